This is an optimization exercise on Yosys and OpenROAD, whose aim is small area and few clock cycles per item, not a production implementation. Function was checked by simulation only, so behaviour that the tests miss may differ from the original. Order is by start time. A run may have started before the one above it ended, and the first run may already hold edits. Some runs may be left out. An edit can pass the tests and still lose a function that they never use. No activity file was given, so power comes from the tool's default toggle rates.

<file path="flow/config.mk">
export PLATFORM = sky130hd
export DESIGN_NAME = pcs_tx_top
export DESIGN_NICKNAME = pcs_tx_top
export VERILOG_FILES = /design/flow/design.v
export SDC_FILE = /design/flow/constraint.sdc
export NUM_CORES = 4
export LEC_CHECK = 0
export CAP_MARGIN = 20
export CORE_MARGIN = 2
export CORE_UTILIZATION = 40
export SLEW_MARGIN = 20
</file>
<file path="flow/constraint.sdc">
create_clock -name core_clock -period 6.4 [get_ports {CLK}]
set_input_delay 1.2800 -clock core_clock [delete_from_list [all_inputs] [get_ports {CLK}]]
set_output_delay 1.2800 -clock core_clock [all_outputs]
set_load 0.01 [all_outputs]
</file>
<file path="flow/design.v">
  localparam int lane_width = 8;
  localparam int lane_count = 8;
  localparam int code_w     = 7;  
  localparam logic [1:0] kind_data  = 2'd0;
  localparam logic [1:0] kind_ctrl  = 2'd1;
  localparam logic [1:0] kind_start = 2'd2;
  localparam logic [1:0] kind_term  = 2'd3;
  localparam logic [lane_width-1:0] char_idle    = 8'h07;
  localparam logic [lane_width-1:0] char_start   = 8'hfb;
  localparam logic [lane_width-1:0] char_term    = 8'hfd;
  localparam logic [lane_width-1:0] char_error   = 8'hfe;
  localparam logic [lane_width-1:0] char_order   = 8'h9c;  
  localparam logic [lane_width-1:0] char_fsig    = 8'h5c;  
  localparam logic [lane_width-1:0] char_idle_r  = 8'h1c;
  localparam logic [lane_width-1:0] char_idle_a  = 8'h7c;
  localparam logic [lane_width-1:0] char_idle_k  = 8'hbc;
  localparam logic [lane_width-1:0] char_code_3c = 8'h3c;
  localparam logic [lane_width-1:0] char_code_dc = 8'hdc;
  localparam logic [lane_width-1:0] char_code_f7 = 8'hf7;
  localparam logic [6:0] ctl_idle   = 7'h00;
  localparam logic [6:0] ctl_idle_a = 7'h4b;
  localparam logic [6:0] ctl_idle_k = 7'h55;
  localparam logic [6:0] ctl_idle_r = 7'h2d;
  localparam logic [6:0] ctl_3c     = 7'h33;
  localparam logic [6:0] ctl_dc     = 7'h66;
  localparam logic [6:0] ctl_f7     = 7'h78;
  localparam logic [6:0] ctl_error  = 7'h1e;
  localparam int block_width   = 66;
  localparam int payload_width = 64;
  localparam int scram_width   = 58;
  localparam logic [1:0] sync_data = 2'b10;
  localparam logic [1:0] sync_ctrl = 2'b01;
  localparam logic [3:0] order_fsig = 4'hf;
  localparam logic [7:0] type_ctrl       = 8'h1e;  
  localparam logic [7:0] type_ctrl_ord   = 8'h2d;
  localparam logic [7:0] type_ctrl_start = 8'h33;
  localparam logic [7:0] type_ord_start  = 8'h66;
  localparam logic [7:0] type_ord_ord    = 8'h55;
  localparam logic [7:0] type_start      = 8'h78;
  localparam logic [7:0] type_ord_ctrl   = 8'h4b;
  localparam logic [63:0] type_term = 64'hff_e1_d2_cc_b4_aa_99_87;
`timescale 1ns/1ps
module control_lane_decoder (
  input  logic [7:0] lane_char,
  input  logic       is_ctrl,
  output logic [1:0] lane_kind,
  output logic       is_order,
  output logic       is_fsig,
  output logic [6:0] ctl_code
);
  localparam int lane_width = 8;
  localparam int lane_count = 8;
  localparam int code_w     = 7;  
  localparam logic [1:0] kind_data  = 2'd0;
  localparam logic [1:0] kind_ctrl  = 2'd1;
  localparam logic [1:0] kind_start = 2'd2;
  localparam logic [1:0] kind_term  = 2'd3;
  localparam logic [lane_width-1:0] char_idle    = 8'h07;
  localparam logic [lane_width-1:0] char_start   = 8'hfb;
  localparam logic [lane_width-1:0] char_term    = 8'hfd;
  localparam logic [lane_width-1:0] char_error   = 8'hfe;
  localparam logic [lane_width-1:0] char_order   = 8'h9c;  
  localparam logic [lane_width-1:0] char_fsig    = 8'h5c;  
  localparam logic [lane_width-1:0] char_idle_r  = 8'h1c;
  localparam logic [lane_width-1:0] char_idle_a  = 8'h7c;
  localparam logic [lane_width-1:0] char_idle_k  = 8'hbc;
  localparam logic [lane_width-1:0] char_code_3c = 8'h3c;
  localparam logic [lane_width-1:0] char_code_dc = 8'hdc;
  localparam logic [lane_width-1:0] char_code_f7 = 8'hf7;
  localparam logic [6:0] ctl_idle   = 7'h00;
  localparam logic [6:0] ctl_idle_a = 7'h4b;
  localparam logic [6:0] ctl_idle_k = 7'h55;
  localparam logic [6:0] ctl_idle_r = 7'h2d;
  localparam logic [6:0] ctl_3c     = 7'h33;
  localparam logic [6:0] ctl_dc     = 7'h66;
  localparam logic [6:0] ctl_f7     = 7'h78;
  localparam logic [6:0] ctl_error  = 7'h1e;
  localparam int block_width   = 66;
  localparam int payload_width = 64;
  localparam int scram_width   = 58;
  localparam logic [1:0] sync_data = 2'b10;
  localparam logic [1:0] sync_ctrl = 2'b01;
  localparam logic [3:0] order_fsig = 4'hf;
  localparam logic [7:0] type_ctrl       = 8'h1e;  
  localparam logic [7:0] type_ctrl_ord   = 8'h2d;
  localparam logic [7:0] type_ctrl_start = 8'h33;
  localparam logic [7:0] type_ord_start  = 8'h66;
  localparam logic [7:0] type_ord_ord    = 8'h55;
  localparam logic [7:0] type_start      = 8'h78;
  localparam logic [7:0] type_ord_ctrl   = 8'h4b;
  localparam logic [63:0] type_term = 64'hff_e1_d2_cc_b4_aa_99_87;
  always_comb
  begin
    lane_kind = kind_ctrl;
    is_order = 1'b0;
    is_fsig = 1'b0;
    ctl_code = ctl_error;  
    if (!is_ctrl)
    begin
      lane_kind = kind_data;
      ctl_code = ctl_idle;
    end
    else
      case (lane_char)
        char_start:   lane_kind = kind_start;
        char_term:    lane_kind = kind_term;
        char_order:   is_order = 1'b1;
        char_fsig:
        begin
          is_order = 1'b1;
          is_fsig = 1'b1;
        end
        char_idle:    ctl_code = ctl_idle;
        char_idle_a:  ctl_code = ctl_idle_a;
        char_idle_k:  ctl_code = ctl_idle_k;
        char_idle_r:  ctl_code = ctl_idle_r;
        char_code_3c: ctl_code = ctl_3c;
        char_code_dc: ctl_code = ctl_dc;
        char_code_f7: ctl_code = ctl_f7;
        default:      ctl_code = ctl_error;
      endcase
  end
endmodule
`timescale 1ns/1ps
module block_encoder (
  input  logic        CLK,
  input  logic        reset,
  input  logic        in_valid,
  input  logic [63:0] in_data,
  input  logic [7:0]  in_ctrl,
  output logic        blk_valid,
  output logic [65:0] blk_block
);
  localparam int lane_width = 8;
  localparam int lane_count = 8;
  localparam int code_w     = 7;  
  localparam logic [1:0] kind_data  = 2'd0;
  localparam logic [1:0] kind_ctrl  = 2'd1;
  localparam logic [1:0] kind_start = 2'd2;
  localparam logic [1:0] kind_term  = 2'd3;
  localparam logic [lane_width-1:0] char_idle    = 8'h07;
  localparam logic [lane_width-1:0] char_start   = 8'hfb;
  localparam logic [lane_width-1:0] char_term    = 8'hfd;
  localparam logic [lane_width-1:0] char_error   = 8'hfe;
  localparam logic [lane_width-1:0] char_order   = 8'h9c;  
  localparam logic [lane_width-1:0] char_fsig    = 8'h5c;  
  localparam logic [lane_width-1:0] char_idle_r  = 8'h1c;
  localparam logic [lane_width-1:0] char_idle_a  = 8'h7c;
  localparam logic [lane_width-1:0] char_idle_k  = 8'hbc;
  localparam logic [lane_width-1:0] char_code_3c = 8'h3c;
  localparam logic [lane_width-1:0] char_code_dc = 8'hdc;
  localparam logic [lane_width-1:0] char_code_f7 = 8'hf7;
  localparam logic [6:0] ctl_idle   = 7'h00;
  localparam logic [6:0] ctl_idle_a = 7'h4b;
  localparam logic [6:0] ctl_idle_k = 7'h55;
  localparam logic [6:0] ctl_idle_r = 7'h2d;
  localparam logic [6:0] ctl_3c     = 7'h33;
  localparam logic [6:0] ctl_dc     = 7'h66;
  localparam logic [6:0] ctl_f7     = 7'h78;
  localparam logic [6:0] ctl_error  = 7'h1e;
  localparam int block_width   = 66;
  localparam int payload_width = 64;
  localparam int scram_width   = 58;
  localparam logic [1:0] sync_data = 2'b10;
  localparam logic [1:0] sync_ctrl = 2'b01;
  localparam logic [3:0] order_fsig = 4'hf;
  localparam logic [7:0] type_ctrl       = 8'h1e;  
  localparam logic [7:0] type_ctrl_ord   = 8'h2d;
  localparam logic [7:0] type_ctrl_start = 8'h33;
  localparam logic [7:0] type_ord_start  = 8'h66;
  localparam logic [7:0] type_ord_ord    = 8'h55;
  localparam logic [7:0] type_start      = 8'h78;
  localparam logic [7:0] type_ord_ctrl   = 8'h4b;
  localparam logic [63:0] type_term = 64'hff_e1_d2_cc_b4_aa_99_87;
  localparam logic [lane_count-1:0] off_lanes = 8'b1110_1110;
  logic [1:0]                   lane_kind [lane_count];
  logic [lane_count-1:0]        is_order;
  logic [lane_count-1:0]        is_fsig;
  logic [lane_count*code_w-1:0] codes;
  logic [lane_count-1:0]        data_l;
  logic [lane_count-1:0]        cntl_l;
  logic [lane_count-1:0]        term_l;
  logic [lane_count-1:0]        start_l;
  logic [lane_count-1:0]        term_fmt;
  logic                         pos_bad;
  logic [3:0]                   order0;
  logic [3:0]                   order4;
  logic [lane_count*code_w-1:0] term_field;
  logic [7:0]                   term_type;
  logic [block_width-1:0]       blk_next;
  for (genvar i = 0; i < lane_count; i++)
  begin : g_lane
    localparam logic [lane_count-1:0] below = (1 << i) - 1;
    localparam logic [lane_count-1:0] above = ~((2 << i) - 1);
    control_lane_decoder decoder_i (
      .lane_char (in_data[i*lane_width +: lane_width]),
      .is_ctrl   (in_ctrl[i]),
      .lane_kind (lane_kind[i]),
      .is_order  (is_order[i]),
      .is_fsig   (is_fsig[i]),
      .ctl_code  (codes[i*code_w +: code_w])
    );
    assign data_l[i] = lane_kind[i] == kind_data;
    assign cntl_l[i] = lane_kind[i] == kind_ctrl && !is_order[i];
    assign term_l[i] = lane_kind[i] == kind_term;
    assign start_l[i] = lane_kind[i] == kind_start;
    assign term_fmt[i] = term_l[i] && &(data_l | ~below) && &(cntl_l | ~above);
  end
  assign pos_bad = |((start_l | is_order) & off_lanes);
  assign order0 = is_fsig[0] ? order_fsig : 4'h0;
  assign order4 = is_fsig[4] ? order_fsig : 4'h0;
  always_comb
  begin
    term_type = type_term[7:0];
    term_field = '0;
    for (int t = 0; t < lane_count; t++)
      if (term_fmt[t])
      begin
        term_type = type_term[8*t +: 8];
        for (int i = 0; i < lane_count; i++)
          if (i < t)
            term_field[i*lane_width +: lane_width] = in_data[i*lane_width +: lane_width];
          else if (i > t)
            term_field[i*code_w +: code_w] = codes[i*code_w +: code_w];
      end
  end
  always_comb
  begin
    blk_next = {{lane_count{ctl_error}}, type_ctrl, sync_ctrl};  
    if (in_ctrl == '0)
      blk_next = {in_data, sync_data};
    else if (!pos_bad)
    begin
      if (&cntl_l)
        blk_next = {codes, type_ctrl, sync_ctrl};
      else if (&cntl_l[3:0] && is_order[4] && &data_l[7:5])
        blk_next = {in_data[63:40], order4, codes[27:0], type_ctrl_ord, sync_ctrl};
      else if (&cntl_l[3:0] && start_l[4] && &data_l[7:5])
        blk_next = {in_data[63:40], 4'h0, codes[27:0], type_ctrl_start, sync_ctrl};
      else if (is_order[0] && &data_l[3:1] && start_l[4] && &data_l[7:5])
        blk_next = {in_data[63:40], 4'h0, order0, in_data[31:8], type_ord_start, sync_ctrl};
      else if (is_order[0] && &data_l[3:1] && is_order[4] && &data_l[7:5])
        blk_next = {in_data[63:40], order4, order0, in_data[31:8], type_ord_ord, sync_ctrl};
      else if (start_l[0] && &data_l[7:1])
        blk_next = {in_data[63:8], type_start, sync_ctrl};
      else if (is_order[0] && &data_l[3:1] && &cntl_l[7:4])
        blk_next = {codes[55:28], order0, in_data[31:8], type_ord_ctrl, sync_ctrl};
      else if (|term_fmt)
        blk_next = {term_field, term_type, sync_ctrl};
    end
  end
  always_ff @(posedge CLK)
  begin
    if (reset)
      blk_valid <= 1'b0;
    else
      blk_valid <= in_valid;
    if (in_valid)
      blk_block <= blk_next;
  end
endmodule
`timescale 1ns/1ps
module block_fifo #(
  parameter int DEPTH = 4,
  parameter int WIDTH = 66
) (
  input  logic             CLK,
  input  logic             reset,
  input  logic             wr_valid,
  input  logic [WIDTH-1:0] wr_data,
  output logic             fifo_valid,
  output logic [WIDTH-1:0] fifo_data,
  input  logic             pop,
  output logic             credit
);
  localparam int ptr_w = DEPTH > 1 ? $clog2(DEPTH) : 1;
  localparam int cnt_w = $clog2(DEPTH + 1);
  logic [WIDTH-1:0] mem [DEPTH];
  logic [ptr_w-1:0] rd_ptr;
  logic [ptr_w-1:0] wr_ptr;
  logic [cnt_w-1:0] count;
  logic             do_pop;
  function automatic logic [ptr_w-1:0] next_ptr(input logic [ptr_w-1:0] ptr);
    next_ptr = ptr == DEPTH - 1 ? {ptr_w{1'b0}} : ptr + 1'b1;
  endfunction
  assign fifo_valid = count != '0;
  assign fifo_data = mem[rd_ptr];
  assign do_pop = pop && fifo_valid;
  assign credit = do_pop;  
  always_ff @(posedge CLK)
  begin
    if (reset)
    begin
      rd_ptr <= '0;
      wr_ptr <= '0;
      count <= '0;
    end
    else
    begin
      if (wr_valid)
        wr_ptr <= next_ptr(wr_ptr);
      if (do_pop)
        rd_ptr <= next_ptr(rd_ptr);
      if (wr_valid && !do_pop)
        count <= count + 1'b1;
      else if (!wr_valid && do_pop)
        count <= count - 1'b1;
    end
    if (wr_valid)
      mem[wr_ptr] <= wr_data;
  end
endmodule
`timescale 1ns/1ps
module block_scrambler #(
  parameter int OUT_CREDITS = 4
) (
  input  logic                  CLK,
  input  logic                  reset,
  input  logic                  fifo_valid,
  input  logic [65:0]           fifo_block,
  output logic                  fifo_pop,
  input  logic                  out_credit,
  output logic                  out_valid,
  output logic [65:0]           out_block
);
  localparam int lane_width = 8;
  localparam int lane_count = 8;
  localparam int code_w     = 7;  
  localparam logic [1:0] kind_data  = 2'd0;
  localparam logic [1:0] kind_ctrl  = 2'd1;
  localparam logic [1:0] kind_start = 2'd2;
  localparam logic [1:0] kind_term  = 2'd3;
  localparam logic [lane_width-1:0] char_idle    = 8'h07;
  localparam logic [lane_width-1:0] char_start   = 8'hfb;
  localparam logic [lane_width-1:0] char_term    = 8'hfd;
  localparam logic [lane_width-1:0] char_error   = 8'hfe;
  localparam logic [lane_width-1:0] char_order   = 8'h9c;  
  localparam logic [lane_width-1:0] char_fsig    = 8'h5c;  
  localparam logic [lane_width-1:0] char_idle_r  = 8'h1c;
  localparam logic [lane_width-1:0] char_idle_a  = 8'h7c;
  localparam logic [lane_width-1:0] char_idle_k  = 8'hbc;
  localparam logic [lane_width-1:0] char_code_3c = 8'h3c;
  localparam logic [lane_width-1:0] char_code_dc = 8'hdc;
  localparam logic [lane_width-1:0] char_code_f7 = 8'hf7;
  localparam logic [6:0] ctl_idle   = 7'h00;
  localparam logic [6:0] ctl_idle_a = 7'h4b;
  localparam logic [6:0] ctl_idle_k = 7'h55;
  localparam logic [6:0] ctl_idle_r = 7'h2d;
  localparam logic [6:0] ctl_3c     = 7'h33;
  localparam logic [6:0] ctl_dc     = 7'h66;
  localparam logic [6:0] ctl_f7     = 7'h78;
  localparam logic [6:0] ctl_error  = 7'h1e;
  localparam int block_width   = 66;
  localparam int payload_width = 64;
  localparam int scram_width   = 58;
  localparam logic [1:0] sync_data = 2'b10;
  localparam logic [1:0] sync_ctrl = 2'b01;
  localparam logic [3:0] order_fsig = 4'hf;
  localparam logic [7:0] type_ctrl       = 8'h1e;  
  localparam logic [7:0] type_ctrl_ord   = 8'h2d;
  localparam logic [7:0] type_ctrl_start = 8'h33;
  localparam logic [7:0] type_ord_start  = 8'h66;
  localparam logic [7:0] type_ord_ord    = 8'h55;
  localparam logic [7:0] type_start      = 8'h78;
  localparam logic [7:0] type_ord_ctrl   = 8'h4b;
  localparam logic [63:0] type_term = 64'hff_e1_d2_cc_b4_aa_99_87;
  localparam int cnt_w = $clog2(OUT_CREDITS + 1);
  localparam int tap = 39;  
  localparam int chain_w = scram_width + payload_width;
  logic [cnt_w-1:0]       credits;
  logic [scram_width-1:0] state;
  logic [chain_w-1:0]     chain;
  assign fifo_pop = fifo_valid && credits != '0;
  always_comb
  begin
    chain = '0;
    chain[scram_width-1:0] = state;
    for (int i = 0; i < payload_width; i++)
      chain[scram_width + i] = fifo_block[2 + i] ^ chain[scram_width - tap + i] ^ chain[i];
  end
  always_ff @(posedge CLK)
  begin
    if (reset)
      credits <= OUT_CREDITS;
    else if (fifo_pop && !out_credit)
      credits <= credits - 1'b1;
    else if (!fifo_pop && out_credit)
      credits <= credits + 1'b1;
  end
  always_ff @(posedge CLK)
  begin
    if (reset)
    begin
      out_valid <= 1'b0;
      state <= '0;
    end
    else
    begin
      out_valid <= fifo_pop;
      if (fifo_pop)
        state <= chain[chain_w-1 -: scram_width];  
    end
    if (fifo_pop)
      out_block <= {chain[chain_w-1 -: payload_width], fifo_block[1:0]};
  end
endmodule
`timescale 1ns/1ps
module pcs_tx_top #(
  parameter int DEPTH = 4,
  parameter int OUT_CREDITS = 4
) (
  input  logic        CLK,
  input  logic        reset,
  input  logic        in_valid,
  input  logic [63:0] in_data,
  input  logic [7:0]  in_ctrl,
  output logic        in_credit,
  input  logic        out_credit,
  output logic        out_valid,
  output logic [65:0] out_block
);
  localparam int lane_width = 8;
  localparam int lane_count = 8;
  localparam int code_w     = 7;  
  localparam logic [1:0] kind_data  = 2'd0;
  localparam logic [1:0] kind_ctrl  = 2'd1;
  localparam logic [1:0] kind_start = 2'd2;
  localparam logic [1:0] kind_term  = 2'd3;
  localparam logic [lane_width-1:0] char_idle    = 8'h07;
  localparam logic [lane_width-1:0] char_start   = 8'hfb;
  localparam logic [lane_width-1:0] char_term    = 8'hfd;
  localparam logic [lane_width-1:0] char_error   = 8'hfe;
  localparam logic [lane_width-1:0] char_order   = 8'h9c;  
  localparam logic [lane_width-1:0] char_fsig    = 8'h5c;  
  localparam logic [lane_width-1:0] char_idle_r  = 8'h1c;
  localparam logic [lane_width-1:0] char_idle_a  = 8'h7c;
  localparam logic [lane_width-1:0] char_idle_k  = 8'hbc;
  localparam logic [lane_width-1:0] char_code_3c = 8'h3c;
  localparam logic [lane_width-1:0] char_code_dc = 8'hdc;
  localparam logic [lane_width-1:0] char_code_f7 = 8'hf7;
  localparam logic [6:0] ctl_idle   = 7'h00;
  localparam logic [6:0] ctl_idle_a = 7'h4b;
  localparam logic [6:0] ctl_idle_k = 7'h55;
  localparam logic [6:0] ctl_idle_r = 7'h2d;
  localparam logic [6:0] ctl_3c     = 7'h33;
  localparam logic [6:0] ctl_dc     = 7'h66;
  localparam logic [6:0] ctl_f7     = 7'h78;
  localparam logic [6:0] ctl_error  = 7'h1e;
  localparam int block_width   = 66;
  localparam int payload_width = 64;
  localparam int scram_width   = 58;
  localparam logic [1:0] sync_data = 2'b10;
  localparam logic [1:0] sync_ctrl = 2'b01;
  localparam logic [3:0] order_fsig = 4'hf;
  localparam logic [7:0] type_ctrl       = 8'h1e;  
  localparam logic [7:0] type_ctrl_ord   = 8'h2d;
  localparam logic [7:0] type_ctrl_start = 8'h33;
  localparam logic [7:0] type_ord_start  = 8'h66;
  localparam logic [7:0] type_ord_ord    = 8'h55;
  localparam logic [7:0] type_start      = 8'h78;
  localparam logic [7:0] type_ord_ctrl   = 8'h4b;
  localparam logic [63:0] type_term = 64'hff_e1_d2_cc_b4_aa_99_87;
  logic   blk_valid;
  logic [block_width-1:0] blk_block;
  logic   fifo_valid;
  logic [block_width-1:0] fifo_block;
  logic   fifo_pop;
  block_encoder block_encoder_i (
    .CLK       (CLK),
    .reset     (reset),
    .in_valid  (in_valid),
    .in_data   (in_data),
    .in_ctrl   (in_ctrl),
    .blk_valid (blk_valid),
    .blk_block (blk_block)
  );
  block_fifo #(
    .DEPTH (DEPTH),
    .WIDTH (block_width)
  ) block_fifo_i (
    .CLK        (CLK),
    .reset      (reset),
    .wr_valid   (blk_valid),
    .wr_data    (blk_block),
    .fifo_valid (fifo_valid),
    .fifo_data  (fifo_block),
    .pop        (fifo_pop),
    .credit     (in_credit)
  );
  block_scrambler #(
    .OUT_CREDITS (OUT_CREDITS)
  ) block_scrambler_i (
    .CLK        (CLK),
    .reset      (reset),
    .fifo_valid (fifo_valid),
    .fifo_block (fifo_block),
    .fifo_pop   (fifo_pop),
    .out_credit (out_credit),
    .out_valid  (out_valid),
    .out_block  (out_block)
  );
endmodule
</file>
<file path="flow/run.sh">
#!/bin/bash
# synth_recipe.tcl (not shown) runs the flow's synth.tcl, then flattens the netlist and writes it again
# the make line also repeats each setting of config.mk as NAME=value (left out here)
make -C /OpenROAD-flow-scripts/flow DESIGN_CONFIG=/design/flow/config.mk WORK_HOME=/design/flow/orfs CLKGATE_MAP_FILE= SYNTH_SCRIPT=/design/flow/synth_recipe.tcl finish
</file>
==> summary.txt, run 1 <==
Status
  • Status: complete, no violations

Route
  • Antenna viol nets, final: 0
  • TritonRoute pass-1 iters: 6
  • Avg WL per Cell: 23.6 um
  • First-iteration detailed-routing DRC count: 1408
  • M1 WL: 27.3 mm
  • Vias per cell: 5.72
  • Metal3 WL: 3.31 mm
  • Met2 wire len: 28.1 mm
  • Vias post-DR: 14600
  • Total Wirelength: 60.2 mm
  • DR DRC count: 0
  • Top sig layer: met4

STA
  • Final period utilization: 73.9%
  • Final Hold Fails: 0
  • Worst Max-Slew Pin Slew: 1.08 ns
  • Worst Clk Skew: 0.0177 ns
  • Final setup viols: 0
  • Fin. max-slew vios: 0
  • Fin crit period: 4.73 ns
  • Unrepaired setup endpoints after global routing: false
  • Fin Setup TNS: 0 ns
  • Slew headroom: 27.9%
  • Peak Freq: 0.211 GHz

Power
  • Final Power: 10.3 mW
  • Max IR drop VDD: 0.276 mV
  • Cell Pwr Density: 405 nW/um2
  • Pleak: 8.26 nW

CTS
  • Clk latency of the worst-skew pair: 0.55 ns
  • Clock Sinks: 468
  • # resized after CTS: 0
  • Htree depth: 2
  • # Post-CTS Setup Buffers: 0
  • CTS root buf: clkbuf_16
  • CTS max path bufs: 3
  • CTS tree: built
  • Hold_buf cts: 0
  • Clock-pin slew on the worst setup and hold paths: 0.06 ns
  • CTS Buf Count: 45

Worst setup path
  • Buffers & Inverters on Critical Path: 1
  • Critical path startpoint: in_data[49]
  • WS Path Type: input pin to register
  • Worst Path Required: 6.79 ns
  • Crit path DAT: 5.12 ns
  • Critical R2R Launch: block_fifo_i.count[0]
  • CP endpoint kind: register
  • CP dominant cell by count: or4_1
  • Critical path peak fanout: 16
  • CP Cell Sequence: clkdlybuf4s50_1, nand4bb_1, or4_1, nand3_2, or4_1, nor4_2, or2_1, a221o_1
  • CP max stage delay: 0.91 ns
  • Critical path launch point type: input pin
  • Slowest-stage cell, CP: or4_1
  • Largest delay contributor family on the critical path: simple AND/OR/NAND/NOR gates

Cells and area
  • Share of cells above drive strength 1: 10.8%
  • Register area: 13300 um2
  • Antenna cells: 0
  • Layout area overhead: 16.3%
  • # fillers: 4749
  • Area occupied by multi-input gates: 8040 um2
  • Fin nets: 1908

Logic synthesis
  • Synth Register Bits: 468
  • Top FF cell, synth: edfxtp_1
  • Share of the synthesized area in the top cell type: 54.3%
  • Register area share after synthesis: 60.9%
  • Number of flops mapped to enable cells by yosys: 396
  • Yosys cell types: 92
  • Syn Inst Count: 1713
  • Mapped Nets: 1798
  • Cell taking the most area after synthesis: edfxtp_1
  • Top post-synthesis cells by area: edfxtp_1 54%, mux4_2 6.8%, dfxtp_1 6.6%
  • Synth Area per Inst: 12.8 um2
  • Yosys warnings: 5
  • Ys async rst share: 0%
  • Synth Cell Area: 21900 um2

Min path
  • Hold crit path type: register to register
  • Hold path start: block_scrambler_i.state[11]

Die
  • Die area: 56600 um2
  • Die width: 238 um
  • Initial Util: 40.6%
  • Top-level port count: 144
  • Core ar.: 53900 um2
  • Rows: 85
  • Die Ht: 238 um

Global routing
  • GRT Total Usage: 21.2%
  • Global-route wire length before repair: 90.4 mm
  • Initial antenna violation count: 0
  • Largest net degree at the start of global routing: 71
  • Vias in the first global route: 14100
  • GRT overflow: 0

Placed design
  • Input/output buffers: 143
  • GPL Wtd Cong: 0.948
  • Hpwl dp: 42.9 mm

Flow run
  • # Max-Cap Violations: 0
[power breakdown]
group | internal [mW] | switching [mW] | total [mW]
combinational | 1.49 | 1.91 | 3.39
sequential | 3.99 | 0.284 | 4.27
clock | 1.54 | 1.10 | 2.65
total | 7.01 | 3.30 | 10.3
[state kept, by name (all words and copies together), names as in the netlist, named ones only]
| signal | cells |
|---|---|
| block_encoder_i.blk_valid | 1 |
| block_fifo_i.mem | 264 |
| block_fifo_i.wr_ptr | 2 |
| block_fifo_i.rd_ptr | 2 |
| block_fifo_i.count | 3 |
| block_scrambler_i.out_block | 66 |
| block_encoder_i.blk_block | 66 |
| block_scrambler_i.credits | 3 |
| block_scrambler_i.out_valid | 1 |
| block_scrambler_i.state | 58 |
[cells in the final DEF (no fill, tap or decap), drive strengths merged, types with 44 or more instances in the layout]
master	instances
edfxtp	396
nand2	172
clkdlybuf4s50	141
xnor2	120
nor2	113
a21oi	100
o21ai	73
dfxtp	72
mux4	66
clkbuf	54
nand3	44
[cells by family after synthesis]
family                   count (synthesis)  synth area share, %
AND/OR/NAND/NOR                        532                 12.4
flip-flops                             468                 60.9
AO/OA/AOI/OAI                          320                 9.38
XOR/XNOR                               150                 6.00
buffers and inverters                  135                 2.49
multiplexers                            99                 8.30
adder cells (fa/ha/maj)                  9                0.583
[cells in the mapped netlist (30+ instances only)]
| master | instances |
|---|---|
| nor2_1 | 112 |
| mux2i_1 | 32 |
| a21oi_1 | 97 |
| dfxtp_1 | 72 |
| nand3_1 | 43 |
| o21ai_0 | 62 |
| clkbuf_1 | 73 |
| nor3_1 | 36 |
| mux4_2 | 66 |
| xor2_1 | 30 |
| edfxtp_1 | 396 |
| inv_1 | 32 |
| nand2_1 | 172 |
| xnor2_1 | 120 |
[final timing paths]
kind,endpoint,slack [ns],cells after the start
worst max register to register,block_scrambler_i.credits[2],3.00,10
worst max-delay path,block_encoder_i.blk_block[10],1.67,8
worst min register to register,block_scrambler_i.state[11],0.47,2
worst min-delay path,block_scrambler_i.state[11],0.47,2
[worst register-to-register path: stages (launching register included)]
cell and delay (ns):
dfxtp_1 0.40, or3_1 0.19, o31ai_4 0.08, buf_4 0.29
inv_4 0.74, ha_1 0.33, inv_1 0.08, fa_1 0.43
xor2_1 0.16, o21ai_0 0.15, or3b_2 0.44
[area by class of cell]
type	instances	area share (%)
clock buffer	54	4.84
clock inverter	29	1.03
inverter	33	0.496
multi-input combinational	1110	31.6
sequential	468	52.4
tap	696	3.42
timing repair buffer	165	6.23
[metal layers]
layer / track usage [%] / vias to the layer above
met1: 30.6 / 7214
li1: - / 6708
met3: 2.38 / 97
met2: 34.1 / 584
met4: 5.95 / 0
met5: 0 / -
[through the flow]
| step | cell area [um2] | utilization (%) | setup WS, ns | cells | hold WS, ns |
|---|---|---|---|---|---|
| global placement | 24000 | 44.4 | 1.23 | 2472 | 0.455 |
| global route | 25500 | 47.2 | 1.56 | 2555 | 0.485 |
| floorplan | 21900 | - | 1.66 | 1713 | 0.448 |
| finish | 25500 | 47.2 | 1.67 | 2555 | 0.468 |
| CTS | 25500 | 47.2 | 1.81 | 2555 | 0.468 |
| detailed placement | 24000 | 44.4 | 1.23 | 2472 | 0.459 |
Testbench counts, summed over its fixed seeds: cycles 12,024, words 12,000.
==> run 2, diff against run 1 <==
--- a/flow/design.v
+++ b/flow/design.v
@@ -43,7 +43,10 @@
 module control_lane_decoder (
   input  logic [7:0] lane_char,
   input  logic       is_ctrl,
-  output logic [1:0] lane_kind,
+  output logic       is_data,
+  output logic       is_cntl,   
+  output logic       is_start,
+  output logic       is_term,
   output logic       is_order,
   output logic       is_fsig,
   output logic [6:0] ctl_code
@@ -89,47 +92,30 @@
   localparam logic [7:0] type_start      = 8'h78;
   localparam logic [7:0] type_ord_ctrl   = 8'h4b;
   localparam logic [63:0] type_term = 64'hff_e1_d2_cc_b4_aa_99_87;
+  assign is_data  = !is_ctrl;
+  assign is_start = is_ctrl && lane_char == char_start;
+  assign is_term  = is_ctrl && lane_char == char_term;
+  assign is_order = is_ctrl && (lane_char == char_order || lane_char == char_fsig);
+  assign is_cntl  = is_ctrl && !is_start && !is_term && !is_order;
+  assign is_fsig  = lane_char[6];  
   always_comb
-  begin
-    lane_kind = kind_ctrl;
-    is_order = 1'b0;
-    is_fsig = 1'b0;
-    ctl_code = ctl_error;  
-    if (!is_ctrl)
-    begin
-      lane_kind = kind_data;
-      ctl_code = ctl_idle;
-    end
-    else
-      case (lane_char)
-        char_start:   lane_kind = kind_start;
-        char_term:    lane_kind = kind_term;
-        char_order:   is_order = 1'b1;
-        char_fsig:
-        begin
-          is_order = 1'b1;
-          is_fsig = 1'b1;
-        end
-        char_idle:    ctl_code = ctl_idle;
-        char_idle_a:  ctl_code = ctl_idle_a;
-        char_idle_k:  ctl_code = ctl_idle_k;
-        char_idle_r:  ctl_code = ctl_idle_r;
-        char_code_3c: ctl_code = ctl_3c;
-        char_code_dc: ctl_code = ctl_dc;
-        char_code_f7: ctl_code = ctl_f7;
-        default:      ctl_code = ctl_error;
-      endcase
-  end
+    case (lane_char)
+      char_idle:    ctl_code = ctl_idle;
+      char_idle_a:  ctl_code = ctl_idle_a;
+      char_idle_k:  ctl_code = ctl_idle_k;
+      char_idle_r:  ctl_code = ctl_idle_r;
+      char_code_3c: ctl_code = ctl_3c;
+      char_code_dc: ctl_code = ctl_dc;
+      char_code_f7: ctl_code = ctl_f7;
+      default:      ctl_code = ctl_error;
+    endcase
 endmodule
 `timescale 1ns/1ps
 module block_encoder (
-  input  logic        CLK,
-  input  logic        reset,
-  input  logic        in_valid,
   input  logic [63:0] in_data,
   input  logic [7:0]  in_ctrl,
-  output logic        blk_valid,
-  output logic [65:0] blk_block
+  output logic        blk_ctrl,
+  output logic [63:0] blk_payload
 );
   localparam int lane_width = 8;
   localparam int lane_count = 8;
@@ -172,156 +158,160 @@
   localparam logic [7:0] type_start      = 8'h78;
   localparam logic [7:0] type_ord_ctrl   = 8'h4b;
   localparam logic [63:0] type_term = 64'hff_e1_d2_cc_b4_aa_99_87;
-  localparam logic [lane_count-1:0] off_lanes = 8'b1110_1110;
-  logic [1:0]                   lane_kind [lane_count];
-  logic [lane_count-1:0]        is_order;
-  logic [lane_count-1:0]        is_fsig;
-  logic [lane_count*code_w-1:0] codes;
-  logic [lane_count-1:0]        data_l;
-  logic [lane_count-1:0]        cntl_l;
-  logic [lane_count-1:0]        term_l;
-  logic [lane_count-1:0]        start_l;
-  logic [lane_count-1:0]        term_fmt;
-  logic                         pos_bad;
-  logic [3:0]                   order0;
-  logic [3:0]                   order4;
-  logic [lane_count*code_w-1:0] term_field;
-  logic [7:0]                   term_type;
-  logic [block_width-1:0]       blk_next;
+  logic [7:0]  d, c, s, t, o, f;
+  logic [55:0] codes;
+  logic        f_cc, f_co, f_cs, f_os, f_oo, f_s, f_oc, f_err;
+  logic [7:0]  f_t;
+  logic [7:0]  use_code;   
+  logic [7:0]  use_data;   
+  logic [7:0]  use_shift;  
+  logic [7:0]  blk_type;
   for (genvar i = 0; i < lane_count; i++)
   begin : g_lane
-    localparam logic [lane_count-1:0] below = (1 << i) - 1;
-    localparam logic [lane_count-1:0] above = ~((2 << i) - 1);
     control_lane_decoder decoder_i (
       .lane_char (in_data[i*lane_width +: lane_width]),
       .is_ctrl   (in_ctrl[i]),
-      .lane_kind (lane_kind[i]),
-      .is_order  (is_order[i]),
-      .is_fsig   (is_fsig[i]),
+      .is_data   (d[i]),
+      .is_cntl   (c[i]),
+      .is_start  (s[i]),
+      .is_term   (t[i]),
+      .is_order  (o[i]),
+      .is_fsig   (f[i]),
       .ctl_code  (codes[i*code_w +: code_w])
     );
-    assign data_l[i] = lane_kind[i] == kind_data;
-    assign cntl_l[i] = lane_kind[i] == kind_ctrl && !is_order[i];
-    assign term_l[i] = lane_kind[i] == kind_term;
-    assign start_l[i] = lane_kind[i] == kind_start;
-    assign term_fmt[i] = term_l[i] && &(data_l | ~below) && &(cntl_l | ~above);
   end
-  assign pos_bad = |((start_l | is_order) & off_lanes);
-  assign order0 = is_fsig[0] ? order_fsig : 4'h0;
-  assign order4 = is_fsig[4] ? order_fsig : 4'h0;
+  assign f_cc = &c;
+  assign f_co = &c[3:0] && o[4] && &d[7:5];
+  assign f_cs = &c[3:0] && s[4] && &d[7:5];
+  assign f_os = o[0] && &d[3:1] && s[4] && &d[7:5];
+  assign f_oo = o[0] && &d[3:1] && o[4] && &d[7:5];
+  assign f_s  = s[0] && &d[7:1];
+  assign f_oc = o[0] && &d[3:1] && &c[7:4];
+  for (genvar i = 0; i < lane_count; i++)
+  begin : g_term
+    if (i == 0)
+      assign f_t[i] = t[i] && &c[7:i+1];
+    else if (i == lane_count - 1)
+      assign f_t[i] = &d[i-1:0] && t[i];
+    else
+      assign f_t[i] = &d[i-1:0] && t[i] && &c[7:i+1];
+  end
+  assign f_err = !(f_cc || f_co || f_cs || f_os || f_oo || f_s || f_oc || |f_t);
   always_comb
   begin
-    term_type = type_term[7:0];
-    term_field = '0;
-    for (int t = 0; t < lane_count; t++)
-      if (term_fmt[t])
+    use_code = {4'h0, {4{f_co || f_cs}}} | {{4{f_oc}}, 4'h0} | {8{f_cc}};
+    use_data = {{3{f_co || f_cs || f_os || f_oo}}, 1'b0, {3{f_os || f_oo || f_oc}}, 1'b0}
+             | {{7{f_s}}, 1'b0};
+    use_shift = '0;
+    for (int k = 0; k < lane_count; k++)
+    begin
+      for (int i = 0; i < lane_count; i++)
       begin
-        term_type = type_term[8*t +: 8];
-        for (int i = 0; i < lane_count; i++)
-          if (i < t)
-            term_field[i*lane_width +: lane_width] = in_data[i*lane_width +: lane_width];
-          else if (i > t)
-            term_field[i*code_w +: code_w] = codes[i*code_w +: code_w];
+        if (i > k)
+          use_code[i] = use_code[i] | f_t[k];
+        if (i < k)
+          use_shift[i] = use_shift[i] | f_t[k];
       end
+    end
   end
   always_comb
   begin
-    blk_next = {{lane_count{ctl_error}}, type_ctrl, sync_ctrl};  
-    if (in_ctrl == '0)
-      blk_next = {in_data, sync_data};
-    else if (!pos_bad)
-    begin
-      if (&cntl_l)
-        blk_next = {codes, type_ctrl, sync_ctrl};
-      else if (&cntl_l[3:0] && is_order[4] && &data_l[7:5])
-        blk_next = {in_data[63:40], order4, codes[27:0], type_ctrl_ord, sync_ctrl};
-      else if (&cntl_l[3:0] && start_l[4] && &data_l[7:5])
-        blk_next = {in_data[63:40], 4'h0, codes[27:0], type_ctrl_start, sync_ctrl};
-      else if (is_order[0] && &data_l[3:1] && start_l[4] && &data_l[7:5])
-        blk_next = {in_data[63:40], 4'h0, order0, in_data[31:8], type_ord_start, sync_ctrl};
-      else if (is_order[0] && &data_l[3:1] && is_order[4] && &data_l[7:5])
-        blk_next = {in_data[63:40], order4, order0, in_data[31:8], type_ord_ord, sync_ctrl};
-      else if (start_l[0] && &data_l[7:1])
-        blk_next = {in_data[63:8], type_start, sync_ctrl};
-      else if (is_order[0] && &data_l[3:1] && &cntl_l[7:4])
-        blk_next = {codes[55:28], order0, in_data[31:8], type_ord_ctrl, sync_ctrl};
-      else if (|term_fmt)
-        blk_next = {term_field, term_type, sync_ctrl};
-    end
+    blk_type = 8'h00;
+    if (f_cc || f_err) blk_type = blk_type | type_ctrl;
+    if (f_co) blk_type = blk_type | type_ctrl_ord;
+    if (f_cs) blk_type = blk_type | type_ctrl_start;
+    if (f_os) blk_type = blk_type | type_ord_start;
+    if (f_oo) blk_type = blk_type | type_ord_ord;
+    if (f_s)  blk_type = blk_type | type_start;
+    if (f_oc) blk_type = blk_type | type_ord_ctrl;
+    for (int k = 0; k < lane_count; k++)
+      if (f_t[k]) blk_type = blk_type | type_term[8*k +: 8];
   end
-  always_ff @(posedge CLK)
+  always_comb
   begin
-    if (reset)
-      blk_valid <= 1'b0;
-    else
-      blk_valid <= in_valid;
-    if (in_valid)
-      blk_block <= blk_next;
+    blk_ctrl = in_ctrl != '0;
+    blk_payload = '0;
+    for (int i = 1; i < lane_count; i++)
+      if (use_data[i])
+        blk_payload[8*i +: 8] = blk_payload[8*i +: 8] | in_data[8*i +: 8];
+    for (int i = 0; i < lane_count - 1; i++)
+      if (use_shift[i])
+        blk_payload[8*i+8 +: 8] = blk_payload[8*i+8 +: 8] | in_data[8*i +: 8];
+    for (int i = 0; i < lane_count; i++)
+      if (use_code[i])
+        blk_payload[8+7*i +: 7] = blk_payload[8+7*i +: 7] | codes[7*i +: 7];
+      else if (f_err)
+        blk_payload[8+7*i +: 7] = blk_payload[8+7*i +: 7] | ctl_error;
+    if (f_os || f_oo || f_oc)
+      blk_payload[32 +: 4] = blk_payload[32 +: 4] | {4{f[0]}};
+    if (f_co || f_oo)
+      blk_payload[36 +: 4] = blk_payload[36 +: 4] | {4{f[4]}};
+    blk_payload[7:0] = blk_type;
+    if (!blk_ctrl)
+      blk_payload = in_data;
   end
 endmodule
 `timescale 1ns/1ps
 module block_fifo #(
-  parameter int DEPTH = 4,
-  parameter int WIDTH = 66
+  parameter int WIDTH = 65
 ) (
   input  logic             CLK,
   input  logic             reset,
   input  logic             wr_valid,
   input  logic [WIDTH-1:0] wr_data,
-  output logic             fifo_valid,
-  output logic [WIDTH-1:0] fifo_data,
-  input  logic             pop,
-  output logic             credit
+  output logic [WIDTH-1:0] newest,
+  output logic             head_valid,
+  output logic             head_next,   
+  output logic [WIDTH-1:0] head_data,
+  input  logic             pop
 );
-  localparam int ptr_w = DEPTH > 1 ? $clog2(DEPTH) : 1;
-  localparam int cnt_w = $clog2(DEPTH + 1);
-  logic [WIDTH-1:0] mem [DEPTH];
-  logic [ptr_w-1:0] rd_ptr;
-  logic [ptr_w-1:0] wr_ptr;
-  logic [cnt_w-1:0] count;
-  logic             do_pop;
-  function automatic logic [ptr_w-1:0] next_ptr(input logic [ptr_w-1:0] ptr);
-    next_ptr = ptr == DEPTH - 1 ? {ptr_w{1'b0}} : ptr + 1'b1;
-  endfunction
-  assign fifo_valid = count != '0;
-  assign fifo_data = mem[rd_ptr];
-  assign do_pop = pop && fifo_valid;
-  assign credit = do_pop;  
+  logic [WIDTH-1:0] e0, e1, e2, e3;
+  logic             v0, v1, v2, v3;
+  logic             rdy1, rdy2, rdy3;
+  logic             m01, m12, m23;
+  assign rdy3 = !v3 || pop;
+  assign m23  = v2 && rdy3;
+  assign rdy2 = !v2 || m23;
+  assign m12  = v1 && rdy2;
+  assign rdy1 = !v1 || m12;
+  assign m01  = v0 && rdy1;
+  assign newest = e0;
+  assign head_valid = v3;
+  assign head_next = m23 || (v3 && !pop);
+  assign head_data = e3;
   always_ff @(posedge CLK)
   begin
     if (reset)
     begin
-      rd_ptr <= '0;
-      wr_ptr <= '0;
-      count <= '0;
+      v0 <= 1'b0;
+      v1 <= 1'b0;
+      v2 <= 1'b0;
+      v3 <= 1'b0;
     end
     else
     begin
-      if (wr_valid)
-        wr_ptr <= next_ptr(wr_ptr);
-      if (do_pop)
-        rd_ptr <= next_ptr(rd_ptr);
-      if (wr_valid && !do_pop)
-        count <= count + 1'b1;
-      else if (!wr_valid && do_pop)
-        count <= count - 1'b1;
+      v0 <= wr_valid || (v0 && !m01);
+      v1 <= m01 || (v1 && !m12);
+      v2 <= m12 || (v2 && !m23);
+      v3 <= head_next;
     end
-    if (wr_valid)
-      mem[wr_ptr] <= wr_data;
+    if (reset)
+      e0 <= '0;
+    else if (wr_valid)
+      e0 <= wr_data;
+    if (m01)
+      e1 <= e0;
+    if (m12)
+      e2 <= e1;
+    if (m23)
+      e3 <= e2;
   end
 endmodule
 `timescale 1ns/1ps
-module block_scrambler #(
-  parameter int OUT_CREDITS = 4
-) (
-  input  logic                  CLK,
-  input  logic                  reset,
-  input  logic                  fifo_valid,
-  input  logic [65:0]           fifo_block,
-  output logic                  fifo_pop,
-  input  logic                  out_credit,
-  output logic                  out_valid,
-  output logic [65:0]           out_block
+module block_scrambler (
+  input  logic [57:0] state,
+  input  logic [63:0] payload,
+  output logic [63:0] scrambled
 );
   localparam int lane_width = 8;
   localparam int lane_count = 8;
@@ -364,45 +354,17 @@
   localparam logic [7:0] type_start      = 8'h78;
   localparam logic [7:0] type_ord_ctrl   = 8'h4b;
   localparam logic [63:0] type_term = 64'hff_e1_d2_cc_b4_aa_99_87;
-  localparam int cnt_w = $clog2(OUT_CREDITS + 1);
   localparam int tap = 39;  
   localparam int chain_w = scram_width + payload_width;
-  logic [cnt_w-1:0]       credits;
-  logic [scram_width-1:0] state;
-  logic [chain_w-1:0]     chain;
-  assign fifo_pop = fifo_valid && credits != '0;
+  logic [chain_w-1:0] chain;
   always_comb
   begin
     chain = '0;
     chain[scram_width-1:0] = state;
     for (int i = 0; i < payload_width; i++)
-      chain[scram_width + i] = fifo_block[2 + i] ^ chain[scram_width - tap + i] ^ chain[i];
-  end
-  always_ff @(posedge CLK)
-  begin
-    if (reset)
-      credits <= OUT_CREDITS;
-    else if (fifo_pop && !out_credit)
-      credits <= credits - 1'b1;
-    else if (!fifo_pop && out_credit)
-      credits <= credits + 1'b1;
-  end
-  always_ff @(posedge CLK)
-  begin
-    if (reset)
-    begin
-      out_valid <= 1'b0;
-      state <= '0;
-    end
-    else
-    begin
-      out_valid <= fifo_pop;
-      if (fifo_pop)
-        state <= chain[chain_w-1 -: scram_width];  
-    end
-    if (fifo_pop)
-      out_block <= {chain[chain_w-1 -: payload_width], fifo_block[1:0]};
+      chain[scram_width + i] = payload[i] ^ chain[scram_width - tap + i] ^ chain[i];
   end
+  assign scrambled = chain[chain_w-1 -: payload_width];
 endmodule
 `timescale 1ns/1ps
 module pcs_tx_top #(
@@ -460,43 +422,58 @@
   localparam logic [7:0] type_start      = 8'h78;
   localparam logic [7:0] type_ord_ctrl   = 8'h4b;
   localparam logic [63:0] type_term = 64'hff_e1_d2_cc_b4_aa_99_87;
-  logic   blk_valid;
-  logic [block_width-1:0] blk_block;
-  logic   fifo_valid;
-  logic [block_width-1:0] fifo_block;
-  logic   fifo_pop;
+  localparam int cnt_w = $clog2(OUT_CREDITS + 1);
+  logic        enc_ctrl;
+  logic [63:0] enc_payload;
+  logic [63:0] scr_payload;
+  logic [64:0] newest;
+  logic        head_valid;
+  logic        head_next;
+  logic [cnt_w-1:0] credits_next;
+  logic [64:0] head;
+  logic        pop;
+  logic [cnt_w-1:0] credits;
   block_encoder block_encoder_i (
-    .CLK       (CLK),
-    .reset     (reset),
-    .in_valid  (in_valid),
-    .in_data   (in_data),
-    .in_ctrl   (in_ctrl),
-    .blk_valid (blk_valid),
-    .blk_block (blk_block)
+    .in_data     (in_data),
+    .in_ctrl     (in_ctrl),
+    .blk_ctrl    (enc_ctrl),
+    .blk_payload (enc_payload)
+  );
+  block_scrambler block_scrambler_i (
+    .state     (newest[64:7]),
+    .payload   (enc_payload),
+    .scrambled (scr_payload)
   );
   block_fifo #(
-    .DEPTH (DEPTH),
-    .WIDTH (block_width)
+    .WIDTH (65)
   ) block_fifo_i (
     .CLK        (CLK),
     .reset      (reset),
-    .wr_valid   (blk_valid),
-    .wr_data    (blk_block),
-    .fifo_valid (fifo_valid),
-    .fifo_data  (fifo_block),
-    .pop        (fifo_pop),
-    .credit     (in_credit)
-  );
-  block_scrambler #(
-    .OUT_CREDITS (OUT_CREDITS)
-  ) block_scrambler_i (
-    .CLK        (CLK),
-    .reset      (reset),
-    .fifo_valid (fifo_valid),
-    .fifo_block (fifo_block),
-    .fifo_pop   (fifo_pop),
-    .out_credit (out_credit),
-    .out_valid  (out_valid),
-    .out_block  (out_block)
+    .wr_valid   (in_valid),
+    .wr_data    ({scr_payload, enc_ctrl}),
+    .newest     (newest),
+    .head_valid (head_valid),
+    .head_next  (head_next),
+    .head_data  (head),
+    .pop        (pop)
   );
+  assign pop = head_valid && credits != '0;
+  assign out_valid = pop;
+  assign in_credit = head_next && credits_next != '0;
+  assign out_block = {head[64:1], !head[0], head[0]};
+  always_comb
+  begin
+    credits_next = credits;
+    if (pop && !out_credit)
+      credits_next = credits - 1'b1;
+    else if (!pop && out_credit)
+      credits_next = credits + 1'b1;
+  end
+  always_ff @(posedge CLK)
+  begin
+    if (reset)
+      credits <= OUT_CREDITS;
+    else
+      credits <= credits_next;
+  end
 endmodule
==> run 2 against run 1 <==
Net effect: sequential cell count down 201; non-clock buffer count down 4; maximum frequency down 11%; clock power down about 40%; design area down 34%; cell count down 26%; combinational power down 82%; critical path depth up 3; critical path type unchanged; critical endpoint is now block_fifo_i.e0[43]; largest cell class unchanged; largest power group unchanged.
==> summary.txt, run 2 <==
Min path
  • WHS Endpoint: block_fifo_i.e2[54]
  • Hold path cells: 0 (-2)
  • Hold crit path type: register to register
  • Hold path start: block_fifo_i.e1[54]

STA
  • Final setup viols: 0 (unchanged)
  • Worst Max-Slew Pin Slew: 0.951 ns (-0.131 ns)
  • Slew headroom: 34.9% (+7.1 points)
  • Worst Clk Skew: 0.0167 ns (-0.00104 ns)
  • Fin crit period: 5.30 ns (+0.567 ns)
  • Fin Setup TNS: 0 ns (unchanged)
  • Fin. max-slew vios: 0 (unchanged)
  • Unrepaired setup endpoints after global routing: false
  • Final period utilization: 82.7% (+8.9 points)
  • Worst Hold Slack: 0.413 ns (-0.0555 ns)
  • Peak Freq: 0.189 GHz (-11%)
  • Final Hold Fails: 0 (unchanged)

Logic synthesis
  • Synth Register Bits: 267 (-43%)
  • Register area share after synthesis: 52.0% (-8.8 points)
  • Share of the synthesized area in the top cell type: 41.8% (-13 points)
  • Syn Inst Count: 1309 (-24%)
  • Number of flops mapped to enable cells by yosys: 195 (-51%)
  • Synth Cell Area: 14000 um2 (-36%)
  • Most frequent cell after synthesis: edfxtp_1
  • Synth Area per Inst: 10.7 um2 (-16%)
  • Cell taking the most area after synthesis: edfxtp_1
  • Yosys warnings: 5 (unchanged)
  • Top cells by count, synth: 195 x edfxtp_1, 145 x nor2_1, 104 x nand2_1, 104 x xnor2_1, 72 x dfxtp_1
  • Top post-synthesis cells by area: edfxtp_1 42%, dfxtp_1 10%, xnor2_1 6.5%
  • Top FF cell, synth: edfxtp_1
  • Yosys cell types: 104 (+13%)
  • Ys async rst share: 0% (unchanged)
  • Mapped Nets: 1388 (-23%)

Placed design
  • GPL Wtd Cong: 0.971 (+2.4%)
  • Input/output buffers: 143 (unchanged)
  • Hpwl dp: 31.0 mm (-28%)
  • Inst Count DP: 1850 (-25%)
  • Post-DP Area: 15900 um2 (-34%)

Cells and area
  • Final cell count without fillers: 1895 (-26%)
  • Commonest non-fill, non-tap cells in the layout: 195 x edfxtp_1, 145 x nor2_1, 141 x clkdlybuf4s50_1, 104 x nand2_1, 104 x xnor2_1
  • Share of cells above drive strength 1: 7.43% (-3.3 points)
  • Antenna cells: 0 (unchanged)
  • Fin nets: 1501 (-21%)
  • Commonest non-fill, non-tap cell in the layout: edfxtp_1
  • Layout area overhead: 19.5%
  • Final Util: 48.5% (+1.3 points)
  • Fin area: 16800 um2 (-34%)

CTS
  • Htree depth: 1 (-1)
  • CTS tree: built
  • Hold_buf cts: 0 (unchanged)
  • # resized after CTS: 0 (unchanged)
  • Clock Sinks: 267 (-43%)
  • Clk latency of the worst-skew pair: 0.51 ns (-0.04 ns)
  • # Post-CTS Setup Buffers: 0 (unchanged)
  • Clock-pin slew on the worst setup and hold paths: 0.06 ns (about the same)
  • CTS max path bufs: 3 (unchanged)
  • CTS Buf Count: 25 (-44%)
  • CTS root buf: clkbuf_16

Die
  • Top-level port count: 144 (unchanged)
  • Die area: 36600 um2 (-35%)
  • Die width: 191 um (-20%)
  • Rows: 68 (-20%)
  • Initial Util: 40.6% (about the same)
  • Core ar.: 34500 um2 (-36%)
  • Die Ht: 191 um (-20%)

Route
  • Vias per cell: 5.73 (+0.30%)
  • Avg WL per Cell: 21.6 um (-8.3%)
  • DR DRC count: 0 (unchanged)
  • TritonRoute pass-1 iters: 6 (unchanged)
  • Total Wirelength: 41.0 mm (-32%)
  • Vias post-DR: 10900 (-26%)
  • First-iteration detailed-routing DRC count: 1137 (-19%)
  • Antenna viol nets, final: 0 (unchanged)

Worst setup path
  • Critical path peak fanout: 28 (+12)
  • CP dominant cell by count: xnor2_1
  • Largest delay contributor family on the critical path: compound AO/OA/AOI/OAI gates
  • Worst R2R Path Depth: 6 (-4)
  • R2r setup slk: 3.97 ns (+0.97 ns)
  • Critical path launch point type: input pin
  • CP endpoint kind: register
  • CP max stage delay: 0.86 ns (-0.05 ns)
  • Worst Path Required: 6.81 ns (+0.02 ns)
  • WS Path Type: input pin to register
  • Crit path DAT: 5.71 ns (+0.59 ns)
  • Reg-to-reg critical path endpoint: block_fifo_i.e1[18]
  • Critical R2R Launch: credits[0]
  • CP Cell Sequence: clkdlybuf4s50_1, nand4_1, o311a_1, o2111ai_1, o31ai_2, a21oi_2, nand3_4, a41oi_1, xnor2_1, xnor2_1, a211oi_1
  • Buffers & Inverters on Critical Path: 1 (unchanged)
  • Slowest-stage cell, CP: o31ai_2

Power
  • Max IR drop VDD: 0.173 mV (-37%)
  • Cell Pwr Density: 255 nW/um2 (-37%)
  • Pleak: 5.64 nW (-32%)

Global routing
  • Largest net degree at the start of global routing: 72 (+1.4%)
  • Initial antenna violation count: 0 (unchanged)
  • GRT overflow: 0 (unchanged)
  • Global-route wire length before repair: 61.8 mm (-32%)
  • GRT Total Usage: 22.3% (+1.0 points)
  • Vias in the first global route: 10100 (-29%)

Flow run
  • # Max-Cap Violations: 0 (unchanged)

Status
  • Status: complete, no violations
-- run 2: cell count changes after synthesis, moves of 11 or more --
| cell | previous run | this run |
|---|---|---|
| nor2_1 | 112 | 145 |
| nand2_1 | 172 | 104 |
| mux4_2 | 66 | 0 |
| or4_1 | 15 | 2 |
| inv_1 | 32 | 18 |
| a221oi_1 | 2 | 13 |
| a21oi_1 | 97 | 62 |
| clkbuf_1 | 73 | 51 |
| a211oi_1 | 3 | 40 |
| edfxtp_1 | 396 | 195 |
| xnor2_1 | 120 | 104 |
| o21ai_0 | 62 | 48 |
-- run 2: power by group --
group | total, mW | switching, mW | internal [mW]
clock network | 1.59 | 0.606 | 0.988
logic | 0.604 | 0.337 | 0.267
registers | 2.08 | 0.102 | 1.98
total | 4.28 | 1.05 | 3.23
-- run 2: final cells by class --
cell class,instances,area [um2]
flip-flops and latches,267,7300
multi-input cells,948,6360
clock buffers,32,672
well taps,455,569
clock inverters,13,228
repair buffers,161,1560
fillers,3184,17800
inverters,19,71.3
-- run 2: logic make-up (layout without fill, tap and decap cells) --
family	after synthesis	count (layout)	share of synthesized area, %
and+or+nand+nor	457	457	16.8
AOI/OAI and AO/OA	318	318	16.8
DFF	267	267	52.0
xor gates and xnor gates	137	137	8.91
buffers and inverters	94	225	2.79
muxes	33	33	2.40
adders and majority gates	3	3	0.268
-- run 2: routing by layer --
layer	global-route usage, %	part of all wire, %
met5	0	0
met4	8.96	4.3
met3	3.05	6.8
met2	34.2	45
met1	31.7	44
-- run 2: stage by stage --
step	power (mW)	setup slack, ns
after global routing	4.44	0.958
after detailed placement	2.72	0.687
after global placement	2.71	0.720
after CTS	4.31	1.19
final	4.28	1.10
after floorplan	2.49	0.0707
-- run 2: worst max path at each step --
stage,start,slack (ns),end,cells past startpoint
floorplan,credits[0],0.07,block_fifo_i.e1[0],5
global placement,in_data[54],0.72,block_fifo_i.e0[63],12
detailed placement,in_data[54],0.69,block_fifo_i.e0[61],11
CTS,in_data[54],1.19,block_fifo_i.e0[61],11
global route,in_data[54],0.96,block_fifo_i.e0[63],12
finish,in_data[54],1.10,block_fifo_i.e0[43],11
Testbench counts for the RTL of run 2, summed over its fixed seeds: cycles 12,032, words 12,000.
==> run 3, diff against run 2 <==
--- a/flow/design.v
+++ b/flow/design.v
@@ -92,23 +92,30 @@
   localparam logic [7:0] type_start      = 8'h78;
   localparam logic [7:0] type_ord_ctrl   = 8'h4b;
   localparam logic [63:0] type_term = 64'hff_e1_d2_cc_b4_aa_99_87;
+  logic lo_c, lo_7, hi_0, hi_f;
+  logic x, y, z;
+  logic sel_c, idle, f7, other;
+  assign lo_c = lane_char[3:0] == 4'hc;
+  assign lo_7 = lane_char[3:0] == 4'h7;
+  assign hi_0 = lane_char[7:4] == 4'h0;
+  assign hi_f = lane_char[7:4] == 4'hf;
+  assign {x, y, z} = lane_char[7:5];
   assign is_data  = !is_ctrl;
-  assign is_start = is_ctrl && lane_char == char_start;
-  assign is_term  = is_ctrl && lane_char == char_term;
-  assign is_order = is_ctrl && (lane_char == char_order || lane_char == char_fsig);
+  assign is_start = is_ctrl && hi_f && lane_char[3:0] == 4'hb;
+  assign is_term  = is_ctrl && hi_f && lane_char[3:0] == 4'hd;
+  assign is_order = is_ctrl && lo_c && lane_char[4] && !z && (x != y);
   assign is_cntl  = is_ctrl && !is_start && !is_term && !is_order;
-  assign is_fsig  = lane_char[6];  
+  assign is_fsig  = y;  
+  assign sel_c = lo_c && lane_char[4] && !(x && y && z);
+  assign idle  = lo_7 && hi_0;
+  assign f7    = lo_7 && hi_f;
+  assign other = !idle && !f7;
   always_comb
-    case (lane_char)
-      char_idle:    ctl_code = ctl_idle;
-      char_idle_a:  ctl_code = ctl_idle_a;
-      char_idle_k:  ctl_code = ctl_idle_k;
-      char_idle_r:  ctl_code = ctl_idle_r;
-      char_code_3c: ctl_code = ctl_3c;
-      char_code_dc: ctl_code = ctl_dc;
-      char_code_f7: ctl_code = ctl_f7;
-      default:      ctl_code = ctl_error;
-    endcase
+    if (sel_c)
+      ctl_code = {x || y, !(z && (x || y)), z && !y, !x && (y == z), x || !z,
+                  x ? y : z, !(x && y)};
+    else
+      ctl_code = {f7, f7, !idle, !idle, other, other, 1'b0};
 endmodule
 `timescale 1ns/1ps
 module block_encoder (
@@ -160,11 +167,11 @@
   localparam logic [63:0] type_term = 64'hff_e1_d2_cc_b4_aa_99_87;
   logic [7:0]  d, c, s, t, o, f;
   logic [55:0] codes;
-  logic        f_cc, f_co, f_cs, f_os, f_oo, f_s, f_oc, f_err;
+  logic        lo_c, lo_o, lo_s, lo_d, lo_t;
+  logic        hi_c, hi_o, hi_s, hi_d, hi_t;
+  logic        f_cc, f_co, f_cs, f_os, f_oo, f_s, f_oc, f_d;
   logic [7:0]  f_t;
-  logic [7:0]  use_code;   
-  logic [7:0]  use_data;   
-  logic [7:0]  use_shift;  
+  logic        any_t, valid, plain;
   logic [7:0]  blk_type;
   for (genvar i = 0; i < lane_count; i++)
   begin : g_lane
@@ -180,44 +187,43 @@
       .ctl_code  (codes[i*code_w +: code_w])
     );
   end
-  assign f_cc = &c;
-  assign f_co = &c[3:0] && o[4] && &d[7:5];
-  assign f_cs = &c[3:0] && s[4] && &d[7:5];
-  assign f_os = o[0] && &d[3:1] && s[4] && &d[7:5];
-  assign f_oo = o[0] && &d[3:1] && o[4] && &d[7:5];
-  assign f_s  = s[0] && &d[7:1];
-  assign f_oc = o[0] && &d[3:1] && &c[7:4];
-  for (genvar i = 0; i < lane_count; i++)
+  assign lo_c = &c[3:0];
+  assign lo_o = o[0] && &d[3:1];
+  assign lo_s = s[0] && &d[3:1];
+  assign lo_d = &d[3:0];
+  assign hi_c = &c[7:4];
+  assign hi_o = o[4] && &d[7:5];
+  assign hi_s = s[4] && &d[7:5];
+  assign hi_d = &d[7:4];
+  for (genvar k = 0; k < lane_count; k++)
   begin : g_term
-    if (i == 0)
-      assign f_t[i] = t[i] && &c[7:i+1];
-    else if (i == lane_count - 1)
-      assign f_t[i] = &d[i-1:0] && t[i];
+    localparam int b = k < 4 ? 0 : 4;
+    logic below, above;
+    if (k == b)
+      assign below = 1'b1;
     else
-      assign f_t[i] = &d[i-1:0] && t[i] && &c[7:i+1];
-  end
-  assign f_err = !(f_cc || f_co || f_cs || f_os || f_oo || f_s || f_oc || |f_t);
-  always_comb
-  begin
-    use_code = {4'h0, {4{f_co || f_cs}}} | {{4{f_oc}}, 4'h0} | {8{f_cc}};
-    use_data = {{3{f_co || f_cs || f_os || f_oo}}, 1'b0, {3{f_os || f_oo || f_oc}}, 1'b0}
-             | {{7{f_s}}, 1'b0};
-    use_shift = '0;
-    for (int k = 0; k < lane_count; k++)
-    begin
-      for (int i = 0; i < lane_count; i++)
-      begin
-        if (i > k)
-          use_code[i] = use_code[i] | f_t[k];
-        if (i < k)
-          use_shift[i] = use_shift[i] | f_t[k];
-      end
-    end
+      assign below = &d[k-1:b];
+    if (k == b + 3)
+      assign above = 1'b1;
+    else
+      assign above = &c[b+3:k+1];
+    assign f_t[k] = below && t[k] && above && (k < 4 ? hi_c : lo_d);
   end
+  assign any_t = |f_t;
+  assign f_cc = lo_c && hi_c;
+  assign f_co = lo_c && hi_o;
+  assign f_cs = lo_c && hi_s;
+  assign f_os = lo_o && hi_s;
+  assign f_oo = lo_o && hi_o;
+  assign f_oc = lo_o && hi_c;
+  assign f_s  = lo_s && hi_d;
+  assign f_d  = lo_d && hi_d;
+  assign plain = f_cc || f_co || f_cs || f_os || f_oo || f_oc || f_s || f_d;
+  assign valid = plain || any_t;
   always_comb
   begin
     blk_type = 8'h00;
-    if (f_cc || f_err) blk_type = blk_type | type_ctrl;
+    if (f_cc || !valid) blk_type = blk_type | type_ctrl;
     if (f_co) blk_type = blk_type | type_ctrl_ord;
     if (f_cs) blk_type = blk_type | type_ctrl_start;
     if (f_os) blk_type = blk_type | type_ord_start;
@@ -229,31 +235,30 @@
   end
   always_comb
   begin
-    blk_ctrl = in_ctrl != '0;
+    blk_ctrl = !f_d;
     blk_payload = '0;
-    for (int i = 1; i < lane_count; i++)
-      if (use_data[i])
+    blk_payload[7:0] = blk_type;
+    for (int i = 0; i < lane_count; i++)
+    begin
+      if (d[i] && plain)
         blk_payload[8*i +: 8] = blk_payload[8*i +: 8] | in_data[8*i +: 8];
-    for (int i = 0; i < lane_count - 1; i++)
-      if (use_shift[i])
+      if (i < lane_count - 1 && d[i] && any_t)
         blk_payload[8*i+8 +: 8] = blk_payload[8*i+8 +: 8] | in_data[8*i +: 8];
-    for (int i = 0; i < lane_count; i++)
-      if (use_code[i])
+      if (c[i] && valid)
         blk_payload[8+7*i +: 7] = blk_payload[8+7*i +: 7] | codes[7*i +: 7];
-      else if (f_err)
+      if (!valid)
         blk_payload[8+7*i +: 7] = blk_payload[8+7*i +: 7] | ctl_error;
-    if (f_os || f_oo || f_oc)
+    end
+    if (o[0] && valid)
       blk_payload[32 +: 4] = blk_payload[32 +: 4] | {4{f[0]}};
-    if (f_co || f_oo)
+    if (o[4] && valid)
       blk_payload[36 +: 4] = blk_payload[36 +: 4] | {4{f[4]}};
-    blk_payload[7:0] = blk_type;
-    if (!blk_ctrl)
-      blk_payload = in_data;
   end
 endmodule
 `timescale 1ns/1ps
 module block_fifo #(
-  parameter int WIDTH = 65
+  parameter int WIDTH = 65,
+  parameter int HIST = 58
 ) (
   input  logic             CLK,
   input  logic             reset,
@@ -296,9 +301,11 @@
       v3 <= head_next;
     end
     if (reset)
-      e0 <= '0;
+      e0[WIDTH-1 -: HIST] <= '0;
     else if (wr_valid)
-      e0 <= wr_data;
+      e0[WIDTH-1 -: HIST] <= wr_data[WIDTH-1 -: HIST];
+    if (wr_valid)
+      e0[WIDTH-HIST-1:0] <= wr_data[WIDTH-HIST-1:0];
     if (m01)
       e1 <= e0;
     if (m12)
==> run 3 against run 2 <==
Net effect: highest routed layer unchanged; non-clock buffer count grew 14; clock-buffer cell count grew 2; maximum frequency shrank 2.3%; combinational power shrank 3%; sequential cell count is the same; global-route usage shrank 0.73 points; design area shrank 3.4%; register-to-register slack is essentially flat; largest power group unchanged; synthesized cell count shrank 13%; wire length shrank 9.1%.
==> summary.txt, run 3 <==
CTS
  • CTS Buf Count: 27 (+8.0%)
  • Clock-pin slew on the worst setup and hold paths: 0.06 ns (about the same)
  • CTS root buf: clkbuf_16
  • Htree depth: 1 (unchanged)
  • CTS max path bufs: 3 (unchanged)
  • Hold_buf cts: 0 (unchanged)
  • CTS tree: built
  • Clk latency of the worst-skew pair: 0.53 ns (+0.02 ns)
  • # resized after CTS: 0 (unchanged)
  • Clock Sinks: 267 (unchanged)
  • # Post-CTS Setup Buffers: 0 (unchanged)

Global routing
  • Global-route wire length before repair: 56.3 mm (-8.8%)
  • GRT overflow: 0 (unchanged)
  • Vias in the first global route: 9185 (-8.8%)
  • Largest net degree at the start of global routing: 75 (+4.2%)
  • Initial antenna violation count: 0 (unchanged)
  • GRT Total Usage: 21.6% (-0.73 points)

Route
  • Vias post-DR: 9829 (-9.5%)
  • DR DRC count: 0 (unchanged)
  • Vias per cell: 5.62 (-1.9%)
  • First-iteration detailed-routing DRC count: 966 (-15%)
  • Antenna viol nets, final: 0 (unchanged)
  • Avg WL per Cell: 21.3 um (-1.4%)
  • TritonRoute pass-1 iters: 7 (+1)
  • Total Wirelength: 37.3 mm (-9.1%)

Worst setup path
  • WS Path Type: input pin to register
  • Crit path DAT: 5.84 ns (+0.13 ns)
  • Reg-to-reg critical path endpoint: block_fifo_i.e1[47]
  • Worst R2R Path Depth: 6 (unchanged)
  • Critical path peak fanout: 14 (-50%)
  • Critical path launch point type: input pin
  • R2r setup slk: 3.98 ns (about the same)
  • CP endpoint kind: register
  • Critical R2R Launch: credits[0]
  • Worst Path Required: 6.82 ns (about the same)

Power
  • Pleak: 5.62 nW (-0.33%)
  • Share of power burned in registers: 48.5% (about the same)
  • P_int: 3.26 mW (+0.90%)
  • Max IR drop VDD: 0.161 mV (-7.2%)
  • Switching power: 1.05 mW (+0.39%)
  • Clock power frac: 37.9% (+0.6 points)
  • Cell Pwr Density: 266 nW/um2 (+4.4%)
  • Logic pwr share: 13.6% (-0.5 points)
  • Switching Fraction: 24.4% (-0.094 points)

Placed design
  • Inst Count DP: 1698 (-8.2%)
  • Hpwl dp: 28.1 mm (-9.1%)
  • GPL Wtd Cong: 0.918 (-5.4%)
  • Input/output buffers: 143 (unchanged)

Logic synthesis
  • Number of flops mapped to enable cells by yosys: 202 (+3.6%)
  • Synth Register Bits: 267 (unchanged)
  • Cell taking the most area after synthesis: edfxtp_1
  • Mapped Nets: 1236 (-11%)
  • Share of the synthesized area in the top cell type: 45.9% (+4.1 points)
  • Top FF cell, synth: edfxtp_1
  • Synth Cell Area: 13200 um2 (-5.7%)
  • Ys async rst share: 0% (unchanged)
  • Yosys cell types: 83 (-20%)
  • Synth Area per Inst: 11.7 um2 (+8.9%)
  • Most frequent cell after synthesis: edfxtp_1
  • Top post-synthesis cells by area: edfxtp_1 46%, dfxtp_1 9.8%, xnor2_1 5.8%
  • Register area share after synthesis: 55.7% (+3.7 points)
  • Syn Inst Count: 1133 (-13%)
  • Yosys warnings: 9 (+4)
  • Top cells by count, synth: 202 x edfxtp_1, 91 x nor2_1, 87 x xnor2_1, 65 x dfxtp_1, 62 x a21oi_1

STA
  • Final Hold Fails: 0 (unchanged)
  • Worst Max-Slew Pin Slew: 1.02 ns (+0.0650 ns)
  • Fin Setup TNS: 0 ns (unchanged)
  • Worst Clk Skew: 0.0320 ns (+0.0153 ns)
  • Unrepaired setup endpoints after global routing: false
  • Final period utilization: 84.7% (+2.0 points)
  • Final setup viols: 0 (unchanged)
  • Slew headroom: 32.0% (-2.9 points)
  • Fin. max-slew vios: 0 (unchanged)
  • Peak Freq: 0.184 GHz (-2.3%)
  • Fin crit period: 5.42 ns (+0.126 ns)

Cells and area
  • Antenna cells: 0 (unchanged)
  • Commonest non-fill, non-tap cells in the layout: 202 x edfxtp_1, 141 x clkdlybuf4s50_1, 91 x nor2_1, 87 x xnor2_1, 65 x dfxtp_1
  • Commonest non-fill, non-tap cell in the layout: edfxtp_1
  • Share of cells above drive strength 1: 9.26% (+1.8 points)
  • Final Util: 49.7% (+1.2 points)
  • Layout area overhead: 22.4%
  • Fin nets: 1388 (-7.5%)
  • Final cell count without fillers: 1748 (-7.8%)

Status
  • Status: complete, no violations

Die
  • Rows: 66 (-2.9%)
  • Core ar.: 32500 um2 (-5.8%)
  • Die Ht: 186 um (-2.8%)
  • Top-level port count: 144 (unchanged)
  • Die area: 34500 um2 (-5.6%)
  • Initial Util: 40.6% (about the same)
  • Die width: 186 um (-2.8%)

Min path
  • WHS Endpoint: block_fifo_i.e3[47]
  • Hold path start: block_fifo_i.e2[47]
  • Hold crit path type: register to register
  • Hold path cells: 0 (unchanged)

Flow run
  • # Max-Cap Violations: 0 (unchanged)
run 3: metrics by stage:
stage          setup slack (ns)  hold WS, ns  area (um2)  total power, mW
2_1_floorplan            0.0559        0.400       13200             2.48
3_5_place_dp              0.587        0.405       15200             2.71
6_report                  0.979        0.407       16200             4.31
5_1_grt                   0.591        0.415       16200             4.48
4_1_cts                    1.16        0.410       16200             4.35
3_3_place_gp              0.640        0.402       15200             2.70
run 3: power by group through the flow:
| stage | logic, mW | registers (mW) | clock network [mW] |
|---|---|---|---|
| floorplan | 0.388 | 2.09 | 0 |
| global placement | 0.574 | 2.13 | 0 |
| detailed placement | 0.580 | 2.13 | 0 |
| CTS | 0.584 | 2.09 | 1.67 |
| global route | 0.636 | 2.10 | 1.74 |
| finish | 0.585 | 2.09 | 1.63 |
run 3: routing by layer:
layer | GRT usage (%) | vias up | part of all wire [%]
met5 | 0 | - | 0
met4 | 4.98 | 0 | 2.2
met3 | 3.17 | 51 | 7.3
met2 | 34.6 | 424 | 46
met1 | 30.8 | 4721 | 45
li1 | - | 4633 | -
run 3: worst max path at each step:
stage,startpoint,endpoint,cells after the start
final,in_data[30],block_fifo_i.e0[51],13
after global routing,in_data[38],block_fifo_i.e0[58],13
after CTS,in_data[30],block_fifo_i.e0[58],12
after detailed placement,in_data[30],block_fifo_i.e0[58],12
after global placement,in_data[58],block_fifo_i.e0[55],13
after floorplan,credits[0],block_fifo_i.e1[0],5
run 3: logic make-up (layout without fill, tap and decap cells):
kind of cell / count (synthesis) / in the layout / synth area share [%]
AOI/OAI and AO/OA: 264 / 264 / 14.9
muxes: 15 / 15 / 1.14
and+or+nand+nor: 349 / 349 / 14.2
buffers and inverters: 92 / 265 / 2.94
DFF: 267 / 267 / 55.7
adders and majority gates: 27 / 27 / 2.56
xor gates and xnor gates: 119 / 119 / 8.52
run 3: critical path: stages:
cell             delay, ns
clkdlybuf4s50_1       0.54
ha_1                  0.31
and4_1                0.26
nand3_1               0.09
nand3_1               0.25
o41ai_1               0.78
a21oi_2               0.36
nor2_1                0.85
a222oi_1              0.32
buf_4                 0.24
xnor2_1               0.15
or3_1                 0.31
o311ai_0              0.09
run 3: final cells by class:
class	count	area, um2
Clock inverter	16	206
Timing Repair Buffer	175	1660
Tap cell	442	553
Inverter	40	150
Sequential cell	267	7370
Multi-Input combinational cell	774	5500
Fill cell	2941	16400
Clock buffer	34	743
Testbench counts for the RTL of run 3, summed over its fixed seeds: cycles 12,032, words 12,000.
==> run 4, diff against run 3 <==
--- a/flow/config.mk
+++ b/flow/config.mk
@@ -7,5 +7,8 @@
 export LEC_CHECK = 0
 export CAP_MARGIN = 20
 export CORE_MARGIN = 2
-export CORE_UTILIZATION = 40
+export CORE_UTILIZATION = 65
+export CTS_BUF_LIST = sky130_fd_sc_hd__clkbuf_16
+export CTS_CLUSTER_DIAMETER = 60
+export CTS_CLUSTER_SIZE = 30
 export SLEW_MARGIN = 20
==> run 4 against run 3 <==
Net effect: core utilization is 27 points higher; combinational power is 6.5% higher; synthesized cell count stayed put; clock-buffer cell count is 19 lower; largest cell class unchanged.
==> summary.txt, run 4 <==
Route
  • DR DRC count: 0 (unchanged)
  • TritonRoute pass-1 iters: 7 (unchanged)
  • First-iteration detailed-routing DRC count: 1531 (+58%)
  • Avg WL per Cell: 24.7 um (+16%)
  • Total Wirelength: 38.0 mm (+2.1%)
  • Vias per cell: 6.79 (+21%)
  • Antenna viol nets, final: 0 (unchanged)
  • Vias post-DR: 10400 (+6.2%)

Worst setup path
  • CP endpoint kind: register
  • Critical path startpoint: in_data[55]
  • CP max stage delay: 0.79 ns (-0.06 ns)
  • R2r setup slk: 3.93 ns (-0.05 ns)
  • Setup crit end: block_fifo_i.e0[63]
  • Worst Path Required: 6.80 ns (-0.02 ns)
  • Critical path peak fanout: 12 (-2)
  • Critical path launch point type: input pin
  • Worst R2R Path Depth: 6 (unchanged)
  • Critical R2R Launch: credits[0]
  • Reg-to-reg critical path endpoint: block_fifo_i.e1[9]
  • Crit path DAT: 5.77 ns (-0.07 ns)
  • WS Path Type: input pin to register
  • Slowest-stage cell, CP: or4_1
  • CP Cell Sequence: clkdlybuf4s50_1, inv_1, ha_1, nor2b_1, nand4_1, nand3_2, or4_1, a31oi_2, nor3_1, buf_4, a211o_1, xnor2_1, xnor3_1, a211oi_1

Power
  • P_int: 2.72 mW (-17%)
  • Max IR drop VDD: 0.165 mV (+2.4%)
  • Switching power: 1.03 mW (-1.7%)
  • Clock power frac: 27.3% (-11 points)
  • Pleak: 5.35 nW (-4.9%)
  • Cell Pwr Density: 243 nW/um2 (-8.7%)
  • Logic pwr share: 16.6% (+3.0 points)
  • Share of power burned in registers: 56.1% (+7.6 points)
  • Final Power: 3.75 mW (-13%)
  • Switching Fraction: 27.5% (+3.2 points)

Logic synthesis
  • Top cells by count, synth: 202 x edfxtp_1, 91 x nor2_1, 87 x xnor2_1, 65 x dfxtp_1, 62 x a21oi_1
  • Synth Cell Area: 13200 um2 (unchanged)
  • Top FF cell, synth: edfxtp_1
  • Mapped Nets: 1236 (unchanged)
  • Synth Area per Inst: 11.7 um2 (unchanged)
  • Top post-synthesis cells by area: edfxtp_1 46%, dfxtp_1 9.8%, xnor2_1 5.8%
  • Syn Inst Count: 1133 (unchanged)
  • Number of flops mapped to enable cells by yosys: 202 (unchanged)
  • Most frequent cell after synthesis: edfxtp_1
  • Synth Register Bits: 267 (unchanged)
  • Cell taking the most area after synthesis: edfxtp_1
  • Register area share after synthesis: 55.7% (unchanged)
  • Yosys warnings: 9 (unchanged)
  • Yosys cell types: 83 (unchanged)
  • Share of the synthesized area in the top cell type: 45.9% (unchanged)
  • Ys async rst share: 0% (unchanged)

Cells and area
  • Layout area overhead: 16.5%
  • Share of cells above drive strength 1: 6.86% (-2.4 points)
  • Commonest non-fill, non-tap cells in the layout: 202 x edfxtp_1, 141 x clkdlybuf4s50_1, 91 x nor2_1, 87 x xnor2_1, 65 x dfxtp_1
  • Area occupied by multi-input gates: 5490 um2 (-0.11%)
  • # fillers: 1168 (-60%)
  • Commonest non-fill, non-tap cell in the layout: edfxtp_1
  • Final Util: 76.6% (+27 points)
  • Register area: 7370 um2 (unchanged)
  • Fin nets: 1365 (-1.7%)
  • Antenna cells: 0 (unchanged)

CTS
  • Clock Sinks: 267 (unchanged)
  • Clock-pin slew on the worst setup and hold paths: 0.11 ns (+0.05 ns)
  • Clk latency of the worst-skew pair: 0.50 ns (-0.03 ns)
  • Hold_buf cts: 0 (unchanged)
  • Htree depth: 1 (unchanged)
  • CTS tree: built
  • CTS max path bufs: 3 (unchanged)
  • # Post-CTS Setup Buffers: 0 (unchanged)
  • # resized after CTS: 0 (unchanged)
  • CTS root buf: clkbuf_16
  • CTS Buf Count: 14 (-48%)

Global routing
  • Initial antenna violation count: 0 (unchanged)
  • Global-route wire length before repair: 58.6 mm (+4.0%)
  • GRT Total Usage: 35.5% (+14 points)
  • Largest net degree at the start of global routing: 76 (+1.3%)
  • Vias in the first global route: 9666 (+5.2%)
  • GRT overflow: 0 (unchanged)

Die
  • Die Ht: 147 um (-21%)
  • Rows: 52 (-21%)
  • Die width: 147 um (-21%)
  • Die area: 21500 um2 (-38%)
  • Core ar.: 20100 um2 (-38%)
  • Top-level port count: 144 (unchanged)
  • Initial Util: 65.8% (+25 points)

STA
  • Slew headroom: 24.3% (-7.7 points)
  • Peak Freq: 0.186 GHz (+0.89%)
  • Fin crit period: 5.37 ns (-0.0480 ns)
  • Worst Max-Slew Pin Slew: 1.11 ns (+0.0903 ns)
  • Fin. max-slew vios: 0 (unchanged)
  • Fin Setup TNS: 0 ns (unchanged)
  • Final Hold Fails: 0 (unchanged)
  • Final period utilization: 84.0% (-0.75 points)
  • Final setup viols: 0 (unchanged)
  • Unrepaired setup endpoints after global routing: false
  • Worst Clk Skew: 0.0204 ns (-0.0116 ns)

Placed design
  • GPL Wtd Cong: 1.01 (+11%)
  • Hpwl dp: 27.2 mm (-3.4%)
  • Input/output buffers: 143 (unchanged)

Status
  • Status: complete, no violations

Min path
  • Hold path start: block_fifo_i.e2[36]
  • Hold crit path type: register to register

Flow run
  • # Max-Cap Violations: 0 (unchanged)
-- run 4: cell families after synthesis --
group,count (synthesis),share of synthesized area [%]
adders and majority gates,27,2.56
xor gates and xnor gates,119,8.52
buffers and inverters,92,2.94
AOI/OAI and AO/OA,264,14.9
DFF,267,55.7
and+or+nand+nor,349,14.2
muxes,15,1.14
-- run 4: worst min-delay path by stage --
stage,slack [ns],end,depth (start not counted)
floorplan,0.40,block_fifo_i.e1[0],0
global placement,0.40,block_fifo_i.e3[1],0
detailed placement,0.40,block_fifo_i.e1[3],0
CTS,0.43,block_fifo_i.e2[8],0
global route,0.42,block_fifo_i.e3[36],0
finish,0.42,block_fifo_i.e3[36],0
-- run 4: final cells by class --
cell class	count	share of cell area, %
flip-flops and latches	267	47.8
clock inverters	8	0.609
inverters	40	0.975
repair buffers	165	10.3
multi-input cells	774	35.7
clock buffers	15	2.44
well taps	270	2.19
-- run 4: per-stage QoR --
stage | cells | hold slack, ns | instance area [um2] | setup WS (ns)
after floorplan | 1133 | 0.400 | 13200 | 0.0559
after global placement | 1516 | 0.401 | 14900 | 0.617
after detailed placement | 1516 | 0.405 | 14900 | 0.634
after CTS | 1539 | 0.427 | 15400 | 1.15
after global routing | 1539 | 0.422 | 15400 | 0.845
final | 1539 | 0.417 | 15400 | 1.03
-- run 4: critical path: cells and delay by family --
| kind | cells | cell delay [ns] |
|---|---|---|
| compound gates | 3 | 0.98 |
| xor+xnor | 2 | 0.79 |
| fa+ha+maj | 1 | 0.28 |
| buf+inv | 3 | 0.93 |
| simple gates | 5 | 1.52 |
-- run 4: power by group through the flow --
| stage | logic [mW] | registers (mW) | clock network, mW |
|---|---|---|---|
| global route | 0.659 | 2.11 | 1.08 |
| finish | 0.623 | 2.10 | 1.02 |
| detailed placement | 0.588 | 2.13 | 0 |
| floorplan | 0.388 | 2.09 | 0 |
| global placement | 0.555 | 2.12 | 0 |
| CTS | 0.607 | 2.10 | 1.02 |
-- run 4: per-layer routing --
metal	part of all wire (%)	vias to the layer above	global-route usage, %
li1	-	4570	-
met1	38	4899	49.6
met2	45	830	55.8
met3	11	144	6.28
met4	5.1	0	14.4
met5	0	-	0
==> run 5, diff against run 4 <==
==> flow/flow/run.sh (new file) <==
#!/bin/bash
# the standard layout, with the smallest buffer on each port.
export BUFFER_PORTS_ARGS="-buffer_cell sky130_fd_sc_hd__buf_1"
bash standard.sh > standard.log 2>&1
==> flow/standard.sh (new file) <==
#!/bin/bash
# synth_recipe.tcl (not shown) runs the flow's synth.tcl, then flattens the netlist and writes it again
# the make line also repeats each setting of config.mk as NAME=value (left out here)
make -C /OpenROAD-flow-scripts/flow DESIGN_CONFIG=/design/flow/config.mk WORK_HOME=/design/flow/orfs CLKGATE_MAP_FILE= SYNTH_SCRIPT=/design/flow/synth_recipe.tcl "${@:-finish}"
--- a/flow/config.mk
+++ b/flow/config.mk
@@ -8,7 +8,4 @@
 export CAP_MARGIN = 20
 export CORE_MARGIN = 2
 export CORE_UTILIZATION = 65
-export CTS_BUF_LIST = sky130_fd_sc_hd__clkbuf_16
-export CTS_CLUSTER_DIAMETER = 60
-export CTS_CLUSTER_SIZE = 30
 export SLEW_MARGIN = 20
removed: flow/run.sh
==> run 5 against run 4 <==
Net effect: still clean on timing, DRC and antenna; global-route usage up 1.9 points; design area down 3.8%; power up 12%; sequential cell count unchanged; critical path type unchanged; critical endpoint is now block_fifo_i.e0[31]; largest cell class unchanged; highest routed layer unchanged.
==> summary.txt, run 5 <==
Power
  • Switching power: 1.13 mW (+9.4%)
  • Share of power burned in registers: 50.0% (-6.1 points)
  • Cell Pwr Density: 284 nW/um2 (+17%)
  • Final Power: 4.21 mW (+12%)
  • Clock power frac: 35.9% (+8.6 points)
  • Switching Fraction: 26.8% (-0.73 points)
  • Pleak: 5.09 nW (-4.7%)
  • Logic pwr share: 14.0% (-2.6 points)
  • P_int: 3.08 mW (+13%)
  • Max IR drop VDD: 0.192 mV (+16%)

Logic synthesis
  • Share of the synthesized area in the top cell type: 45.9% (unchanged)
  • Number of flops mapped to enable cells by yosys: 202 (unchanged)
  • Ys async rst share: 0% (unchanged)
  • Top FF cell, synth: edfxtp_1
  • Synth Cell Area: 13200 um2 (unchanged)
  • Top post-synthesis cells by area: edfxtp_1 46%, dfxtp_1 9.8%, xnor2_1 5.8%
  • Cell taking the most area after synthesis: edfxtp_1
  • Top cells by count, synth: 202 x edfxtp_1, 91 x nor2_1, 87 x xnor2_1, 65 x dfxtp_1, 62 x a21oi_1
  • Synth Register Bits: 267 (unchanged)
  • Yosys warnings: 9 (unchanged)
  • Most frequent cell after synthesis: edfxtp_1
  • Syn Inst Count: 1133 (unchanged)
  • Synth Area per Inst: 11.7 um2 (unchanged)
  • Mapped Nets: 1236 (unchanged)
  • Register area share after synthesis: 55.7% (unchanged)
  • Yosys cell types: 83 (unchanged)

STA
  • Unrepaired setup endpoints after global routing: false
  • Fin. max-slew vios: 0 (unchanged)
  • Worst Clk Skew: 0.0393 ns (+0.0189 ns)
  • Fin crit period: 5.18 ns (-0.195 ns)
  • Final period utilization: 80.9% (-3.0 points)
  • Worst Max-Slew Pin Slew: 1.10 ns (-0.00687 ns)
  • Final setup viols: 0 (unchanged)
  • Slew headroom: 24.8% (+0.47 points)
  • Final Hold Fails: 0 (unchanged)
  • Fin Setup TNS: 0 ns (unchanged)
  • Peak Freq: 0.193 GHz (+3.8%)

Die
  • Die area: 21500 um2 (unchanged)
  • Die width: 147 um (unchanged)
  • Core ar.: 20100 um2 (unchanged)
  • Rows: 52 (unchanged)
  • Top-level port count: 144 (unchanged)
  • Initial Util: 65.8% (unchanged)
  • Die Ht: 147 um (unchanged)

Worst setup path
  • Slowest-stage cell, CP: or4_1
  • CP dominant cell by count: o211ai_1
  • Critical path peak fanout: 12 (unchanged)
  • Reg-to-reg critical path endpoint: block_fifo_i.e1[46]
  • R2r setup slk: 3.88 ns (-0.05 ns)
  • CP max stage delay: 0.78 ns (about the same)
  • Critical path startpoint: in_data[38]
  • Critical path launch point type: input pin
  • CP endpoint kind: register
  • Critical R2R Launch: credits[0]
  • WS Path Type: input pin to register
  • Worst R2R Path Depth: 6 (unchanged)
  • Buffers & Inverters on Critical Path: 3 (unchanged)
  • Worst Path Required: 6.79 ns (about the same)
  • Crit path DAT: 5.57 ns (-0.20 ns)
  • CP Cell Sequence: buf_1, inv_1, ha_1, nand3b_1, or3_1, o211ai_1, or4_1, a31o_2, buf_4, nand2_1, a22oi_1, o211ai_1, xnor2_1, a211oi_1
  • Largest delay contributor family on the critical path: compound AO/OA/AOI/OAI gates

Global routing
  • GRT Total Usage: 37.4% (+1.9 points)
  • Vias in the first global route: 9934 (+2.8%)
  • GRT overflow: 0 (unchanged)
  • Largest net degree at the start of global routing: 76 (unchanged)
  • Global-route wire length before repair: 61.4 mm (+4.9%)
  • Initial antenna violation count: 0 (unchanged)

Route
  • First-iteration detailed-routing DRC count: 1507 (-1.6%)
  • Total Wirelength: 40.0 mm (+5.1%)
  • Antenna viol nets, final: 0 (unchanged)
  • TritonRoute pass-1 iters: 8 (+1)
  • Vias post-DR: 10700 (+2.1%)
  • DR DRC count: 0 (unchanged)
  • Vias per cell: 6.86 (+1.1%)
  • Avg WL per Cell: 25.7 um (+4.1%)

Placed design
  • GPL Wtd Cong: 1.00 (-1.4%)
  • Hpwl dp: 26.6 mm (-2.2%)
  • Inst Count DP: 1510 (-0.40%)
  • Input/output buffers: 143 (unchanged)

Min path
  • Hold path start: block_fifo_i.e1[54]
  • Hold path cells: 0 (unchanged)
  • WHS Endpoint: block_fifo_i.e2[54]
  • Hold crit path type: register to register

Cells and area
  • Commonest non-fill, non-tap cell in the layout: edfxtp_1
  • Layout area overhead: 12.1%
  • Fin nets: 1369 (+0.29%)
  • Area occupied by multi-input gates: 5490 um2 (unchanged)
  • Antenna cells: 0 (unchanged)
  • Share of cells above drive strength 1: 7.55% (+0.70 points)
  • Final cell count without fillers: 1554 (+0.97%)
  • Register area: 7370 um2 (unchanged)
  • # fillers: 1315 (+13%)
  • Commonest non-fill, non-tap cells in the layout: 202 x edfxtp_1, 141 x buf_1, 91 x nor2_1, 87 x xnor2_1, 65 x dfxtp_1

Flow run
  • # Max-Cap Violations: 0 (unchanged)

CTS
  • CTS root buf: clkbuf_16
  • CTS Buf Count: 24 (+10)
  • Clock Sinks: 267 (unchanged)
  • CTS tree: built
  • Hold_buf cts: 0 (unchanged)
  • # resized after CTS: 0 (unchanged)
  • Htree depth: 1 (unchanged)
  • Clock-pin slew on the worst setup and hold paths: 0.08 ns (-0.03 ns)
  • Clk latency of the worst-skew pair: 0.54 ns (+0.04 ns)
  • CTS max path bufs: 3 (unchanged)
  • # Post-CTS Setup Buffers: 0 (unchanged)

Status
  • Status: complete, no violations
## run 5: cell types whose count changed in the layout (fill, tap and decap cells not counted), sizes merged
cell / previous run / this run
clkbuf: 15 / 36
clkinv: 4 / 6
inv: 44 / 41
buf: 24 / 157
clkdlybuf4s50: 141 / 0
bufinv: 0 / 3
## run 5: power by group through the flow
stage                     registers [mW]  logic (mW)  clock network [mW]
after floorplan                     2.09       0.388                   0
after global placement              2.12       0.515                   0
after detailed placement            2.13       0.543                   0
after CTS                           2.10       0.573                1.50
after global routing                2.11       0.625                1.57
final                               2.11       0.591                1.51
## run 5: worst max path at each step
stage                           to  slack, ns  depth (start not counted)
4_1_cts        block_fifo_i.e0[31]       1.44                         14
6_report       block_fifo_i.e0[31]       1.22                         14
2_1_floorplan   block_fifo_i.e1[0]       0.06                          5
3_5_place_dp   block_fifo_i.e0[31]       1.08                         14
5_1_grt        block_fifo_i.e0[31]       1.03                         14
3_3_place_gp   block_fifo_i.e0[62]       1.11                         14
## run 5: final cells by class
class | instances | share of cell area [%]
Sequential cell | 267 | 49.7
Multi-Input combinational cell | 774 | 37.1
Clock buffer | 34 | 4.51
Timing Repair Buffer | 159 | 4.45
Tap cell | 270 | 2.28
Inverter | 40 | 1.01
Clock inverter | 10 | 0.954
## run 5: logic make-up (layout without fill, tap and decap cells)
family	count (synthesis)	in the layout	share of synthesized area, %
compound gates	264	264	14.9
xor+xnor	119	119	8.52
fa+ha+maj	27	27	2.56
buf+inv	92	243	2.94
flops	267	267	55.7
mux	15	15	1.14
simple gates	349	349	14.2
## run 5: per-layer routing
layer | wire length, um | GRT usage [%]
met5 | 0 | 0
met4 | 1890 | 15.1
met3 | 4660 | 8.19
met2 | 18000 | 57.5
met1 | 15400 | 52.2
## run 5: through the flow
stage / instance area, um2 / hold WS [ns] / utilization, % / worst slack [ns]
finish: 14800 / 0.403 / 73.7 / 1.22
global route: 14800 / 0.424 / 73.7 / 1.03
CTS: 14800 / 0.403 / 73.7 / 1.44
detailed placement: 14000 / 0.405 / 69.7 / 1.08
global placement: 14000 / 0.401 / 69.7 / 1.11
floorplan: 13200 / 0.400 / - / 0.0559
==> run 6, diff against run 5 <==
==> flow/flow/run.sh (replaced) <==
#!/bin/bash
# the standard layout, with the smallest buffer on each port and a clock tree
# of small buffers over small clusters.
export BUFFER_PORTS_ARGS="-buffer_cell sky130_fd_sc_hd__buf_1"
export CTS_ARGS="-sink_clustering_enable -repair_clock_nets -dont_use_dummy_load -sink_clustering_size 10 -sink_clustering_max_diameter 30 -buf_list sky130_fd_sc_hd__clkbuf_4"
bash standard.sh > standard.log 2>&1
==> run 6 against run 5 <==
Net effect: global-route usage down 3.9 points; clock power down 49%; design area down 3.5%; synthesized area unchanged; non-clock buffer count unchanged; cell count down 0.32%; die area unchanged; maximum frequency up 5.7%; sequential cell count unchanged; via count down 4.0%; first-iteration DRC count down 8.6%; critical endpoint is now block_fifo_i.e0[54]; highest routed layer unchanged.
==> summary.txt, run 6 <==
STA
  • Worst Max-Slew Pin Slew: 1.05 ns (-0.0523 ns)
  • Final setup viols: 0 (unchanged)
  • Slew headroom: 29.5% (+4.7 points)
  • Fin Setup TNS: 0 ns (unchanged)
  • Unrepaired setup endpoints after global routing: false
  • Peak Freq: 0.204 GHz (+5.7%)
  • Final Hold Fails: 0 (unchanged)
  • Fin crit period: 4.90 ns (-0.280 ns)
  • Worst Clk Skew: 0.0853 ns (+0.0460 ns)
  • Final period utilization: 76.5% (-4.4 points)
  • Fin. max-slew vios: 0 (unchanged)

Logic synthesis
  • Yosys warnings: 9 (unchanged)
  • Ys async rst share: 0% (unchanged)
  • Register area share after synthesis: 55.7% (unchanged)
  • Syn Inst Count: 1133 (unchanged)
  • Mapped Nets: 1236 (unchanged)
  • Top FF cell, synth: edfxtp_1
  • Number of flops mapped to enable cells by yosys: 202 (unchanged)
  • Top cells by count, synth: 202 x edfxtp_1, 91 x nor2_1, 87 x xnor2_1, 65 x dfxtp_1, 62 x a21oi_1
  • Most frequent cell after synthesis: edfxtp_1
  • Top post-synthesis cells by area: edfxtp_1 46%, dfxtp_1 9.8%, xnor2_1 5.8%
  • Synth Register Bits: 267 (unchanged)
  • Cell taking the most area after synthesis: edfxtp_1
  • Synth Area per Inst: 11.7 um2 (unchanged)
  • Yosys cell types: 83 (unchanged)
  • Synth Cell Area: 13200 um2 (unchanged)
  • Share of the synthesized area in the top cell type: 45.9% (unchanged)

Route
  • First-iteration detailed-routing DRC count: 1378 (-8.6%)
  • Avg WL per Cell: 23.0 um (-11%)
  • Vias post-DR: 10200 (-4.0%)
  • Vias per cell: 6.61 (-3.7%)
  • DR DRC count: 0 (unchanged)
  • Antenna viol nets, final: 0 (unchanged)
  • TritonRoute pass-1 iters: 6 (-2)
  • Total Wirelength: 35.6 mm (-11%)

CTS
  • CTS max path bufs: 3 (unchanged)
  • Htree depth: 2 (+1)
  • Hold_buf cts: 0 (unchanged)
  • CTS root buf: clkbuf_4
  • # Post-CTS Setup Buffers: 0 (unchanged)
  • CTS tree: built
  • CTS Buf Count: 38 (+58%)
  • # resized after CTS: 0 (unchanged)
  • Clock-pin slew on the worst setup and hold paths: 0.10 ns (+0.02 ns)
  • Clock Sinks: 267 (unchanged)
  • Clk latency of the worst-skew pair: 0.64 ns (+0.10 ns)

Flow run
  • # Max-Cap Violations: 0 (unchanged)

Cells and area
  • Commonest non-fill, non-tap cells in the layout: 202 x edfxtp_1, 141 x buf_1, 91 x nor2_1, 87 x xnor2_1, 65 x dfxtp_1
  • Commonest non-fill, non-tap cell in the layout: edfxtp_1
  • Layout area overhead: 8.14%
  • Share of cells above drive strength 1: 7.75% (+0.19 points)
  • Final cell count without fillers: 1549 (-0.32%)
  • # fillers: 1452 (+10%)
  • Fin nets: 1383 (+1.0%)

Power
  • Max IR drop VDD: 0.127 mV (-34%)
  • Cell Pwr Density: 239 nW/um2 (-16%)
  • Final Power: 3.41 mW (-19%)
  • Pleak: 4.87 nW (-4.4%)

Worst setup path
  • Slowest-stage cell, CP: or4_1
  • Critical path launch point type: input pin
  • CP Cell Sequence: buf_1, inv_1, ha_1, nand3b_1, or3_1, o211ai_1, or4_1, a31o_2, buf_4, a21oi_2, a222oi_1, xnor2_1, nor3_1, a311o_1
  • CP max stage delay: 0.78 ns (about the same)
  • CP endpoint kind: register
  • Critical path peak fanout: 12 (unchanged)
  • Buffers & Inverters on Critical Path: 3 (unchanged)
  • Worst Path Required: 6.87 ns (+0.08 ns)
  • Crit path DAT: 5.37 ns (-0.20 ns)
  • Largest delay contributor family on the critical path: compound AO/OA/AOI/OAI gates
  • WS Path Type: input pin to register

Global routing
  • Initial antenna violation count: 1 (+1)
  • GRT overflow: 0 (unchanged)
  • Global-route wire length before repair: 55.3 mm (-9.9%)
  • Largest net degree at the start of global routing: 76 (unchanged)
  • Vias in the first global route: 9447 (-4.9%)
  • GRT Total Usage: 33.5% (-3.9 points)

Die
  • Rows: 52 (unchanged)
  • Initial Util: 65.8% (unchanged)
  • Top-level port count: 144 (unchanged)
  • Die width: 147 um (unchanged)
  • Die Ht: 147 um (unchanged)
  • Core ar.: 20100 um2 (unchanged)
  • Die area: 21500 um2 (unchanged)

Placed design
  • Hpwl dp: 26.6 mm (unchanged)
  • Inst Count DP: 1510 (unchanged)
  • GPL Wtd Cong: 1.00 (unchanged)
  • Input/output buffers: 143 (unchanged)

Min path
  • Hold crit path type: register to register

Status
  • Status: complete, no violations
==> run 6: cell counts after synthesis <==
No cell type changed its count.
==> run 6: final timing paths <==
path         depth (start not counted)  slack (ns)           startpoint             endpoint
max                                 14        1.50          in_data[38]  block_fifo_i.e0[54]
min                                  0        0.35  block_fifo_i.e1[53]  block_fifo_i.e2[53]
max reg2reg                          6        3.90           credits[0]  block_fifo_i.e1[46]
min reg2reg                          0        0.35  block_fifo_i.e1[53]  block_fifo_i.e2[53]
==> run 6: logic make-up (layout without fill, tap and decap cells) <==
| group | count (synthesis) | count (layout) | synth area share (%) |
|---|---|---|---|
| buf+inv | 92 | 237 | 2.94 |
| compound gates | 264 | 264 | 14.9 |
| fa+ha+maj | 27 | 27 | 2.56 |
| flops | 267 | 267 | 55.7 |
| mux | 15 | 15 | 1.14 |
| simple gates | 349 | 349 | 14.2 |
| xor+xnor | 119 | 119 | 8.52 |
| other cells | 0 | 1 | 0 |
==> run 6: per-stage QoR <==
step | worst slack, ns | hold WS, ns | cell area (um2) | util, %
2_1_floorplan | 0.0559 | 0.400 | 13200 | -
3_3_place_gp | 1.11 | 0.401 | 14000 | 69.7
3_5_place_dp | 1.08 | 0.405 | 14000 | 69.7
4_1_cts | 1.65 | 0.349 | 14300 | 71.1
5_1_grt | 1.35 | 0.352 | 14300 | 71.1
6_report | 1.50 | 0.352 | 14300 | 71.1
==> run 6: routing by layer <==
metal  vias to the layer above  share of wire [%]  global-route usage [%]
li1                       4623                  -                       -
met1                      4812                 41                    48.5
met2                       699                 45                    51.6
met3                       108                9.7                    5.75
met4                         0                3.7                    11.9
met5                         -                  0                       0
==> run 6: layout make-up <==
cell class | instances | area, um2 | share of cell area (%)
inverters | 40 | 150 | 1.05
clock buffers | 38 | 285 | 2.00
flip-flops and latches | 267 | 7370 | 51.5
well taps | 270 | 338 | 2.36
repair buffers | 159 | 659 | 4.61
multi-input cells | 774 | 5490 | 38.4
diodes | 1 | 2.50 | 0.0175
==> run 6: worst register-to-register path, stage by stage, from the launching register on <==
cell	delay, ns
dfxtp_1	0.42
inv_1	0.07
ha_1	0.20
ha_1	0.24
and3_1	0.26
a21boi_4	0.17
buf_4	0.65
==> run 6: where the power goes <==
group / internal (mW) / switching (mW)
clock network: 0.273 / 0.490
logic: 0.234 / 0.325
registers: 1.99 / 0.103
==> run 7, diff against run 6 <==
==> flow/flow/run.sh (replaced) <==
#!/bin/bash
# The standard layout (standard.sh) with three changes to how it is made:
# - synthesis maps with an area-oriented ABC script (flow/abc_area.script,
#   used through ABC_AREA=1 from a copy of the ORFS scripts folder; every
#   other script is ORFS's own, unchanged);
# - each port gets the smallest buffer, sky130_fd_sc_hd__buf_1;
# - the clock tree uses small clusters of clkbuf_4 without dummy loads.
set -euo pipefail
rm -rf scripts_area
cp -r "$FLOW_HOME/scripts" scripts_area
cp flow/abc_area.script scripts_area/abc_area.script
export SCRIPTS_DIR="$PWD/scripts_area"
export BUFFER_PORTS_ARGS="-buffer_cell sky130_fd_sc_hd__buf_1"
export CTS_ARGS="-sink_clustering_enable -repair_clock_nets -dont_use_dummy_load -sink_clustering_size 10 -sink_clustering_max_diameter 30 -buf_list sky130_fd_sc_hd__clkbuf_4"
bash standard.sh > standard.log 2>&1
==> flow/flow/abc_area.script (new file) <==
strash
&get -n
&deepsyn -T 20
&put
dch -f
map -D 3000
topo
stime -c
--- a/flow/config.mk
+++ b/flow/config.mk
@@ -5,6 +5,7 @@
 export SDC_FILE = /design/flow/constraint.sdc
 export NUM_CORES = 4
 export LEC_CHECK = 0
+export ABC_AREA = 1
 export CAP_MARGIN = 20
 export CORE_MARGIN = 2
 export CORE_UTILIZATION = 65
==> run 7 against run 6 <==
Net effect: first-iteration DRC count up 1.4%; non-clock buffer count up 16; critical path depth up 11; synthesized cell count up 0.62%; setup slack worse by 0.97 ns; critical endpoint is now block_fifo_i.e0[60].
==> summary.txt, run 7 <==
CTS
  • Clock Sinks: 267 (unchanged)
  • Clk latency of the worst-skew pair: 0.67 ns (+0.03 ns)
  • CTS root buf: clkbuf_4
  • CTS tree: built
  • # Post-CTS Setup Buffers: 0 (unchanged)
  • CTS Buf Count: 40 (+5.3%)
  • Hold_buf cts: 0 (unchanged)
  • Clock-pin slew on the worst setup and hold paths: 0.10 ns (about the same)
  • # resized after CTS: 0 (unchanged)
  • CTS max path bufs: 3 (unchanged)
  • Htree depth: 2 (unchanged)

Worst setup path
  • Worst R2R Path Depth: 9 (+3)
  • Critical path startpoint: in_data[2]
  • Slowest-stage cell, CP: nor4_1
  • Critical path launch point type: input pin
  • CP endpoint kind: register
  • Critical path peak fanout: 9 (-3)
  • Worst Path Required: 6.92 ns (+0.05 ns)
  • Crit path DAT: 6.38 ns (+1.01 ns)
  • WS Path Type: input pin to register
  • CP max stage delay: 0.54 ns (-0.24 ns)
  • CP dominant cell by count: clkinv_1
  • Critical R2R Launch: credits[0]

Route
  • First-iteration detailed-routing DRC count: 1397 (+1.4%)
  • Total Wirelength: 37.5 mm (+5.2%)
  • TritonRoute pass-1 iters: 6 (unchanged)
  • Vias per cell: 6.34 (-4.2%)
  • Vias post-DR: 10100 (-1.6%)
  • Avg WL per Cell: 23.6 um (+2.5%)
  • DR DRC count: 0 (unchanged)
  • Antenna viol nets, final: 0 (unchanged)

Cells and area
  • Fin nets: 1460 (+5.6%)
  • Layout area overhead: 11.5%
  • Final cell count without fillers: 1590 (+2.6%)
  • Commonest non-fill, non-tap cell in the layout: edfxtp_1
  • Share of cells above drive strength 1: 6.64% (-1.1 points)
  • Final Util: 73.3% (+2.2 points)
  • Commonest non-fill, non-tap cells in the layout: 202 x edfxtp_1, 156 x clkinv_1, 147 x nand2_1, 143 x buf_1, 104 x nor2_1

Logic synthesis
  • Ys async rst share: 0% (unchanged)
  • Synth Cell Area: 12200 um2 (-7.6%)
  • Simple-gate area share of the yosys netlist: 12.4% (-1.8 points)
  • Mapped Nets: 1243 (+0.57%)
  • Most frequent cell after synthesis: edfxtp_1
  • Syn Inst Count: 1140 (+0.62%)
  • Compound-gate portion of the synthesized area: 12.0% (-2.9 points)
  • Xor/xnor share of the synthesized area: 7.81% (-0.71 points)
  • Register area share after synthesis: 60.3% (+4.6 points)
  • Top FF cell, synth: edfxtp_1
  • Yosys cell types: 36 (-57%)
  • Top post-synthesis cells by area: edfxtp_1 50%, dfxtp_1 11%, xor2_1 5.7%
  • Post-synthesis adder-cell area fraction: 2.76% (+0.21 points)
  • Number of flops mapped to enable cells by yosys: 202 (unchanged)
  • Share of the synthesized area in the top cell type: 49.6% (+3.8 points)
  • Yosys warnings: 9 (unchanged)
  • Synth Register Bits: 267 (unchanged)
  • Mux contribution to synthesized area: 0% (-1.1 points)
  • Main combinational cell family by area after synthesis: simple AND/OR/NAND/NOR gates
  • Cell taking the most area after synthesis: edfxtp_1
  • Top cells by count, synth: 202 x edfxtp_1, 156 x clkinv_1, 147 x nand2_1, 108 x nor2_1, 80 x xor2_1
  • Synth Area per Inst: 10.7 um2 (-8.1%)

Die
  • Initial Util: 65.8% (about the same)
  • Die area: 19900 um2 (-7.4%)
  • Core ar.: 18600 um2 (-7.6%)
  • Rows: 50 (-3.8%)
  • Top-level port count: 144 (unchanged)
  • Die width: 141 um (-3.8%)
  • Die Ht: 141 um (-3.8%)

STA
  • Fin crit period: 5.86 ns (+0.965 ns)
  • Worst Max-Slew Pin Slew: 0.853 ns (-0.194 ns)
  • Slew headroom: 43.1% (+14 points)
  • Final Hold Fails: 0 (unchanged)
  • Fin Setup TNS: 0 ns (unchanged)
  • Worst Clk Skew: 0.121 ns (+0.0359 ns)
  • Final period utilization: 91.6% (+15 points)
  • Unrepaired setup endpoints after global routing: false
  • Fin. max-slew vios: 0 (unchanged)
  • Peak Freq: 0.171 GHz (-16%)
  • Final setup viols: 0 (unchanged)

Placed design
  • Inst Count DP: 1549 (+2.6%)
  • GPL Wtd Cong: 1.04 (+4.4%)
  • Hpwl dp: 27.6 mm (+4.0%)
  • Input/output buffers: 143 (unchanged)

Min path
  • Hold crit path type: register to register
  • Hold path start: block_fifo_i.e1[44]
  • Hold path cells: 0 (unchanged)

Flow run
  • # Max-Cap Violations: 0 (unchanged)

Power
  • Final Power: 3.50 mW (+2.6%)
  • Cell Pwr Density: 257 nW/um2 (+7.6%)
  • Pleak: 4.73 nW (-2.8%)
  • Max IR drop VDD: 0.146 mV (+15%)

Global routing
  • GRT Total Usage: 37.8% (+4.3 points)
  • Vias in the first global route: 9596 (+1.6%)
  • Initial antenna violation count: 1 (unchanged)
  • GRT overflow: 0 (unchanged)
  • Largest net degree at the start of global routing: 66 (-13%)
  • Global-route wire length before repair: 56.4 mm (+2.0%)

Status
  • Status: complete, no violations
[run 7: area by class of cell]
cell class | count | area (um2)
fillers | 1212 | 4950
flip-flops and latches | 267 | 7370
inverters | 156 | 586
multi-input cells | 717 | 4300
clock buffers | 40 | 300
well taps | 234 | 293
diodes | 1 | 2.50
repair buffers | 175 | 777
[run 7: path summary, 6_finish.rpt]
kind,end,slack (ns)
hold / removal,block_fifo_i.e2[44],0.37
hold reg to reg,block_fifo_i.e2[44],0.37
setup reg to reg,block_fifo_i.e1[38],3.73
setup / recovery,block_fifo_i.e0[60],0.54
[run 7: through the flow]
step / hold WS, ns / setup slack, ns / instance area (um2)
3_3_place_gp: 0.400 / 0.0586 / 13300
3_5_place_dp: 0.405 / 0.191 / 13300
5_1_grt: 0.387 / 0.204 / 13600
4_1_cts: 0.372 / 0.757 / 13600
6_report: 0.374 / 0.536 / 13600
2_1_floorplan: 0.400 / 1.22 / 12200
[run 7: cell families after synthesis]
group                      Yosys count
xor gates and xnor gates           109
DFF                                267
adders and majority gates           27
buffers and inverters              156
and+or+nand+nor                    355
AOI/OAI and AO/OA                  226
[run 7: metal layers]
metal,GRT usage (%),routed length [um],up-vias
met3,5.98,3640,148
li1,-,-,4492
met2,60.1,17200,748
met1,52.0,14700,4686
met5,0,0,-
met4,16.6,1910,0
[run 7: power by group]
group          internal (mW)  switching, mW  total [mW]
combinational          0.186          0.345       0.531
sequential              2.01          0.134        2.14
clock                  0.287          0.539       0.826
total                   2.48           1.02        3.50
[run 7: worst max-delay path: cells and delay by family]
| kind | cells | cell delay (ns) |
|---|---|---|
| AO/OA/AOI/OAI | 3 | 0.50 |
| XOR/XNOR | 2 | 0.68 |
| buffers and inverters | 8 | 1.38 |
| AND/OR/NAND/NOR | 12 | 2.52 |
==> run 8, diff against run 7 <==
==> flow/flow/abc_area.script (replaced) <==
strash
&get -n
&deepsyn -T 20
&put
dch -f
map -a
topo
stime -c
==> run 8 against run 7 <==
Net effect: hold slack improved by 0.016 ns; non-clock buffer count fell by 4; maximum frequency rose by 5.3%; sequential power barely moved; design area fell by 0.35%; largest power group unchanged; largest cell class unchanged.
==> summary.txt, run 8 <==
CTS
  • CTS root buf: clkbuf_4
  • CTS Buf Count: 36 (-10%)
  • Htree depth: 2 (unchanged)
  • # Post-CTS Setup Buffers: 0 (unchanged)
  • Clock-pin slew on the worst setup and hold paths: 0.10 ns (about the same)
  • # resized after CTS: 0 (unchanged)
  • Clk latency of the worst-skew pair: 0.63 ns (-0.04 ns)
  • CTS tree: built
  • Clock Sinks: 267 (unchanged)
  • Hold_buf cts: 0 (unchanged)
  • CTS max path bufs: 3 (unchanged)

Global routing
  • Vias in the first global route: 9634 (+0.40%)
  • GRT overflow: 0 (unchanged)
  • Initial antenna violation count: 0 (-1)
  • GRT Total Usage: 37.5% (-0.28 points)
  • Largest net degree at the start of global routing: 66 (unchanged)
  • Global-route wire length before repair: 55.7 mm (-1.3%)

Cells and area
  • Commonest non-fill, non-tap cell in the layout: edfxtp_1
  • Share of cells above drive strength 1: 6.16% (-0.48 points)
  • Layout area overhead: 11.1%
  • Fin nets: 1452 (-0.55%)
  • Commonest non-fill, non-tap cells in the layout: 202 x edfxtp_1, 155 x clkinv_1, 148 x nand2_1, 143 x buf_1, 106 x nor2_1
  • # fillers: 1239 (+2.2%)
  • Antenna cells: 0 (-1)

STA
  • Worst Clk Skew: 0.0855 ns (-0.0357 ns)
  • Fin crit period: 5.57 ns (-0.297 ns)
  • Worst Max-Slew Pin Slew: 0.952 ns (+0.0990 ns)
  • Fin Setup TNS: 0 ns (unchanged)
  • Fin. max-slew vios: 0 (unchanged)
  • Final setup viols: 0 (unchanged)
  • Final period utilization: 87.0% (-4.6 points)
  • Unrepaired setup endpoints after global routing: false
  • Slew headroom: 36.4% (-6.7 points)
  • Peak Freq: 0.180 GHz (+5.3%)
  • Final worst slack: 0.834 ns (+0.297 ns)
  • Final Hold Fails: 0 (unchanged)

Logic synthesis
  • Yosys warnings: 9 (unchanged)
  • Register area share after synthesis: 60.3% (about the same)
  • Main combinational cell family by area after synthesis: simple AND/OR/NAND/NOR gates
  • Mux contribution to synthesized area: 0% (unchanged)
  • Top FF cell, synth: edfxtp_1
  • Syn Inst Count: 1140 (unchanged)
  • Compound-gate portion of the synthesized area: 12.0% (about the same)
  • Cell taking the most area after synthesis: edfxtp_1
  • Ys async rst share: 0% (unchanged)
  • Top cells by count, synth: 202 x edfxtp_1, 155 x clkinv_1, 148 x nand2_1, 110 x nor2_1, 81 x xor2_1
  • Yosys cell types: 36 (unchanged)
  • Synth Cell Area: 12200 um2 (about the same)
  • Post-synthesis adder-cell area fraction: 2.76% (about the same)
  • Mapped Nets: 1243 (unchanged)
  • Number of flops mapped to enable cells by yosys: 202 (unchanged)
  • Share of the synthesized area in the top cell type: 49.6% (about the same)
  • Top post-synthesis cells by area: edfxtp_1 50%, dfxtp_1 11%, xor2_1 5.8%
  • Synth Register Bits: 267 (unchanged)
  • Synth Area per Inst: 10.7 um2 (about the same)
  • Xor/xnor share of the synthesized area: 7.81% (about the same)
  • Most frequent cell after synthesis: edfxtp_1
  • Simple-gate area share of the yosys netlist: 12.4% (+0.049 points)

Power
  • P_int: 2.45 mW (-1.3%)
  • Cell Pwr Density: 253 nW/um2 (-1.5%)
  • Clock power frac: 22.2% (-1.4 points)
  • Pleak: 4.72 nW (-0.37%)
  • Switching Fraction: 28.7% (-0.38 points)
  • Share of power burned in registers: 62.3% (+1.1 points)
  • Logic pwr share: 15.4% (+0.2 points)
  • Max IR drop VDD: 0.167 mV (+15%)
  • Switching power: 0.986 mW (-3.1%)

Route
  • Vias per cell: 6.32 (-0.21%)
  • Avg WL per Cell: 23.4 um (-0.50%)
  • Total Wirelength: 37.1 mm (-1.1%)
  • First-iteration detailed-routing DRC count: 1257 (-10%)
  • Antenna viol nets, final: 0 (unchanged)
  • TritonRoute pass-1 iters: 8 (+2)
  • DR DRC count: 0 (unchanged)
  • Vias post-DR: 9996 (-0.77%)

Worst setup path
  • Critical path peak fanout: 10 (+1)
  • Critical path startpoint: in_data[43]
  • Worst Path Required: 6.91 ns (about the same)
  • WS Path Type: input pin to register
  • CP max stage delay: 0.59 ns (+0.05 ns)
  • CP dominant cell by count: clkinv_1
  • Critical R2R Launch: credits[1]
  • CP endpoint kind: register
  • Critical path launch point type: input pin
  • Slowest-stage cell, CP: nor2_1
  • Reg-to-reg critical path endpoint: block_fifo_i.e1[13]
  • R2r setup slk: 3.52 ns (-0.21 ns)
  • Worst R2R Path Depth: 9 (unchanged)
  • Crit path DAT: 6.08 ns (-0.30 ns)

Placed design
  • GPL Wtd Cong: 0.994 (-4.8%)
  • Hpwl dp: 28.1 mm (+1.9%)
  • Input/output buffers: 143 (unchanged)
  • Post-Place Worst Slack: 0.425 ns (+0.235 ns)

Status
  • Status: complete, no violations

Die
  • Core ar.: 18600 um2 (unchanged)
  • Die area: 19900 um2 (about the same)
  • Die Ht: 141 um (about the same)
  • Die width: 141 um (about the same)
  • Rows: 50 (unchanged)
  • Initial Util: 65.8% (about the same)
  • Top-level port count: 144 (unchanged)

Min path
  • WHS Endpoint: block_fifo_i.e3[57]
  • Hold crit path type: register to register
  • Hold path start: block_fifo_i.e2[57]
  • Hold path cells: 0 (unchanged)

Flow run
  • # Max-Cap Violations: 0 (unchanged)
run 8: worst max path at each step:
stage	end	slack, ns	cells past startpoint
3_3_place_gp	block_fifo_i.e0[30]	0.63	26
6_report	block_fifo_i.e0[60]	0.83	26
5_1_grt	block_fifo_i.e0[49]	0.38	29
4_1_cts	block_fifo_i.e0[60]	1.03	26
3_5_place_dp	block_fifo_i.e0[61]	0.43	26
2_1_floorplan	block_fifo_i.e0[61]	0.54	24
run 8: layer usage:
layer	GRT usage [%]	up-vias	share of wire, %
met5	0	-	0
li1	-	4466	-
met1	49.3	4711	39
met4	16.5	0	5.2
met2	61.7	693	47
met3	6.66	126	9.2
run 8: final cells by class:
class / instances / area [um2] / area share, %
timing repair buffer: 171 / 759 / 5.59
clock buffer: 36 / 270 / 1.99
inverter: 155 / 582 / 4.28
tap: 234 / 293 / 2.16
multi-input combinational: 718 / 4310 / 31.7
sequential: 267 / 7370 / 54.3
run 8: logic make-up (layout without fill, tap and decap cells):
logic type                 Yosys count  after routing
and+or+nand+nor                    357            357
DFF                                267            267
xor gates and xnor gates           109            109
adders and majority gates           27             27
AOI/OAI and AO/OA                  225            225
buffers and inverters              155            362
run 8: power groups by stage:
stage | combinational (mW) | sequential, mW | clock, mW
3_3_place_gp | 0.468 | 2.16 | 0
3_5_place_dp | 0.500 | 2.18 | 0
2_1_floorplan | 0.332 | 2.12 | 0
6_report | 0.531 | 2.14 | 0.764
4_1_cts | 0.513 | 2.14 | 0.762
5_1_grt | 0.567 | 2.15 | 0.821
run 8: stage by stage:
stage	util, %	instance area, um2	power, mW	std cells	hold slack (ns)
global route	73.1	13600	3.54	1581	0.398
global placement	71.6	13300	2.63	1545	0.400
detailed placement	71.6	13300	2.68	1545	0.405
CTS	73.1	13600	3.41	1581	0.389
finish	73.1	13600	3.44	1581	0.390
floorplan	-	12200	2.45	1140	0.400
run 8: critical path: cells and delay by family:
kind | cells | cell delay [ns]
buf+inv | 8 | 1.17
xor+xnor | 2 | 0.67
simple gates | 11 | 1.95
compound gates | 5 | 1.01
==> run 9, diff against run 8 <==
--- a/flow/flow/run.sh
+++ b/flow/flow/run.sh
@@ -3,6 +3,7 @@
 # - synthesis maps with an area-oriented ABC script (flow/abc_area.script,
 #   used through ABC_AREA=1 from a copy of the ORFS scripts folder; every
 #   other script is ORFS's own, unchanged);
+# - synthesis leaves half and full adders to ABC (ADDER_MAP_FILE empty);
 # - each port gets the smallest buffer, sky130_fd_sc_hd__buf_1;
 # - the clock tree uses small clusters of clkbuf_4 without dummy loads.
 set -euo pipefail
@@ -10,6 +11,7 @@
 cp -r "$FLOW_HOME/scripts" scripts_area
 cp flow/abc_area.script scripts_area/abc_area.script
 export SCRIPTS_DIR="$PWD/scripts_area"
+export ADDER_MAP_FILE=
 export BUFFER_PORTS_ARGS="-buffer_cell sky130_fd_sc_hd__buf_1"
 export CTS_ARGS="-sink_clustering_enable -repair_clock_nets -dont_use_dummy_load -sink_clustering_size 10 -sink_clustering_max_diameter 30 -buf_list sky130_fd_sc_hd__clkbuf_4"
 bash standard.sh > standard.log 2>&1
==> run 9 against run 8 <==
Net effect: critical path depth grew 4; largest cell class unchanged; largest power group unchanged; non-clock buffer count increased by 9; sequential share of layout area about the same; still clean; sequential cell count unchanged; setup slack got worse by 0.34 ns; synthesized cell count rose by 6.4%.
==> summary.txt, run 9 <==
Status
  • Status: complete, no violations

Min path
  • Hold path start: block_fifo_i.e2[62]
  • WHS Endpoint: block_fifo_i.e3[62]
  • Hold path cells: 0 (unchanged)
  • Hold crit path type: register to register

Logic synthesis
  • Cell taking the most area after synthesis: edfxtp_1
  • Synth Cell Area: 12100 um2 (-0.67%)
  • Number of flops mapped to enable cells by yosys: 202 (unchanged)
  • Synth Area per Inst: 10.0 um2 (-6.6%)
  • Synth Register Bits: 267 (unchanged)
  • Simple-gate area share of the yosys netlist: 16.1% (+3.6 points)
  • Top FF cell, synth: edfxtp_1
  • Share of the synthesized area in the top cell type: 50.0% (+0.33 points)
  • Yosys cell types: 32 (-11%)
  • Mapped Nets: 1289 (+3.7%)
  • Yosys warnings: 9 (unchanged)
  • Register area share after synthesis: 60.7% (+0.40 points)
  • Main combinational cell family by area after synthesis: simple AND/OR/NAND/NOR gates
  • Top post-synthesis cells by area: edfxtp_1 50%, dfxtp_1 11%, nand2_1 6.5%
  • Top cells by count, synth: 211 x nand2_1, 202 x edfxtp_1, 158 x clkinv_1, 137 x nor2_1, 65 x dfxtp_1
  • Post-synthesis adder-cell area fraction: 0% (-2.8 points)
  • Compound-gate portion of the synthesized area: 11.9% (-0.023 points)
  • Most frequent cell after synthesis: nand2_1
  • Syn Inst Count: 1213 (+6.4%)
  • Xor/xnor share of the synthesized area: 6.42% (-1.4 points)
  • Ys async rst share: 0% (unchanged)
  • Mux contribution to synthesized area: 0% (unchanged)

Power
  • Cell Pwr Density: 254 nW/um2 (+0.26%)
  • Max IR drop VDD: 0.224 mV (+34%)
  • Final Power: 3.45 mW (+0.23%)
  • Pleak: 4.65 nW (-1.4%)

Route
  • Vias per cell: 6.31 (-0.27%)
  • Antenna viol nets, final: 0 (unchanged)
  • TritonRoute pass-1 iters: 8 (unchanged)
  • Avg WL per Cell: 21.8 um (-7.1%)
  • First-iteration detailed-routing DRC count: 1231 (-2.1%)
  • Total Wirelength: 36.2 mm (-2.3%)
  • DR DRC count: 0 (unchanged)
  • Vias post-DR: 10500 (+4.8%)

CTS
  • CTS Buf Count: 38 (+5.6%)
  • Clock Sinks: 267 (unchanged)
  • Htree depth: 2 (unchanged)
  • CTS root buf: clkbuf_4
  • Hold_buf cts: 0 (unchanged)
  • CTS max path bufs: 3 (unchanged)
  • Clk latency of the worst-skew pair: 0.65 ns (+0.02 ns)
  • CTS tree: built
  • Clock-pin slew on the worst setup and hold paths: 0.10 ns (about the same)

Worst setup path
  • Buffers & Inverters on Critical Path: 11 (+3)
  • Worst Path Required: 6.93 ns (+0.02 ns)
  • Crit path DAT: 6.44 ns (+0.36 ns)
  • WS Path Type: input pin to register
  • CP dominant cell by count: clkinv_1
  • Critical path peak fanout: 11 (+1)
  • Critical path startpoint: in_data[54]
  • CP endpoint kind: register
  • Slowest-stage cell, CP: xor2_1
  • Reg-to-reg critical path endpoint: block_fifo_i.e1[10]
  • Worst R2R Path Depth: 7 (-2)
  • Largest delay contributor family on the critical path: simple AND/OR/NAND/NOR gates
  • Critical R2R Launch: credits[1]
  • CP max stage delay: 0.44 ns (-0.15 ns)
  • Critical path launch point type: input pin
  • R2r setup slk: 4.18 ns (+0.66 ns)

STA
  • Worst Clk Skew: 0.0871 ns (+0.00163 ns)
  • Slew headroom: 31.0% (-5.4 points)
  • Fin Setup TNS: 0 ns (unchanged)
  • Final Hold Fails: 0 (unchanged)
  • Worst Max-Slew Pin Slew: 1.03 ns (+0.0807 ns)
  • Final period utilization: 92.3% (+5.4 points)
  • Fin. max-slew vios: 0 (unchanged)
  • Peak Freq: 0.169 GHz (-5.8%)
  • Fin crit period: 5.91 ns (+0.344 ns)
  • Unrepaired setup endpoints after global routing: false
  • Final setup viols: 0 (unchanged)
  • Final worst slack: 0.490 ns (-0.344 ns)

Placed design
  • Post-DP Area: 13300 um2 (-0.23%)
  • Post-Place Worst Slack: 0.143 ns (-0.282 ns)
  • Hpwl dp: 26.8 mm (-4.8%)
  • GPL Wtd Cong: 1.06 (+6.8%)
  • Input/output buffers: 143 (unchanged)

Cells and area
  • Fin nets: 1509 (+3.9%)
  • Final Util: 74.8% (+1.7 points)
  • Commonest non-fill, non-tap cell in the layout: nand2_1
  • Fin area: 13600 um2 (about the same)
  • Layout area overhead: 11.8%
  • Commonest non-fill, non-tap cells in the layout: 211 x nand2_1, 202 x edfxtp_1, 158 x clkinv_1, 143 x buf_1, 133 x nor2_1
  • Share of cells above drive strength 1: 6.22% (+0.058 points)

Die
  • Core ar.: 18100 um2 (-2.3%)
  • Initial Util: 66.9% (+1.1 points)
  • Top-level port count: 144 (unchanged)
  • Die Ht: 141 um (-0.32%)
  • Die area: 19800 um2 (-0.64%)
  • Rows: 49 (-2.0%)
  • Die width: 141 um (-0.32%)

Global routing
  • Global-route wire length before repair: 55.1 mm (-1.1%)
  • GRT overflow: 0 (unchanged)
  • GRT Total Usage: 36.6% (-0.92 points)
  • Initial antenna violation count: 1 (+1)
  • Vias in the first global route: 9866 (+2.4%)
  • Largest net degree at the start of global routing: 66 (unchanged)

Flow run
  • # Max-Cap Violations: 0 (unchanged)
run 9: cell count changes after synthesis, sizes merged, moves of 16 or more:
cell,previous run,this run
nand2,148,211
xor2,81,56
a21oi,41,64
nor2,110,137
ha,27,0
nand3,37,53
run 9: how the worst max path moves through the flow:
stage                           to  slack, ns  depth (start not counted)
2_1_floorplan  block_fifo_i.e0[49]       0.24                         27
3_3_place_gp   block_fifo_i.e0[56]       0.04                         28
3_5_place_dp   block_fifo_i.e0[56]       0.14                         28
4_1_cts        block_fifo_i.e0[56]       0.74                         28
5_1_grt        block_fifo_i.e0[56]       0.02                         28
6_report       block_fifo_i.e0[41]       0.49                         30
run 9: area by class of cell:
class,instances,area (um2)
clock buffers,38,285
well taps,229,287
repair buffers,180,815
flip-flops and latches,267,7370
fillers,1246,4570
multi-input cells,788,4230
diodes,1,2.50
inverters,158,593
run 9: cell families after synthesis:
logic type | Yosys count
AOI/OAI and AO/OA | 233
buffers and inverters | 158
xor gates and xnor gates | 89
DFF | 267
and+or+nand+nor | 466
run 9: per-layer routing:
layer,wire length (um),track usage (%),vias to the layer above
met5,0,0,-
met4,1780,17.2,0
met3,4500,8.12,142
met2,15900,55.9,779
met1,14000,50.5,4820
li1,-,-,4732
run 9: power breakdown:
part           leakage (nW)  switching, mW  internal (mW)
Combinational          2.06          0.347          0.170
Sequential             2.42          0.129           2.01
Clock                 0.175          0.520          0.274
run 9: timing repair:
action                     4_1_cts  5_1_grt
resized for setup                0        1
setup endpoints to repair        0        1
setup buffers                    0        0
run 9: through the flow:
stage / std cells / hold slack (ns)
floorplan: 1213 / 0.400
detailed placement: 1622 / 0.405
global route: 1661 / 0.378
finish: 1661 / 0.378
CTS: 1660 / 0.368
global placement: 1622 / 0.400
==> run 10, diff against run 9 <==
--- a/flow/design.v
+++ b/flow/design.v
@@ -238,12 +238,13 @@
     blk_ctrl = !f_d;
     blk_payload = '0;
     blk_payload[7:0] = blk_type;
+    for (int i = 0; i < lane_count - 1; i++)
+      if (d[i] && any_t)
+        blk_payload[8*i+8 +: 8] = blk_payload[8*i+8 +: 8] | in_data[8*i +: 8];
     for (int i = 0; i < lane_count; i++)
     begin
       if (d[i] && plain)
         blk_payload[8*i +: 8] = blk_payload[8*i +: 8] | in_data[8*i +: 8];
-      if (i < lane_count - 1 && d[i] && any_t)
-        blk_payload[8*i+8 +: 8] = blk_payload[8*i+8 +: 8] | in_data[8*i +: 8];
       if (c[i] && valid)
         blk_payload[8+7*i +: 7] = blk_payload[8+7*i +: 7] | codes[7*i +: 7];
       if (!valid)
--- a/flow/flow/run.sh
+++ b/flow/flow/run.sh
@@ -1,11 +1,14 @@
 #!/bin/bash
-# The standard layout (standard.sh) with three changes to how it is made:
-# - synthesis maps with an area-oriented ABC script (flow/abc_area.script,
-#   used through ABC_AREA=1 from a copy of the ORFS scripts folder; every
-#   other script is ORFS's own, unchanged);
+# The standard layout (standard.sh) with four changes to how it is made:
+# - synthesis maps with an area-oriented ABC script (flow/abc_area.script:
+#   a deterministic deepsyn pass, then area-only mapping), used through
+#   ABC_AREA=1 from a copy of the ORFS scripts folder; every other script
+#   is ORFS's own, unchanged;
 # - synthesis leaves half and full adders to ABC (ADDER_MAP_FILE empty);
 # - each port gets the smallest buffer, sky130_fd_sc_hd__buf_1;
 # - the clock tree uses small clusters of clkbuf_4 without dummy loads.
+# standard.sh's make output goes to standard.log; ORFS keeps each step's
+# log under orfs/logs.
 set -euo pipefail
 rm -rf scripts_area
 cp -r "$FLOW_HOME/scripts" scripts_area
==> flow/flow/abc_area.script (replaced) <==
strash
&get -n
&deepsyn -I 1 -J 20
&put
dch -f
map -a
topo
stime -c
==> run 10 against run 9 <==
Net effect: still clean on timing, DRC and antenna; core utilization rose by 0.17 points; register-to-register slack got worse by 0.38 ns; combinational power fell by 3%; maximum frequency rose by 3.7%; synthesized area fell by 0.49%; clock power barely moved; setup slack improved by 0.21 ns; wire length fell by 6.1%; clock skew rose by 0.043 ns; critical path depth rose by 3; largest cell class unchanged; highest routed layer unchanged.
==> summary.txt, run 10 <==
Die
  • Top-level port count: 144 (unchanged)
  • Initial Util: 66.8% (-0.11 points)
  • Die area: 19700 um2 (-0.48%)
  • Core ar.: 18100 um2 (-0.34%)
  • Rows: 49 (unchanged)
  • Die Ht: 140 um (-0.24%)
  • Die width: 140 um (-0.24%)

Route
  • First-iteration detailed-routing DRC count: 996 (-19%)
  • Total Wirelength: 34.0 mm (-6.1%)
  • Vias post-DR: 10100 (-3.9%)
  • Antenna viol nets, final: 0 (unchanged)
  • Avg WL per Cell: 20.9 um (-4.2%)
  • DR DRC count: 0 (unchanged)
  • TritonRoute pass-1 iters: 5 (-3)
  • Vias per cell: 6.18 (-2.0%)

Worst setup path
  • CP dominant cell by count: clkinv_1
  • Worst R2R Path Depth: 10 (+3)
  • CP endpoint kind: register
  • R2r setup slk: 3.80 ns (-0.38 ns)
  • Critical R2R Launch: block_fifo_i.v3
  • Crit path DAT: 6.19 ns (-0.25 ns)
  • Worst Path Required: 6.89 ns (-0.04 ns)
  • CP max stage delay: 0.33 ns (-0.11 ns)
  • WS Path Type: input pin to register
  • Slowest-stage cell, CP: xor2_1
  • Critical path peak fanout: 15 (+4)
  • Critical path launch point type: input pin
  • Reg-to-reg critical path endpoint: block_fifo_i.e1[13]

Placed design
  • Inst Count DP: 1587 (-2.2%)
  • Post-DP Area: 13200 um2 (-0.23%)
  • Hpwl dp: 26.1 mm (-2.6%)
  • Post-Place Worst Slack: 0.0681 ns (-0.0750 ns)
  • Input/output buffers: 143 (unchanged)
  • GPL Wtd Cong: 1.04 (-2.3%)

Power
  • Max IR drop VDD: 0.159 mV (-29%)
  • Cell Pwr Density: 253 nW/um2 (-0.49%)
  • Pleak: 4.76 nW (+2.4%)
  • Final Power: 3.43 mW (-0.60%)

STA
  • Final setup viols: 0 (unchanged)
  • Final worst slack: 0.699 ns (+0.208 ns)
  • Slew headroom: 43.5% (+13 points)
  • Final period utilization: 89.1% (-3.3 points)
  • Fin crit period: 5.70 ns (-0.208 ns)
  • Peak Freq: 0.175 GHz (+3.7%)
  • Fin Setup TNS: 0 ns (unchanged)
  • Final Hold Fails: 0 (unchanged)
  • Worst Hold Slack: 0.362 ns (-0.0166 ns)
  • Worst Clk Skew: 0.130 ns (+0.0431 ns)
  • Worst Max-Slew Pin Slew: 0.847 ns (-0.185 ns)
  • Fin. max-slew vios: 0 (unchanged)
  • Unrepaired setup endpoints after global routing: false

Logic synthesis
  • Most frequent cell after synthesis: edfxtp_1
  • Yosys warnings: 5 (-4)
  • Syn Inst Count: 1176 (-3.1%)
  • Yosys cell types: 33 (+3.1%)
  • Top post-synthesis cells by area: edfxtp_1 50%, dfxtp_1 11%, xor2_1 5.7%
  • Top cells by count, synth: 202 x edfxtp_1, 173 x nand2_1, 167 x clkinv_1, 144 x nor2_1, 78 x xor2_1
  • Cell taking the most area after synthesis: edfxtp_1
  • Synth Cell Area: 12100 um2 (-0.49%)
  • Ys async rst share: 0% (unchanged)
  • Synth Area per Inst: 10.3 um2 (+2.6%)
  • Share of the synthesized area in the top cell type: 50.2% (+0.25 points)
  • Number of flops mapped to enable cells by yosys: 202 (unchanged)
  • Register area share after synthesis: 61.0% (+0.30 points)
  • Top FF cell, synth: edfxtp_1
  • Synth Register Bits: 267 (unchanged)
  • Mapped Nets: 1252 (-2.9%)

CTS
  • Clock Sinks: 267 (unchanged)
  • Htree depth: 2 (unchanged)
  • Hold_buf cts: 0 (unchanged)
  • Clock-pin slew on the worst setup and hold paths: 0.11 ns (about the same)
  • CTS Buf Count: 40 (+5.3%)
  • CTS root buf: clkbuf_4
  • Clk latency of the worst-skew pair: 0.70 ns (+0.05 ns)
  • CTS max path bufs: 3 (unchanged)
  • CTS tree: built

Global routing
  • Largest net degree at the start of global routing: 66 (unchanged)
  • GRT overflow: 0 (unchanged)
  • Global-route wire length before repair: 52.9 mm (-4.0%)
  • Initial antenna violation count: 1 (unchanged)
  • GRT Total Usage: 35.3% (-1.3 points)
  • Vias in the first global route: 9682 (-1.9%)

Min path
  • Hold path start: block_fifo_i.e1[49]
  • Hold path cells: 0 (unchanged)
  • Hold crit path type: register to register
  • WHS Endpoint: block_fifo_i.e2[49]

Cells and area
  • Fin area: 13600 um2 (-0.11%)
  • Share of cells above drive strength 1: 7.08% (+0.86 points)
  • Fin nets: 1476 (-2.2%)
  • Commonest non-fill, non-tap cells in the layout: 202 x edfxtp_1, 173 x nand2_1, 167 x clkinv_1, 143 x buf_1, 139 x nor2_1
  • Final cell count without fillers: 1628 (-2.0%)
  • # fillers: 1250 (+0.32%)
  • Commonest non-fill, non-tap cell in the layout: edfxtp_1
  • Layout area overhead: 12.3%
  • Final Util: 75.0% (+0.17 points)

Status
  • Status: complete, no violations

Flow run
  • # Max-Cap Violations: 0 (unchanged)
## run 10: worst max-delay path by stage
stage,start,endpoint,slack [ns],depth (start not counted)
CTS,in_data[58],block_fifo_i.e0[49],0.65,32
floorplan,in_data[58],block_fifo_i.e0[61],0.29,31
finish,in_data[58],block_fifo_i.e0[60],0.70,33
global route,in_data[58],block_fifo_i.e0[60],0.04,33
detailed placement,in_data[58],block_fifo_i.e0[63],0.07,34
global placement,in_data[58],block_fifo_i.e0[49],0.26,32
## run 10: where the power goes
group          internal, mW  switching, mW
registers              2.00          0.122
clock network         0.287          0.511
logic                 0.175          0.327
## run 10: layout make-up
| cell class | count | area, um2 | area share, % |
|---|---|---|---|
| antenna | 1 | 2.50 | 0.0185 |
| clock buffer | 40 | 300 | 2.21 |
| tap | 229 | 287 | 2.11 |
| multi-input combinational | 742 | 4130 | 30.5 |
| timing repair buffer | 182 | 842 | 6.21 |
| inverter | 167 | 627 | 4.62 |
| sequential | 267 | 7370 | 54.3 |
## run 10: metal layers
| metal | wire length (um) | GRT usage [%] |
|---|---|---|
| met1 | 13200 | 47.6 |
| met2 | 15100 | 54.2 |
| met3 | 3810 | 8.55 |
| met4 | 1900 | 17.3 |
| met5 | 0 | 0 |
## run 10: cell families (layout without fill, tap and decap cells)
logic type             after synthesis  in the layout  share of synthesized area, %
AND/OR/NAND/NOR                    404            404                          13.8
buffers and inverters              167            389                          5.19
other                                0              1                             0
flip-flops                         267            267                          61.0
AO/OA/AOI/OAI                      236            236                          12.6
XOR/XNOR                           102            102                          7.40
## run 10: worst max-delay path: cells and delay by family
family | cells | cell delay, ns
AOI/OAI and AO/OA | 3 | 0.48
and+or+nand+nor | 15 | 2.17
buffers and inverters | 12 | 1.45
xor gates and xnor gates | 3 | 0.81
## run 10: timing repair
action                     CTS  global route
setup buffers                0             0
resized for setup            0             3
setup endpoints to repair    0             3
hold endpoints to repair     0             0
Testbench counts for the RTL of run 10, summed over its fixed seeds: cycles 12,032, words 12,000.
==> run 11, diff against run 10 <==
--- a/flow/flow/run.sh
+++ b/flow/flow/run.sh
@@ -1,7 +1,7 @@
 #!/bin/bash
 # The standard layout (standard.sh) with four changes to how it is made:
 # - synthesis maps with an area-oriented ABC script (flow/abc_area.script:
-#   a deterministic deepsyn pass, then area-only mapping), used through
+#   a deterministic deepsyn pass, then area-oriented &nf mapping), used through
 #   ABC_AREA=1 from a copy of the ORFS scripts folder; every other script
 #   is ORFS's own, unchanged;
 # - synthesis leaves half and full adders to ABC (ADDER_MAP_FILE empty);
==> flow/flow/abc_area.script (replaced) <==
strash
&get -n
&deepsyn -I 1 -J 20
&dch -f
&nf -p -R 1000 -F 8 -C 32
&put
topo
stime -c
==> run 11 against run 10 <==
Net effect: still clean; sequential share of layout area up 1.5 points; cell count shrank 12%; power grew 2.8%; synthesized area shrank 2.6%; sequential cell count did not move; maximum frequency is 3.7% lower; non-clock buffer count decreased by 5; synthesized cell count shrank 16%; combinational power rose by about 10%; setup slack worse by 0.22 ns; hold slack better by 0.017 ns; largest power group unchanged; highest routed layer unchanged.
==> summary.txt, run 11 <==
STA
  • Unrepaired setup endpoints after global routing: false
  • Final setup viols: 0 (unchanged)
  • Slew headroom: 33.7% (-9.8 points)
  • Peak Freq: 0.169 GHz (-3.7%)
  • Fin crit period: 5.92 ns (+0.220 ns)
  • Worst Clk Skew: 0.102 ns (-0.0280 ns)
  • Final period utilization: 92.5% (+3.4 points)
  • Fin. max-slew vios: 0 (unchanged)
  • Fin Setup TNS: 0 ns (unchanged)
  • Final worst slack: 0.479 ns (-0.220 ns)
  • Worst Max-Slew Pin Slew: 0.981 ns (+0.134 ns)
  • Final Hold Fails: 0 (unchanged)

Route
  • TritonRoute pass-1 iters: 8 (+3)
  • Met2 wire len: 16.2 mm (+6.9%)
  • Vias per cell: 6.81 (+10%)
  • Top sig layer: met4
  • Vias post-DR: 9756 (-3.0%)
  • Metal3 WL: 4.70 mm (+23%)
  • Antenna viol nets, final: 0 (unchanged)
  • First-iteration detailed-routing DRC count: 1649 (+66%)
  • M1 WL: 12.7 mm (-3.8%)
  • Avg WL per Cell: 25.0 um (+19%)
  • Total Wirelength: 35.7 mm (+5.1%)
  • DR DRC count: 0 (unchanged)

Die
  • Initial Util: 66.0% (-0.84 points)
  • Top-level port count: 144 (unchanged)
  • Rows: 49 (unchanged)
  • Die area: 19200 um2 (-2.5%)
  • Core ar.: 17800 um2 (-1.4%)
  • Die Ht: 139 um (-1.3%)
  • Die width: 139 um (-1.3%)

Worst setup path
  • CP endpoint kind: register
  • WS Path Type: input pin to register
  • Slowest-stage cell, CP: a21oi_1
  • Critical R2R Launch: credits[0]
  • Critical path peak fanout: 13 (-2)
  • R2r setup slk: 3.79 ns (about the same)
  • CP max stage delay: 0.63 ns (+0.30 ns)
  • Worst Path Required: 6.94 ns (+0.05 ns)
  • CP Cell Sequence: buf_1, nand2b_1, nor2_1, nand3_1, nor2_1, a32oi_1, nand2_1, a21oi_1, nand2_1, or4_1, nand2b_1, nand2b_1, nand2b_1, nand2b_1, or2_0, nor2_1, nand2_1, nand2_1, o21ai_0, xor2_1, a21oi_1, o21ai_0, nand2_1
  • Crit path DAT: 6.47 ns (+0.28 ns)
  • Reg-to-reg critical path endpoint: block_fifo_i.e1[53]
  • Worst R2R Path Depth: 6 (-4)
  • Critical path launch point type: input pin

Placed design
  • Post-DP Area: 12900 um2 (-2.8%)
  • Post-Place Worst Slack: 0.0860 ns (+0.0179 ns)
  • GPL Wtd Cong: 0.998 (-3.7%)
  • Hpwl dp: 25.7 mm (-1.6%)
  • Input/output buffers: 143 (unchanged)

Cells and area
  • Commonest non-fill, non-tap cells in the layout: 202 x edfxtp_1, 143 x buf_1, 129 x nand2_1, 74 x xnor2_1, 74 x o21ai_0
  • Share of cells above drive strength 1: 6.66% (-0.43 points)
  • Layout area overhead: 12.1%
  • Register area: 7370 um2 (unchanged)
  • Commonest non-fill, non-tap cell in the layout: edfxtp_1
  • Area occupied by multi-input gates: 4370 um2 (+5.6%)
  • Fin area: 13200 um2 (-2.8%)
  • Fin nets: 1280 (-13%)
  • # fillers: 1167 (-6.6%)

Logic synthesis
  • Synth Cell Area: 11800 um2 (-2.6%)
  • Top FF cell, synth: edfxtp_1
  • Register area share after synthesis: 62.6% (+1.6 points)
  • Ys async rst share: 0% (unchanged)
  • Syn Inst Count: 985 (-16%)
  • Number of flops mapped to enable cells by yosys: 202 (unchanged)
  • Share of the synthesized area in the top cell type: 51.6% (+1.3 points)
  • Cell taking the most area after synthesis: edfxtp_1
  • Yosys warnings: 5 (unchanged)
  • Yosys cell types: 55 (+67%)
  • Top cells by count, synth: 202 x edfxtp_1, 129 x nand2_1, 74 x o21ai_0, 74 x xnor2_1, 65 x dfxtp_1
  • Top post-synthesis cells by area: edfxtp_1 52%, dfxtp_1 11%, xnor2_1 5.5%
  • Mapped Nets: 1061 (-15%)
  • Synth Area per Inst: 11.9 um2 (+16%)
  • Most frequent cell after synthesis: edfxtp_1
  • Synth Register Bits: 267 (unchanged)

CTS
  • Clk latency of the worst-skew pair: 0.67 ns (-0.03 ns)
  • Clock-pin slew on the worst setup and hold paths: 0.10 ns (about the same)
  • Clock Sinks: 267 (unchanged)
  • CTS max path bufs: 3 (unchanged)
  • # resized after CTS: 0 (unchanged)
  • Hold_buf cts: 0 (unchanged)
  • Htree depth: 2 (unchanged)
  • # Post-CTS Setup Buffers: 0 (unchanged)
  • CTS tree: built
  • CTS root buf: clkbuf_4
  • CTS Buf Count: 40 (unchanged)

Power
  • Final Power: 3.52 mW (+2.8%)
  • Cell Pwr Density: 267 nW/um2 (+5.7%)
  • Pleak: 4.33 nW (-9.2%)
  • Max IR drop VDD: 0.184 mV (+15%)

Global routing
  • Global-route wire length before repair: 54.8 mm (+3.4%)
  • Largest net degree at the start of global routing: 66 (unchanged)
  • GRT overflow: 0 (unchanged)
  • Vias in the first global route: 9394 (-3.0%)
  • GRT Total Usage: 37.3% (+2.0 points)
  • Initial antenna violation count: 1 (unchanged)

Min path
  • Hold crit path type: register to register
  • WHS Endpoint: block_fifo_i.e3[9]
  • Hold path cells: 0 (unchanged)
  • Hold path start: block_fifo_i.e2[9]

Status
  • Status: complete, no violations

Flow run
  • # Max-Cap Violations: 0 (unchanged)
==> run 11: cell types whose count changed after synthesis, moves of 18 or more <==
cell | before | now
nand2_1 | 173 | 129
clkinv_1 | 167 | 19
xnor2_1 | 24 | 74
nand2b_1 | 0 | 18
nor2_1 | 144 | 64
xor2_1 | 78 | 46
a222oi_1 | 0 | 22
==> run 11: cell families after synthesis <==
logic type	synth area share, %
xor+xnor	8.93
simple gates	14.0
mux	0.181
flops	62.6
compound gates	13.7
buf+inv	0.606
==> run 11: critical path: cells and delay by family <==
family | cells | cell delay (ns)
simple gates | 16 | 2.97
xor+xnor | 1 | 0.41
buf+inv | 1 | 0.16
compound gates | 5 | 1.63
==> run 11: cell type report <==
| class | count | share of cell area [%] |
|---|---|---|
| Tap cell | 229 | 2.17 |
| Timing Repair Buffer | 177 | 6.01 |
| Sequential cell | 267 | 55.9 |
| Inverter | 19 | 0.541 |
| Multi-Input combinational cell | 699 | 33.1 |
| Antenna cell | 1 | 0.0190 |
| Clock buffer | 40 | 2.28 |
==> run 11: worst max path at each step <==
| stage | from | end | slack (ns) | cells after the start |
|---|---|---|---|---|
| after CTS | in_data[57] | block_fifo_i.e0[60] | 0.75 | 23 |
| final | in_data[57] | block_fifo_i.e0[43] | 0.48 | 23 |
| after global routing | in_data[57] | block_fifo_i.e0[50] | 0.22 | 25 |
| after global placement | in_data[57] | block_fifo_i.e0[60] | 0.23 | 23 |
| after detailed placement | in_data[57] | block_fifo_i.e0[60] | 0.09 | 23 |
| after floorplan | in_data[57] | block_fifo_i.e0[58] | 0.30 | 22 |
==> run 11: stage by stage <==
step	hold WS, ns	util [%]	cells
global placement	0.400	72.2	1391
CTS	0.373	73.9	1431
detailed placement	0.405	72.2	1391
floorplan	0.400	-	985
finish	0.379	73.9	1432
global route	0.376	73.9	1432
==> run 11: metal layers <==
layer / global-route usage (%) / up-vias
met2: 58.8 / 892
met4: 19.2 / 0
li1: - / 4207
met1: 48.4 / 4467
met3: 9.50 / 190
met5: 0 / -
==> run 11: report_power, final <==
part / internal, mW / total, mW / switching, mW
Clock: 0.287 / 0.830 / 0.542
Combinational: 0.206 / 0.551 / 0.345
Sequential: 2.01 / 2.14 / 0.134
==> run 12, diff against run 11 <==
==> flow/flow/abc_area.script (replaced) <==
strash
&get -n
&deepsyn -I 1 -J 20
&dch -f
&nf -p -D 3500
&put
topo
stime -c
==> run 12 against run 11 <==
Net effect: die area up 1.3%; largest power group unchanged; critical endpoint is now block_fifo_i.e0[56]; sequential power about the same; design area up 1.0%; synthesized area up 1.4%.
==> summary.txt, run 12 <==
Status
  • Status: complete, no violations

Placed design
  • Input/output buffers: 143 (unchanged)
  • Post-DP Area: 13000 um2 (+1.1%)
  • Hpwl dp: 26.7 mm (+4.1%)
  • Inst Count DP: 1394 (+0.22%)
  • Post-Place Worst Slack: 0.343 ns (+0.257 ns)
  • GPL Wtd Cong: 1.02 (+2.3%)

Route
  • Metal3 WL: 4.47 mm (-5.0%)
  • TritonRoute pass-1 iters: 7 (-1)
  • DR DRC count: 0 (unchanged)
  • Total Wirelength: 36.9 mm (+3.4%)
  • Top sig layer: met4
  • Avg WL per Cell: 25.8 um (+3.2%)
  • Met2 wire len: 16.8 mm (+3.7%)
  • Antenna viol nets, final: 0 (unchanged)
  • Vias per cell: 6.94 (+1.9%)
  • Vias post-DR: 9957 (+2.1%)
  • First-iteration detailed-routing DRC count: 1583 (-4.0%)
  • M1 WL: 13.8 mm (+8.9%)

Worst setup path
  • CP endpoint kind: register
  • WS Path Type: input pin to register
  • Crit path DAT: 6.10 ns (-0.37 ns)
  • Critical path startpoint: in_data[42]
  • Critical path launch point type: input pin
  • Critical path peak fanout: 16 (+3)
  • Worst Path Required: 6.88 ns (-0.06 ns)
  • Critical R2R Launch: block_fifo_i.v3

CTS
  • Clock Sinks: 267 (unchanged)
  • Clock-pin slew on the worst setup and hold paths: 0.10 ns (about the same)
  • Clk latency of the worst-skew pair: 0.64 ns (-0.03 ns)
  • CTS root buf: clkbuf_4
  • CTS max path bufs: 3 (unchanged)
  • # Post-CTS Setup Buffers: 0 (unchanged)
  • CTS Buf Count: 39 (-2.5%)
  • CTS tree: built
  • Htree depth: 2 (unchanged)
  • # resized after CTS: 0 (unchanged)
  • Hold_buf cts: 0 (unchanged)

STA
  • Final Hold Fails: 0 (unchanged)
  • Final period utilization: 87.7% (-4.8 points)
  • Fin Setup TNS: 0 ns (unchanged)
  • Final setup viols: 0 (unchanged)
  • Slew headroom: 37.9% (+4.2 points)
  • Final worst slack: 0.788 ns (+0.309 ns)
  • Worst Clk Skew: 0.0712 ns (-0.0310 ns)
  • Worst Max-Slew Pin Slew: 0.931 ns (-0.0500 ns)
  • Worst Hold Slack: 0.391 ns (+0.0118 ns)
  • Peak Freq: 0.178 GHz (+5.5%)
  • Fin. max-slew vios: 0 (unchanged)
  • Unrepaired setup endpoints after global routing: false
  • Fin crit period: 5.61 ns (-0.309 ns)

Die
  • Die area: 19500 um2 (+1.3%)
  • Die width: 139 um (+0.66%)
  • Core ar.: 18000 um2 (+0.69%)
  • Initial Util: 66.4% (+0.45 points)
  • Die Ht: 139 um (+0.66%)
  • Top-level port count: 144 (unchanged)
  • Rows: 49 (unchanged)

Power
  • Switching power: 0.999 mW (-2.2%)
  • Pleak: 4.37 nW (+1.0%)
  • Final Power: 3.49 mW (-0.97%)
  • P_int: 2.49 mW (-0.46%)
  • Max IR drop VDD: 0.201 mV (+8.9%)
  • Cell Pwr Density: 262 nW/um2 (-2.0%)
  • Clock power frac: 23.3% (-0.3 points)
  • Logic pwr share: 15.4% (-0.2 points)
  • Share of power burned in registers: 61.3% (+0.5 points)
  • Switching Fraction: 28.6% (-0.37 points)

Logic synthesis
  • Number of flops mapped to enable cells by yosys: 202 (unchanged)
  • Top cells by count, synth: 202 x edfxtp_1, 113 x nand2_1, 80 x xnor2_1, 71 x nor2_1, 65 x dfxtp_1
  • Ys async rst share: 0% (unchanged)
  • Yosys warnings: 5 (unchanged)
  • Synth Cell Area: 11900 um2 (+1.4%)
  • Register area share after synthesis: 61.8% (-0.85 points)
  • Cell taking the most area after synthesis: edfxtp_1
  • Syn Inst Count: 992 (+0.71%)
  • Top FF cell, synth: edfxtp_1
  • Synth Register Bits: 267 (unchanged)
  • Mapped Nets: 1068 (+0.66%)
  • Share of the synthesized area in the top cell type: 50.9% (-0.70 points)
  • Top post-synthesis cells by area: edfxtp_1 51%, dfxtp_1 11%, xnor2_1 5.9%
  • Synth Area per Inst: 12.0 um2 (+0.66%)
  • Most frequent cell after synthesis: edfxtp_1
  • Yosys cell types: 59 (+7.3%)

Cells and area
  • # fillers: 1138 (-2.5%)
  • Final Util: 74.2% (+0.25 points)
  • Fin area: 13300 um2 (+1.0%)
  • Commonest non-fill, non-tap cells in the layout: 202 x edfxtp_1, 143 x buf_1, 113 x nand2_1, 80 x xnor2_1, 70 x nor2_1
  • Share of cells above drive strength 1: 6.31% (-0.34 points)
  • Final cell count without fillers: 1434 (+0.14%)
  • Fin nets: 1282 (+0.16%)
  • Commonest non-fill, non-tap cell in the layout: edfxtp_1
  • Layout area overhead: 11.7%

Global routing
  • GRT Total Usage: 37.8% (+0.53 points)
  • Global-route wire length before repair: 56.0 mm (+2.3%)
  • Largest net degree at the start of global routing: 66 (unchanged)
  • Vias in the first global route: 9508 (+1.2%)
  • GRT overflow: 0 (unchanged)
  • Initial antenna violation count: 1 (unchanged)

Flow run
  • # Max-Cap Violations: 0 (unchanged)

Min path
  • Hold crit path type: register to register
  • Hold path start: block_fifo_i.e2[44]
-- run 12: cell count changes in the layout (fill, tap and decap cells not counted), moves of 7 or more --
cell	before	now
o311ai_0	1	8
a221oi_1	17	29
nand2_1	129	113
clkinv_1	19	11
o21ai_0	74	64
xor2_1	46	38
a21oi_1	45	37
nor2_1	63	70
and2_0	2	9
a211oi_1	1	9
-- run 12: path summary, 6_finish.rpt --
| path | cells past startpoint | slack, ns | to |
|---|---|---|---|
| max | 16 | 0.79 | block_fifo_i.e0[56] |
| min | 0 | 0.39 | block_fifo_i.e3[44] |
| max reg2reg | 5 | 3.94 | block_fifo_i.e1[54] |
| min reg2reg | 0 | 0.39 | block_fifo_i.e3[44] |
-- run 12: area by class of cell --
class                   count  area [um2]  area share (%)
flip-flops and latches    267        7370            55.3
repair buffers            173         762            5.72
inverters                  11        41.3           0.310
multi-input cells         714        4570            34.3
clock buffers              39         293            2.20
well taps                 229         287            2.15
diodes                      1        2.50          0.0188
-- run 12: cells by family after synthesis --
group | share of synthesized area (%)
flops | 61.8
xor+xnor | 8.66
simple gates | 15.0
compound gates | 14.0
buf+inv | 0.346
mux | 0.178
-- run 12: metal layers --
| layer | vias up | GRT usage, % |
|---|---|---|
| li1 | 4280 | - |
| met1 | 4679 | 51.1 |
| met2 | 830 | 59.9 |
| met3 | 168 | 8.43 |
| met4 | 0 | 15.8 |
| met5 | - | 0 |
-- run 12: power groups by stage --
stage | clock [mW] | sequential, mW | combinational [mW]
4_1_cts | 0.806 | 2.13 | 0.519
3_3_place_gp | 0 | 2.15 | 0.469
6_report | 0.813 | 2.14 | 0.537
5_1_grt | 0.868 | 2.15 | 0.564
3_5_place_dp | 0 | 2.17 | 0.508
2_1_floorplan | 0 | 2.12 | 0.323
-- run 12: worst max-delay path: stages --
cell and delay [ns]:
buf_1 0.31, nor3b_1 0.39, o2111ai_1 0.24, o311ai_0 0.47, buf_4 0.22, nor4_1 0.06
a311o_1 0.46, a41o_1 0.33, nand3b_1 0.22, buf_4 0.20, nor4_4 0.15, buf_4 0.28
nor2_1 0.11, a222oi_1 0.58, xnor2_1 0.24, o311ai_0 0.53

-- afterwards: timing with drivers on the ports --
In the flow no input, the clock included, has a driving cell. The finished layouts below were timed again as built, in two steps.
Step 1: set_driving_cell puts a clkbuf_16 on CLK and a buf_2 on each other input, an assumption about the parent block.
Step 2 also shifts input and output timing later by t, the mid clock arrival at the registers, as if the neighbouring blocks saw the same clock.
a / b / c = ideal ports / drivers / drivers and shift; a / b = the first two.
run | t, ns | slack for setup (ns) | worst slew at a driven data input, ns
run 1 | 0.594 | 1.672 / 1.702 / 1.108 | 0.04
run 2 | 0.550 | 1.105 / 1.121 / 0.571 | 0.05
run 3 | 0.564 | 0.979 / 1.007 / 0.443 | 0.04
run 4 | 0.538 | 1.027 / 1.052 / 0.513 | 0.05
run 5 | 0.574 | 1.222 / 1.253 / 0.680 | 0.05
run 6 | 0.636 | 1.501 / 1.524 / 0.888 | 0.05
run 7 | 0.664 | 0.536 / 0.559 / -0.105 | 0.04
run 8 | 0.631 | 0.834 / 0.852 / 0.221 | 0.05
run 9 | 0.649 | 0.490 / 0.511 / -0.139 | 0.06
run 10 | 0.674 | 0.699 / 0.717 / 0.043 | 0.08
run 11 | 0.662 | 0.479 / 0.495 / -0.167 | 0.07
run 12 | 0.645 | 0.788 / 0.801 / 0.156 | 0.04
With both steps, setup timing fails in run 7, run 9 and run 11, where it was met with ideal ports. For run 10, which loses most, drivers alone change the setup slack by +0.018 ns; drivers and shift together by -0.656 ns.
